This design comes from an exercise in tuning for small area on the open sky130 flow, not from production work.
Where RTL was checked, it was by simulation tests only, not by an equivalence proof against the original.
Runs are listed by start time; runs that overlapped did not see each other's results, and the first one shown may already differ from the original design.
The series may have gaps, and a smaller design here may also do less where the tests do not look.
Only the layout flow was run in runs 9, 10, 12 and 14; the RTL was not checked for function there.
Power and IR drop assume default switching activity.

$ cat flow/config.mk
export PLATFORM = sky130hd
export DESIGN_NAME = collisionTop
export DESIGN_NICKNAME = collisionTop
export VERILOG_FILES = /design/flow/design.v
export SDC_FILE = /design/flow/constraint.sdc
export NUM_CORES = 4
export LEC_CHECK = 0
export CAP_MARGIN = 20
export CORE_MARGIN = 2
export CORE_UTILIZATION = 40
export SLEW_MARGIN = 20
$ cat flow/constraint.sdc
create_clock -name core_clock -period 7.0 [get_ports {Clk}]
set_input_delay 1.4000 -clock core_clock [delete_from_list [all_inputs] [get_ports {Clk}]]
set_output_delay 1.4000 -clock core_clock [all_outputs]
set_load 0.01 [all_outputs]
$ cat flow/design.v
`default_nettype none
package tankPkg;
	localparam int coordW    = 10;
	localparam int cmpW      = 11;     
	localparam int wallCount = 3;
	localparam int rectW     = 4 * coordW;     
	localparam int pointW    = 2 * coordW;     
	localparam logic [coordW-1:0] tankSize      = 10'd16;
	localparam logic [coordW-1:0] tankStep      = 10'd1;
	localparam logic [coordW-1:0] missileWidth  = 10'd8;
	localparam logic [coordW-1:0] missileHeight = 10'd16;
	localparam logic [coordW-1:0] missileStep   = 10'd2;
	localparam logic [coordW-1:0] baseX    = 10'd120;
	localparam logic [coordW-1:0] baseY    = 10'd240;
	localparam logic [coordW-1:0] baseSize = 10'd16;
	localparam logic [7:0] keyUp    = 8'h1d;
	localparam logic [7:0] keyDown  = 8'h1b;
	localparam logic [7:0] keyLeft  = 8'h1c;
	localparam logic [7:0] keyRight = 8'h23;
	localparam logic [1:0] dirUp    = 2'b00;
	localparam logic [1:0] dirLeft  = 2'b01;
	localparam logic [1:0] dirDown  = 2'b10;
	localparam logic [1:0] dirRight = 2'b11;
	localparam logic [1:0] hitNone  = 2'd0;
	localparam logic [1:0] hitWall  = 2'd1;
	localparam logic [1:0] hitEnemy = 2'd2;
	localparam logic [1:0] hitBase  = 2'd3;
	localparam logic [rectW-1:0] baseRect = {baseX, baseY, baseSize, baseSize};
endpackage
`default_nettype wire
`timescale 1ns/1ps
`default_nettype none
import tankPkg::*;
module tankMoveCheck
(
	input  logic [7:0]                 keycode,
	input  logic [pointW-1:0]          tankPos,      
	input  logic [pointW-1:0]          enemyPos,
	input  logic [wallCount*rectW-1:0] walls,        
	output logic                       blocked
);
	localparam int obstCount = wallCount + 1;     
	logic [obstCount*rectW-1:0] obstacles;
	logic [obstCount-1:0]       hitEach;
	logic [cmpW-1:0] tankLeft;
	logic [cmpW-1:0] tankTop;
	logic [cmpW-1:0] tankRight;
	logic [cmpW-1:0] tankBottom;
	logic [cmpW-1:0] upEdge;       
	logic [cmpW-1:0] downEdge;
	logic [cmpW-1:0] leftEdge;
	logic [cmpW-1:0] rightEdge;
	logic goUp;
	logic goDown;
	logic goLeft;
	logic goRight;
	always_comb
	begin
		goUp    = 1'b0;
		goDown  = 1'b0;
		goLeft  = 1'b0;
		goRight = 1'b0;
		case (keycode)
			keyUp:    goUp    = 1'b1;
			keyDown:  goDown  = 1'b1;
			keyLeft:  goLeft  = 1'b1;
			keyRight: goRight = 1'b1;
			default:  ;     
		endcase
	end
	assign tankLeft   = {1'b0, tankPos[pointW-1:coordW]};
	assign tankTop    = {1'b0, tankPos[coordW-1:0]};
	assign tankRight  = tankLeft + {1'b0, tankSize};
	assign tankBottom = tankTop + {1'b0, tankSize};
	assign upEdge    = tankTop - {1'b0, tankStep};
	assign downEdge  = tankBottom + {1'b0, tankStep};     
	assign leftEdge  = tankLeft - {1'b0, tankStep};
	assign rightEdge = tankRight + {1'b0, tankStep};
	assign obstacles[wallCount*rectW-1:0]       = walls;
	assign obstacles[wallCount*rectW +: rectW]  = {enemyPos, tankSize, tankSize};
	for (genvar i = 0; i < obstCount; i++)
	begin : obstLoop
		logic [cmpW-1:0] oLeft;
		logic [cmpW-1:0] oTop;
		logic [cmpW-1:0] oRight;
		logic [cmpW-1:0] oBottom;
		logic xOverlap;
		logic yOverlap;
		assign oLeft   = {1'b0, obstacles[i*rectW + 3*coordW +: coordW]};
		assign oTop    = {1'b0, obstacles[i*rectW + 2*coordW +: coordW]};
		assign oRight  = oLeft + {1'b0, obstacles[i*rectW + coordW +: coordW]};
		assign oBottom = oTop + {1'b0, obstacles[i*rectW +: coordW]};
		assign xOverlap = (tankLeft < oRight) && (tankRight > oLeft);
		assign yOverlap = (tankTop < oBottom) && (tankBottom > oTop);
		assign hitEach[i] = (goUp    && (upEdge == oBottom)   && xOverlap)
			|| (goDown  && (downEdge == oTop)    && xOverlap)
			|| (goLeft  && (leftEdge == oRight)  && yOverlap)
			|| (goRight && (rightEdge == oLeft)  && yOverlap);
	end
	assign blocked = |hitEach;
endmodule
`default_nettype wire
`timescale 1ns/1ps
`default_nettype none
import tankPkg::*;
module missileHitCheck
(
	input  logic [pointW-1:0]          missilePos,     
	input  logic [1:0]                 missileDir,
	input  logic [pointW-1:0]          enemyPos,
	input  logic [wallCount*rectW-1:0] walls,
	output logic [2:0]                 hits            
);
	localparam int enemyIdx    = wallCount;
	localparam int baseIdx     = wallCount + 1;
	localparam int targetCount = wallCount + 2;
	logic [targetCount*rectW-1:0] targets;
	logic [targetCount-1:0]       hitEach;
	logic [cmpW-1:0] mLeft;
	logic [cmpW-1:0] mTop;
	logic [cmpW-1:0] mRight;
	logic [cmpW-1:0] mBottom;
	logic [cmpW-1:0] nextTop;       
	logic [cmpW-1:0] nextBottom;
	logic [cmpW-1:0] nextLeft;
	logic [cmpW-1:0] nextRight;
	assign mLeft   = {1'b0, missilePos[pointW-1:coordW]};
	assign mTop    = {1'b0, missilePos[coordW-1:0]};
	assign mRight  = mLeft + {1'b0, missileWidth};
	assign mBottom = mTop + {1'b0, missileHeight};
	assign nextTop    = mTop - {1'b0, missileStep};
	assign nextBottom = mBottom + {1'b0, missileStep};     
	assign nextLeft   = mLeft - {1'b0, missileStep};
	assign nextRight  = mRight + {1'b0, missileStep};      
	assign targets[wallCount*rectW-1:0]      = walls;
	assign targets[enemyIdx*rectW +: rectW]  = {enemyPos, tankSize, tankSize};
	assign targets[baseIdx*rectW +: rectW]   = baseRect;
	for (genvar i = 0; i < targetCount; i++)
	begin : targetLoop
		logic [cmpW-1:0] tLeft;
		logic [cmpW-1:0] tTop;
		logic [cmpW-1:0] tRight;
		logic [cmpW-1:0] tBottom;
		logic xOverlap;
		logic yOverlap;
		logic hit;
		assign tLeft   = {1'b0, targets[i*rectW + 3*coordW +: coordW]};
		assign tTop    = {1'b0, targets[i*rectW + 2*coordW +: coordW]};
		assign tRight  = tLeft + {1'b0, targets[i*rectW + coordW +: coordW]};
		assign tBottom = tTop + {1'b0, targets[i*rectW +: coordW]};
		assign xOverlap = (mLeft <= tRight) && (mRight >= tLeft);
		assign yOverlap = (mTop <= tBottom) && (mBottom >= tTop);
		always_comb
		begin
			hit = 1'b0;
			case (missileDir)
				dirUp:
					hit = (nextTop <= tBottom) && (mTop > tTop) && xOverlap;
				dirDown:
					hit = (nextBottom >= tTop) && (mBottom < tBottom) && xOverlap;
				dirLeft:
					hit = (nextLeft <= tRight) && (mLeft > tLeft) && yOverlap;
				dirRight:
					hit = (nextRight >= tLeft) && (mRight < tRight) && yOverlap;
			endcase
		end
		assign hitEach[i] = hit;
	end
	assign hits[2] = |hitEach[wallCount-1:0];
	assign hits[1] = hitEach[enemyIdx];
	assign hits[0] = hitEach[baseIdx];
endmodule
`default_nettype wire
`timescale 1ns/1ps
`default_nettype none
import tankPkg::*;
module hitArbiter
(
	input  logic       Clk,
	input  logic       rstN,
	input  logic       blocked,
	input  logic [2:0] hits,       
	output logic [2:0] status      
);
	logic [1:0] nextKind;
	always_comb
	begin
		if (hits[0])
		begin
			nextKind = hitBase;
		end
		else if (hits[1])
		begin
			nextKind = hitEnemy;
		end
		else if (hits[2])
		begin
			nextKind = hitWall;
		end
		else
		begin
			nextKind = hitNone;
		end
	end
	always_ff @(posedge Clk)
	begin
		if (!rstN)
		begin
			status <= {1'b0, hitNone};
		end
		else
		begin
			status <= {blocked, nextKind};
		end
	end
endmodule
`default_nettype wire
`timescale 1ns/1ps
`default_nettype none
import tankPkg::*;
module collisionTop
(
	input  logic                       Clk,
	input  logic                       rstN,
	input  logic [7:0]                 keycode,
	input  logic [pointW-1:0]          tankPos,        
	input  logic [pointW-1:0]          enemyPos,       
	input  logic [wallCount*rectW-1:0] walls,          
	input  logic [pointW-1:0]          missilePos,     
	input  logic [1:0]                 missileDir,
	output logic [2:0]                 status          
);
	logic       blocked;     
	logic [2:0] hits;        
	tankMoveCheck u_moveCheck
	(
		.keycode  (keycode),
		.tankPos  (tankPos),
		.enemyPos (enemyPos),
		.walls    (walls),
		.blocked  (blocked)
	);
	missileHitCheck u_hitCheck
	(
		.missilePos (missilePos),
		.missileDir (missileDir),
		.enemyPos   (enemyPos),
		.walls      (walls),
		.hits       (hits)
	);
	hitArbiter u_arbiter
	(
		.Clk     (Clk),
		.rstN    (rstN),
		.blocked (blocked),
		.hits    (hits),
		.status  (status)
	);
endmodule
`default_nettype wire
$ cat flow/run.sh
#!/bin/bash
# synth_recipe.tcl (not shown) runs the flow's synth.tcl, then flattens the netlist and writes it again
# the make line also repeats each setting of config.mk as NAME=value (left out here)
make -C /OpenROAD-flow-scripts/flow DESIGN_CONFIG=/design/flow/config.mk WORK_HOME=/design/flow/orfs CLKGATE_MAP_FILE= SYNTH_SCRIPT=/design/flow/synth_recipe.tcl finish
==> summary.txt, run 1 <==
Drt
  – Final WL: 92.6 mm
  – DRC errors left: 0
  – First-pass DRT Iterations: 6
  – DR vias/cell: 6.34
  – DR vias: 21.5k
  – Detail Route Antenna Nets: 0
  – Avg WL per Cell: 27.3 um
  – DRT iter0 DRCs: 1958

GRT
  – Vias in the first global route: 20.7k
  – Initial antenna violation count: 3
  – First-pass GRT wire length: 134 mm
  – Overall Global Routing Usage: 0.356
  – Pin count of the biggest net entering global routing: 22
  – Gr ovfl total: 0

Synth
  – Top post-synthesis cells by area: ha_1 38%, xnor2_1 8.7%, a21oi_1 4.0%, xor2_1 3.4%, inv_1 3.2%
  – Flops & latches, synth: 3
  – Syn Inst Count: 2493
  – Ys async rst share: 0
  – Yosys top cell area share: 0.383
  – Syn Nets: 3290
  – EDFF count, synth: 0
  – Netlist Area Pre-Place: 0.0196 mm^2
  – Dominant cell type by area after synthesis: ha_1
  – Mean post-synth cell area: 7.84 um^2
  – Unique masters post-synth: 88
  – Synth Flop Type: dfxtp_1
  – Yosys Warn Count: 3
  – Sequential fraction of the synthesis area: 0.00307

Clocking
  – H-tree depth: 1
  – Total CTS buffers: 3
  – TritonCTS clock tree: done
  – Cts hold-fix bufs: 0
  – Setup bufs post-CTS: 0
  – Root buffer cell: clkbuf_16
  – CTS-repair resized insts: 0
  – Clock-pin slew on the worst setup and hold paths: 40 ps
  – Clk buf depth: 2
  – CTS Sinks: 3

Timing
  – Pins over their slew limit: 0
  – Post-route minimum period: 6010 ps
  – RSZ-0062 raised after global routing: false
  – Setup tns final: 0 ps
  – Max Clk Rate: 0.166 GHz
  – Actual slew at the worst max-slew pin: 1120 ps
  – Relative slew margins: 0.243
  – # setup viols final: 0
  – Post-route clock period utilization: 0.859
  – Final Hold Viols: 0

Power and ir drop
  – Pwr Density: 111 mW/mm^2
  – Tot Pwr: 2.56 mW
  – Static leakage: 10.5 nW
  – Max VDD drop: 68.0 uV

Worst setup path
  – Crit path kind: primary input to flip-flop
  – Worst path cell trace: clkdlybuf4s50_1, ha_1, fa_1, a211oi_1, nor2_1, xnor2_1, ha_1, nor2b_1, a221o_1, a221oi_1, a21oi_1, maj3_1, maj3_1, nand2_1, o311ai_0, a31oi_1
  – Crit-path max cell delay: 590 ps
  – Worst Path Required: 7150 ps
  – Crit path DAT: 6170 ps
  – Worst path bufs/invs: 1
  – Crit-path max FO: 5
  – CP endpoint kind: flip-flop
  – Slowest-stage cell, CP: xnor2_1
  – Worst Setup Start Kind: primary input
  – Crit path max-delay family: adder cells

Layout
  – Area of the multi-input gates: 0.0187 mm^2
  – Largest registers ranked by flip-flop count: u_arbiter.status: 3 flops
  – Fill cell count: 4812
  – Final net count: 3568
  – Number of flip-flops in the largest register: 3
  – Most common cell after layout, fill and taps aside: ha_1
  – Synth-to-Final Area Change: 18.0%
  – Largest register by flop count: u_arbiter.status
  – Share of cells above drive strength 1: 0.0588
  – Most frequent cells in the layout: 599 x ha_1, 195 x xnor2_1, 194 x clkdlybuf4s50_1
  – Reg area: 60.1 um^2
  – Ant. Diodes: 0

Floorplanning
  – Io pins: 195
  – Die Y: 225 um
  – Die Span X: 225 um
  – Die area: 0.0507 mm^2
  – Row count: 81
  – Initial Utilization: 0.402
  – Core area: 0.0486 mm^2

Placement
  – DP Wirelength: 75.9 mm
  – Final estimated routing congestion in global placement: 1.05
  – Buffers on Ports: 194

Flow run
  – Max_cap viols: 0

Status
  – Status: no timing/DRC/antenna violations

Hold path
  – Hold Path Class: primary input to flip-flop
## per-stage QoR
| stage | area [um^2] | util | std cells | setup slack [ps] | hold WS, ps |
|---|---|---|---|---|---|
| 5_1_grt | 23100 | 0.475 | 3392 | 642 | 1980 |
| 4_1_cts | 23100 | 0.474 | 3391 | 992 | 1950 |
| 2_1_floorplan | 19600 | - | 2493 | 2020 | 1530 |
| 3_5_place_dp | 23000 | 0.473 | 3387 | 755 | 2160 |
| 6_report | 23100 | 0.475 | 3392 | 985 | 2000 |
| 3_3_place_gp | 23000 | 0.473 | 3387 | 903 | 2170 |
## worst paths after layout
| kind | startpoint | end | depth (start not counted) | slack (ps) |
|---|---|---|---|---|
| max | walls[100] | u_arbiter.status[0] | 16 | 990 |
| min | rstN | u_arbiter.status[2] | 2 | 2000 |
## synthesized netlist by cell type, types with 53 or more instances
cell type / count
nor3_1: 55
nand4_1: 60
a21o_1: 69
o21a_1: 53
xor2_1: 76
inv_1: 167
nand3_1: 101
nand2_1: 121
ha_1: 599
xnor2_1: 195
o21ai_0: 124
a21oi_1: 155
nor2_1: 130
## report_power, final
part / internal, mW / switching (mW) / total [mW]
Combinational: 1.01 / 1.43 / 2.44
Clock: 0.0759 / 0.0225 / 0.0983
Sequential: 0.0184 / 0.00118 / 0.0195
## logic make-up (layout without fill, tap and decap cells)
logic type                 Yosys count  after routing  synth area share
and+or+nand+nor                    688            688             0.187
buffers and inverters              209            486            0.0408
xor gates and xnor gates           273            273             0.124
AOI/OAI and AO/OA                  679            679             0.238
adders and majority gates          634            634             0.404
DFF                                  3              3           0.00307
muxes                                7              7           0.00384
## area by class of cell
type,instances,share of cell area
tap,622,0.0337
multi-input combinational,2281,0.810
inverter,169,0.0275
timing repair buffer,313,0.123
clock buffer,4,0.00341
sequential,3,0.00260
## metal layers
layer / part of all wire / global-route usage / up-vias
li1: - / - / 10008
met4: 0.064 / 0.184 / 2
met2: 0.45 / 0.603 / 1034
met3: 0.074 / 0.0360 / 286
met1: 0.41 / 0.445 / 10171
met5: 0.00014 / 0 / -
==> inputs of run 2 (changes only) <==
==> flow/design.v (replaced) <==
`timescale 1ns/1ps
`default_nettype none
package tankPkg;
	localparam int coordW    = 10;
	localparam int cmpW      = 11;     
	localparam int wallCount = 3;
	localparam int rectW     = 4 * coordW;     
	localparam int pointW    = 2 * coordW;     
	localparam logic [coordW-1:0] tankSize      = 10'd16;
	localparam logic [coordW-1:0] tankStep      = 10'd1;
	localparam logic [coordW-1:0] missileWidth  = 10'd8;
	localparam logic [coordW-1:0] missileHeight = 10'd16;
	localparam logic [coordW-1:0] missileStep   = 10'd2;
	localparam logic [coordW-1:0] baseX    = 10'd120;
	localparam logic [coordW-1:0] baseY    = 10'd240;
	localparam logic [coordW-1:0] baseSize = 10'd16;
	localparam logic [7:0] keyUp    = 8'h1d;
	localparam logic [7:0] keyDown  = 8'h1b;
	localparam logic [7:0] keyLeft  = 8'h1c;
	localparam logic [7:0] keyRight = 8'h23;
	localparam logic [1:0] dirUp    = 2'b00;
	localparam logic [1:0] dirLeft  = 2'b01;
	localparam logic [1:0] dirDown  = 2'b10;
	localparam logic [1:0] dirRight = 2'b11;
	localparam logic [1:0] hitNone  = 2'd0;
	localparam logic [1:0] hitWall  = 2'd1;
	localparam logic [1:0] hitEnemy = 2'd2;
	localparam logic [1:0] hitBase  = 2'd3;
	localparam logic [rectW-1:0] baseRect = {baseX, baseY, baseSize, baseSize};
endpackage
module tankRipple
#(
	parameter int W = 11
)
(
	input  logic [W-1:0] a,
	input  logic [W-1:0] b,
	input  logic         cin,
	output logic [W-1:0] sum
);
	logic [W:0] carry;
	assign carry[0] = cin;
	for (genvar i = 0; i < W; i++)
	begin : bitLoop
		assign sum[i]     = a[i] ^ b[i] ^ carry[i];
		assign carry[i+1] = (a[i] & b[i]) | (carry[i] & (a[i] ^ b[i]));
	end
endmodule
`default_nettype wire
`timescale 1ns/1ps
`default_nettype none
import tankPkg::*;
module tankSpan
(
	input  logic [coordW-1:0] t,
	input  logic [coordW-1:0] lo,
	input  logic [coordW-1:0] size,
	output logic              overlap,
	output logic              nearHi,
	output logic              nearLo
);
	logic [cmpW-1:0] g;     
	logic [cmpW:0]   f;     
	tankRipple #(.W(cmpW)) u_g
	(
		.a   ({1'b0, lo}),
		.b   ({1'b1, ~t}),
		.cin (1'b1),
		.sum (g)
	);
	tankRipple #(.W(cmpW + 1)) u_f
	(
		.a   ({g[cmpW-1], g}),
		.b   ({2'b00, size}),
		.cin (1'b0),
		.sum (f)
	);
	assign overlap = !f[cmpW] && (|f[cmpW-1:0]) && (g[cmpW-1] || !(|g[cmpW-2:4]));
	assign nearHi  = &f;
	assign nearLo  = (g == 11'd17);
endmodule
module tankSpanSq
(
	input  logic [coordW-1:0] t,
	input  logic [coordW-1:0] lo,
	output logic              overlap,
	output logic              nearHi,
	output logic              nearLo
);
	logic [cmpW-1:0] g;     
	logic            hiZero;
	logic            hiOnes;
	tankRipple #(.W(cmpW)) u_g
	(
		.a   ({1'b0, lo}),
		.b   ({1'b1, ~t}),
		.cin (1'b1),
		.sum (g)
	);
	assign hiZero = !(|g[cmpW-1:5]);
	assign hiOnes = &g[cmpW-1:5];
	assign overlap = (hiZero && !g[4]) || (hiOnes && g[4] && (|g[3:0]));
	assign nearHi  = hiOnes && (g[4:0] == 5'b01111);
	assign nearLo  = hiZero && (g[4:0] == 5'b10001);
endmodule
module tankMoveCheck
(
	input  logic [7:0]                 keycode,
	input  logic [pointW-1:0]          tankPos,      
	input  logic [pointW-1:0]          enemyPos,
	input  logic [wallCount*rectW-1:0] walls,        
	output logic                       blocked
);
	localparam int obstCount = wallCount + 1;     
	logic [wallCount*rectW-1:0] obstacles;
	logic [obstCount-1:0]       hitEach;
	logic goUp;
	logic goDown;
	logic goLeft;
	logic goRight;
	assign goUp    = (keycode == keyUp);
	assign goDown  = (keycode == keyDown);
	assign goLeft  = (keycode == keyLeft);
	assign goRight = (keycode == keyRight);
	assign obstacles[wallCount*rectW-1:0]       = walls;
	for (genvar i = 0; i < wallCount; i++)
	begin : obstLoop
		logic xOverlap, xNearHi, xNearLo;
		logic yOverlap, yNearHi, yNearLo;
		tankSpan u_x
		(
			.t       (tankPos[pointW-1:coordW]),
			.lo      (obstacles[i*rectW + 3*coordW +: coordW]),
			.size    (obstacles[i*rectW + coordW +: coordW]),
			.overlap (xOverlap),
			.nearHi  (xNearHi),
			.nearLo  (xNearLo)
		);
		tankSpan u_y
		(
			.t       (tankPos[coordW-1:0]),
			.lo      (obstacles[i*rectW + 2*coordW +: coordW]),
			.size    (obstacles[i*rectW +: coordW]),
			.overlap (yOverlap),
			.nearHi  (yNearHi),
			.nearLo  (yNearLo)
		);
		assign hitEach[i] = (goUp    && yNearHi && xOverlap)
			|| (goDown  && yNearLo && xOverlap)
			|| (goLeft  && xNearHi && yOverlap)
			|| (goRight && xNearLo && yOverlap);
	end
	begin : enemyCheck
		logic xOverlap, xNearHi, xNearLo;
		logic yOverlap, yNearHi, yNearLo;
		tankSpanSq u_x
		(
			.t       (tankPos[pointW-1:coordW]),
			.lo      (enemyPos[pointW-1:coordW]),
			.overlap (xOverlap),
			.nearHi  (xNearHi),
			.nearLo  (xNearLo)
		);
		tankSpanSq u_y
		(
			.t       (tankPos[coordW-1:0]),
			.lo      (enemyPos[coordW-1:0]),
			.overlap (yOverlap),
			.nearHi  (yNearHi),
			.nearLo  (yNearLo)
		);
		assign hitEach[wallCount] = (goUp    && yNearHi && xOverlap)
			|| (goDown  && yNearLo && xOverlap)
			|| (goLeft  && xNearHi && yOverlap)
			|| (goRight && xNearLo && yOverlap);
	end
	assign blocked = |hitEach;
endmodule
`default_nettype wire
`timescale 1ns/1ps
`default_nettype none
import tankPkg::*;
module missileSpan
#(
	parameter int len = 8
)
(
	input  logic [coordW-1:0] m,
	input  logic [coordW-1:0] lo,
	input  logic [coordW-1:0] size,
	output logic              closed,
	output logic              hitDec,
	output logic              hitInc
);
	logic [cmpW-1:0] p;     
	logic [cmpW:0]   q;     
	logic            pSmall;     
	logic            qBig;       
	tankRipple #(.W(cmpW)) u_p
	(
		.a   ({1'b0, lo}),
		.b   ({1'b1, ~m}),
		.cin (1'b1),
		.sum (p)
	);
	tankRipple #(.W(cmpW + 1)) u_q
	(
		.a   ({p[cmpW-1], p}),
		.b   ({2'b00, size}),
		.cin (1'b0),
		.sum (q)
	);
	assign pSmall = !p[cmpW-1] && !(|p[cmpW-2:5]);
	assign qBig   = !q[cmpW] && (|q[cmpW-1:5]);
	assign closed = !q[cmpW] && (p[cmpW-1] || (pSmall && (p[4:0] <= 5'(len))));
	assign hitDec = (!q[cmpW] || (&q[cmpW-1:1])) && p[cmpW-1];
	assign hitInc = (p[cmpW-1] || (pSmall && (p[4:0] <= 5'(len + 2))))
		&& (qBig || (!q[cmpW] && (q[4:0] >= 5'(len + 1))));
endmodule
module missileSpanSq
#(
	parameter int len = 8
)
(
	input  logic [coordW-1:0] m,
	input  logic [coordW-1:0] lo,
	output logic              closed,
	output logic              hitDec,
	output logic              hitInc
);
	logic [cmpW-1:0]   p;     
	logic              pNear;     
	logic signed [5:0] v;         
	tankRipple #(.W(cmpW)) u_p
	(
		.a   ({1'b0, lo}),
		.b   ({1'b1, ~m}),
		.cin (1'b1),
		.sum (p)
	);
	assign pNear = !(|p[cmpW-1:5]) || (&p[cmpW-1:5]);
	assign v     = {p[cmpW-1], p[4:0]};
	assign closed = pNear && (v >= -6'sd16) && (v <= 6'(len));
	assign hitDec = pNear && (v >= -6'sd18) && (v <= -6'sd1);
	assign hitInc = pNear && (v >= 6'(len - 15)) && (v <= 6'(len + 2));
endmodule
module missileSpanFix
#(
	parameter int len  = 8,
	parameter int lo   = 0,
	parameter int size = 16
)
(
	input  logic [coordW-1:0] m,
	output logic              closed,
	output logic              hitDec,
	output logic              hitInc
);
	assign closed = (m >= 10'(lo - len)) && (m <= 10'(lo + size));
	assign hitDec = (m >= 10'(lo + 1)) && (m <= 10'(lo + size + 2));
	assign hitInc = (m >= 10'(lo - len - 2)) && (m <= 10'(lo + size - len - 1));
endmodule
module missileHitCheck
(
	input  logic [pointW-1:0]          missilePos,     
	input  logic [1:0]                 missileDir,
	input  logic [pointW-1:0]          enemyPos,
	input  logic [wallCount*rectW-1:0] walls,
	output logic [2:0]                 hits            
);
	localparam int enemyIdx    = wallCount;
	localparam int baseIdx     = wallCount + 1;
	localparam int targetCount = wallCount + 2;
	logic [targetCount*rectW-1:0] targets;
	logic [targetCount-1:0]       hitEach;
	logic xNotOne;     
	logic yNotOne;
	assign xNotOne = (missilePos[pointW-1:coordW] != 10'd1);
	assign yNotOne = (missilePos[coordW-1:0] != 10'd1);
	assign targets[wallCount*rectW-1:0]      = walls;
	assign targets[enemyIdx*rectW +: rectW]  = {enemyPos, tankSize, tankSize};
	assign targets[baseIdx*rectW +: rectW]   = baseRect;
	for (genvar i = 0; i < targetCount; i++)
	begin : targetLoop
		logic xClosed, xDec, xInc;
		logic yClosed, yDec, yInc;
		logic hit;
		if (i < wallCount)
		begin : wallSpan
			missileSpan #(.len(8)) u_x
			(
				.m      (missilePos[pointW-1:coordW]),
				.lo     (targets[i*rectW + 3*coordW +: coordW]),
				.size   (targets[i*rectW + coordW +: coordW]),
				.closed (xClosed),
				.hitDec (xDec),
				.hitInc (xInc)
			);
			missileSpan #(.len(16)) u_y
			(
				.m      (missilePos[coordW-1:0]),
				.lo     (targets[i*rectW + 2*coordW +: coordW]),
				.size   (targets[i*rectW +: coordW]),
				.closed (yClosed),
				.hitDec (yDec),
				.hitInc (yInc)
			);
		end
		else if (i == enemyIdx)
		begin : enemySpan
			missileSpanSq #(.len(8)) u_x
			(
				.m      (missilePos[pointW-1:coordW]),
				.lo     (enemyPos[pointW-1:coordW]),
				.closed (xClosed),
				.hitDec (xDec),
				.hitInc (xInc)
			);
			missileSpanSq #(.len(16)) u_y
			(
				.m      (missilePos[coordW-1:0]),
				.lo     (enemyPos[coordW-1:0]),
				.closed (yClosed),
				.hitDec (yDec),
				.hitInc (yInc)
			);
		end
		else
		begin : baseSpan
			missileSpanFix #(.len(8), .lo(baseX), .size(baseSize)) u_x
			(
				.m      (missilePos[pointW-1:coordW]),
				.closed (xClosed),
				.hitDec (xDec),
				.hitInc (xInc)
			);
			missileSpanFix #(.len(16), .lo(baseY), .size(baseSize)) u_y
			(
				.m      (missilePos[coordW-1:0]),
				.closed (yClosed),
				.hitDec (yDec),
				.hitInc (yInc)
			);
		end
		always_comb
		begin
			case (missileDir)
				dirUp:    hit = yDec && yNotOne && xClosed;
				dirDown:  hit = yInc && xClosed;
				dirLeft:  hit = xDec && xNotOne && yClosed;
				default:  hit = xInc && yClosed;
			endcase
		end
		assign hitEach[i] = hit;
	end
	assign hits[2] = |hitEach[wallCount-1:0];
	assign hits[1] = hitEach[enemyIdx];
	assign hits[0] = hitEach[baseIdx];
endmodule
`default_nettype wire
`timescale 1ns/1ps
`default_nettype none
import tankPkg::*;
module hitArbiter
(
	input  logic       Clk,
	input  logic       rstN,
	input  logic       blocked,
	input  logic [2:0] hits,       
	output logic [2:0] status      
);
	logic [1:0] nextKind;
	always_comb
	begin
		if (hits[0])
		begin
			nextKind = hitBase;
		end
		else if (hits[1])
		begin
			nextKind = hitEnemy;
		end
		else if (hits[2])
		begin
			nextKind = hitWall;
		end
		else
		begin
			nextKind = hitNone;
		end
	end
	always_ff @(posedge Clk)
	begin
		if (!rstN)
		begin
			status <= {1'b0, hitNone};
		end
		else
		begin
			status <= {blocked, nextKind};
		end
	end
endmodule
`default_nettype wire
`timescale 1ns/1ps
`default_nettype none
import tankPkg::*;
module collisionTop
(
	input  logic                       Clk,
	input  logic                       rstN,
	input  logic [7:0]                 keycode,
	input  logic [pointW-1:0]          tankPos,        
	input  logic [pointW-1:0]          enemyPos,       
	input  logic [wallCount*rectW-1:0] walls,          
	input  logic [pointW-1:0]          missilePos,     
	input  logic [1:0]                 missileDir,
	output logic [2:0]                 status          
);
	logic       blocked;     
	logic [2:0] hits;        
	tankMoveCheck u_moveCheck
	(
		.keycode  (keycode),
		.tankPos  (tankPos),
		.enemyPos (enemyPos),
		.walls    (walls),
		.blocked  (blocked)
	);
	missileHitCheck u_hitCheck
	(
		.missilePos (missilePos),
		.missileDir (missileDir),
		.enemyPos   (enemyPos),
		.walls      (walls),
		.hits       (hits)
	);
	hitArbiter u_arbiter
	(
		.Clk     (Clk),
		.rstN    (rstN),
		.blocked (blocked),
		.hits    (hits),
		.status  (status)
	);
endmodule
`default_nettype wire
==> summary.txt, run 2 <==
Floorplanning
  – Initial Utilization: 0.408 (+0.00643)
  – Die area: 0.0219 mm^2 (-57%)
  – Core area: 0.0203 mm^2 (-58%)
  – Row count: 52 (-36%)
  – Die Y: 148 um (-34%)
  – Io pins: 195 (unchanged)
  – Die Span X: 148 um (-34%)

Timing
  – Post-route minimum period: 7300 ps (+1280 ps)
  – # setup viols final: 1 (+1)
  – Relative slew margins: 0.239 (-0.00370)
  – Final Hold Viols: 0 (unchanged)
  – Post-route clock period utilization: 1.04 (+0.183)
  – Pins over their slew limit: 0 (unchanged)
  – Setup tns final: -296 ps (-296 ps)
  – RSZ-0062 raised after global routing: true
  – Max Clk Rate: 0.137 GHz (-18%)
  – Actual slew at the worst max-slew pin: 1130 ps (+11.5 ps)
  – Worst setup margin: -296 ps (-1280 ps)

Synth
  – Count leader, synth: fa_1
  – Dominant cell type by area after synthesis: fa_1
  – Syn Inst Count: 767 (-69%)
  – Mean post-synth cell area: 10.8 um^2 (+38%)
  – Ys async rst share: 0 (unchanged)
  – Top post-synthesis cells by area: fa_1 61%, inv_1 7.1%, ha_1 6.0%, nand4_1 2.0%, nand3_1 1.5%
  – Commonest cells post-synth: 252 x fa_1, 156 x inv_1, 40 x ha_1
  – Yosys Warn Count: 2 (-1)
  – Netlist Area Pre-Place: 0.00829 mm^2 (-58%)
  – EDFF count, synth: 0 (unchanged)
  – Syn Nets: 1251 (-62%)
  – Synth Flop Type: dfxtp_1
  – Sequential fraction of the synthesis area: 0.00724 (+0.00417)
  – Flops & latches, synth: 3 (unchanged)
  – Yosys top cell area share: 0.609 (+0.225)
  – Unique masters post-synth: 61 (-31%)

Drt
  – Detail Route Antenna Nets: 0 (unchanged)
  – Avg WL per Cell: 21.5 um (-21%)
  – DRT iter0 DRCs: 511 (-74%)
  – DR vias/cell: 5.42 (-14%)
  – Final WL: 29.3 mm (-68%)
  – DR vias: 7397 (-66%)
  – DRC errors left: 0 (unchanged)
  – First-pass DRT Iterations: 5 (-1)

Layout
  – Most frequent cells in the layout: 177 x clkdlybuf4s50_1, 136 x inv_1, 130 x fa_1
  – Fill cell count: 1717 (-64%)
  – Synth-to-Final Area Change: 48.2%
  – Most common cell after layout, fill and taps aside: clkdlybuf4s50_1
  – Share of cells above drive strength 1: 0.301 (+0.242)
  – Final net count: 1579 (-56%)
  – Post-route design area: 0.0123 mm^2 (-47%)
  – Largest register by flop count: u_arbiter.status
  – Number of flip-flops in the largest register: 3 (unchanged)
  – Finished Layout Cells: 1364 (-60%)
  – Ant. Diodes: 0 (unchanged)
  – Largest registers ranked by flip-flop count: u_arbiter.status: 3 flops

Placement
  – Placed cell area: 0.0115 mm^2 (-50%)
  – Buffers on Ports: 194 (unchanged)
  – Final estimated routing congestion in global placement: 0.933 (-11%)
  – Placed cell count: 1346 (-60%)
  – DP Wirelength: 26.1 mm (-66%)

Hold path
  – Worst Hold Path EP: u_arbiter.status[0]
  – Hold Path Class: primary input to flip-flop
  – Worst Min Path Start: rstN
  – Hold depth: 2 (unchanged)

Clocking
  – Root buffer cell: clkbuf_16
  – Clk buf depth: 2 (unchanged)
  – H-tree depth: 1 (unchanged)
  – Total CTS buffers: 3 (unchanged)
  – CTS Sinks: 3 (unchanged)
  – Clock-pin slew on the worst setup and hold paths: 30 ps (about the same)
  – TritonCTS clock tree: done
  – Cts hold-fix bufs: 0 (unchanged)

Power and ir drop
  – Pwr Density: 137 mW/mm^2 (+24%)
  – Switching pwr: 0.795 mW (-45%)
  – Flop pwr share: 0.011 (+0.003)
  – Combinational power share: 0.935 (-0.019)
  – Clock Power Share: 0.054 (+0.016)
  – Tot Pwr: 1.68 mW (-34%)
  – Internal power: 0.887 mW (-20%)
  – Max VDD drop: 69.1 uV (+1.6%)
  – Static leakage: 4.85 nW (-54%)
  – Switching part of the total: 0.473 (-0.0962)

Status
  – SO Faults: setup timing
  – Status: failed layout checks

Worst setup path
  – Worst Setup Start Kind: primary input
  – Crit path DAT: 7460 ps (+1290 ps)
  – Crit path kind: primary input to flip-flop
  – Crit-path max FO: 4 (-1)
  – CP endpoint kind: flip-flop
  – Worst Path Required: 7170 ps (+20 ps)

GRT
  – Vias in the first global route: 8068 (-61%)
  – Pin count of the biggest net entering global routing: 11 (-50%)
  – Met3 usage: 0.0373 (+0.00136)
  – Initial antenna violation count: 1 (-2)
  – Layer carrying the most global-route usage: met2
  – Overall Global Routing Usage: 0.271 (-0.0845)
  – Met1 usage in global routing: 0.381 (-0.0647)
  – Met2 usage: 0.459 (-0.144)
  – Gr ovfl total: 0 (unchanged)
  – First-pass GRT wire length: 44.7 mm (-67%)

Flow run
  – Max_cap viols: 0 (unchanged)
==> run 2: cell types whose count changed after synthesis, sizes merged, moves of 35 or more <==
| cell | previous run | this run |
|---|---|---|
| a211oi | 36 | 1 |
| a21o | 69 | 4 |
| a21oi | 155 | 12 |
| fa | 6 | 252 |
| ha | 599 | 40 |
| nand2 | 121 | 22 |
| nand3 | 101 | 25 |
| nor2 | 130 | 20 |
| nor2b | 44 | 9 |
| o21a | 53 | 2 |
| o21ai | 124 | 15 |
| xnor2 | 195 | 0 |
| xor2 | 76 | 0 |
==> run 2: power groups by stage <==
stage	Sequential [mW]	Clock [mW]	Combinational [mW]
detailed placement	0.0190	0	1.38
finish	0.0189	0.0911	1.57
global route	0.0189	0.0923	1.74
global placement	0.0190	0	1.35
floorplan	0.0189	0	0.827
CTS	0.0188	0.0907	1.45
==> run 2: final cells by class <==
class	instances	area, um^2	area share
Clock buffer	4	78.8	0.00642
Inverter	156	591	0.0481
Multi-Input combinational cell	606	8270	0.674
Sequential cell	3	60.1	0.00489
Tap cell	270	338	0.0275
Timing Repair Buffer	325	2940	0.239
==> run 2: through the flow <==
step	worst slack [ps]	utilization	hold WS [ps]
final	-296	0.605	1820
after global routing	-491	0.605	1830
after CTS	-322	0.582	1800
after detailed placement	-1020	0.564	2020
after global placement	-971	0.564	2020
after floorplan	7.13	-	1520
==> run 2: cells by family (layout without fill, tap and decap cells) <==
| family | after synthesis | count (layout) | share of synthesized area |
|---|---|---|---|
| AOI/OAI and AO/OA | 102 | 102 | 0.0904 |
| adders and majority gates | 292 | 292 | 0.669 |
| buffers and inverters | 158 | 485 | 0.0718 |
| DFF | 3 | 3 | 0.00724 |
| muxes | 1 | 1 | 0.00121 |
| and+or+nand+nor | 211 | 211 | 0.160 |
==> run 2: worst max-delay path by stage <==
stage                        start             endpoint  slack, ps  cells past startpoint
floorplan               walls[100]  u_arbiter.status[0]          7                     22
global placement       tankPos[10]  u_arbiter.status[2]       -970                     22
detailed placement     tankPos[10]  u_arbiter.status[2]      -1020                     22
CTS                 missilePos[10]  u_arbiter.status[0]       -320                     24
global route             walls[30]  u_arbiter.status[0]       -490                     26
finish              missilePos[11]  u_arbiter.status[0]       -300                     23
==> run 2: critical path, stage by stage <==
cell           delay (ps)
dlygate4sd2_1         270
inv_4                  90
fa_2                  370
fa_2                  400
fa_2                  380
fa_2                  400
fa_2                  400
fa_2                  400
fa_2                  400
fa_1                  570
inv_2                  40
fa_2                  330
inv_2                  70
fa_2                  210
inv_2                  50
ha_4                  210
nand4bb_1             210
o41ai_2               380
a41oi_2               170
nor3_2                220
nor3_2                100
a311oi_2              250
o21a_1                140
==> run 2: timing repair <==
action	4_1_cts	5_1_grt
resized for setup	85	146
setup buffers	7	9
pin swaps	37	78
endpoints found under the setup margin	2	2
==> run 2: per-layer routing <==
metal	routed length (um)	up-vias
li1	-	3312
met4	511	2
met5	13	-
met3	2020	34
met1	12400	3740
met2	14400	309
==> inputs of run 3 (changes only) <==
--- a/flow/config.mk
+++ b/flow/config.mk
@@ -7,5 +7,5 @@
 export LEC_CHECK = 0
 export CAP_MARGIN = 20
 export CORE_MARGIN = 2
-export CORE_UTILIZATION = 40
+export CORE_UTILIZATION = 70
 export SLEW_MARGIN = 20
==> summary.txt, run 3 <==
Synth
  – Adder-cell share of the synthesized area: 0.669 (unchanged)
  – Sequential fraction of the synthesis area: 0.00724 (unchanged)
  – Yosys top cell area share: 0.609 (unchanged)
  – Top post-synthesis cells by area: fa_1 61%, inv_1 7.1%, ha_1 6.0%, nand4_1 2.0%, nand3_1 1.5%
  – Post-synthesis mux area share: 0.00121 (unchanged)
  – Dominant cell type by area after synthesis: fa_1
  – Mean post-synth cell area: 10.8 um^2 (unchanged)
  – EDFF count, synth: 0 (unchanged)
  – Flops & latches, synth: 3 (unchanged)
  – Compound-gate portion of the synthesized area: 0.0904 (unchanged)
  – Synth Flop Type: dfxtp_1
  – Netlist Area Pre-Place: 0.00829 mm^2 (unchanged)
  – Commonest cells post-synth: 252 x fa_1, 156 x inv_1, 40 x ha_1
  – Syn Inst Count: 767 (unchanged)
  – Xor and xnor fraction of the mapped netlist area: 0 (unchanged)
  – Count leader, synth: fa_1
  – Ys async rst share: 0 (unchanged)
  – Unique masters post-synth: 61 (unchanged)
  – Main combinational cell family by area after synthesis: adder cells
  – Simple-Gate Fraction of Synth Area: 0.160 (unchanged)
  – Syn Nets: 1251 (unchanged)
  – Yosys Warn Count: 2 (unchanged)

Status
  – First Err: [ERROR DPL-0038] Utilization greater than 100%, impossible to legalize
  – Status: did not finish
  – Fail Step: clock tree synthesis

Clocking
  – H-tree depth: 1 (unchanged)
  – Cts hold-fix bufs: 0 (unchanged)
  – CTS Sinks: 3 (unchanged)
  – Setup bufs post-CTS: 27 (+20)
  – Total CTS buffers: 3 (unchanged)
  – CTS-repair resized insts: 277 (+230%)
  – Clk buf depth: 2 (unchanged)
  – Root buffer cell: clkbuf_16

Placement
  – Final estimated routing congestion in global placement: 1.03 (+11%)
  – Placed cell area: 0.0112 mm^2 (-2.0%)
  – DP Wirelength: 33.0 mm (+26%)
  – Buffers on Ports: 194 (unchanged)

Floorplanning
  – Die Y: 113 um (-24%)
  – Die Span X: 113 um (-24%)
  – Row count: 39 (-25%)
  – Io pins: 195 (unchanged)
  – Initial Utilization: 0.723 (+0.315)
run 3: power groups by stage:
stage	clock network (mW)	logic (mW)	registers [mW]
2_1_floorplan	0	0.827	0.0189
3_3_place_gp	0	1.26	0.0184
3_5_place_dp	0	1.51	0.0185
run 3: worst max path at each step:
stage	slack (ps)	end	cells past startpoint
after floorplan	7	u_arbiter.status[0]	22
after global placement	-780	u_arbiter.status[0]	24
after detailed placement	-1410	u_arbiter.status[0]	22
run 3: logic make-up after synthesis:
| kind of cell | count (synthesis) |
|---|---|
| compound gates | 102 |
| fa+ha+maj | 292 |
| buf+inv | 158 |
| flops | 3 |
| mux | 1 |
| simple gates | 211 |
run 3: metrics by stage:
stage / instances / setup slack (ps) / power, mW
3_3_place_gp: 1210 / -780 / 1.28
3_5_place_dp: 1210 / -1410 / 1.53
2_1_floorplan: 767 / 7.13 / 0.846
==> inputs of run 4 (changes only) <==
--- a/flow/design.v
+++ b/flow/design.v
@@ -28,6 +28,7 @@
 	localparam logic [1:0] hitBase  = 2'd3;
 	localparam logic [rectW-1:0] baseRect = {baseX, baseY, baseSize, baseSize};
 endpackage
+import tankPkg::*;
 module tankRipple
 #(
 	parameter int W = 11
@@ -46,6 +47,138 @@
 		assign carry[i+1] = (a[i] & b[i]) | (carry[i] & (a[i] ^ b[i]));
 	end
 endmodule
+module tankGe
+#(
+	parameter int W = 12
+)
+(
+	input  logic [W-1:0] a,
+	input  logic [W-1:0] b,
+	input  logic         cin,
+	output logic         ge
+);
+	logic [W-1:0] carry;
+	assign carry[0] = cin;
+	for (genvar i = 0; i < W - 1; i++)
+	begin : bitLoop
+		assign carry[i+1] = (a[i] & b[i]) | (carry[i] & (a[i] | b[i]));
+	end
+	assign ge = !(a[W-1] ^ b[W-1] ^ carry[W-1]);
+endmodule
+module tankRippleC
+#(
+	parameter int W = 5
+)
+(
+	input  logic [W-1:0] a,
+	input  logic [W-1:0] b,
+	output logic [W-1:0] sum,
+	output logic         cout
+);
+	logic [W:0] carry;
+	assign carry[0] = 1'b0;
+	for (genvar i = 0; i < W; i++)
+	begin : bitLoop
+		assign sum[i]     = a[i] ^ b[i] ^ carry[i];
+		assign carry[i+1] = (a[i] & b[i]) | (carry[i] & (a[i] ^ b[i]));
+	end
+	assign cout = carry[W];
+endmodule
+module tankSplitDiff
+(
+	input  logic [coordW-1:0] lo,
+	input  logic [coordW-1:0] v,
+	input  logic [coordW-1:0] size,
+	output logic [4:0]        dLow,
+	output logic              dNeg,       
+	output logic              dZero,      
+	output logic              dMinus,     
+	output logic              dBelow,     
+	output logic [4:0]        eLow,
+	output logic              eNeg,       
+	output logic              eZero,      
+	output logic              eMinus,     
+	output logic              eBig        
+);
+	logic [4:0] dHighSum;
+	logic       dHighCarry;
+	logic [5:0] dHigh;
+	logic [6:0] eHigh;
+	logic       dCarry;
+	logic       eCarry;
+	tankRippleC #(.W(5)) u_dLow
+	(
+		.a    (lo[4:0]),
+		.b    (~v[4:0]),
+		.sum  (dLow),
+		.cout (dCarry)
+	);
+	tankRippleC #(.W(5)) u_dHigh
+	(
+		.a    (lo[9:5]),
+		.b    (~v[9:5]),
+		.sum  (dHighSum),
+		.cout (dHighCarry)
+	);
+	tankRippleC #(.W(5)) u_eLow
+	(
+		.a    (dLow),
+		.b    (size[4:0]),
+		.sum  (eLow),
+		.cout (eCarry)
+	);
+	assign dHigh = {dHighCarry, dHighSum};
+	tankRippleC #(.W(6)) u_eHigh
+	(
+		.a    (dHigh),
+		.b    ({1'b0, size[9:5]}),
+		.sum  (eHigh[5:0]),
+		.cout (eHigh[6])
+	);
+	always_comb
+	begin
+		if (dCarry)
+		begin
+			dNeg   = !dHigh[5] && (dHigh != 6'd31);
+			dZero  = (dHigh == 6'd31);
+			dMinus = (dHigh == 6'd30);
+			dBelow = !dHigh[5] && (dHigh != 6'd31) && (dHigh != 6'd30);
+		end
+		else
+		begin
+			dNeg   = !dHigh[5];
+			dZero  = (dHigh == 6'd32);
+			dMinus = (dHigh == 6'd31);
+			dBelow = !dHigh[5] && (dHigh != 6'd31);
+		end
+	end
+	always_comb
+	begin
+		case ({dCarry, eCarry})
+			2'b00:
+			begin
+				eNeg   = (eHigh[6:5] == 2'b00);
+				eZero  = (eHigh == 7'd32);
+				eMinus = (eHigh == 7'd31);
+				eBig   = (eHigh[6:5] != 2'b00) && (eHigh != 7'd32);
+			end
+			2'b11:
+			begin
+				eNeg   = (eHigh[6:5] == 2'b00) && (eHigh != 7'd31) && (eHigh != 7'd30);
+				eZero  = (eHigh == 7'd30);
+				eMinus = (eHigh == 7'd29);
+				eBig   = (eHigh[6:5] != 2'b00) || (eHigh == 7'd31);
+			end
+			default:
+			begin
+				eNeg   = (eHigh[6:5] == 2'b00) && (eHigh != 7'd31);
+				eZero  = (eHigh == 7'd31);
+				eMinus = (eHigh == 7'd30);
+				eBig   = (eHigh[6:5] != 2'b00);
+			end
+		endcase
+	end
+endmodule
 `default_nettype wire
 `timescale 1ns/1ps
 `default_nettype none
@@ -59,25 +192,28 @@
 	output logic              nearHi,
 	output logic              nearLo
 );
-	logic [cmpW-1:0] g;     
-	logic [cmpW:0]   f;     
-	tankRipple #(.W(cmpW)) u_g
+	logic [4:0] gLow, fLow;
+	logic       gNeg, gZero, gMinus, gBelow;
+	logic       fNeg, fZero, fMinus, fBig;
+	tankSplitDiff u_diff
 	(
-		.a   ({1'b0, lo}),
-		.b   ({1'b1, ~t}),
-		.cin (1'b1),
-		.sum (g)
+		.lo     (lo),
+		.v      (t),
+		.size   (size),
+		.dLow   (gLow),
+		.dNeg   (gNeg),
+		.dZero  (gZero),
+		.dMinus (gMinus),
+		.dBelow (gBelow),
+		.eLow   (fLow),
+		.eNeg   (fNeg),
+		.eZero  (fZero),
+		.eMinus (fMinus),
+		.eBig   (fBig)
 	);
-	tankRipple #(.W(cmpW + 1)) u_f
-	(
-		.a   ({g[cmpW-1], g}),
-		.b   ({2'b00, size}),
-		.cin (1'b0),
-		.sum (f)
-	);
-	assign overlap = !f[cmpW] && (|f[cmpW-1:0]) && (g[cmpW-1] || !(|g[cmpW-2:4]));
-	assign nearHi  = &f;
-	assign nearLo  = (g == 11'd17);
+	assign overlap = !fNeg && (gNeg || (gZero && (gLow != 5'd15) && !gLow[4]));
+	assign nearHi  = fMinus && (fLow == 5'd30);
+	assign nearLo  = gZero && (gLow == 5'd16);
 endmodule
 module tankSpanSq
 (
@@ -150,6 +286,7 @@
 			|| (goLeft  && xNearHi && yOverlap)
 			|| (goRight && xNearLo && yOverlap);
 	end
+	if (1)
 	begin : enemyCheck
 		logic xOverlap, xNearHi, xNearLo;
 		logic yOverlap, yNearHi, yNearLo;
@@ -192,30 +329,40 @@
 	output logic              hitDec,
 	output logic              hitInc
 );
-	logic [cmpW-1:0] p;     
-	logic [cmpW:0]   q;     
-	logic            pSmall;     
-	logic            qBig;       
-	tankRipple #(.W(cmpW)) u_p
+	logic [4:0]  pLow, qLow;
+	logic        pNeg, pZero, pMinus, pBelow;
+	logic        qNeg, qZero, qMinus, qBig;
+	logic [31:0] pLowLen;      
+	logic [31:0] pLowHi;       
+	logic [31:0] qLowStep;     
+	for (genvar k = 0; k < 32; k++)
+	begin : maskLoop
+		assign pLowLen[k]  = (k <= len - 1);
+		assign pLowHi[k]   = (k <= len + 1);
+		assign qLowStep[k] = (k >= len);
+	end
+	tankSplitDiff u_diff
 	(
-		.a   ({1'b0, lo}),
-		.b   ({1'b1, ~m}),
-		.cin (1'b1),
-		.sum (p)
+		.lo     (lo),
+		.v      (m),
+		.size   (size),
+		.dLow   (pLow),
+		.dNeg   (pNeg),
+		.dZero  (pZero),
+		.dMinus (pMinus),
+		.dBelow (pBelow),
+		.eLow   (qLow),
+		.eNeg   (qNeg),
+		.eZero  (qZero),
+		.eMinus (qMinus),
+		.eBig   (qBig)
 	);
-	tankRipple #(.W(cmpW + 1)) u_q
-	(
-		.a   ({p[cmpW-1], p}),
-		.b   ({2'b00, size}),
-		.cin (1'b0),
-		.sum (q)
-	);
-	assign pSmall = !p[cmpW-1] && !(|p[cmpW-2:5]);
-	assign qBig   = !q[cmpW] && (|q[cmpW-1:5]);
-	assign closed = !q[cmpW] && (p[cmpW-1] || (pSmall && (p[4:0] <= 5'(len))));
-	assign hitDec = (!q[cmpW] || (&q[cmpW-1:1])) && p[cmpW-1];
-	assign hitInc = (p[cmpW-1] || (pSmall && (p[4:0] <= 5'(len + 2))))
-		&& (qBig || (!q[cmpW] && (q[4:0] >= 5'(len + 1))));
+	assign closed = (!qNeg || (qMinus && (&qLow)))
+		&& (pNeg || (pZero && pLowLen[pLow]));
+	assign hitDec = (!qNeg || (qMinus && (qLow[4:2] == 3'b111) && (qLow[1:0] != 2'b00)))
+		&& (pBelow || (pMinus && (pLow != 5'd31)));
+	assign hitInc = (pNeg || (pZero && pLowHi[pLow]))
+		&& (qBig || (qZero && qLowStep[qLow]));
 endmodule
 module missileSpanSq
 #(
==> flow/flow/run.sh (new file) <==
#!/bin/bash
# The standard layout (standard.sh, unchanged synthesis), except
# that the port buffers are plain buf_2 cells rather than delay buffers.
set -euo pipefail
export BUFFER_PORTS_ARGS="-buffer_cell sky130_fd_sc_hd__buf_2"
bash standard.sh > standard.log 2>&1
==> flow/standard.sh (new file) <==
#!/bin/bash
# synth_recipe.tcl (not shown) runs the flow's synth.tcl, then flattens the netlist and writes it again
# the make line also repeats each setting of config.mk as NAME=value (left out here)
make -C /OpenROAD-flow-scripts/flow DESIGN_CONFIG=/design/flow/config.mk WORK_HOME=/design/flow/orfs CLKGATE_MAP_FILE= SYNTH_SCRIPT=/design/flow/synth_recipe.tcl "${@:-finish}"
--- a/flow/config.mk
+++ b/flow/config.mk
@@ -7,5 +7,6 @@
 export LEC_CHECK = 0
 export CAP_MARGIN = 20
 export CORE_MARGIN = 2
-export CORE_UTILIZATION = 70
+export CORE_UTILIZATION = 60
+export GPL_TIMING_DRIVEN = 0
 export SLEW_MARGIN = 20
removed: flow/run.sh
==> summary.txt, run 4 <==
GRT
  – Gr ovfl total: 0
  – Initial antenna violation count: 1
  – Pin count of the biggest net entering global routing: 11
  – Vias in the first global route: 9558
  – Overall Global Routing Usage: 0.346
  – First-pass GRT wire length: 48.5 mm

Timing
  – Relative slew margins: 0.305
  – Final Hold Viols: 0
  – Post-route clock period utilization: 0.944
  – # setup viols final: 0
  – Max Clk Rate: 0.151 GHz
  – Post-route minimum period: 6610 ps
  – RSZ-0062 raised after global routing: false
  – Hold slack: 1510 ps
  – Setup tns final: 0 ps
  – Actual slew at the worst max-slew pin: 1030 ps
  – Pins over their slew limit: 0

Power and ir drop
  – Static leakage: 5.54 nW
  – Tot Pwr: 1.55 mW
  – Max VDD drop: 153 uV
  – Pwr Density: 133 mW/mm^2

Drt
  – DRT iter0 DRCs: 675
  – DRC errors left: 0
  – DR vias: 9506
  – Avg WL per Cell: 19.9 um
  – Final WL: 30.7 mm
  – Detail Route Antenna Nets: 0
  – DR vias/cell: 6.15
  – First-pass DRT Iterations: 5

Worst setup path
  – Worst path bufs/invs: 4
  – Worst Setup Start Kind: primary input
  – Crit-path max FO: 2
  – Crit-path max cell delay: 590 ps
  – Crit path DAT: 6750 ps
  – Worst path cell trace: buf_2, inv_1, ha_1, inv_1, fa_1, fa_1, fa_1, fa_1, fa_1, fa_1, fa_1, fa_1, inv_1, fa_1, or4b_2, nor3_1, a31oi_1, o221ai_1, o41a_1
  – Slowest-stage cell, CP: or4b_2
  – Cell mode on critical path: fa_1
  – Crit path max-delay family: adder cells
  – Worst Path Required: 7140 ps
  – CP endpoint kind: flip-flop
  – Crit path kind: primary input to flip-flop

Placement
  – DP Wirelength: 27.7 mm (-16%)
  – Final estimated routing congestion in global placement: 0.996 (-3.5%)
  – Buffers on Ports: 194 (unchanged)
  – Placed cell area: 0.0116 mm^2 (+2.9%)

Layout
  – Post-route design area: 0.0116 mm^2
  – Final net count: 1852
  – Synth-to-Final Area Change: 12.9%
  – Largest register by flop count: u_arbiter.status
  – Largest registers ranked by flip-flop count: u_arbiter.status: 3 flops
  – Number of flip-flops in the largest register: 3
  – Share of cells above drive strength 1: 0.158
  – Most common cell after layout, fill and taps aside: inv_1
  – Most frequent cells in the layout: 244 x inv_1, 228 x fa_1, 194 x buf_2

Synth
  – Syn Nets: 1653 (+32%)
  – Yosys top cell area share: 0.443 (-0.166)
  – Compound-gate portion of the synthesized area: 0.138 (+0.0477)
  – Count leader, synth: inv_1
  – Synth Flop Type: dfxtp_1
  – Post-synthesis mux area share: 0.00801 (+0.00681)
  – Top post-synthesis cells by area: fa_1 44%, ha_1 13%, inv_1 8.9%, nand2_1 2.2%, nor2_1 2.0%
  – Unique masters post-synth: 69 (+13%)
  – Netlist Area Pre-Place: 0.0103 mm^2 (+24%)
  – Dominant cell type by area after synthesis: fa_1
  – Simple-Gate Fraction of Synth Area: 0.175 (+0.0150)
  – Mean post-synth cell area: 9.14 um^2 (-15%)
  – Sequential fraction of the synthesis area: 0.00583 (-0.00142)
  – Syn Inst Count: 1127 (+47%)
  – Commonest cells post-synth: 244 x inv_1, 228 x fa_1, 106 x ha_1
  – Main combinational cell family by area after synthesis: adder cells
  – Ys async rst share: 0 (unchanged)
  – Xor and xnor fraction of the mapped netlist area: 0.0110 (+0.0110)
  – Yosys Warn Count: 3 (+1)
  – Flops & latches, synth: 3 (unchanged)
  – Adder-cell share of the synthesized area: 0.572 (-0.0972)
  – EDFF count, synth: 0 (unchanged)

Clocking
  – Cts hold-fix bufs: 0 (unchanged)
  – H-tree depth: 1 (unchanged)
  – Total CTS buffers: 3 (unchanged)
  – Clk buf depth: 2 (unchanged)
  – Clock-pin slew on the worst setup and hold paths: 30 ps
  – CTS-repair resized insts: 0 (-100%)
  – Root buffer cell: clkbuf_16
  – Setup bufs post-CTS: 0 (-100%)
  – CTS Sinks: 3 (unchanged)
  – TritonCTS clock tree: done

Flow run
  – Max_cap viols: 0

Hold path
  – Worst Min Path Start: rstN
  – Worst Hold Path EP: u_arbiter.status[1]
  – Hold depth: 2
  – Hold Path Class: primary input to flip-flop

Floorplanning
  – Die Span X: 135 um (+20%)
  – Die area: 0.0182 mm^2
  – Die Y: 135 um (+20%)
  – Io pins: 195 (unchanged)
  – Core area: 0.0167 mm^2
  – Row count: 47 (+21%)
  – Initial Utilization: 0.617 (-0.106)

Status
  – Status: no timing/DRC/antenna violations
run 4: worst max-delay path by stage:
stage,from,to,depth (start not counted)
6_report,enemyPos[10],u_arbiter.status[2],19
5_1_grt,enemyPos[10],u_arbiter.status[2],19
4_1_cts,enemyPos[10],u_arbiter.status[2],19
3_5_place_dp,enemyPos[10],u_arbiter.status[2],19
3_3_place_gp,enemyPos[10],u_arbiter.status[2],19
2_1_floorplan,enemyPos[0],u_arbiter.status[0],19
run 4: layer usage:
| metal | track usage | share of wire |
|---|---|---|
| met4 | 0.0775 | 0.024 |
| met5 | 0 | 0 |
| met1 | 0.469 | 0.41 |
| met3 | 0.0537 | 0.087 |
| met2 | 0.592 | 0.48 |
run 4: cell families after synthesis:
group,Yosys count
buffers and inverters,247
XOR/XNOR,13
AO/OA/AOI/OAI,197
adder cells (fa/ha/maj),334
AND/OR/NAND/NOR,325
multiplexers,8
flip-flops,3
run 4: metrics by stage:
stage          utilization  setup slack, ps  std cells
6_report             0.697              389       1546
3_3_place_gp         0.692              271       1541
5_1_grt              0.697              194       1546
4_1_cts              0.696              409       1545
3_5_place_dp         0.692              203       1541
2_1_floorplan            -              898       1127
run 4: power by group:
| group | internal (mW) | switching (mW) | total [mW] |
|---|---|---|---|
| combinational | 0.605 | 0.836 | 1.44 |
| clock | 0.0753 | 0.0167 | 0.0920 |
| sequential | 0.0184 | 0.000193 | 0.0186 |
| total | 0.699 | 0.853 | 1.55 |
run 4: final cells by class:
cell class | instances | area (um^2)
buffer | 3 | 11.3
timing repair buffer | 194 | 971
fill | 1416 | 5070
antenna | 1 | 2.50
inverter | 244 | 916
sequential | 3 | 60.1
tap | 220 | 275
clock buffer | 4 | 78.8
multi-input combinational | 877 | 9320
==> inputs of run 5 (changes only) <==
--- a/flow/design.v
+++ b/flow/design.v
@@ -192,28 +192,25 @@
 	output logic              nearHi,
 	output logic              nearLo
 );
-	logic [4:0] gLow, fLow;
-	logic       gNeg, gZero, gMinus, gBelow;
-	logic       fNeg, fZero, fMinus, fBig;
-	tankSplitDiff u_diff
+	logic [cmpW-1:0] g;     
+	logic [cmpW:0]   f;     
+	tankRipple #(.W(cmpW)) u_g
 	(
-		.lo     (lo),
-		.v      (t),
-		.size   (size),
-		.dLow   (gLow),
-		.dNeg   (gNeg),
-		.dZero  (gZero),
-		.dMinus (gMinus),
-		.dBelow (gBelow),
-		.eLow   (fLow),
-		.eNeg   (fNeg),
-		.eZero  (fZero),
-		.eMinus (fMinus),
-		.eBig   (fBig)
+		.a   ({1'b0, lo}),
+		.b   ({1'b1, ~t}),
+		.cin (1'b1),
+		.sum (g)
 	);
-	assign overlap = !fNeg && (gNeg || (gZero && (gLow != 5'd15) && !gLow[4]));
-	assign nearHi  = fMinus && (fLow == 5'd30);
-	assign nearLo  = gZero && (gLow == 5'd16);
+	tankRipple #(.W(cmpW + 1)) u_f
+	(
+		.a   ({g[cmpW-1], g}),
+		.b   ({2'b00, size}),
+		.cin (1'b0),
+		.sum (f)
+	);
+	assign overlap = !f[cmpW] && (|f[cmpW-1:0]) && (g[cmpW-1] || !(|g[cmpW-2:4]));
+	assign nearHi  = &f;
+	assign nearLo  = (g == 11'd17);
 endmodule
 module tankSpanSq
 (
==> summary.txt, run 5 <==
Status
  – Status: no timing/DRC/antenna violations

Synth
  – Ys async rst share: 0 (unchanged)
  – Yosys Warn Count: 3 (unchanged)
  – Main combinational cell family by area after synthesis: adder cells
  – Mean post-synth cell area: 9.44 um^2 (+3.2%)
  – Adder-cell share of the synthesized area: 0.592 (+0.0206)
  – Compound-gate portion of the synthesized area: 0.121 (-0.0170)
  – Synth Flop Type: dfxtp_1
  – Flops & latches, synth: 3 (unchanged)
  – Top post-synthesis cells by area: fa_1 50%, ha_1 9.5%, inv_1 7.9%, nor2_1 2.2%, nand4_1 2.1%
  – Simple-Gate Fraction of Synth Area: 0.194 (+0.0182)
  – Syn Nets: 1528 (-7.6%)
  – Commonest cells post-synth: 240 x fa_1, 202 x inv_1, 73 x ha_1
  – Xor and xnor fraction of the mapped netlist area: 0 (-0.0110)
  – Dominant cell type by area after synthesis: fa_1
  – Post-synthesis mux area share: 0.00752 (-0.000497)
  – Netlist Area Pre-Place: 0.00965 mm^2 (-6.3%)
  – Syn Inst Count: 1023 (-9.2%)
  – Count leader, synth: fa_1
  – Sequential fraction of the synthesis area: 0.00622 (+0.000393)
  – Yosys top cell area share: 0.498 (+0.0547)
  – Unique masters post-synth: 64 (-7.2%)
  – EDFF count, synth: 0 (unchanged)

Layout
  – Most frequent cells in the layout: 225 x fa_1, 200 x inv_1, 192 x buf_2
  – Number of flip-flops in the largest register: 3 (unchanged)
  – Largest register by flop count: u_arbiter.status
  – Fill cell count: 1295 (-8.5%)
  – Synth-to-Final Area Change: 15.1%
  – Reg area: 60.1 um^2 (unchanged)
  – Finished Layout Cells: 1442 (-6.7%)
  – Largest registers ranked by flip-flop count: u_arbiter.status: 3 flops
  – Final core occ: 0.702 (+0.00547)
  – Final net count: 1730 (-6.6%)
  – Most common cell after layout, fill and taps aside: fa_1
  – Area of the multi-input gates: 0.00892 mm^2 (-4.2%)
  – Share of cells above drive strength 1: 0.201 (+0.0425)

Flow run
  – Max_cap viols: 0 (unchanged)

Floorplanning
  – Die Span X: 131 um (-3.1%)
  – Die area: 0.0171 mm^2 (-6.1%)
  – Io pins: 195 (unchanged)
  – Die Y: 131 um (-3.1%)
  – Initial Utilization: 0.610 (-0.00706)
  – Row count: 46 (-2.1%)
  – Core area: 0.0158 mm^2 (-5.2%)

Drt
  – DR vias: 8529 (-10%)
  – Avg WL per Cell: 19.6 um (-1.6%)
  – Detail Route Antenna Nets: 0 (unchanged)
  – DR vias/cell: 5.91 (-3.8%)
  – First-pass DRT Iterations: 5 (unchanged)
  – DRT iter0 DRCs: 545 (-19%)
  – DRC errors left: 0 (unchanged)
  – Final WL: 28.2 mm (-8.2%)

Timing
  – Pins over their slew limit: 0 (unchanged)
  – Actual slew at the worst max-slew pin: 871 ps (-164 ps)
  – Post-route minimum period: 6850 ps (+240 ps)
  – # setup viols final: 0 (unchanged)
  – Post-route clock period utilization: 0.979 (+0.0343)
  – Max Clk Rate: 0.146 GHz (-3.5%)
  – Setup tns final: 0 ps (unchanged)
  – Final Hold Viols: 0 (unchanged)
  – Relative slew margins: 0.417 (+0.112)

Worst setup path
  – Worst Path Required: 7170 ps (+30 ps)
  – Crit path kind: primary input to flip-flop
  – Crit path DAT: 7020 ps (+270 ps)
  – Crit-path max FO: 4 (+2)
  – Worst Setup Start Kind: primary input
  – CP endpoint kind: flip-flop

Power and ir drop
  – Max VDD drop: 73.5 uV (-52%)
  – Tot Pwr: 1.53 mW (-1.2%)
  – Static leakage: 4.99 nW (-9.8%)
  – Pwr Density: 138 mW/mm^2 (+3.4%)

GRT
  – Gr ovfl total: 0 (unchanged)
  – Vias in the first global route: 8547 (-11%)
  – Overall Global Routing Usage: 0.339 (-0.00727)
  – First-pass GRT wire length: 43.5 mm (-10%)
  – Pin count of the biggest net entering global routing: 11 (unchanged)
  – Initial antenna violation count: 2 (+1)

Clocking
  – H-tree depth: 1 (unchanged)
  – Clock-pin slew on the worst setup and hold paths: 30 ps (about the same)
  – CTS Sinks: 3 (unchanged)
  – Clk buf depth: 2 (unchanged)
  – TritonCTS clock tree: done
  – Total CTS buffers: 3 (unchanged)
  – Root buffer cell: clkbuf_16

Placement
  – Placed cell count: 1432 (-7.1%)
  – Buffers on Ports: 193 (-0.52%)
  – DP Wirelength: 25.6 mm (-7.5%)
  – Final estimated routing congestion in global placement: 0.983 (-1.3%)

Hold path
  – Hold Path Class: primary input to flip-flop
==> run 5: changes by cell type after synthesis, moves of 7 or more <==
| cell | previous run | this run |
|---|---|---|
| o31ai_1 | 16 | 5 |
| ha_1 | 106 | 73 |
| a41o_1 | 7 | 0 |
| o21ai_0 | 23 | 33 |
| inv_1 | 244 | 202 |
| xor2_1 | 8 | 0 |
| nand2_1 | 61 | 53 |
| nor3_1 | 35 | 24 |
| fa_1 | 228 | 240 |
| nand2b_1 | 6 | 15 |
==> run 5: path summary, 6_finish.rpt <==
path | from | end | cells after the start
hold / removal | rstN | u_arbiter.status[1] | 2
setup / recovery | tankPos[11] | u_arbiter.status[2] | 20
==> run 5: critical path: stages <==
cell and delay [ps]:
buf_2 100, clkinvlp_4 170, fa_2 430, fa_2 360, fa_2 360, fa_2 350, fa_2 360, fa_1 390
fa_2 360, fa_2 350, fa_1 490, fa_1 410, inv_1 70, ha_1 150, nand2_1 60, or4_4 550
o22ai_4 220, o211ai_1 180, nand4_1 130, o31a_1 130
==> run 5: layout make-up <==
type	count	area share
buffer	2	0.000676
tap	216	0.0243
sequential	3	0.00541
inverter	202	0.0689
multi-input combinational	816	0.803
timing repair buffer	197	0.0899
antenna	2	0.000450
clock buffer	4	0.00709
==> run 5: report_power, final <==
group	internal, mW	total (mW)	switching (mW)
registers	0.0183	0.0185	0.000203
logic	0.619	1.42	0.802
clock network	0.0754	0.0934	0.0180
==> run 5: cells by family after synthesis <==
kind of cell	count (synthesis)
AND/OR/NAND/NOR	327
adder cells (fa/ha/maj)	313
buffers and inverters	204
AO/OA/AOI/OAI	169
multiplexers	7
flip-flops	3
==> run 5: metal layers <==
metal	vias up	GRT usage	routed length (um)
met5	-	0	0
li1	3952	-	-
met4	0	0.0826	755
met3	48	0.0460	2140
met1	4150	0.450	11500
met2	379	0.593	13800
==> run 5: timing repair <==
action | in CTS | in global routing
gates cloned | 0 | 0
pin swaps | 1 | 9
endpoints found under the setup margin | 1 | 1
setup buffers | 0 | 4
hold endpoints to repair | 0 | 0
gates resized for setup | 6 | 26
hold buffers | 0 | 0
==> run 5: metrics by stage <==
stage / cell area (um^2) / worst slack, ps / hold slack, ps
after floorplan: 9650 / 307 / 1520
after global placement: 10900 / -396 / 1640
after detailed placement: 10900 / -419 / 1640
after CTS: 11000 / 22.4 / 1410
after global routing: 11100 / -44.4 / 1430
final: 11100 / 149 / 1410
==> inputs of run 6 (changes only) <==
==> flow/flow/run.sh (replaced) <==
#!/bin/bash
# The standard layout (standard.sh, unchanged synthesis), except
# that the port buffers are plain buf_1 cells rather than delay buffers.
set -euo pipefail
export BUFFER_PORTS_ARGS="-buffer_cell sky130_fd_sc_hd__buf_1"
bash standard.sh > standard.log 2>&1
--- a/flow/config.mk
+++ b/flow/config.mk
@@ -8,5 +8,6 @@
 export CAP_MARGIN = 20
 export CORE_MARGIN = 2
 export CORE_UTILIZATION = 60
+export CTS_BUF_LIST = sky130_fd_sc_hd__clkbuf_2
 export GPL_TIMING_DRIVEN = 0
 export SLEW_MARGIN = 20
==> summary.txt, run 6 <==
Status
  – Status: no timing/DRC/antenna violations

Synth
  – Synth Flop Type: dfxtp_1
  – Ys async rst share: 0 (unchanged)
  – EDFF count, synth: 0 (unchanged)
  – Top post-synthesis cells by area: fa_1 50%, ha_1 9.5%, inv_1 7.9%, nor2_1 2.2%, nand4_1 2.1%
  – Netlist Area Pre-Place: 0.00965 mm^2 (unchanged)
  – Xor and xnor fraction of the mapped netlist area: 0 (unchanged)
  – Commonest cells post-synth: 240 x fa_1, 202 x inv_1, 73 x ha_1
  – Mean post-synth cell area: 9.44 um^2 (unchanged)
  – Flops & latches, synth: 3 (unchanged)
  – Main combinational cell family by area after synthesis: adder cells
  – Yosys Warn Count: 3 (unchanged)
  – Count leader, synth: fa_1
  – Syn Inst Count: 1023 (unchanged)
  – Simple-Gate Fraction of Synth Area: 0.194 (unchanged)
  – Unique masters post-synth: 64 (unchanged)
  – Adder-cell share of the synthesized area: 0.592 (unchanged)
  – Syn Nets: 1528 (unchanged)
  – Sequential fraction of the synthesis area: 0.00622 (unchanged)
  – Dominant cell type by area after synthesis: fa_1
  – Compound-gate portion of the synthesized area: 0.121 (unchanged)
  – Post-synthesis mux area share: 0.00752 (unchanged)
  – Yosys top cell area share: 0.498 (unchanged)

Layout
  – Final core occ: 0.682 (-0.0197)
  – Share of cells above drive strength 1: 0.0500 (-0.151)
  – Largest register by flop count: u_arbiter.status
  – Finished Layout Cells: 1437 (-0.35%)
  – Ant. Diodes: 0 (-2)
  – Synth-to-Final Area Change: 11.9%
  – Most frequent cells in the layout: 216 x fa_1, 201 x inv_1, 190 x buf_1
  – Largest registers ranked by flip-flop count: u_arbiter.status: 3 flops
  – Final net count: 1727 (-0.17%)
  – Number of flip-flops in the largest register: 3 (unchanged)
  – Most common cell after layout, fill and taps aside: fa_1
  – Fill cell count: 1373 (+6.0%)

Drt
  – WL met2: 13.5 mm (-2.2%)
  – First-pass DRT Iterations: 5 (unchanged)
  – DRC errors left: 0 (unchanged)
  – Avg WL per Cell: 19.8 um (+1.3%)
  – DR vias/cell: 6.00 (+1.5%)
  – Final WL: 28.5 mm (+0.95%)
  – DRT iter0 DRCs: 595 (+9.2%)
  – Max layer used: met5
  – Met3 routed WL: 2.50 mm (+17%)
  – Metal-1 WL: 11.3 mm (-2.0%)
  – DR vias: 8623 (+1.1%)
  – Detail Route Antenna Nets: 0 (unchanged)

Worst setup path
  – Slowest-stage cell, CP: fa_2
  – Crit-path max cell delay: 540 ps (about the same)
  – Worst path cell trace: clkbuf_4, ha_1, inv_1, fa_1, fa_1, fa_1, fa_1, fa_1, fa_1, fa_2, fa_2, inv_1, fa_1, inv_1, fa_1, nor4b_2, a31oi_1, nand3_1, nand4_1, o31a_1
  – CP endpoint kind: flip-flop
  – Cell mode on critical path: fa_1
  – Worst Path Required: 7100 ps (-70 ps)
  – Crit path kind: primary input to flip-flop
  – Crit-path max FO: 4 (unchanged)
  – Crit path DAT: 6910 ps (-110 ps)
  – Crit path max-delay family: adder cells
  – Worst path bufs/invs: 4 (+1)
  – Worst Setup Start Kind: primary input

Timing
  – Hold slack: 1440 ps (+32.8 ps)
  – Post-route clock period utilization: 0.974 (-0.00500)
  – # setup viols final: 0 (unchanged)
  – Pins over their slew limit: 0 (unchanged)
  – Post-route minimum period: 6820 ps (-35.0 ps)
  – Max Clk Rate: 0.147 GHz (+0.51%)
  – Final Hold Viols: 0 (unchanged)
  – RSZ-0062 raised after global routing: false
  – Relative slew margins: 0.473 (+0.0563)
  – Actual slew at the worst max-slew pin: 790 ps (-80.3 ps)

Hold path
  – Hold depth: 2 (unchanged)
  – Worst Hold Path EP: u_arbiter.status[2]
  – Hold Path Class: primary input to flip-flop
  – Worst Min Path Start: rstN

GRT
  – Initial antenna violation count: 1 (-1)
  – Overall Global Routing Usage: 0.344 (+0.00497)
  – Pin count of the biggest net entering global routing: 11 (unchanged)
  – First-pass GRT wire length: 44.5 mm (+2.2%)
  – Gr ovfl total: 0 (unchanged)
  – Vias in the first global route: 8663 (+1.4%)

Clocking
  – TritonCTS clock tree: done
  – Cts hold-fix bufs: 0 (unchanged)
  – Root buffer cell: clkbuf_2
  – H-tree depth: 1 (unchanged)
  – Clk buf depth: 2 (unchanged)
  – Total CTS buffers: 3 (unchanged)
  – CTS Sinks: 3 (unchanged)
  – Clock-pin slew on the worst setup and hold paths: 40 ps (about the same)

Placement
  – DP Wirelength: 25.7 mm (+0.39%)
  – Placed cell count: 1432 (unchanged)
  – Final estimated routing congestion in global placement: 1.00 (+2.2%)
  – Buffers on Ports: 193 (unchanged)

Floorplanning
  – Die Y: 131 um (unchanged)
  – Core area: 0.0158 mm^2 (unchanged)
  – Die area: 0.0171 mm^2 (unchanged)
  – Io pins: 195 (unchanged)
  – Row count: 46 (unchanged)
  – Die Span X: 131 um (unchanged)
  – Initial Utilization: 0.610 (unchanged)

Flow run
  – Max_cap viols: 0 (unchanged)

Power and ir drop
  – Static leakage: 4.43 nW (-11%)
  – Max VDD drop: 92.3 uV (+26%)
  – Pwr Density: 135 mW/mm^2 (-2.0%)
-- run 6: cell counts after synthesis --
No cell type changed its count.
-- run 6: metal layers --
metal	vias to the layer above	track usage
met5	-	0
met4	2	0.128
met3	76	0.0432
met2	439	0.581
met1	4159	0.459
li1	3947	-
-- run 6: worst max path at each step --
stage	from	endpoint	cells past startpoint
floorplan	walls[110]	u_arbiter.status[2]	19
global placement	tankPos[10]	u_arbiter.status[2]	19
detailed placement	tankPos[10]	u_arbiter.status[2]	19
CTS	tankPos[10]	u_arbiter.status[2]	19
global route	tankPos[0]	u_arbiter.status[2]	22
finish	tankPos[10]	u_arbiter.status[2]	20
-- run 6: what timing repair did --
| action | in CTS | in global routing |
|---|---|---|
| pin swaps | 4 | 18 |
| gates resized for setup | 11 | 31 |
| setup buffers | 0 | 1 |
| setup endpoints to repair | 1 | 1 |
-- run 6: logic make-up (layout without fill, tap and decap cells) --
family                   after synthesis  count (layout)
AND/OR/NAND/NOR                      327             327
adder cells (fa/ha/maj)              313             313
buffers and inverters                204             402
AO/OA/AOI/OAI                        169             169
multiplexers                           7               7
flip-flops                             3               3
-- run 6: stage by stage --
| step | TNS (ps) | setup WS [ps] | area [um^2] | total power, mW |
|---|---|---|---|---|
| after floorplan | 0 | 307 | 9650 | 1.00 |
| after global placement | -599 | -599 | 10600 | 1.35 |
| after detailed placement | -638 | -638 | 10600 | 1.38 |
| after CTS | 0 | 0.510 | 10700 | 1.42 |
| after global routing | 0 | 9.15 | 10800 | 1.65 |
| final | 0 | 184 | 10800 | 1.46 |
-- run 6: area by class of cell --
cell class                 instances  area, um^2  share of cell area
tap                              216         270              0.0250
buffer                             2        7.51            0.000695
timing repair buffer             194         738              0.0684
sequential                         3        60.1             0.00556
inverter                         202         758              0.0702
multi-input combinational        816        8940               0.828
clock buffer                       4        20.0             0.00185
-- run 6: where the power goes --
group	switching [mW]	internal (mW)	leakage [nW]
clock network	0.0105	0.0151	0.0166
logic	0.808	0.609	4.39
registers	0.000200	0.0183	0.0244
total	0.818	0.642	4.43
==> inputs of run 7 (changes only) <==
--- a/flow/design.v
+++ b/flow/design.v
@@ -47,43 +47,6 @@
 		assign carry[i+1] = (a[i] & b[i]) | (carry[i] & (a[i] ^ b[i]));
 	end
 endmodule
-module tankGe
-#(
-	parameter int W = 12
-)
-(
-	input  logic [W-1:0] a,
-	input  logic [W-1:0] b,
-	input  logic         cin,
-	output logic         ge
-);
-	logic [W-1:0] carry;
-	assign carry[0] = cin;
-	for (genvar i = 0; i < W - 1; i++)
-	begin : bitLoop
-		assign carry[i+1] = (a[i] & b[i]) | (carry[i] & (a[i] | b[i]));
-	end
-	assign ge = !(a[W-1] ^ b[W-1] ^ carry[W-1]);
-endmodule
-module tankRippleC
-#(
-	parameter int W = 5
-)
-(
-	input  logic [W-1:0] a,
-	input  logic [W-1:0] b,
-	output logic [W-1:0] sum,
-	output logic         cout
-);
-	logic [W:0] carry;
-	assign carry[0] = 1'b0;
-	for (genvar i = 0; i < W; i++)
-	begin : bitLoop
-		assign sum[i]     = a[i] ^ b[i] ^ carry[i];
-		assign carry[i+1] = (a[i] & b[i]) | (carry[i] & (a[i] ^ b[i]));
-	end
-	assign cout = carry[W];
-endmodule
 module tankSplitDiff
 (
 	input  logic [coordW-1:0] lo,
@@ -92,89 +55,75 @@
 	output logic [4:0]        dLow,
 	output logic              dNeg,       
 	output logic              dZero,      
-	output logic              dMinus,     
-	output logic              dBelow,     
 	output logic [4:0]        eLow,
 	output logic              eNeg,       
 	output logic              eZero,      
 	output logic              eMinus,     
 	output logic              eBig        
 );
-	logic [4:0] dHighSum;
-	logic       dHighCarry;
-	logic [5:0] dHigh;
-	logic [6:0] eHigh;
-	logic       dCarry;
+	logic [5:0] dLowC;      
+	logic [5:0] dHigh0;     
+	logic [5:0] eLowC;      
+	logic [6:0] eHigh0;     
+	logic       dBorrow;
 	logic       eCarry;
-	tankRippleC #(.W(5)) u_dLow
+	tankRipple #(.W(6)) u_dLow
 	(
-		.a    (lo[4:0]),
-		.b    (~v[4:0]),
-		.sum  (dLow),
-		.cout (dCarry)
+		.a   ({1'b0, lo[4:0]}),
+		.b   ({1'b1, ~v[4:0]}),
+		.cin (1'b1),
+		.sum (dLowC)
 	);
-	tankRippleC #(.W(5)) u_dHigh
+	tankRipple #(.W(6)) u_dHigh
 	(
-		.a    (lo[9:5]),
-		.b    (~v[9:5]),
-		.sum  (dHighSum),
-		.cout (dHighCarry)
+		.a   ({1'b0, lo[9:5]}),
+		.b   ({1'b1, ~v[9:5]}),
+		.cin (1'b1),
+		.sum (dHigh0)
 	);
-	tankRippleC #(.W(5)) u_eLow
+	tankRipple #(.W(6)) u_eLow
 	(
-		.a    (dLow),
-		.b    (size[4:0]),
-		.sum  (eLow),
-		.cout (eCarry)
+		.a   ({1'b0, dLowC[4:0]}),
+		.b   ({1'b0, size[4:0]}),
+		.cin (1'b0),
+		.sum (eLowC)
 	);
-	assign dHigh = {dHighCarry, dHighSum};
-	tankRippleC #(.W(6)) u_eHigh
+	tankRipple #(.W(7)) u_eHigh
 	(
-		.a    (dHigh),
-		.b    ({1'b0, size[9:5]}),
-		.sum  (eHigh[5:0]),
-		.cout (eHigh[6])
+		.a   ({dHigh0[5], dHigh0}),
+		.b   ({2'b00, size[9:5]}),
+		.cin (1'b0),
+		.sum (eHigh0)
 	);
+	assign dLow    = dLowC[4:0];
+	assign eLow    = eLowC[4:0];
+	assign dBorrow = dLowC[5];
+	assign eCarry  = eLowC[5];
+	assign dNeg  = dHigh0[5] || (dBorrow && (dHigh0 == 6'd0));
+	assign dZero = dBorrow ? (dHigh0 == 6'd1) : (dHigh0 == 6'd0);
 	always_comb
 	begin
-		if (dCarry)
-		begin
-			dNeg   = !dHigh[5] && (dHigh != 6'd31);
-			dZero  = (dHigh == 6'd31);
-			dMinus = (dHigh == 6'd30);
-			dBelow = !dHigh[5] && (dHigh != 6'd31) && (dHigh != 6'd30);
-		end
-		else
-		begin
-			dNeg   = !dHigh[5];
-			dZero  = (dHigh == 6'd32);
-			dMinus = (dHigh == 6'd31);
-			dBelow = !dHigh[5] && (dHigh != 6'd31);
-		end
-	end
-	always_comb
-	begin
-		case ({dCarry, eCarry})
-			2'b00:
+		case ({eCarry, dBorrow})
+			2'b01:     
 			begin
-				eNeg   = (eHigh[6:5] == 2'b00);
-				eZero  = (eHigh == 7'd32);
-				eMinus = (eHigh == 7'd31);
-				eBig   = (eHigh[6:5] != 2'b00) && (eHigh != 7'd32);
+				eNeg   = eHigh0[6] || (eHigh0 == 7'd0);
+				eZero  = (eHigh0 == 7'd1);
+				eMinus = (eHigh0 == 7'd0);
+				eBig   = !eHigh0[6] && (eHigh0 != 7'd0) && (eHigh0 != 7'd1);
 			end
-			2'b11:
+			2'b10:     
 			begin
-				eNeg   = (eHigh[6:5] == 2'b00) && (eHigh != 7'd31) && (eHigh != 7'd30);
-				eZero  = (eHigh == 7'd30);
-				eMinus = (eHigh == 7'd29);
-				eBig   = (eHigh[6:5] != 2'b00) || (eHigh == 7'd31);
+				eNeg   = eHigh0[6] && (eHigh0 != 7'h7f);
+				eZero  = (eHigh0 == 7'h7f);
+				eMinus = (eHigh0 == 7'h7e);
+				eBig   = !eHigh0[6];
 			end
 			default:
 			begin
-				eNeg   = (eHigh[6:5] == 2'b00) && (eHigh != 7'd31);
-				eZero  = (eHigh == 7'd31);
-				eMinus = (eHigh == 7'd30);
-				eBig   = (eHigh[6:5] != 2'b00);
+				eNeg   = eHigh0[6];
+				eZero  = (eHigh0 == 7'd0);
+				eMinus = (eHigh0 == 7'h7f);
+				eBig   = !eHigh0[6] && (eHigh0 != 7'd0);
 			end
 		endcase
 	end
@@ -326,18 +275,12 @@
 	output logic              hitDec,
 	output logic              hitInc
 );
-	logic [4:0]  pLow, qLow;
-	logic        pNeg, pZero, pMinus, pBelow;
-	logic        qNeg, qZero, qMinus, qBig;
-	logic [31:0] pLowLen;      
-	logic [31:0] pLowHi;       
-	logic [31:0] qLowStep;     
-	for (genvar k = 0; k < 32; k++)
-	begin : maskLoop
-		assign pLowLen[k]  = (k <= len - 1);
-		assign pLowHi[k]   = (k <= len + 1);
-		assign qLowStep[k] = (k >= len);
-	end
+	localparam logic [4:0] lenLo   = 5'(len);
+	localparam logic [4:0] lenHi   = 5'(len + 2);
+	localparam logic [4:0] lenStep = 5'(len + 1);
+	logic [4:0] pLow, qLow;
+	logic       pNeg, pZero;
+	logic       qNeg, qZero, qMinus, qBig;
 	tankSplitDiff u_diff
 	(
 		.lo     (lo),
@@ -346,20 +289,16 @@
 		.dLow   (pLow),
 		.dNeg   (pNeg),
 		.dZero  (pZero),
-		.dMinus (pMinus),
-		.dBelow (pBelow),
 		.eLow   (qLow),
 		.eNeg   (qNeg),
 		.eZero  (qZero),
 		.eMinus (qMinus),
 		.eBig   (qBig)
 	);
-	assign closed = (!qNeg || (qMinus && (&qLow)))
-		&& (pNeg || (pZero && pLowLen[pLow]));
-	assign hitDec = (!qNeg || (qMinus && (qLow[4:2] == 3'b111) && (qLow[1:0] != 2'b00)))
-		&& (pBelow || (pMinus && (pLow != 5'd31)));
-	assign hitInc = (pNeg || (pZero && pLowHi[pLow]))
-		&& (qBig || (qZero && qLowStep[qLow]));
+	assign closed = !qNeg && (pNeg || (pZero && (pLow <= lenLo)));
+	assign hitDec = (!qNeg || (qMinus && (&qLow[4:1]))) && pNeg;
+	assign hitInc = (pNeg || (pZero && (pLow <= lenHi)))
+		&& (qBig || (qZero && (qLow >= lenStep)));
 endmodule
 module missileSpanSq
 #(
==> summary.txt, run 7 <==
Synth
  – Syn Nets: 1473 (-3.6%)
  – Ys async rst share: 0 (unchanged)
  – Commonest cells post-synth: 240 x fa_1, 216 x inv_1, 67 x ha_1
  – Syn Inst Count: 974 (-4.8%)
  – Flops & latches, synth: 3 (unchanged)
  – Main combinational cell family by area after synthesis: adder cells
  – EDFF count, synth: 0 (unchanged)
  – Top post-synthesis cells by area: fa_1 51%, ha_1 9.0%, inv_1 8.7%, nor4_1 1.9%, nor2_1 1.8%
  – Mean post-synth cell area: 9.59 um^2 (+1.6%)
  – Simple-Gate Fraction of Synth Area: 0.178 (-0.0159)
  – Post-synthesis mux area share: 0.00536 (-0.00216)
  – Adder-cell share of the synthesized area: 0.606 (+0.0139)
  – Netlist Area Pre-Place: 0.00934 mm^2 (-3.2%)
  – Synth Flop Type: dfxtp_1
  – Yosys top cell area share: 0.514 (+0.0167)
  – Unique masters post-synth: 71 (+11%)
  – Yosys Warn Count: 3 (unchanged)
  – Xor and xnor fraction of the mapped netlist area: 0.000938 (+0.000938)
  – Sequential fraction of the synthesis area: 0.00643 (+0.000208)
  – Dominant cell type by area after synthesis: fa_1
  – Compound-gate portion of the synthesized area: 0.116 (-0.00492)
  – Count leader, synth: fa_1

Clocking
  – Cts hold-fix bufs: 0 (unchanged)
  – TritonCTS clock tree: done
  – Root buffer cell: clkbuf_2
  – Clock-pin slew on the worst setup and hold paths: 50 ps (about the same)
  – Total CTS buffers: 3 (unchanged)
  – H-tree depth: 1 (unchanged)
  – Clk buf depth: 2 (unchanged)
  – CTS Sinks: 3 (unchanged)

Power and ir drop
  – Max VDD drop: 84.5 uV (-8.4%)
  – Pwr Density: 132 mW/mm^2 (-2.5%)
  – Static leakage: 4.38 nW (-1.2%)

Layout
  – Finished Layout Cells: 1363 (-5.1%)
  – Most frequent cells in the layout: 224 x fa_1, 215 x inv_1, 192 x buf_1
  – Final net count: 1673 (-3.1%)
  – Largest register by flop count: u_arbiter.status
  – Share of cells above drive strength 1: 0.0546 (+0.00460)
  – Most common cell after layout, fill and taps aside: fa_1
  – Number of flip-flops in the largest register: 3 (unchanged)
  – Post-route design area: 0.0105 mm^2 (-2.7%)
  – Synth-to-Final Area Change: 12.5%
  – Largest registers ranked by flip-flop count: u_arbiter.status: 3 flops

Floorplanning
  – Row count: 45 (-2.2%)
  – Initial Utilization: 0.614 (+0.00453)
  – Die Y: 129 um (-1.6%)
  – Io pins: 195 (unchanged)
  – Die area: 0.0166 mm^2 (-3.1%)
  – Core area: 0.0152 mm^2 (-4.0%)
  – Die Span X: 129 um (-1.6%)

Drt
  – DR vias: 8185 (-5.1%)
  – DRC errors left: 0 (unchanged)
  – Final WL: 26.9 mm (-5.4%)
  – Detail Route Antenna Nets: 0 (unchanged)
  – DRT iter0 DRCs: 560 (-5.9%)
  – First-pass DRT Iterations: 7 (+2)
  – Avg WL per Cell: 19.8 um (-0.27%)
  – DR vias/cell: 6.01 (about the same)

Worst setup path
  – Crit-path max FO: 4 (unchanged)
  – Crit path DAT: 6970 ps (+60 ps)
  – Worst Setup Start Kind: primary input
  – Crit path kind: primary input to flip-flop
  – Worst Path Required: 7100 ps (about the same)
  – CP endpoint kind: flip-flop

Placement
  – Buffers on Ports: 194 (+0.52%)
  – DP Wirelength: 24.4 mm (-5.0%)
  – Final estimated routing congestion in global placement: 0.986 (-1.8%)
  – Placed cell count: 1356 (-5.3%)
  – Placed cell area: 0.0103 mm^2 (-3.2%)
  – Pre-CTS setup slack: -536 ps (+102 ps)

GRT
  – Initial antenna violation count: 1 (unchanged)
  – Gr ovfl total: 0 (unchanged)
  – Pin count of the biggest net entering global routing: 10 (-1)
  – Vias in the first global route: 8319 (-4.0%)
  – First-pass GRT wire length: 42.3 mm (-4.9%)
  – Overall Global Routing Usage: 0.335 (-0.00806)

Timing
  – # setup viols final: 0 (unchanged)
  – Setup tns final: 0 ps (unchanged)
  – Post-route minimum period: 6870 ps (+57.8 ps)
  – Hold slack: 1450 ps (+6.66 ps)
  – Worst setup margin: 126 ps (-57.8 ps)
  – Relative slew margins: 0.396 (-0.0776)
  – Pins over their slew limit: 0 (unchanged)
  – Max Clk Rate: 0.145 GHz (-0.84%)
  – Actual slew at the worst max-slew pin: 900 ps (+110 ps)
  – Post-route clock period utilization: 0.982 (+0.00826)
  – Final Hold Viols: 0 (unchanged)

Hold path
  – Hold Path Class: primary input to flip-flop
  – Hold depth: 2 (unchanged)

Status
  – Status: no timing/DRC/antenna violations

Flow run
  – Max_cap viols: 0 (unchanged)
## run 7: layout make-up
class,instances,area [um^2]
timing repair buffer,195,738
clock buffer,4,20.0
buffer,1,3.75
fill,1290,4690
multi-input combinational,754,8630
antenna,2,5.00
sequential,3,60.1
tap,188,235
inverter,216,811
## run 7: what timing repair did
action,4_1_cts,5_1_grt
gates resized for setup,12,34
pin swaps,3,10
setup buffers,0,1
cloned,0,0
endpoints found under the setup margin,1,1
## run 7: worst max-delay path: stages
cell and delay [ps]:
buf_2 160, ha_1 170, inv_1 50, fa_1 380
fa_1 410, fa_2 360, fa_2 370, fa_1 390
fa_1 380, fa_1 390, fa_1 510, inv_1 60
fa_1 380, inv_1 70, fa_1 450, nand4_1 110
nor3_1 60, a22oi_1 310, o22ai_2 150, o41a_1 420
## run 7: cell families (layout without fill, tap and decap cells)
kind of cell               Yosys count  count (layout)
AOI/OAI and AO/OA                  161             161
other                                0               2
adders and majority gates          309             309
DFF                                  3               3
xor gates and xnor gates             1               1
and+or+nand+nor                    278             278
muxes                                5               5
buffers and inverters              217             416
## run 7: per-layer routing
layer / vias up / wire (um) / track usage
met4: 0 / 916 / 0.109
li1: 3748 / - / -
met1: 4003 / 11100 / 0.454
met3: 54 / 2240 / 0.0524
met2: 380 / 12700 / 0.561
met5: - / 0 / 0
## run 7: metrics by stage
step                 util  power (mW)
floorplan               -       0.932
global placement    0.678        1.26
detailed placement  0.678        1.28
CTS                 0.681        1.33
global route        0.691        1.56
finish              0.691        1.39
## run 7: worst paths after layout
path | start | slack, ps | end
max | tankPos[10] | 130 | u_arbiter.status[2]
min | rstN | 1450 | u_arbiter.status[2]
## run 7: report_power, final
| part | internal, mW | switching [mW] | leakage, nW |
|---|---|---|---|
| clock network | 0.0151 | 0.0101 | 0.0166 |
| logic | 0.586 | 0.756 | 4.34 |
| registers | 0.0181 | 0.000183 | 0.0244 |
| total | 0.619 | 0.766 | 4.38 |
==> inputs of run 8 (changes only) <==
--- a/flow/config.mk
+++ b/flow/config.mk
@@ -8,6 +8,6 @@
 export CAP_MARGIN = 20
 export CORE_MARGIN = 2
 export CORE_UTILIZATION = 60
-export CTS_BUF_LIST = sky130_fd_sc_hd__clkbuf_2
+export CTS_BUF_LIST = sky130_fd_sc_hd__clkbuf_1
 export GPL_TIMING_DRIVEN = 0
 export SLEW_MARGIN = 20
==> summary.txt, run 8 <==
Status
  – Status: no timing/DRC/antenna violations

Layout
  – Most common cell after layout, fill and taps aside: fa_1
  – Final core occ: 0.688 (-0.00321)
  – Finished Layout Cells: 1362 (-0.073%)
  – Largest registers ranked by flip-flop count: u_arbiter.status: 3 flops
  – Fill cell count: 1299 (+0.70%)
  – Final net count: 1672 (-0.060%)
  – Most frequent cells in the layout: 231 x fa_1, 215 x inv_1, 192 x buf_1
  – Area of the multi-input gates: 0.00860 mm^2 (-0.42%)
  – Post-route design area: 0.0105 mm^2 (-0.46%)
  – Synth-to-Final Area Change: 12.0%
  – Reg area: 60.1 um^2 (unchanged)
  – Largest register by flop count: u_arbiter.status
  – Number of flip-flops in the largest register: 3 (unchanged)
  – Share of cells above drive strength 1: 0.0427 (-0.0119)

Worst setup path
  – Crit-path max cell delay: 480 ps (-30 ps)
  – Worst path cell trace: buf_2, ha_1, inv_1, fa_2, fa_1, fa_1, fa_1, fa_1, fa_1, fa_2, fa_1, fa_1, fa_1, inv_1, ha_1, nor3b_2, a31oi_1, o21ai_1, o22ai_2, o41a_1
  – Crit path kind: primary input to flip-flop
  – Worst Path Required: 7150 ps (+50 ps)
  – Crit-path max FO: 4 (unchanged)
  – CP endpoint kind: flip-flop
  – Cell mode on critical path: fa_1
  – Crit path DAT: 7020 ps (+50 ps)
  – Slowest-stage cell, CP: fa_2
  – Worst Setup Start Kind: primary input

Hold path
  – Hold Path Class: primary input to flip-flop

GRT
  – Initial antenna violation count: 1 (unchanged)
  – Met3 usage: 0.0524 (unchanged)
  – First-pass GRT wire length: 42.3 mm (about the same)
  – Met1 usage in global routing: 0.454 (unchanged)
  – Layer carrying the most global-route usage: met2
  – Overall Global Routing Usage: 0.335 (about the same)
  – Gr ovfl total: 0 (unchanged)
  – Pin count of the biggest net entering global routing: 10 (unchanged)
  – Met2 usage: 0.560 (-0.000622)
  – Vias in the first global route: 8311 (-0.096%)

Synth
  – Mean post-synth cell area: 9.59 um^2 (unchanged)
  – Sequential fraction of the synthesis area: 0.00643 (unchanged)
  – Count leader, synth: fa_1
  – Top post-synthesis cells by area: fa_1 51%, ha_1 9.0%, inv_1 8.7%, nor4_1 1.9%, nor2_1 1.8%
  – Syn Inst Count: 974 (unchanged)
  – Flops & latches, synth: 3 (unchanged)
  – Unique masters post-synth: 71 (unchanged)
  – EDFF count, synth: 0 (unchanged)
  – Dominant cell type by area after synthesis: fa_1
  – Ys async rst share: 0 (unchanged)
  – Yosys top cell area share: 0.514 (unchanged)
  – Netlist Area Pre-Place: 0.00934 mm^2 (unchanged)
  – Yosys Warn Count: 3 (unchanged)
  – Synth Flop Type: dfxtp_1
  – Syn Nets: 1473 (unchanged)
  – Commonest cells post-synth: 240 x fa_1, 216 x inv_1, 67 x ha_1

Power and ir drop
  – Tot Pwr: 1.37 mW (-1.4%)
  – Static leakage: 4.36 nW (-0.38%)
  – Max VDD drop: 84.6 uV (+0.12%)
  – Pwr Density: 131 mW/mm^2 (-0.94%)

Drt
  – DRC errors left: 0 (unchanged)
  – DRT iter0 DRCs: 501 (-11%)
  – Avg WL per Cell: 19.7 um (-0.24%)
  – DR vias/cell: 5.98 (-0.45%)
  – DR vias: 8142 (-0.53%)
  – First-pass DRT Iterations: 5 (-2)
  – Detail Route Antenna Nets: 0 (unchanged)
  – Final WL: 26.9 mm (-0.32%)

Floorplanning
  – Die Y: 129 um (unchanged)
  – Row count: 45 (unchanged)
  – Io pins: 195 (unchanged)
  – Initial Utilization: 0.614 (unchanged)
  – Die Span X: 129 um (unchanged)
  – Core area: 0.0152 mm^2 (unchanged)
  – Die area: 0.0166 mm^2 (unchanged)

Timing
  – # setup viols final: 0 (unchanged)
  – Hold slack: 1400 ps (-51.5 ps)
  – Pins over their slew limit: 0 (unchanged)
  – Relative slew margins: 0.385 (-0.0108)
  – Max Clk Rate: 0.146 GHz (about the same)
  – Actual slew at the worst max-slew pin: 916 ps (+16.1 ps)
  – Final Hold Viols: 0 (unchanged)
  – Setup tns final: 0 ps (unchanged)
  – Post-route clock period utilization: 0.981 (about the same)
  – Post-route minimum period: 6870 ps (-4.85 ps)
  – Worst setup margin: 131 ps (+4.85 ps)

Clocking
  – CTS Sinks: 3 (unchanged)
  – Cts hold-fix bufs: 0 (unchanged)
  – Setup bufs post-CTS: 0 (unchanged)
  – H-tree depth: 1 (unchanged)
  – Total CTS buffers: 3 (unchanged)
  – Root buffer cell: clkbuf_1
  – Clock-pin slew on the worst setup and hold paths: 90 ps (+40 ps)
  – TritonCTS clock tree: done
  – Clk buf depth: 2 (unchanged)

Placement
  – Placed cell area: 0.0103 mm^2 (unchanged)
  – Pre-CTS setup slack: -536 ps (unchanged)
  – Buffers on Ports: 194 (unchanged)
  – Placed cell count: 1356 (unchanged)
  – Final estimated routing congestion in global placement: 0.986 (unchanged)
  – DP Wirelength: 24.4 mm (unchanged)

Flow run
  – Max_cap viols: 0 (unchanged)
run 8: cell counts after synthesis:
Identical to the previous run, type by type.
run 8: final cells by class:
| type | count | area share |
|---|---|---|
| multi-input cells | 754 | 0.822 |
| inverters | 216 | 0.0775 |
| repair buffers | 194 | 0.0699 |
| well taps | 188 | 0.0225 |
| flip-flops and latches | 3 | 0.00574 |
| clock buffers | 4 | 0.00144 |
| diodes | 2 | 0.000479 |
| plain buffers | 1 | 0.000359 |
run 8: path summary, 6_finish.rpt:
check / from / endpoint / cells past startpoint
hold / removal: rstN / u_arbiter.status[2] / 2
setup / recovery: tankPos[0] / u_arbiter.status[2] / 20
run 8: worst max-delay path: cells and delay by family:
kind,cells,cell delay (ps)
buf+inv,3,310
compound gates,4,830
simple gates,1,140
fa+ha+maj,12,4330
run 8: logic make-up (layout without fill, tap and decap cells):
| family | count (synthesis) | after routing | synth area share |
|---|---|---|---|
| adders and majority gates | 309 | 309 | 0.606 |
| and+or+nand+nor | 278 | 278 | 0.178 |
| buffers and inverters | 217 | 415 | 0.0872 |
| AOI/OAI and AO/OA | 161 | 161 | 0.116 |
| muxes | 5 | 5 | 0.00536 |
| DFF | 3 | 3 | 0.00643 |
| xor gates and xnor gates | 1 | 1 | 0.000938 |
| other | 0 | 2 | 0 |
run 8: layer usage:
layer  vias to the layer above  routed length (um)  part of all wire
li1                       3741                   -                 -
met1                      3989               11200              0.42
met2                       360               12700              0.47
met3                        52                2070             0.077
met4                         0                 904             0.034
met5                         -                   0                 0
run 8: what timing repair did:
action                     in CTS  in global routing
pin swaps                       0                  5
setup endpoints to repair       1                  1
resized for setup               8                 27
run 8: power by group:
| group | leakage [nW] | switching (mW) | internal (mW) |
|---|---|---|---|
| combinational | 4.33 | 0.750 | 0.578 |
| clock | 0.00474 | 0.0106 | 0.00916 |
| sequential | 0.0244 | 0.000182 | 0.0181 |
==> inputs of run 9 (changes only) <==
--- a/flow/design.v
+++ b/flow/design.v
@@ -47,6 +47,25 @@
 		assign carry[i+1] = (a[i] & b[i]) | (carry[i] & (a[i] ^ b[i]));
 	end
 endmodule
+module tankRippleC
+#(
+	parameter int W = 5
+)
+(
+	input  logic [W-1:0] a,
+	input  logic [W-1:0] b,
+	output logic [W-1:0] sum,
+	output logic         cout
+);
+	logic [W:0] carry;
+	assign carry[0] = 1'b0;
+	for (genvar i = 0; i < W; i++)
+	begin : bitLoop
+		assign sum[i]     = a[i] ^ b[i] ^ carry[i];
+		assign carry[i+1] = (a[i] & b[i]) | (carry[i] & (a[i] ^ b[i]));
+	end
+	assign cout = carry[W];
+endmodule
 module tankSplitDiff
 (
 	input  logic [coordW-1:0] lo,
@@ -141,25 +160,26 @@
 	output logic              nearHi,
 	output logic              nearLo
 );
-	logic [cmpW-1:0] g;     
-	logic [cmpW:0]   f;     
-	tankRipple #(.W(cmpW)) u_g
+	logic [cmpW-1:0] gBiased;     
+	logic [cmpW:0]   fBiased;     
+	tankRippleC #(.W(coordW)) u_g
 	(
-		.a   ({1'b0, lo}),
-		.b   ({1'b1, ~t}),
-		.cin (1'b1),
-		.sum (g)
+		.a    (lo),
+		.b    (~t),
+		.sum  (gBiased[coordW-1:0]),
+		.cout (gBiased[coordW])
 	);
-	tankRipple #(.W(cmpW + 1)) u_f
+	tankRippleC #(.W(cmpW)) u_f
 	(
-		.a   ({g[cmpW-1], g}),
-		.b   ({2'b00, size}),
-		.cin (1'b0),
-		.sum (f)
+		.a    (gBiased),
+		.b    ({1'b0, size}),
+		.sum  (fBiased[cmpW-1:0]),
+		.cout (fBiased[cmpW])
 	);
-	assign overlap = !f[cmpW] && (|f[cmpW-1:0]) && (g[cmpW-1] || !(|g[cmpW-2:4]));
-	assign nearHi  = &f;
-	assign nearLo  = (g == 11'd17);
+	assign overlap = (fBiased[cmpW] || fBiased[cmpW-1])
+		&& (!gBiased[coordW] || (!(|gBiased[coordW-1:4]) && (gBiased[3:0] != 4'hf)));
+	assign nearHi  = (fBiased == 12'd1022);
+	assign nearLo  = (gBiased == 11'd1040);
 endmodule
 module tankSpanSq
 (
@@ -275,30 +295,28 @@
 	output logic              hitDec,
 	output logic              hitInc
 );
-	localparam logic [4:0] lenLo   = 5'(len);
-	localparam logic [4:0] lenHi   = 5'(len + 2);
-	localparam logic [4:0] lenStep = 5'(len + 1);
-	logic [4:0] pLow, qLow;
-	logic       pNeg, pZero;
-	logic       qNeg, qZero, qMinus, qBig;
-	tankSplitDiff u_diff
+	localparam logic [cmpW-1:0] pClosed = 11'(1023 + len);
+	localparam logic [cmpW-1:0] pInc    = 11'(1025 + len);
+	localparam logic [cmpW:0]   qInc    = 12'(1024 + len);
+	logic [cmpW-1:0] pBiased;     
+	logic [cmpW:0]   qBiased;     
+	tankRippleC #(.W(coordW)) u_p
+	(
+		.a    (lo),
+		.b    (~m),
+		.sum  (pBiased[coordW-1:0]),
+		.cout (pBiased[coordW])
+	);
+	tankRippleC #(.W(cmpW)) u_q
 	(
-		.lo     (lo),
-		.v      (m),
-		.size   (size),
-		.dLow   (pLow),
-		.dNeg   (pNeg),
-		.dZero  (pZero),
-		.eLow   (qLow),
-		.eNeg   (qNeg),
-		.eZero  (qZero),
-		.eMinus (qMinus),
-		.eBig   (qBig)
+		.a    (pBiased),
+		.b    ({1'b0, size}),
+		.sum  (qBiased[cmpW-1:0]),
+		.cout (qBiased[cmpW])
 	);
-	assign closed = !qNeg && (pNeg || (pZero && (pLow <= lenLo)));
-	assign hitDec = (!qNeg || (qMinus && (&qLow[4:1]))) && pNeg;
-	assign hitInc = (pNeg || (pZero && (pLow <= lenHi)))
-		&& (qBig || (qZero && (qLow >= lenStep)));
+	assign closed = (qBiased >= 12'd1023) && (pBiased <= pClosed);
+	assign hitDec = (qBiased >= 12'd1021) && (pBiased <= 11'd1022);
+	assign hitInc = (pBiased <= pInc) && (qBiased >= qInc);
 endmodule
 module missileSpanSq
 #(
==> flow/flow/run.sh (replaced) <==
#!/bin/bash
# The standard layout (standard.sh, unchanged synthesis), except
# that the port buffers are plain buf_2 cells rather than delay buffers.
set -euo pipefail
export BUFFER_PORTS_ARGS="-buffer_cell sky130_fd_sc_hd__buf_2"
bash standard.sh > standard.log 2>&1
--- a/flow/config.mk
+++ b/flow/config.mk
@@ -8,6 +8,6 @@
 export CAP_MARGIN = 20
 export CORE_MARGIN = 2
 export CORE_UTILIZATION = 60
-export CTS_BUF_LIST = sky130_fd_sc_hd__clkbuf_1
+export CTS_BUF_LIST = sky130_fd_sc_hd__clkbuf_2
 export GPL_TIMING_DRIVEN = 0
 export SLEW_MARGIN = 20
==> summary.txt, run 9 <==
Status
  – Status: failed layout checks
  – SO Faults: setup timing

Clocking
  – Root buffer cell: clkbuf_2
  – Clock-pin slew on the worst setup and hold paths: 50 ps (-40 ps)
  – Total CTS buffers: 3 (unchanged)
  – H-tree depth: 1 (unchanged)
  – Clk buf depth: 2 (unchanged)
  – CTS Sinks: 3 (unchanged)
  – TritonCTS clock tree: done

Synth
  – Dominant cell type by area after synthesis: fa_1
  – EDFF count, synth: 0 (unchanged)
  – Netlist Area Pre-Place: 0.00818 mm^2 (-12%)
  – Syn Inst Count: 747 (-23%)
  – Top post-synthesis cells by area: fa_1 62%, ha_1 6.1%, inv_1 6.0%, nand4_1 2.2%, nor4_1 2.0%
  – Ys async rst share: 0 (unchanged)
  – Yosys top cell area share: 0.616 (+0.102)
  – Flops & latches, synth: 3 (unchanged)
  – Commonest cells post-synth: 252 x fa_1, 130 x inv_1, 40 x ha_1
  – Yosys Warn Count: 2 (-1)
  – Synth Flop Type: dfxtp_1
  – Count leader, synth: fa_1
  – Unique masters post-synth: 60 (-15%)
  – Mean post-synth cell area: 11.0 um^2 (+14%)
  – Sequential fraction of the synthesis area: 0.00734 (+0.000909)
  – Syn Nets: 1231 (-16%)

Placement
  – Final estimated routing congestion in global placement: 1.05 (+6.2%)
  – Placed cell count: 1116 (-18%)
  – Buffers on Ports: 193 (-0.52%)
  – DP Wirelength: 23.0 mm (-5.7%)

Worst setup path
  – Crit path to: u_arbiter.status[0]
  – Crit path kind: primary input to flip-flop
  – CP endpoint kind: flip-flop
  – Worst Setup Start Kind: primary input
  – Worst Path Required: 7130 ps (-20 ps)
  – Crit path DAT: 7310 ps (+290 ps)
  – Crit-path max FO: 5 (+1)
  – Critical Path Start: missilePos[1]

Floorplanning
  – Row count: 42 (-6.7%)
  – Core area: 0.0133 mm^2 (-13%)
  – Io pins: 195 (unchanged)
  – Die Y: 121 um (-6.2%)
  – Die area: 0.0146 mm^2 (-12%)
  – Initial Utilization: 0.616 (+0.00108)
  – Die Span X: 121 um (-6.2%)

Layout
  – Ant. Diodes: 0 (-2)
  – Final net count: 1450 (-13%)
  – Reg area: 60.1 um^2 (unchanged)
  – Synth-to-Final Area Change: 21.1%
  – Number of flip-flops in the largest register: 3 (unchanged)
  – Share of cells above drive strength 1: 0.312 (+0.269)
  – Largest register by flop count: u_arbiter.status
  – Most common cell after layout, fill and taps aside: fa_1
  – Largest registers ranked by flip-flop count: u_arbiter.status: 3 flops
  – Fill cell count: 971 (-25%)
  – Most frequent cells in the layout: 203 x fa_1, 188 x buf_2, 124 x inv_1
  – Finished Layout Cells: 1141 (-16%)
  – Area of the multi-input gates: 0.00793 mm^2 (-7.8%)

Power and ir drop
  – Pwr Density: 131 mW/mm^2 (+0.62%)
  – Static leakage: 4.17 nW (-4.4%)
  – Max VDD drop: 101 uV (+19%)

Drt
  – Detail Route Antenna Nets: 0 (unchanged)
  – Final WL: 26.3 mm (-2.0%)
  – DR vias: 7366 (-9.5%)
  – First-pass DRT Iterations: 5 (unchanged)
  – DRC errors left: 0 (unchanged)
  – DR vias/cell: 6.46 (+8.0%)
  – Avg WL per Cell: 23.1 um (+17%)
  – DRT iter0 DRCs: 616 (+23%)

GRT
  – Gr ovfl total: 0 (unchanged)
  – Vias in the first global route: 7995 (-3.8%)
  – Initial antenna violation count: 0 (-1)
  – Overall Global Routing Usage: 0.372 (+0.0370)
  – Pin count of the biggest net entering global routing: 11 (+1)
  – First-pass GRT wire length: 40.7 mm (-3.8%)

Timing
  – Max Clk Rate: 0.139 GHz (-4.4%)
  – Post-route clock period utilization: 1.03 (+0.0452)
  – RSZ-0062 raised after global routing: true
  – Setup tns final: -186 ps (-186 ps)
  – Relative slew margins: 0.438 (+0.0528)
  – Final Hold Viols: 0 (unchanged)
  – Worst setup margin: -186 ps (-316 ps)
  – # setup viols final: 1 (+1)
  – Actual slew at the worst max-slew pin: 841 ps (-75.3 ps)
  – Pins over their slew limit: 0 (unchanged)
  – Post-route minimum period: 7190 ps (+316 ps)

Hold path
  – Hold Path Class: primary input to flip-flop

Flow run
  – Max_cap viols: 0 (unchanged)
-- run 9: logic make-up (layout without fill, tap and decap cells) --
| group | Yosys count | count (layout) | synth area share |
|---|---|---|---|
| adder cells (fa/ha/maj) | 292 | 292 | 0.678 |
| AND/OR/NAND/NOR | 219 | 219 | 0.163 |
| buffers and inverters | 133 | 351 | 0.0610 |
| AO/OA/AOI/OAI | 100 | 100 | 0.0911 |
| flip-flops | 3 | 3 | 0.00734 |
-- run 9: final cells by class --
cell class	count	share of cell area
Buffer	1	0.000379
Clock buffer	4	0.00202
Inverter	132	0.0520
Multi-Input combinational cell	611	0.799
Sequential cell	3	0.00606
Tap cell	176	0.0222
Timing Repair Buffer	214	0.118
-- run 9: how the worst min path moves through the flow --
stage                     from                   to  cells after the start
after floorplan           rstN  u_arbiter.status[2]                      1
final                     rstN  u_arbiter.status[2]                      2
after detailed placement  rstN  u_arbiter.status[2]                      2
after global routing      rstN  u_arbiter.status[2]                      2
after global placement    rstN  u_arbiter.status[2]                      2
after CTS                 rstN  u_arbiter.status[2]                      2
-- run 9: per-layer routing --
| metal | vias up | part of all wire | global-route usage | wire length (um) |
|---|---|---|---|---|
| met3 | 88 | 0.10 | 0.0821 | 2660 |
| met5 | - | 0 | 0 | 0 |
| li1 | 3062 | - | - | - |
| met4 | 0 | 0.036 | 0.121 | 959 |
| met1 | 3759 | 0.39 | 0.500 | 10100 |
| met2 | 457 | 0.48 | 0.609 | 12600 |
-- run 9: per-stage QoR --
| stage | setup WS [ps] | instance area (um^2) | hold slack (ps) | util | power [mW] |
|---|---|---|---|---|---|
| 2_1_floorplan | 2.31 | 8190 | 1530 | - | 0.787 |
| 3_3_place_gp | -864 | 9380 | 1680 | 0.705 | 1.09 |
| 3_5_place_dp | -964 | 9380 | 1680 | 0.705 | 1.16 |
| 4_1_cts | -244 | 9670 | 1460 | 0.727 | 1.23 |
| 5_1_grt | -292 | 9910 | 1440 | 0.746 | 1.45 |
| 6_report | -186 | 9910 | 1470 | 0.746 | 1.30 |
-- run 9: worst max-delay path: stages --
cell and delay, ps:
buf_4 120, clkinvlp_4 160, fa_2 390, fa_2 420
fa_2 410, fa_2 400, fa_2 400, fa_2 510
fa_2 360, fa_2 380, fa_2 400, fa_1 570
nand4_1 120, o31ai_1 290, nand4_1 220, a221oi_4 450
a2111oi_4 90, o32ai_2 220
-- run 9: power breakdown --
group / leakage [nW] / internal [mW] / switching, mW
Clock: 0.0166 / 0.0151 / 0.0102
Sequential: 0.0244 / 0.0181 / 0.000463
Combinational: 4.13 / 0.565 / 0.694
Total: 4.17 / 0.598 / 0.704
-- run 9: repair_timing --
item / 4_1_cts / 5_1_grt
pin swaps: 24 / 34
setup buffers: 12 / 9
hold buffers: 0 / 0
endpoints found under the setup margin: 2 / 2
resized for setup: 51 / 54
==> inputs of run 10 (changes only) <==
==> flow/flow/run.sh (replaced) <==
#!/bin/bash
# The standard layout (standard.sh, unchanged synthesis), except
# that the port buffers are plain buf_1 cells rather than delay buffers.
set -euo pipefail
export BUFFER_PORTS_ARGS="-buffer_cell sky130_fd_sc_hd__buf_1"
bash standard.sh > standard.log 2>&1
--- a/flow/config.mk
+++ b/flow/config.mk
@@ -10,4 +10,5 @@
 export CORE_UTILIZATION = 60
 export CTS_BUF_LIST = sky130_fd_sc_hd__clkbuf_2
 export GPL_TIMING_DRIVEN = 0
+export SETUP_SLACK_MARGIN = 0.15
 export SLEW_MARGIN = 20
==> summary.txt, run 10 <==
Status
  – Status: failed layout checks
  – SO Faults: setup timing

Synth
  – Yosys top cell area share: 0.616 (unchanged)
  – Commonest cells post-synth: 252 x fa_1, 130 x inv_1, 40 x ha_1
  – Dominant cell type by area after synthesis: fa_1
  – EDFF count, synth: 0 (unchanged)
  – Yosys Warn Count: 2 (unchanged)
  – Syn Nets: 1231 (unchanged)
  – Syn Inst Count: 747 (unchanged)
  – Count leader, synth: fa_1
  – Synth Flop Type: dfxtp_1
  – Netlist Area Pre-Place: 0.00818 mm^2 (unchanged)
  – Top post-synthesis cells by area: fa_1 62%, ha_1 6.1%, inv_1 6.0%, nand4_1 2.2%, nor4_1 2.0%
  – Unique masters post-synth: 60 (unchanged)
  – Flops & latches, synth: 3 (unchanged)
  – Ys async rst share: 0 (unchanged)
  – Mean post-synth cell area: 11.0 um^2 (unchanged)
  – Sequential fraction of the synthesis area: 0.00734 (unchanged)

Timing
  – Post-route minimum period: 7050 ps (-137 ps)
  – Relative slew margins: 0.424 (-0.0134)
  – Post-route clock period utilization: 1.01 (-0.0196)
  – Worst setup margin: -48.6 ps (+137 ps)
  – Pins over their slew limit: 0 (unchanged)
  – # setup viols final: 1 (unchanged)
  – RSZ-0062 raised after global routing: true
  – Max Clk Rate: 0.142 GHz (+1.9%)
  – Final Hold Viols: 0 (unchanged)
  – Actual slew at the worst max-slew pin: 860 ps (+19.1 ps)

Drt
  – DRT iter0 DRCs: 638 (+3.6%)
  – Detail Route Antenna Nets: 0 (unchanged)
  – First-pass DRT Iterations: 5 (unchanged)
  – DR vias: 7208 (-2.1%)
  – Final WL: 25.9 mm (-1.6%)
  – DR vias/cell: 6.36 (-1.5%)
  – Avg WL per Cell: 22.8 um (-0.98%)
  – DRC errors left: 0 (unchanged)

Layout
  – Post-route design area: 0.00976 mm^2 (-1.6%)
  – Largest register by flop count: u_arbiter.status
  – Synth-to-Final Area Change: 19.2%
  – Fill cell count: 995 (+2.5%)
  – Number of flip-flops in the largest register: 3 (unchanged)
  – Most frequent cells in the layout: 187 x buf_1, 145 x fa_1, 122 x inv_1
  – Largest registers ranked by flip-flop count: u_arbiter.status: 3 flops
  – Ant. Diodes: 0 (unchanged)
  – Final net count: 1443 (-0.48%)
  – Most common cell after layout, fill and taps aside: buf_1
  – Finished Layout Cells: 1134 (-0.61%)
  – Share of cells above drive strength 1: 0.178 (-0.133)

Clocking
  – CTS Sinks: 3 (unchanged)
  – Clk buf depth: 2 (unchanged)
  – Total CTS buffers: 3 (unchanged)
  – Root buffer cell: clkbuf_2
  – Cts hold-fix bufs: 0 (unchanged)
  – H-tree depth: 1 (unchanged)
  – TritonCTS clock tree: done
  – Clock-pin slew on the worst setup and hold paths: 50 ps (about the same)

Hold path
  – Worst Hold Path EP: u_arbiter.status[2]
  – Hold depth: 2 (unchanged)
  – Worst Min Path Start: rstN
  – Hold Path Class: primary input to flip-flop

Power and ir drop
  – Tot Pwr: 1.30 mW (about the same)
  – Pwr Density: 134 mW/mm^2 (+1.6%)
  – Max VDD drop: 130 uV (+30%)
  – Static leakage: 3.58 nW (-14%)

Worst setup path
  – Worst Path Required: 7130 ps (about the same)
  – Crit-path max FO: 5 (unchanged)
  – Crit path kind: primary input to flip-flop
  – Worst Setup Start Kind: primary input
  – CP endpoint kind: flip-flop
  – Crit path DAT: 7180 ps (-130 ps)

Floorplanning
  – Initial Utilization: 0.616 (unchanged)
  – Die Span X: 121 um (unchanged)
  – Core area: 0.0133 mm^2 (unchanged)
  – Row count: 42 (unchanged)
  – Io pins: 195 (unchanged)
  – Die Y: 121 um (unchanged)
  – Die area: 0.0146 mm^2 (unchanged)

Placement
  – DP Wirelength: 23.1 mm (+0.33%)
  – Buffers on Ports: 193 (unchanged)
  – Final estimated routing congestion in global placement: 1.00 (-4.3%)
  – Pre-CTS setup slack: -1080 ps (-115 ps)
  – Placed cell area: 0.00919 mm^2 (-2.1%)
  – Placed cell count: 1116 (unchanged)

GRT
  – Vias in the first global route: 7913 (-1.0%)
  – Met2 usage: 0.614 (+0.00424)
  – Met3 usage: 0.0750 (-0.00708)
  – Met1 usage in global routing: 0.485 (-0.0150)
  – Layer carrying the most global-route usage: met2
  – Initial antenna violation count: 0 (unchanged)
  – Pin count of the biggest net entering global routing: 11 (unchanged)
  – First-pass GRT wire length: 39.9 mm (-1.9%)
  – Overall Global Routing Usage: 0.366 (-0.00667)
  – Gr ovfl total: 0 (unchanged)

Flow run
  – Max_cap viols: 0 (unchanged)
-- run 10: how the worst max path moves through the flow --
stage / start / to / slack (ps) / cells past startpoint
after floorplan: missilePos[10] / u_arbiter.status[0] / 160 / 20
after global placement: missilePos[0] / u_arbiter.status[0] / -870 / 19
after detailed placement: missilePos[0] / u_arbiter.status[0] / -1080 / 19
after CTS: missilePos[10] / u_arbiter.status[0] / -80 / 21
after global routing: missilePos[10] / u_arbiter.status[0] / -220 / 21
final: missilePos[0] / u_arbiter.status[0] / -50 / 19
-- run 10: worst max-delay path: stages --
cell	delay, ps
buf_4	130
inv_4	60
ha_1	200
fa_2	340
fa_1	390
fa_2	370
fa_2	390
fa_2	350
fa_2	470
fa_1	430
fa_2	350
fa_2	350
fa_1	520
nand4_1	140
o31ai_2	230
nand4_1	200
a221oi_4	450
a2111oi_4	90
o32ai_4	320
-- run 10: area by class of cell --
class | instances | area, um^2 | share of cell area
Inverter | 132 | 502 | 0.0514
Clock buffer | 4 | 20.0 | 0.00205
Multi-Input combinational cell | 611 | 8100 | 0.830
Tap cell | 176 | 220 | 0.0226
Buffer | 1 | 3.75 | 0.000385
Timing Repair Buffer | 207 | 855 | 0.0876
Sequential cell | 3 | 60.1 | 0.00615
-- run 10: layer usage --
metal / vias to the layer above / share of wire
met1: 3646 / 0.38
met4: 0 / 0.034
li1: 3049 / -
met3: 71 / 0.10
met5: - / 0
met2: 442 / 0.49
-- run 10: power breakdown --
part,leakage [nW],switching [mW],internal [mW]
sequential,0.0244,0.000261,0.0180
clock,0.0166,0.0118,0.0151
combinational,3.54,0.695,0.563
total,3.58,0.707,0.596
-- run 10: cells by family (layout without fill, tap and decap cells) --
family                     count (synthesis)  after routing  synth area share
AOI/OAI and AO/OA                        100            100            0.0911
and+or+nand+nor                          219            219             0.163
DFF                                        3              3           0.00734
buffers and inverters                    133            344            0.0610
adders and majority gates                292            292             0.678
-- run 10: what timing repair did --
action,4_1_cts,5_1_grt
setup buffers,7,7
setup endpoints to repair,2,2
gates resized for setup,71,70
pin swaps,32,49
-- run 10: through the flow --
stage          hold WS (ps)  setup TNS, ps  utilization
5_1_grt                1530           -222        0.734
3_3_place_gp           1730          -1070        0.691
3_5_place_dp           1730          -1460        0.691
2_1_floorplan          1530              0            -
6_report               1530          -48.6        0.734
4_1_cts                1500          -81.4        0.714
==> inputs of run 11 (changes only) <==
--- a/flow/design.v
+++ b/flow/design.v
@@ -285,7 +285,8 @@
 import tankPkg::*;
 module missileSpan
 #(
-	parameter int len = 8
+	parameter int len = 8,
+	parameter int L   = 8      
 )
 (
 	input  logic [coordW-1:0] m,
@@ -295,28 +296,90 @@
 	output logic              hitDec,
 	output logic              hitInc
 );
-	localparam logic [cmpW-1:0] pClosed = 11'(1023 + len);
-	localparam logic [cmpW-1:0] pInc    = 11'(1025 + len);
-	localparam logic [cmpW:0]   qInc    = 12'(1024 + len);
-	logic [cmpW-1:0] pBiased;     
-	logic [cmpW:0]   qBiased;     
-	tankRippleC #(.W(coordW)) u_p
+	localparam int H = coordW - L;
+	logic [L-1:0] pLow, qLow;
+	logic         pCarry, qCarry;
+	logic [H:0]   pHigh;
+	logic [H+1:0] qHigh;
+	tankRippleC #(.W(L)) u_pLow
 	(
-		.a    (lo),
-		.b    (~m),
-		.sum  (pBiased[coordW-1:0]),
-		.cout (pBiased[coordW])
+		.a    (lo[L-1:0]),
+		.b    (~m[L-1:0]),
+		.sum  (pLow),
+		.cout (pCarry)
 	);
-	tankRippleC #(.W(cmpW)) u_q
+	tankRippleC #(.W(H)) u_pHigh
 	(
-		.a    (pBiased),
-		.b    ({1'b0, size}),
-		.sum  (qBiased[cmpW-1:0]),
-		.cout (qBiased[cmpW])
+		.a    (lo[coordW-1:L]),
+		.b    (~m[coordW-1:L]),
+		.sum  (pHigh[H-1:0]),
+		.cout (pHigh[H])
 	);
-	assign closed = (qBiased >= 12'd1023) && (pBiased <= pClosed);
-	assign hitDec = (qBiased >= 12'd1021) && (pBiased <= 11'd1022);
-	assign hitInc = (pBiased <= pInc) && (qBiased >= qInc);
+	tankRippleC #(.W(L)) u_qLow
+	(
+		.a    (pLow),
+		.b    (size[L-1:0]),
+		.sum  (qLow),
+		.cout (qCarry)
+	);
+	tankRippleC #(.W(H + 1)) u_qHigh
+	(
+		.a    (pHigh),
+		.b    ({1'b0, size[coordW-1:L]}),
+		.sum  (qHigh[H:0]),
+		.cout (qHigh[H+1])
+	);
+	localparam int kpClosed = 1023 + len;     
+	localparam int kpDec    = 1022;           
+	localparam int kpInc    = 1025 + len;     
+	localparam int kqClosed = 1023;           
+	localparam int kqDec    = 1021;           
+	localparam int kqInc    = 1024 + len;     
+	logic [2:0] pLe;     
+	logic [2:0] qGe;
+	for (genvar n = 0; n < 3; n++)
+	begin : testLoop
+		localparam int kp  = (n == 0) ? kpClosed : (n == 1) ? kpDec : kpInc;
+		localparam int kq  = (n == 0) ? kqClosed : (n == 1) ? kqDec : kqInc;
+		localparam int kpH = kp >> L;
+		localparam int kpL = kp % (1 << L);
+		localparam int kqH = kq >> L;
+		localparam int kqL = kq % (1 << L);
+		logic [(1 << (H + 1)) - 1:0] pHighLt [2];     
+		logic [(1 << (H + 1)) - 1:0] pHighEq [2];     
+		logic [(1 << (H + 2)) - 1:0] qHighGt [3];     
+		logic [(1 << (H + 2)) - 1:0] qHighEq [3];     
+		logic [(1 << L) - 1:0]       pLowLe;          
+		logic [(1 << L) - 1:0]       qLowGe;          
+		logic [1:0]                  qAdd;
+		for (genvar v = 0; v < (1 << (H + 1)); v++)
+		begin : pHighLoop
+			for (genvar c = 0; c < 2; c++)
+			begin : carryLoop
+				assign pHighLt[c][v] = (v + c < kpH);
+				assign pHighEq[c][v] = (v + c == kpH);
+			end
+		end
+		for (genvar v = 0; v < (1 << (H + 2)); v++)
+		begin : qHighLoop
+			for (genvar c = 0; c < 3; c++)
+			begin : carryLoop
+				assign qHighGt[c][v] = (v + c > kqH);
+				assign qHighEq[c][v] = (v + c == kqH);
+			end
+		end
+		for (genvar v = 0; v < (1 << L); v++)
+		begin : lowLoop
+			assign pLowLe[v] = (v <= kpL);
+			assign qLowGe[v] = (v >= kqL);
+		end
+		assign qAdd = {1'b0, pCarry} + {1'b0, qCarry};
+		assign pLe[n] = pHighLt[pCarry][pHigh] || (pHighEq[pCarry][pHigh] && pLowLe[pLow]);
+		assign qGe[n] = qHighGt[qAdd][qHigh] || (qHighEq[qAdd][qHigh] && qLowGe[qLow]);
+	end
+	assign closed = pLe[0] && qGe[0];
+	assign hitDec = pLe[1] && qGe[1];
+	assign hitInc = pLe[2] && qGe[2];
 endmodule
 module missileSpanSq
 #(
--- a/flow/config.mk
+++ b/flow/config.mk
@@ -9,6 +9,6 @@
 export CORE_MARGIN = 2
 export CORE_UTILIZATION = 60
 export CTS_BUF_LIST = sky130_fd_sc_hd__clkbuf_2
-export GPL_TIMING_DRIVEN = 0
-export SETUP_SLACK_MARGIN = 0.15
+export GPL_TIMING_DRIVEN = 1
+export SETUP_SLACK_MARGIN = 0.1
 export SLEW_MARGIN = 20
==> summary.txt, run 11 <==
Status
  – Status: no timing/DRC/antenna violations

Synth
  – Ys async rst share: 0 (unchanged)
  – Xor and xnor fraction of the mapped netlist area: 0 (unchanged)
  – Syn Inst Count: 874 (+17%)
  – Main combinational cell family by area after synthesis: adder cells
  – Dominant cell type by area after synthesis: fa_1
  – Flops & latches, synth: 3 (unchanged)
  – Post-synthesis mux area share: 0.0164 (+0.0164)
  – Compound-gate portion of the synthesized area: 0.121 (+0.0303)
  – Count leader, synth: fa_1
  – Top post-synthesis cells by area: fa_1 54%, ha_1 11%, inv_1 6.6%, o21ai_0 2.2%, nor2_1 2.0%
  – Mean post-synth cell area: 10.2 um^2 (-6.7%)
  – Commonest cells post-synth: 240 x fa_1, 158 x inv_1, 76 x ha_1
  – Sequential fraction of the synthesis area: 0.00672 (-0.000615)
  – Adder-cell share of the synthesized area: 0.644 (-0.0332)
  – Netlist Area Pre-Place: 0.00893 mm^2 (+9.1%)
  – Syn Nets: 1382 (+12%)
  – Unique masters post-synth: 65 (+8.3%)
  – Yosys Warn Count: 28 (+26)
  – Synth Flop Type: dfxtp_1
  – Simple-Gate Fraction of Synth Area: 0.143 (-0.0204)
  – EDFF count, synth: 0 (unchanged)
  – Yosys top cell area share: 0.538 (-0.0785)

Floorplanning
  – Row count: 44 (+4.8%)
  – Die Span X: 126 um (+4.3%)
  – Die area: 0.0159 mm^2 (+8.8%)
  – Io pins: 195 (unchanged)
  – Die Y: 126 um (+4.3%)
  – Initial Utilization: 0.615 (-0.000982)
  – Core area: 0.0145 mm^2 (+9.3%)

Timing
  – Max Clk Rate: 0.148 GHz (+4.2%)
  – # setup viols final: 0 (-1)
  – Worst setup margin: 235 ps (+283 ps)
  – RSZ-0062 raised after global routing: true
  – Relative slew margins: 0.196 (-0.228)
  – Post-route clock period utilization: 0.966 (-0.0405)
  – Pins over their slew limit: 0 (unchanged)
  – Final Hold Viols: 0 (unchanged)
  – Post-route minimum period: 6770 ps (-283 ps)
  – Actual slew at the worst max-slew pin: 1200 ps (+337 ps)

Drt
  – Detail Route Antenna Nets: 0 (unchanged)
  – DR vias/cell: 6.06 (-4.7%)
  – DR vias: 8199 (+14%)
  – First-pass DRT Iterations: 5 (unchanged)
  – Final WL: 27.9 mm (+7.6%)
  – Avg WL per Cell: 20.6 um (-9.9%)
  – DRT iter0 DRCs: 707 (+11%)
  – DRC errors left: 0 (unchanged)

Worst setup path
  – Crit path to: u_arbiter.status[2]
  – Worst Path Required: 7120 ps (about the same)
  – Crit-path max FO: 3 (-2)
  – CP endpoint kind: flip-flop
  – Crit path kind: primary input to flip-flop
  – Critical Path Start: tankPos[10]
  – Crit path DAT: 6880 ps (-300 ps)
  – Worst Setup Start Kind: primary input

Placement
  – Placed cell count: 1344 (+20%)
  – Final estimated routing congestion in global placement: 0.977 (-2.5%)
  – Buffers on Ports: 194 (+0.52%)
  – Pre-CTS setup slack: -309 ps (+770 ps)
  – DP Wirelength: 25.0 mm (+8.4%)

Clocking
  – Total CTS buffers: 3 (unchanged)
  – H-tree depth: 1 (unchanged)
  – CTS Sinks: 3 (unchanged)
  – TritonCTS clock tree: done
  – Clk buf depth: 2 (unchanged)
  – Root buffer cell: clkbuf_2
  – Clock-pin slew on the worst setup and hold paths: 50 ps (about the same)

Layout
  – Finished Layout Cells: 1354 (+19%)
  – Number of flip-flops in the largest register: 3 (unchanged)
  – Most frequent cells in the layout: 193 x buf_1, 189 x fa_1, 152 x inv_1
  – Share of cells above drive strength 1: 0.165 (-0.0135)
  – Synth-to-Final Area Change: 22.6%
  – Fill cell count: 1099 (+10%)
  – Final net count: 1679 (+16%)
  – Ant. Diodes: 0 (unchanged)
  – Largest registers ranked by flip-flop count: u_arbiter.status: 3 flops
  – Largest register by flop count: u_arbiter.status
  – Most common cell after layout, fill and taps aside: buf_1

Flow run
  – Max_cap viols: 0 (unchanged)

GRT
  – Gr ovfl total: 0 (unchanged)
  – Initial antenna violation count: 0 (unchanged)
  – Pin count of the biggest net entering global routing: 13 (+2)
  – Vias in the first global route: 8573 (+8.3%)
  – First-pass GRT wire length: 43.8 mm (+9.7%)
  – Overall Global Routing Usage: 0.358 (-0.00724)

Power and ir drop
  – Flop pwr share: 0.013 (about the same)
  – Switching pwr: 0.775 mW (+9.6%)
  – Switching part of the total: 0.527 (-0.0155)
  – Clock Power Share: 0.019 (-0.002)
  – Combinational power share: 0.968 (+0.003)
  – Internal power: 0.696 mW (+17%)
  – Tot Pwr: 1.47 mW (+13%)
  – Static leakage: 4.58 nW (+28%)
  – Max VDD drop: 77.9 uV (-40%)
  – Pwr Density: 134 mW/mm^2 (+0.62%)

Hold path
  – Hold Path Class: primary input to flip-flop
[run 11: through the flow]
step / hold slack (ps) / cell area [um^2] / TNS, ps / utilization
6_report: 1510 / 10900 / 0 / 0.753
2_1_floorplan: 1530 / 8930 / 0 / -
4_1_cts: 1490 / 10700 / 0 / 0.739
5_1_grt: 1490 / 10900 / 0 / 0.753
3_5_place_dp: 1720 / 10600 / -533 / 0.729
3_3_place_gp: 1730 / 10600 / -269 / 0.729
[run 11: logic make-up (layout without fill, tap and decap cells)]
logic type,after synthesis,count (layout)
simple gates,222,222
mux,14,14
flops,3,3
fa+ha+maj,316,316
compound gates,157,157
buf+inv,162,458
[run 11: cell type report]
class / count / area (um^2) / area share
Clock buffer: 4 / 20.0 / 0.00183
Tap cell: 184 / 230 / 0.0210
Inverter: 158 / 593 / 0.0542
Sequential cell: 3 / 60.1 / 0.00549
Timing Repair Buffer: 296 / 1500 / 0.137
Multi-Input combinational cell: 709 / 8550 / 0.781
[run 11: power by group through the flow]
stage	clock network (mW)	registers [mW]	logic, mW
6_report	0.0275	0.0197	1.42
2_1_floorplan	0	0.0198	0.845
3_3_place_gp	0	0.0199	1.30
5_1_grt	0.0292	0.0195	1.60
4_1_cts	0.0266	0.0195	1.36
3_5_place_dp	0	0.0198	1.33
[run 11: how the worst min path moves through the flow]
stage / cells past startpoint / slack, ps / endpoint / from
finish: 2 / 1510 / u_arbiter.status[2] / rstN
global route: 2 / 1490 / u_arbiter.status[2] / rstN
CTS: 2 / 1490 / u_arbiter.status[2] / rstN
detailed placement: 2 / 1720 / u_arbiter.status[2] / rstN
global placement: 2 / 1730 / u_arbiter.status[2] / rstN
floorplan: 2 / 1530 / u_arbiter.status[1] / rstN
[run 11: per-layer routing]
layer | vias to the layer above | wire length (um) | global-route usage
li1 | 3659 | - | -
met1 | 4032 | 11300 | 0.509
met2 | 433 | 13000 | 0.577
met3 | 75 | 2720 | 0.0675
met4 | 0 | 789 | 0.0924
met5 | - | 0 | 0
[run 11: repair_timing]
item,CTS,global route
gates cloned,0,0
endpoints found under the setup margin,2,2
hold buffers,0,0
endpoints found under the hold margin,0,0
resized for setup,27,62
pin swaps,15,23
setup buffers,5,1
[run 11: worst max-delay path: stages]
cell,delay [ps]
buf_2,110
inv_2,70
buf_4,130
ha_1,200
fa_1,380
fa_2,360
fa_1,380
fa_1,390
fa_1,400
fa_1,390
fa_1,390
fa_1,400
inv_1,100
fa_1,420
inv_2,80
fa_1,420
nand4b_1,130
nor4_2,60
a41oi_2,260
o22ai_1,130
o41a_1,300
==> inputs of run 12 (changes only) <==
==> flow/design.v: back to that of run 9 <==
--- a/flow/config.mk
+++ b/flow/config.mk
@@ -7,8 +7,8 @@
 export LEC_CHECK = 0
 export CAP_MARGIN = 20
 export CORE_MARGIN = 2
-export CORE_UTILIZATION = 60
+export CORE_UTILIZATION = 75
 export CTS_BUF_LIST = sky130_fd_sc_hd__clkbuf_2
-export GPL_TIMING_DRIVEN = 1
+export GPL_TIMING_DRIVEN = 0
 export SETUP_SLACK_MARGIN = 0.1
 export SLEW_MARGIN = 20
==> summary.txt, run 12 <==
Status
  – Status: failed layout checks
  – SO Faults: setup timing

Floorplanning
  – Row count: 38 (-14%)
  – Die Span X: 108 um (-14%)
  – Die area: 0.0118 mm^2 (-26%)
  – Die Y: 108 um (-14%)
  – Core area: 0.0107 mm^2 (-26%)
  – Io pins: 195 (unchanged)
  – Initial Utilization: 0.762 (+0.147)

Worst setup path
  – WP depth: 20 (-4.8%)
  – Slowest-stage cell, CP: fa_1
  – Cell mode on critical path: fa_1
  – Worst path cell trace: clkbuf_2, inv_4, ha_2, fa_2, fa_1, fa_1, fa_1, fa_1, fa_1, fa_1, fa_1, fa_1, inv_1, fa_1, nor2_1, nand3_1, nor4_4, o22ai_1, o21ai_2, o41a_1
  – Worst Setup Start Kind: primary input
  – Crit path DAT: 7480 ps (+600 ps)
  – Crit-path max cell delay: 530 ps (+110 ps)
  – Crit path to: u_arbiter.status[2]
  – Crit path max-delay family: adder cells
  – CP endpoint kind: flip-flop
  – Worst path bufs/invs: 3 (-2)
  – Crit path kind: primary input to flip-flop
  – Critical Path Start: tankPos[10]
  – Crit-path max FO: 3 (unchanged)
  – Worst Path Required: 7200 ps (+80 ps)

Power and ir drop
  – Static leakage: 3.63 nW (-21%)
  – Pwr Density: 149 mW/mm^2 (+11%)
  – Max VDD drop: 100 uV (+28%)

Layout
  – Most frequent cells in the layout: 188 x fa_1, 186 x buf_1, 121 x inv_1
  – Fill cell count: 471 (-57%)
  – Finished Layout Cells: 1103 (-19%)
  – Share of cells above drive strength 1: 0.142 (-0.0234)
  – Number of flip-flops in the largest register: 3 (unchanged)
  – Final net count: 1446 (-14%)
  – Most common cell after layout, fill and taps aside: fa_1
  – Largest register by flop count: u_arbiter.status
  – Largest registers ranked by flip-flop count: u_arbiter.status: 3 flops
  – Synth-to-Final Area Change: 18.0%
  – Final core occ: 0.899 (+0.145)

Drt
  – Detail Route Antenna Nets: 0 (unchanged)
  – DR vias/cell: 7.70 (+27%)
  – Final WL: 31.9 mm (+14%)
  – DRT iter0 DRCs: 1421 (+100%)
  – DRC errors left: 0 (unchanged)
  – DR vias: 8488 (+3.5%)
  – Avg WL per Cell: 28.9 um (+41%)
  – First-pass DRT Iterations: 9 (+4)

Synth
  – Dominant cell type by area after synthesis: fa_1
  – Sequential fraction of the synthesis area: 0.00734 (+0.000615)
  – Simple-Gate Fraction of Synth Area: 0.163 (+0.0204)
  – Commonest cells post-synth: 252 x fa_1, 130 x inv_1, 40 x ha_1
  – Post-synthesis mux area share: 0 (-0.0164)
  – EDFF count, synth: 0 (unchanged)
  – Top post-synthesis cells by area: fa_1 62%, ha_1 6.1%, inv_1 6.0%, nand4_1 2.2%, nor4_1 2.0%
  – Syn Nets: 1231 (-11%)
  – Syn Inst Count: 747 (-15%)
  – Netlist Area Pre-Place: 0.00818 mm^2 (-8.4%)
  – Yosys Warn Count: 2 (-93%)
  – Xor and xnor fraction of the mapped netlist area: 0 (unchanged)
  – Synth Flop Type: dfxtp_1
  – Mean post-synth cell area: 11.0 um^2 (+7.2%)
  – Yosys top cell area share: 0.616 (+0.0785)
  – Adder-cell share of the synthesized area: 0.678 (+0.0332)
  – Flops & latches, synth: 3 (unchanged)
  – Main combinational cell family by area after synthesis: adder cells
  – Count leader, synth: fa_1
  – Ys async rst share: 0 (unchanged)
  – Compound-gate portion of the synthesized area: 0.0911 (-0.0303)
  – Unique masters post-synth: 60 (-7.7%)

Clocking
  – Total CTS buffers: 3 (unchanged)
  – Clock-pin slew on the worst setup and hold paths: 60 ps (about the same)
  – CTS Sinks: 3 (unchanged)
  – H-tree depth: 1 (unchanged)
  – Root buffer cell: clkbuf_2
  – TritonCTS clock tree: done
  – Clk buf depth: 2 (unchanged)
  – Cts hold-fix bufs: 0 (unchanged)

GRT
  – Initial antenna violation count: 2 (+2)
  – Vias in the first global route: 9093 (+6.1%)
  – Pin count of the biggest net entering global routing: 11 (-2)
  – Overall Global Routing Usage: 0.520 (+0.161)
  – Gr ovfl total: 0 (unchanged)
  – First-pass GRT wire length: 44.8 mm (+2.3%)

Placement
  – Final estimated routing congestion in global placement: 1.00 (+2.5%)
  – DP Wirelength: 23.1 mm (-7.9%)
  – Placed cell count: 1080 (-20%)
  – Pre-CTS setup slack: -810 ps (-502 ps)
  – Buffers on Ports: 193 (-0.52%)

Timing
  – Worst setup margin: -282 ps (-516 ps)
  – Post-route clock period utilization: 1.04 (+0.0738)
  – Final Hold Viols: 0 (unchanged)
  – # setup viols final: 2 (+2)
  – Post-route minimum period: 7280 ps (+516 ps)
  – Pins over their slew limit: 0 (unchanged)
  – RSZ-0062 raised after global routing: true
  – Max Clk Rate: 0.137 GHz (-7.1%)
  – Actual slew at the worst max-slew pin: 1280 ps (+83.7 ps)
  – Relative slew margins: 0.138 (-0.0575)

Hold path
  – Hold Path Class: primary input to flip-flop

Flow run
  – Max_cap viols: 0 (unchanged)
==> run 12: changes by cell type after synthesis, moves of 12 or more <==
cell     previous run  this run
a21oi_1            24        12
fa_1              240       252
ha_1               76        40
inv_1             158       130
nor2_1             47        24
o21ai_0            40         9
==> run 12: kinds of logic after synthesis <==
logic type               after synthesis
AND/OR/NAND/NOR                      219
adder cells (fa/ha/maj)              292
buffers and inverters                133
AO/OA/AOI/OAI                        100
flip-flops                             3
==> run 12: cell type report <==
type                    count  area (um^2)  share of cell area
well taps                 140          175              0.0181
repair buffers            210          885              0.0916
inverters                 132          505              0.0524
multi-input cells         611         8000               0.829
flip-flops and latches      3         60.1             0.00622
plain buffers               1         3.75            0.000389
clock buffers               4         20.0             0.00207
diodes                      2         5.00            0.000518
==> run 12: how the worst min path moves through the flow <==
stage                                     end  cells after the start  slack, ps  startpoint
after floorplan           u_arbiter.status[2]                      1       1530        rstN
after global placement    u_arbiter.status[2]                      2       1640        rstN
after detailed placement  u_arbiter.status[1]                      3       1680        rstN
after CTS                 u_arbiter.status[2]                      2       1430        rstN
after global routing      u_arbiter.status[2]                      2       1450        rstN
final                     u_arbiter.status[2]                      2       1410        rstN
==> run 12: routing by layer <==
layer	vias up	wire length (um)	track usage
met5	-	0	0
met4	0	3630	0.375
met3	381	4840	0.162
met2	1053	14500	0.829
met1	3993	8940	0.595
li1	3061	-	-
==> run 12: report_power, final <==
group          internal [mW]  switching (mW)
logic                  0.590           0.798
registers             0.0180        0.000463
clock network         0.0151          0.0148
total                  0.623           0.814
==> run 12: repair_timing <==
item,CTS,global route
setup buffers,14,3
resized for setup,72,45
pin swaps,36,27
setup endpoints to repair,2,2
==> run 12: stage by stage <==
step                setup TNS (ps)  hold slack, ps  power, mW  instance area (um^2)
floorplan                        0            1530      0.792                  8220
global placement              -723            1640       1.05                  9120
detailed placement           -1160            1680       1.14                  9120
CTS                          -26.0            1430       1.24                  9480
global route                  -943            1450       1.55                  9650
finish                        -543            1410       1.44                  9660
==> inputs of run 13 (changes only) <==
==> flow/design.v: back to that of run 11 <==
--- a/flow/config.mk
+++ b/flow/config.mk
@@ -7,8 +7,8 @@
 export LEC_CHECK = 0
 export CAP_MARGIN = 20
 export CORE_MARGIN = 2
-export CORE_UTILIZATION = 75
+export CORE_UTILIZATION = 60
 export CTS_BUF_LIST = sky130_fd_sc_hd__clkbuf_2
 export GPL_TIMING_DRIVEN = 0
-export SETUP_SLACK_MARGIN = 0.1
+export SETUP_SLACK_MARGIN = 0.15
 export SLEW_MARGIN = 20
==> summary.txt, run 13 <==
Drt
  – Met3 routed WL: 2.55 mm (-47%)
  – DR vias/cell: 6.12 (-20%)
  – Metal-1 WL: 10.9 mm (+22%)
  – Final WL: 26.9 mm (-16%)
  – First-pass DRT Iterations: 5 (-4)
  – DR vias: 7802 (-8.1%)
  – Detail Route Antenna Nets: 0 (unchanged)
  – Max layer used: met4
  – DRT iter0 DRCs: 684 (-52%)
  – Avg WL per Cell: 21.1 um (-27%)
  – WL met2: 13.0 mm (-10%)
  – DRC errors left: 0 (unchanged)

Floorplanning
  – Row count: 44 (+16%)
  – Io pins: 195 (unchanged)
  – Die Span X: 126 um (+16%)
  – Core area: 0.0145 mm^2 (+35%)
  – Die area: 0.0159 mm^2 (+35%)
  – Die Y: 126 um (+16%)
  – Initial Utilization: 0.615 (-0.147)

Layout
  – Reg area: 60.1 um^2 (unchanged)
  – Area of the multi-input gates: 0.00879 mm^2 (+9.9%)
  – Ant. Diodes: 0 (-2)
  – Number of flip-flops in the largest register: 3 (unchanged)
  – Final net count: 1600 (+11%)
  – Most frequent cells in the layout: 188 x buf_1, 156 x fa_1, 147 x inv_1
  – Share of cells above drive strength 1: 0.158 (+0.0161)
  – Largest registers ranked by flip-flop count: u_arbiter.status: 3 flops
  – Most common cell after layout, fill and taps aside: buf_1
  – Synth-to-Final Area Change: 19.3%
  – Largest register by flop count: u_arbiter.status
  – Fill cell count: 1146 (+140%)

Clocking
  – Cts hold-fix bufs: 0 (unchanged)
  – Clk buf depth: 2 (unchanged)
  – Root buffer cell: clkbuf_2
  – CTS Sinks: 3 (unchanged)
  – Clock-pin slew on the worst setup and hold paths: 40 ps (-20 ps)
  – Total CTS buffers: 3 (unchanged)
  – H-tree depth: 1 (unchanged)
  – TritonCTS clock tree: done

Worst setup path
  – Worst Path Required: 7080 ps (-120 ps)
  – Crit path kind: primary input to flip-flop
  – Worst Setup Start Kind: primary input
  – Critical Path Start: missilePos[0]
  – CP endpoint kind: flip-flop
  – Crit path DAT: 6860 ps (-620 ps)
  – Crit-path max FO: 5 (+2)

Timing
  – Post-route clock period utilization: 0.968 (-0.0722)
  – Worst setup margin: 224 ps (+506 ps)
  – # setup viols final: 0 (-2)
  – Relative slew margins: 0.285 (+0.147)
  – Actual slew at the worst max-slew pin: 1060 ps (-216 ps)
  – RSZ-0062 raised after global routing: false
  – Max Clk Rate: 0.148 GHz (+7.5%)
  – Final Hold Viols: 0 (unchanged)
  – Post-route minimum period: 6780 ps (-506 ps)
  – Pins over their slew limit: 0 (unchanged)

Power and ir drop
  – Static leakage: 4.22 nW (+16%)
  – Tot Pwr: 1.40 mW (-2.3%)
  – Max VDD drop: 74.2 uV (-26%)
  – Pwr Density: 132 mW/mm^2 (-11%)

GRT
  – Overall Global Routing Usage: 0.343 (-0.177)
  – Vias in the first global route: 8090 (-11%)
  – Initial antenna violation count: 0 (-2)
  – First-pass GRT wire length: 42.1 mm (-6.1%)
  – Pin count of the biggest net entering global routing: 11 (unchanged)
  – Gr ovfl total: 0 (unchanged)

Synth
  – Synth Flop Type: dfxtp_1
  – Unique masters post-synth: 65 (+8.3%)
  – Count leader, synth: fa_1
  – Sequential fraction of the synthesis area: 0.00672 (-0.000615)
  – Syn Inst Count: 874 (+17%)
  – Syn Nets: 1382 (+12%)
  – Mean post-synth cell area: 10.2 um^2 (-6.7%)
  – Ys async rst share: 0 (unchanged)
  – Dominant cell type by area after synthesis: fa_1
  – Top post-synthesis cells by area: fa_1 54%, ha_1 11%, inv_1 6.6%, o21ai_0 2.2%, nor2_1 2.0%
  – Flops & latches, synth: 3 (unchanged)
  – Yosys Warn Count: 28 (+26)
  – EDFF count, synth: 0 (unchanged)
  – Commonest cells post-synth: 240 x fa_1, 158 x inv_1, 76 x ha_1
  – Netlist Area Pre-Place: 0.00893 mm^2 (+9.1%)
  – Yosys top cell area share: 0.538 (-0.0785)

Hold path
  – Worst Hold Path EP: u_arbiter.status[2]
  – Worst Min Path Start: rstN
  – Hold depth: 2 (unchanged)
  – Hold Path Class: primary input to flip-flop

Status
  – Status: no timing/DRC/antenna violations

Placement
  – Final estimated routing congestion in global placement: 0.987 (-1.5%)
  – Buffers on Ports: 194 (+0.52%)
  – DP Wirelength: 23.7 mm (+2.6%)
  – Pre-CTS setup slack: -846 ps (-35.7 ps)

Flow run
  – Max_cap viols: 0 (unchanged)
run 13: cell types whose count changed after synthesis, sizes merged, moves of 7 or more:
cell	change
ha	+36
o21ai	+31
inv	+27
nor2	+23
a21oi	+12
fa	-12
a22oi	+9
mux2i	+9
a41oi	+7
and3	+7
nand3b	-7
nor4	-7
nor4b	-7
run 13: per-stage QoR:
step / setup TNS, ps / hold slack, ps / util / instance area [um^2] / std cells
after floorplan: 0 / 1530 / - / 8930 / 874
after global placement: -1210 / 1750 / 0.681 / 9890 / 1252
after detailed placement: -1270 / 1760 / 0.681 / 9900 / 1252
after CTS: 0 / 1560 / 0.702 / 10200 / 1262
after global routing: 0 / 1570 / 0.733 / 10700 / 1275
final: 0 / 1590 / 0.733 / 10700 / 1275
run 13: per-layer routing:
metal | GRT usage | vias up
li1 | - | 3499
met2 | 0.573 | 396
met1 | 0.500 | 3869
met3 | 0.0370 | 38
met4 | 0.0543 | 0
met5 | 0 | -
run 13: logic make-up after synthesis:
family / count (synthesis) / share of synthesized area
flops: 3 / 0.00672
mux: 14 / 0.0164
compound gates: 157 / 0.121
simple gates: 222 / 0.143
fa+ha+maj: 316 / 0.644
buf+inv: 162 / 0.0685
run 13: worst max path at each step:
| stage | end | depth (start not counted) | slack [ps] |
|---|---|---|---|
| global placement | u_arbiter.status[0] | 21 | -820 |
| CTS | u_arbiter.status[2] | 20 | 150 |
| finish | u_arbiter.status[0] | 18 | 220 |
| global route | u_arbiter.status[2] | 19 | 130 |
| floorplan | u_arbiter.status[2] | 17 | 340 |
| detailed placement | u_arbiter.status[0] | 21 | -850 |
run 13: area by class of cell:
class,count,area share
multi-input combinational,709,0.825
clock buffer,4,0.00188
timing repair buffer,213,0.0869
inverter,158,0.0574
sequential,3,0.00563
tap,184,0.0216
buffer,4,0.00176
run 13: repair_timing:
action / 4_1_cts / 5_1_grt
setup buffers: 6 / 13
cloned: 0 / 0
resized for setup: 79 / 90
endpoints found under the setup margin: 2 / 2
pin swaps: 31 / 56
run 13: power by group:
group | switching (mW) | internal [mW]
Combinational | 0.757 | 0.605
Clock | 0.00848 | 0.0151
Sequential | 0.000246 | 0.0185
run 13: worst max-delay path, stage by stage:
cell and delay, ps:
buf_2 160, inv_4 80, ha_1 190, fa_1 380
fa_2 360, fa_2 340, fa_1 380, fa_1 390
fa_2 360, fa_1 510, inv_1 160, ha_1 200
nor2_1 40, a2111oi_0 820, o21ai_2 200, a2111oi_4 440
nor4_2 100, o32ai_2 330
==> inputs of run 14 (changes only) <==
--- a/flow/design.v
+++ b/flow/design.v
@@ -285,8 +285,7 @@
 import tankPkg::*;
 module missileSpan
 #(
-	parameter int len = 8,
-	parameter int L   = 8      
+	parameter int len = 8
 )
 (
 	input  logic [coordW-1:0] m,
@@ -296,90 +295,28 @@
 	output logic              hitDec,
 	output logic              hitInc
 );
-	localparam int H = coordW - L;
-	logic [L-1:0] pLow, qLow;
-	logic         pCarry, qCarry;
-	logic [H:0]   pHigh;
-	logic [H+1:0] qHigh;
-	tankRippleC #(.W(L)) u_pLow
-	(
-		.a    (lo[L-1:0]),
-		.b    (~m[L-1:0]),
-		.sum  (pLow),
-		.cout (pCarry)
-	);
-	tankRippleC #(.W(H)) u_pHigh
-	(
-		.a    (lo[coordW-1:L]),
-		.b    (~m[coordW-1:L]),
-		.sum  (pHigh[H-1:0]),
-		.cout (pHigh[H])
-	);
-	tankRippleC #(.W(L)) u_qLow
+	localparam logic [cmpW-1:0] pClosed = 11'(1023 + len);
+	localparam logic [cmpW-1:0] pInc    = 11'(1025 + len);
+	localparam logic [cmpW:0]   qInc    = 12'(1024 + len);
+	logic [cmpW-1:0] pBiased;     
+	logic [cmpW:0]   qBiased;     
+	tankRippleC #(.W(coordW)) u_p
 	(
-		.a    (pLow),
-		.b    (size[L-1:0]),
-		.sum  (qLow),
-		.cout (qCarry)
+		.a    (lo),
+		.b    (~m),
+		.sum  (pBiased[coordW-1:0]),
+		.cout (pBiased[coordW])
 	);
-	tankRippleC #(.W(H + 1)) u_qHigh
+	tankRippleC #(.W(cmpW)) u_q
 	(
-		.a    (pHigh),
-		.b    ({1'b0, size[coordW-1:L]}),
-		.sum  (qHigh[H:0]),
-		.cout (qHigh[H+1])
+		.a    (pBiased),
+		.b    ({1'b0, size}),
+		.sum  (qBiased[cmpW-1:0]),
+		.cout (qBiased[cmpW])
 	);
-	localparam int kpClosed = 1023 + len;     
-	localparam int kpDec    = 1022;           
-	localparam int kpInc    = 1025 + len;     
-	localparam int kqClosed = 1023;           
-	localparam int kqDec    = 1021;           
-	localparam int kqInc    = 1024 + len;     
-	logic [2:0] pLe;     
-	logic [2:0] qGe;
-	for (genvar n = 0; n < 3; n++)
-	begin : testLoop
-		localparam int kp  = (n == 0) ? kpClosed : (n == 1) ? kpDec : kpInc;
-		localparam int kq  = (n == 0) ? kqClosed : (n == 1) ? kqDec : kqInc;
-		localparam int kpH = kp >> L;
-		localparam int kpL = kp % (1 << L);
-		localparam int kqH = kq >> L;
-		localparam int kqL = kq % (1 << L);
-		logic [(1 << (H + 1)) - 1:0] pHighLt [2];     
-		logic [(1 << (H + 1)) - 1:0] pHighEq [2];     
-		logic [(1 << (H + 2)) - 1:0] qHighGt [3];     
-		logic [(1 << (H + 2)) - 1:0] qHighEq [3];     
-		logic [(1 << L) - 1:0]       pLowLe;          
-		logic [(1 << L) - 1:0]       qLowGe;          
-		logic [1:0]                  qAdd;
-		for (genvar v = 0; v < (1 << (H + 1)); v++)
-		begin : pHighLoop
-			for (genvar c = 0; c < 2; c++)
-			begin : carryLoop
-				assign pHighLt[c][v] = (v + c < kpH);
-				assign pHighEq[c][v] = (v + c == kpH);
-			end
-		end
-		for (genvar v = 0; v < (1 << (H + 2)); v++)
-		begin : qHighLoop
-			for (genvar c = 0; c < 3; c++)
-			begin : carryLoop
-				assign qHighGt[c][v] = (v + c > kqH);
-				assign qHighEq[c][v] = (v + c == kqH);
-			end
-		end
-		for (genvar v = 0; v < (1 << L); v++)
-		begin : lowLoop
-			assign pLowLe[v] = (v <= kpL);
-			assign qLowGe[v] = (v >= kqL);
-		end
-		assign qAdd = {1'b0, pCarry} + {1'b0, qCarry};
-		assign pLe[n] = pHighLt[pCarry][pHigh] || (pHighEq[pCarry][pHigh] && pLowLe[pLow]);
-		assign qGe[n] = qHighGt[qAdd][qHigh] || (qHighEq[qAdd][qHigh] && qLowGe[qLow]);
-	end
-	assign closed = pLe[0] && qGe[0];
-	assign hitDec = pLe[1] && qGe[1];
-	assign hitInc = pLe[2] && qGe[2];
+	assign closed = (qBiased >= 12'd1023) && (pBiased <= pClosed);
+	assign hitDec = (qBiased >= 12'd1021) && (pBiased <= 11'd1022);
+	assign hitInc = (pBiased <= pInc) && (qBiased >= qInc);
 endmodule
 module missileSpanSq
 #(
@@ -441,6 +378,13 @@
 	logic yNotOne;
 	assign xNotOne = (missilePos[pointW-1:coordW] != 10'd1);
 	assign yNotOne = (missilePos[coordW-1:0] != 10'd1);
+	logic goUp, goDown, goLeft, goRight, goVert, goHorz;
+	assign goUp    = (missileDir == dirUp) && yNotOne;
+	assign goDown  = (missileDir == dirDown);
+	assign goLeft  = (missileDir == dirLeft) && xNotOne;
+	assign goRight = (missileDir == dirRight);
+	assign goVert  = (missileDir == dirUp) || (missileDir == dirDown);
+	assign goHorz  = (missileDir == dirLeft) || (missileDir == dirRight);
 	assign targets[wallCount*rectW-1:0]      = walls;
 	assign targets[enemyIdx*rectW +: rectW]  = {enemyPos, tankSize, tankSize};
 	assign targets[baseIdx*rectW +: rectW]   = baseRect;
@@ -506,15 +450,10 @@
 				.hitInc (yInc)
 			);
 		end
-		always_comb
-		begin
-			case (missileDir)
-				dirUp:    hit = yDec && yNotOne && xClosed;
-				dirDown:  hit = yInc && xClosed;
-				dirLeft:  hit = xDec && xNotOne && yClosed;
-				default:  hit = xInc && yClosed;
-			endcase
-		end
+		logic xPass, yPass;
+		assign xPass = (goVert && xClosed) || (goLeft && xDec) || (goRight && xInc);
+		assign yPass = (goHorz && yClosed) || (goUp && yDec) || (goDown && yInc);
+		assign hit   = xPass && yPass;
 		assign hitEach[i] = hit;
 	end
 	assign hits[2] = |hitEach[wallCount-1:0];
--- a/flow/config.mk
+++ b/flow/config.mk
@@ -10,5 +10,4 @@
 export CORE_UTILIZATION = 60
 export CTS_BUF_LIST = sky130_fd_sc_hd__clkbuf_2
 export GPL_TIMING_DRIVEN = 0
-export SETUP_SLACK_MARGIN = 0.15
 export SLEW_MARGIN = 20
==> summary.txt, run 14 <==
Synth
  – Unique masters post-synth: 68 (+4.6%)
  – Mean post-synth cell area: 11.1 um^2 (+8.2%)
  – Syn Nets: 1226 (-11%)
  – Synth Flop Type: dfxtp_1
  – Ys async rst share: 0 (unchanged)
  – Sequential fraction of the synthesis area: 0.00732 (+0.000596)
  – Count leader, synth: fa_1
  – EDFF count, synth: 0 (unchanged)
  – Top post-synthesis cells by area: fa_1 61%, inv_1 6.6%, ha_1 6.1%, nand4_1 2.5%, nor4_1 2.2%
  – Netlist Area Pre-Place: 0.00821 mm^2 (-8.1%)
  – Flops & latches, synth: 3 (unchanged)
  – Yosys Warn Count: 1 (-96%)
  – Commonest cells post-synth: 252 x fa_1, 145 x inv_1, 40 x ha_1
  – Dominant cell type by area after synthesis: fa_1
  – Yosys top cell area share: 0.615 (+0.0769)
  – Syn Inst Count: 742 (-15%)

Placement
  – Final estimated routing congestion in global placement: 0.980 (-0.73%)
  – Buffers on Ports: 193 (-0.52%)
  – DP Wirelength: 22.5 mm (-5.0%)

GRT
  – First-pass GRT wire length: 39.2 mm (-6.8%)
  – Gr ovfl total: 0 (unchanged)
  – Overall Global Routing Usage: 0.358 (+0.0150)
  – Vias in the first global route: 7751 (-4.2%)
  – Pin count of the biggest net entering global routing: 11 (unchanged)
  – Initial antenna violation count: 1 (+1)

Power and ir drop
  – Switching part of the total: 0.543 (-0.00250)
  – Static leakage: 3.75 nW (-11%)
  – Combinational power share: 0.965 (-0.005)
  – Tot Pwr: 1.28 mW (-8.9%)
  – Flop pwr share: 0.014 (about the same)
  – Internal power: 0.585 mW (-8.4%)
  – Pwr Density: 133 mW/mm^2 (+0.73%)
  – Clock Power Share: 0.021 (+0.004)
  – Switching pwr: 0.694 mW (-9.3%)
  – Max VDD drop: 86.8 uV (+17%)

Worst setup path
  – Worst path cell trace: buf_4, inv_2, ha_2, fa_2, fa_2, fa_1, fa_1, fa_2, fa_2, fa_2, fa_2, fa_2, fa_2, nand4_1, o31ai_2, a21oi_2, o41ai_2, o311ai_1, a32oi_1, o21a_1
  – Cell mode on critical path: fa_2
  – Crit path DAT: 7200 ps (+340 ps)
  – Slowest-stage cell, CP: fa_2
  – Worst Setup Start Kind: primary input
  – Crit-path max cell delay: 540 ps (-280 ps)
  – Crit path kind: primary input to flip-flop
  – CP endpoint kind: flip-flop
  – Worst Path Required: 7170 ps (+90 ps)
  – Crit-path max FO: 5 (unchanged)

Drt
  – DR vias: 7059 (-9.5%)
  – Avg WL per Cell: 22.1 um (+4.7%)
  – DRC errors left: 0 (unchanged)
  – DRT iter0 DRCs: 514 (-25%)
  – Detail Route Antenna Nets: 0 (unchanged)
  – First-pass DRT Iterations: 7 (+2)
  – Final WL: 25.0 mm (-7.0%)
  – DR vias/cell: 6.23 (+1.8%)

Floorplanning
  – Core area: 0.0133 mm^2 (-8.5%)
  – Row count: 42 (-4.5%)
  – Die Span X: 121 um (-4.0%)
  – Io pins: 195 (unchanged)
  – Initial Utilization: 0.617 (+0.00258)
  – Die area: 0.0146 mm^2 (-7.9%)
  – Die Y: 121 um (-4.0%)

Clocking
  – Total CTS buffers: 3 (unchanged)
  – TritonCTS clock tree: done
  – Clk buf depth: 2 (unchanged)
  – Cts hold-fix bufs: 0 (unchanged)
  – Clock-pin slew on the worst setup and hold paths: 50 ps (about the same)
  – H-tree depth: 1 (unchanged)
  – Root buffer cell: clkbuf_2
  – CTS Sinks: 3 (unchanged)

Timing
  – Worst setup margin: -29.9 ps (-254 ps)
  – Final Hold Viols: 0 (unchanged)
  – Post-route clock period utilization: 1.00 (+0.0363)
  – Actual slew at the worst max-slew pin: 999 ps (-65.0 ps)
  – Max Clk Rate: 0.142 GHz (-3.6%)
  – Post-route minimum period: 7030 ps (+254 ps)
  – Relative slew margins: 0.316 (+0.0315)
  – Hold slack: 1430 ps (-162 ps)
  – # setup viols final: 1 (+1)
  – RSZ-0062 raised after global routing: true
  – Pins over their slew limit: 0 (unchanged)

Layout
  – Synth-to-Final Area Change: 17.5%
  – Most frequent cells in the layout: 188 x buf_1, 180 x fa_1, 137 x inv_1
  – Final net count: 1441 (-9.9%)
  – Largest register by flop count: u_arbiter.status
  – Number of flip-flops in the largest register: 3 (unchanged)
  – Share of cells above drive strength 1: 0.158 (+0.000296)
  – Final core occ: 0.725 (-0.00837)
  – Largest registers ranked by flip-flop count: u_arbiter.status: 3 flops
  – Most common cell after layout, fill and taps aside: buf_1

Hold path
  – Hold depth: 2 (unchanged)
  – Hold Path Class: primary input to flip-flop
  – Worst Hold Path EP: u_arbiter.status[1]
  – Worst Min Path Start: rstN

Flow run
  – Max_cap viols: 0 (unchanged)

Status
  – Status: failed layout checks
  – SO Faults: setup timing
run 14: cell types whose count changed in the layout (fill, tap and decap cells not counted), sizes merged, moves of 7 or more:
cell and change:
mux2i -7, a41oi -7, inv -12, nor2 -27
a22oi -9, nand4 +10, and4 -7, a21oi -8
ha -36, o21ai -30, fa +12, o31ai +7
nor4 +11, nor3 -7
run 14: worst max-delay path, delay by kind of cell:
kind / cells / cell delay, ps
AND/OR/NAND/NOR: 1 / 130
adder cells (fa/ha/maj): 11 / 4150
buffers and inverters: 2 / 230
AO/OA/AOI/OAI: 6 / 1300
run 14: layer usage:
layer,vias up,GRT usage,part of all wire,wire length [um]
met1,3562,0.448,0.37,9260
li1,3003,-,-,-
met2,407,0.632,0.50,12600
met4,0,0.153,0.052,1310
met3,87,0.0385,0.074,1860
met5,-,0,0,0
run 14: power groups by stage:
stage,Sequential [mW],Combinational [mW],Clock [mW]
finish,0.0182,1.23,0.0270
global route,0.0183,1.38,0.0284
CTS,0.0183,1.17,0.0260
detailed placement,0.0186,1.11,0
global placement,0.0186,1.05,0
floorplan,0.0191,0.762,0
run 14: worst max path at each step:
stage                         startpoint  cells after the start  slack (ps)                   to
after floorplan           missilePos[10]                     19           4  u_arbiter.status[0]
after global placement    missilePos[10]                     20        -740  u_arbiter.status[0]
after detailed placement  missilePos[10]                     22        -820  u_arbiter.status[0]
after CTS                  missilePos[0]                     20         -20  u_arbiter.status[0]
after global routing       missilePos[0]                     20        -170  u_arbiter.status[0]
final                     missilePos[10]                     20         -30  u_arbiter.status[0]
run 14: timing repair:
action,CTS,global route
resized for setup,70,39
cloned,0,0
endpoints found under the setup margin,2,2
setup buffers,15,2
pin swaps,34,30
run 14: layout make-up:
class,instances,area [um^2]
Fill cell,1010,3660
Buffer,2,15.0
Antenna cell,1,2.50
Tap cell,176,220
Inverter,145,544
Clock buffer,4,20.0
Timing Repair Buffer,210,863
Multi-Input combinational cell,592,7910
Sequential cell,3,60.1
run 14: per-stage QoR:
step	setup TNS, ps	cells	area (um^2)	worst slack, ps
final	-29.9	1133	9640	-29.9
after global placement	-1180	1111	9170	-742
after detailed placement	-1350	1111	9170	-822
after global routing	-168	1133	9640	-168
after CTS	-21.3	1130	9480	-21.3
after floorplan	0	742	8230	3.61
run 14: cells by family (layout without fill, tap and decap cells):
group | after synthesis | in the layout | share of synthesized area
DFF | 3 | 3 | 0.00732
other | 0 | 1 | 0
AOI/OAI and AO/OA | 99 | 99 | 0.0907
adders and majority gates | 294 | 294 | 0.678
and+or+nand+nor | 197 | 197 | 0.153
muxes | 2 | 2 | 0.00244
buffers and inverters | 147 | 361 | 0.0682
==> inputs of run 15 (changes only) <==
--- a/flow/design.v
+++ b/flow/design.v
@@ -295,28 +295,30 @@
 	output logic              hitDec,
 	output logic              hitInc
 );
-	localparam logic [cmpW-1:0] pClosed = 11'(1023 + len);
-	localparam logic [cmpW-1:0] pInc    = 11'(1025 + len);
-	localparam logic [cmpW:0]   qInc    = 12'(1024 + len);
-	logic [cmpW-1:0] pBiased;     
-	logic [cmpW:0]   qBiased;     
-	tankRippleC #(.W(coordW)) u_p
+	localparam logic [4:0] lenLo   = 5'(len);
+	localparam logic [4:0] lenHi   = 5'(len + 2);
+	localparam logic [4:0] lenStep = 5'(len + 1);
+	logic [4:0] pLow, qLow;
+	logic       pNeg, pZero;
+	logic       qNeg, qZero, qMinus, qBig;
+	tankSplitDiff u_diff
 	(
-		.a    (lo),
-		.b    (~m),
-		.sum  (pBiased[coordW-1:0]),
-		.cout (pBiased[coordW])
+		.lo     (lo),
+		.v      (m),
+		.size   (size),
+		.dLow   (pLow),
+		.dNeg   (pNeg),
+		.dZero  (pZero),
+		.eLow   (qLow),
+		.eNeg   (qNeg),
+		.eZero  (qZero),
+		.eMinus (qMinus),
+		.eBig   (qBig)
 	);
-	tankRippleC #(.W(cmpW)) u_q
-	(
-		.a    (pBiased),
-		.b    ({1'b0, size}),
-		.sum  (qBiased[cmpW-1:0]),
-		.cout (qBiased[cmpW])
-	);
-	assign closed = (qBiased >= 12'd1023) && (pBiased <= pClosed);
-	assign hitDec = (qBiased >= 12'd1021) && (pBiased <= 11'd1022);
-	assign hitInc = (pBiased <= pInc) && (qBiased >= qInc);
+	assign closed = !qNeg && (pNeg || (pZero && (pLow <= lenLo)));
+	assign hitDec = (!qNeg || (qMinus && (&qLow[4:1]))) && pNeg;
+	assign hitInc = (pNeg || (pZero && (pLow <= lenHi)))
+		&& (qBig || (qZero && (qLow >= lenStep)));
 endmodule
 module missileSpanSq
 #(
@@ -378,13 +380,6 @@
 	logic yNotOne;
 	assign xNotOne = (missilePos[pointW-1:coordW] != 10'd1);
 	assign yNotOne = (missilePos[coordW-1:0] != 10'd1);
-	logic goUp, goDown, goLeft, goRight, goVert, goHorz;
-	assign goUp    = (missileDir == dirUp) && yNotOne;
-	assign goDown  = (missileDir == dirDown);
-	assign goLeft  = (missileDir == dirLeft) && xNotOne;
-	assign goRight = (missileDir == dirRight);
-	assign goVert  = (missileDir == dirUp) || (missileDir == dirDown);
-	assign goHorz  = (missileDir == dirLeft) || (missileDir == dirRight);
 	assign targets[wallCount*rectW-1:0]      = walls;
 	assign targets[enemyIdx*rectW +: rectW]  = {enemyPos, tankSize, tankSize};
 	assign targets[baseIdx*rectW +: rectW]   = baseRect;
@@ -450,10 +445,15 @@
 				.hitInc (yInc)
 			);
 		end
-		logic xPass, yPass;
-		assign xPass = (goVert && xClosed) || (goLeft && xDec) || (goRight && xInc);
-		assign yPass = (goHorz && yClosed) || (goUp && yDec) || (goDown && yInc);
-		assign hit   = xPass && yPass;
+		always_comb
+		begin
+			case (missileDir)
+				dirUp:    hit = yDec && yNotOne && xClosed;
+				dirDown:  hit = yInc && xClosed;
+				dirLeft:  hit = xDec && xNotOne && yClosed;
+				default:  hit = xInc && yClosed;
+			endcase
+		end
 		assign hitEach[i] = hit;
 	end
 	assign hits[2] = |hitEach[wallCount-1:0];
==> summary.txt, run 15 <==
Synth
  – Yosys Warn Count: 3 (+2)
  – Unique masters post-synth: 76 (+12%)
  – EDFF count, synth: 0 (unchanged)
  – Ys async rst share: 0 (unchanged)
  – Flops & latches, synth: 3 (unchanged)
  – Yosys top cell area share: 0.523 (-0.0919)
  – Count leader, synth: fa_1
  – Post-synthesis mux area share: 0.00654 (+0.00410)
  – Adder-cell share of the synthesized area: 0.605 (-0.0732)
  – Syn Nets: 1419 (+16%)
  – Xor and xnor fraction of the mapped netlist area: 0 (unchanged)
  – Sequential fraction of the synthesis area: 0.00654 (-0.000782)
  – Compound-gate portion of the synthesized area: 0.121 (+0.0298)
  – Simple-Gate Fraction of Synth Area: 0.180 (+0.0271)
  – Top post-synthesis cells by area: fa_1 52%, ha_1 7.9%, inv_1 7.8%, nor4_1 1.7%, nand2_1 1.7%
  – Dominant cell type by area after synthesis: fa_1
  – Mean post-synth cell area: 9.89 um^2 (-11%)
  – Synth Flop Type: dfxtp_1
  – Netlist Area Pre-Place: 0.00919 mm^2 (+12%)
  – Syn Inst Count: 929 (+25%)
  – Main combinational cell family by area after synthesis: adder cells
  – Commonest cells post-synth: 240 x fa_1, 190 x inv_1, 58 x ha_1

GRT
  – Overall Global Routing Usage: 0.331 (-0.0266)
  – Vias in the first global route: 8070 (+4.1%)
  – Gr ovfl total: 0 (unchanged)
  – Initial antenna violation count: 1 (unchanged)
  – Pin count of the biggest net entering global routing: 11 (unchanged)
  – First-pass GRT wire length: 41.5 mm (+5.9%)

Floorplanning
  – Core area: 0.0151 mm^2 (+13%)
  – Die area: 0.0163 mm^2 (+12%)
  – Die Span X: 128 um (+5.6%)
  – Row count: 45 (+7.1%)
  – Initial Utilization: 0.609 (-0.00829)
  – Io pins: 195 (unchanged)
  – Die Y: 128 um (+5.6%)

Power and ir drop
  – Tot Pwr: 1.29 mW (+0.95%)
  – Max VDD drop: 85.5 uV (-1.5%)
  – Static leakage: 4.24 nW (+13%)
  – Pwr Density: 125 mW/mm^2 (-5.5%)

Layout
  – Synth-to-Final Area Change: 12.0%
  – Number of flip-flops in the largest register: 3 (unchanged)
  – Share of cells above drive strength 1: 0.0514 (-0.107)
  – Final net count: 1619 (+12%)
  – Most frequent cells in the layout: 218 x fa_1, 192 x buf_1, 188 x inv_1
  – Ant. Diodes: 0 (-1)
  – Post-route design area: 0.0103 mm^2 (+6.8%)
  – Most common cell after layout, fill and taps aside: fa_1
  – Largest registers ranked by flip-flop count: u_arbiter.status: 3 flops
  – Largest register by flop count: u_arbiter.status

Clocking
  – Total CTS buffers: 3 (unchanged)
  – Clock-pin slew on the worst setup and hold paths: 50 ps (about the same)
  – Clk buf depth: 2 (unchanged)
  – CTS Sinks: 3 (unchanged)
  – TritonCTS clock tree: done
  – H-tree depth: 1 (unchanged)
  – Cts hold-fix bufs: 0 (unchanged)
  – Root buffer cell: clkbuf_2

Worst setup path
  – Worst Setup Start Kind: primary input
  – CP endpoint kind: flip-flop
  – Slowest-stage cell, CP: or4bb_1
  – Crit-path max FO: 3 (-2)
  – Crit path DAT: 7050 ps (-150 ps)
  – Crit-path max cell delay: 540 ps (about the same)
  – Worst Path Required: 7140 ps (-30 ps)
  – Cell mode on critical path: fa_1
  – Worst path cell trace: buf_2, inv_2, ha_1, fa_2, fa_1, fa_1, fa_1, fa_1, fa_1, fa_1, fa_1, fa_2, fa_2, or4bb_1, nor4_4, o22ai_2, o2111ai_1, o31a_1
  – Crit path kind: primary input to flip-flop

Placement
  – Buffers on Ports: 192 (-0.52%)
  – DP Wirelength: 23.5 mm (+4.4%)
  – Final estimated routing congestion in global placement: 0.956 (-2.5%)
  – Placed cell area: 0.0101 mm^2 (+11%)

Timing
  – Setup tns final: 0 ps (+29.9 ps)
  – Actual slew at the worst max-slew pin: 970 ps (-29.0 ps)
  – Post-route minimum period: 6920 ps (-113 ps)
  – # setup viols final: 0 (-1)
  – Relative slew margins: 0.348 (+0.0310)
  – Post-route clock period utilization: 0.988 (-0.0162)
  – Max Clk Rate: 0.145 GHz (+1.6%)
  – Final Hold Viols: 0 (unchanged)
  – Pins over their slew limit: 0 (unchanged)

Drt
  – Avg WL per Cell: 19.7 um (-11%)
  – Final WL: 26.0 mm (+3.7%)
  – First-pass DRT Iterations: 5 (-2)
  – DR vias/cell: 6.02 (-3.4%)
  – DRC errors left: 0 (unchanged)
  – Detail Route Antenna Nets: 0 (unchanged)
  – DR vias: 7917 (+12%)
  – DRT iter0 DRCs: 513 (-0.19%)

Status
  – Status: no timing/DRC/antenna violations

Hold path
  – Hold Path Class: primary input to flip-flop

Flow run
  – Max_cap viols: 0 (unchanged)
[run 15: cell types whose count changed in the layout (fill, tap and decap cells not counted), sizes merged, moves of 10 or more]
cell	before	now
nand4	33	18
buf	212	199
o21ai	11	25
nor2	20	40
nor3	15	27
fa	252	240
inv	145	190
ha	40	58
a31oi	7	17
nand2	24	41
[run 15: routing by layer]
layer  up-vias  share of wire  GRT usage
li1       3626              -          -
met3        38          0.074     0.0326
met1      3875           0.41      0.463
met2       376           0.49      0.570
met5         -        0.00050          0
met4         2          0.022     0.0685
[run 15: final timing paths]
path                  slack (ps)  depth (start not counted)         from                   to
worst max-delay path          80                         18  tankPos[10]  u_arbiter.status[2]
worst min-delay path        1490                          2         rstN  u_arbiter.status[1]
[run 15: per-stage QoR]
stage                     cells  hold slack, ps  setup WS [ps]   util
final                      1316            1490           83.2  0.682
after global routing       1316            1490         -0.595  0.682
after CTS                  1316            1470           6.35  0.678
after detailed placement   1309            1710           -505  0.672
after global placement     1309            1710           -447  0.672
after floorplan             929            1520            372      -
[run 15: cell type report]
cell class	count	area [um^2]
plain buffers	6	32.5
clock buffers	4	20.0
fillers	1253	4800
inverters	190	713
multi-input cells	730	8490
flip-flops and latches	3	60.1
well taps	188	235
repair buffers	195	744
[run 15: worst max-delay path: cells and delay by family]
family | cells | cell delay (ps)
AND/OR/NAND/NOR | 2 | 840
AO/OA/AOI/OAI | 3 | 480
adder cells (fa/ha/maj) | 11 | 4110
buffers and inverters | 2 | 230
[run 15: cell families (layout without fill, tap and decap cells)]
group                      Yosys count  count (layout)
muxes                                6               6
buffers and inverters              196             395
DFF                                  3               3
adders and majority gates          301             301
AOI/OAI and AO/OA                  154             154
and+or+nand+nor                    269             269
[run 15: timing repair]
action                     in CTS  in global routing
setup buffers                   3                  0
pin swaps                       9                  8
gates resized for setup        13                 21
setup endpoints to repair       1                  1
[run 15: report_power, final]
part / internal [mW] / total [mW] / switching (mW)
Clock: 0.0151 / 0.0247 / 0.00959
Combinational: 0.547 / 1.25 / 0.702
Sequential: 0.0181 / 0.0183 / 0.000215
==> inputs of run 16 (changes only) <==
==> flow/design.v: back to that of run 11 <==
--- a/flow/config.mk
+++ b/flow/config.mk
@@ -7,7 +7,8 @@
 export LEC_CHECK = 0
 export CAP_MARGIN = 20
 export CORE_MARGIN = 2
-export CORE_UTILIZATION = 60
+export CORE_UTILIZATION = 55
 export CTS_BUF_LIST = sky130_fd_sc_hd__clkbuf_2
 export GPL_TIMING_DRIVEN = 0
+export SETUP_SLACK_MARGIN = 0.05
 export SLEW_MARGIN = 20
==> summary.txt, run 16 <==
GRT
  – Overall Global Routing Usage: 0.329 (-0.00234)
  – Initial antenna violation count: 0 (-1)
  – Gr ovfl total: 0 (unchanged)
  – Pin count of the biggest net entering global routing: 11 (unchanged)
  – Vias in the first global route: 8159 (+1.1%)
  – First-pass GRT wire length: 43.5 mm (+4.8%)

Synth
  – Syn Inst Count: 874 (-5.9%)
  – Count leader, synth: fa_1
  – Flops & latches, synth: 3 (unchanged)
  – Sequential fraction of the synthesis area: 0.00672 (+0.000187)
  – Ys async rst share: 0 (unchanged)
  – Top post-synthesis cells by area: fa_1 54%, ha_1 11%, inv_1 6.6%, o21ai_0 2.2%, nor2_1 2.0%
  – Post-synthesis mux area share: 0.0164 (+0.00985)
  – Commonest cells post-synth: 240 x fa_1, 158 x inv_1, 76 x ha_1
  – Dominant cell type by area after synthesis: fa_1
  – Compound-gate portion of the synthesized area: 0.121 (+0.000923)
  – Syn Nets: 1382 (-2.6%)
  – Yosys top cell area share: 0.538 (+0.0149)
  – EDFF count, synth: 0 (unchanged)
  – Unique masters post-synth: 65 (-14%)
  – Synth Flop Type: dfxtp_1
  – Xor and xnor fraction of the mapped netlist area: 0 (unchanged)
  – Mean post-synth cell area: 10.2 um^2 (+3.3%)
  – Adder-cell share of the synthesized area: 0.644 (+0.0391)
  – Main combinational cell family by area after synthesis: adder cells
  – Yosys Warn Count: 28 (+25)
  – Simple-Gate Fraction of Synth Area: 0.143 (-0.0374)
  – Netlist Area Pre-Place: 0.00893 mm^2 (-2.8%)

Placement
  – DP Wirelength: 24.5 mm (+4.3%)
  – Buffers on Ports: 194 (+1.0%)
  – Placed cell count: 1284 (-1.9%)
  – Final estimated routing congestion in global placement: 0.939 (-1.7%)
  – Pre-CTS setup slack: -859 ps (-355 ps)

Worst setup path
  – Cell mode on critical path: fa_2
  – Crit path max-delay family: adder cells
  – Worst Path Required: 7140 ps (about the same)
  – Worst path cell trace: buf_2, inv_2, ha_1, fa_2, fa_2, fa_2, fa_2, fa_2, fa_2, fa_1, fa_1, fa_1, fa_2, or4bb_4, nor4_4, a41oi_2, o22ai_2, o41a_1
  – Crit path kind: primary input to flip-flop
  – Worst Setup Start Kind: primary input
  – Slowest-stage cell, CP: or4bb_4
  – Crit path DAT: 7050 ps (about the same)
  – CP endpoint kind: flip-flop
  – Crit-path max FO: 3 (unchanged)
  – Worst path bufs/invs: 2 (unchanged)
  – Critical Path Start: tankPos[10]
  – Crit-path max cell delay: 560 ps (+20 ps)

Drt
  – First-pass DRT Iterations: 5 (unchanged)
  – Final WL: 27.4 mm (+5.7%)
  – Detail Route Antenna Nets: 0 (unchanged)
  – DR vias/cell: 5.95 (-1.1%)
  – DR vias: 7702 (-2.7%)
  – DRT iter0 DRCs: 621 (+21%)
  – DRC errors left: 0 (unchanged)
  – Avg WL per Cell: 21.2 um (+7.4%)

Power and ir drop
  – Max VDD drop: 71.7 uV (-16%)
  – Pwr Density: 130 mW/mm^2 (+3.7%)
  – Static leakage: 4.18 nW (-1.4%)

Flow run
  – Max_cap viols: 0 (unchanged)

Clocking
  – H-tree depth: 1 (unchanged)
  – TritonCTS clock tree: done
  – Root buffer cell: clkbuf_2
  – Total CTS buffers: 3 (unchanged)
  – CTS Sinks: 3 (unchanged)
  – Clk buf depth: 2 (unchanged)
  – Clock-pin slew on the worst setup and hold paths: 40 ps (about the same)

Floorplanning
  – Initial Utilization: 0.562 (-0.0466)
  – Row count: 46 (+2.2%)
  – Die Y: 131 um (+2.9%)
  – Die Span X: 131 um (+2.9%)
  – Core area: 0.0159 mm^2 (+5.3%)
  – Die area: 0.0173 mm^2 (+5.9%)
  – Io pins: 195 (unchanged)

Timing
  – Post-route clock period utilization: 0.987 (about the same)
  – Max Clk Rate: 0.145 GHz (about the same)
  – Post-route minimum period: 6910 ps (-5.18 ps)
  – Pins over their slew limit: 0 (unchanged)
  – # setup viols final: 0 (unchanged)
  – Hold slack: 1560 ps (+69.6 ps)
  – Final Hold Viols: 0 (unchanged)
  – Worst setup margin: 88.4 ps (+5.18 ps)
  – Relative slew margins: 0.233 (-0.115)
  – RSZ-0062 raised after global routing: true
  – Actual slew at the worst max-slew pin: 1140 ps (+171 ps)

Layout
  – Most frequent cells in the layout: 193 x fa_1, 190 x buf_1, 151 x inv_1
  – Final core occ: 0.650 (-0.0323)
  – Most common cell after layout, fill and taps aside: fa_1
  – Ant. Diodes: 0 (unchanged)
  – Number of flip-flops in the largest register: 3 (unchanged)
  – Final net count: 1588 (-1.9%)
  – Synth-to-Final Area Change: 15.6%
  – Share of cells above drive strength 1: 0.0964 (+0.0450)
  – Largest register by flop count: u_arbiter.status
  – Largest registers ranked by flip-flop count: u_arbiter.status: 3 flops
  – Finished Layout Cells: 1295 (-1.6%)
  – Fill cell count: 1400 (+12%)

Status
  – Status: no timing/DRC/antenna violations

Hold path
  – Hold Path Class: primary input to flip-flop
  – Worst Min Path Start: rstN
run 16: cell types whose count changed after synthesis, sizes merged, moves of 7 or more:
cell    previous run  this run
nor4b             15         3
nand2             41        30
nor2              40        47
a31oi             17         9
ha                58        76
o21ai             25        41
nor4              26        19
a22oi              1        10
nand2b            13         6
inv              190       158
or4                2        12
run 16: timing repair:
item,in CTS,in global routing
pin swaps,15,21
endpoints found under the setup margin,2,2
resized for setup,37,57
hold endpoints to repair,0,0
hold buffers,0,0
gates cloned,0,0
setup buffers,4,3
run 16: logic make-up after synthesis:
logic type,after synthesis
mux,14
buf+inv,162
simple gates,222
fa+ha+maj,316
compound gates,157
flops,3
run 16: per-layer routing:
| metal | vias up | routed length [um] | track usage |
|---|---|---|---|
| met1 | 3821 | 11500 | 0.465 |
| met5 | - | 0 | 0 |
| met4 | 0 | 652 | 0.0803 |
| met3 | 42 | 2340 | 0.0475 |
| li1 | 3471 | - | - |
| met2 | 368 | 13000 | 0.540 |
run 16: metrics by stage:
stage,total power [mW],instance area (um^2),setup TNS [ps]
floorplan,0.865,8930,0
global placement,1.21,9930,-1250
detailed placement,1.23,9940,-1300
CTS,1.29,10100,0
global route,1.53,10300,-15.2
finish,1.34,10300,0
run 16: path summary, 6_finish.rpt:
check / endpoint / slack (ps) / cells after the start
hold / removal: u_arbiter.status[2] / 1560 / 2
setup / recovery: u_arbiter.status[2] / 90 / 18
run 16: where the power goes:
part | total (mW) | switching (mW) | internal [mW]
Combinational | 1.30 | 0.733 | 0.565
Sequential | 0.0187 | 0.000289 | 0.0184
Clock | 0.0269 | 0.0118 | 0.0151
run 16: layout make-up:
cell class	instances	area, um^2	area share
multi-input cells	709	8580	0.831
repair buffers	201	786	0.0761
inverters	158	593	0.0574
well taps	216	270	0.0262
flip-flops and latches	3	60.1	0.00582
clock buffers	4	20.0	0.00194
plain buffers	4	18.8	0.00182
==> inputs of run 17 (changes only) <==
==> flow/design.v: back to that of run 15 <==
--- a/flow/config.mk
+++ b/flow/config.mk
@@ -8,7 +8,7 @@
 export CAP_MARGIN = 20
 export CORE_MARGIN = 2
 export CORE_UTILIZATION = 55
-export CTS_BUF_LIST = sky130_fd_sc_hd__clkbuf_2
+export CTS_BUF_LIST = sky130_fd_sc_hd__clkbuf_1
 export GPL_TIMING_DRIVEN = 0
 export SETUP_SLACK_MARGIN = 0.05
 export SLEW_MARGIN = 20
==> summary.txt, run 17 <==
Status
  – Status: no timing/DRC/antenna violations

Drt
  – DRC errors left: 0 (unchanged)
  – First-pass DRT Iterations: 5 (unchanged)
  – DRT iter0 DRCs: 446 (-28%)
  – Final WL: 26.4 mm (-3.8%)
  – DR vias/cell: 5.74 (-3.5%)
  – Avg WL per Cell: 19.6 um (-7.5%)
  – DR vias: 7725 (+0.30%)
  – Detail Route Antenna Nets: 0 (unchanged)

Timing
  – Relative slew margins: 0.369 (+0.136)
  – Final Hold Viols: 0 (unchanged)
  – # setup viols final: 0 (unchanged)
  – Max Clk Rate: 0.147 GHz (+1.5%)
  – Actual slew at the worst max-slew pin: 939 ps (-202 ps)
  – RSZ-0062 raised after global routing: false
  – Post-route clock period utilization: 0.973 (-0.0147)
  – Post-route minimum period: 6810 ps (-103 ps)
  – Pins over their slew limit: 0 (unchanged)
  – Worst setup margin: 191 ps (+103 ps)

Clocking
  – Clk buf depth: 2 (unchanged)
  – H-tree depth: 1 (unchanged)
  – CTS Sinks: 3 (unchanged)
  – TritonCTS clock tree: done
  – Total CTS buffers: 3 (unchanged)
  – Cts hold-fix bufs: 0 (unchanged)
  – Clock-pin slew on the worst setup and hold paths: 90 ps (+50 ps)
  – Root buffer cell: clkbuf_1

GRT
  – Vias in the first global route: 8101 (-0.71%)
  – First-pass GRT wire length: 42.6 mm (-2.0%)
  – Gr ovfl total: 0 (unchanged)
  – Pin count of the biggest net entering global routing: 11 (unchanged)
  – Overall Global Routing Usage: 0.311 (-0.0172)
  – Initial antenna violation count: 0 (unchanged)

Power and ir drop
  – Pwr Density: 125 mW/mm^2 (-4.0%)
  – Max VDD drop: 73.1 uV (+2.0%)
  – Static leakage: 4.22 nW (+0.79%)

Layout
  – Area of the multi-input gates: 0.00846 mm^2 (-1.3%)
  – Most common cell after layout, fill and taps aside: fa_1
  – Fill cell count: 1488 (+6.3%)
  – Most frequent cells in the layout: 226 x fa_1, 193 x buf_1, 187 x inv_1
  – Final net count: 1617 (+1.8%)
  – Share of cells above drive strength 1: 0.0382 (-0.0582)
  – Final core occ: 0.625 (-0.0250)
  – Largest registers ranked by flip-flop count: u_arbiter.status: 3 flops
  – Ant. Diodes: 0 (unchanged)
  – Reg area: 60.1 um^2 (unchanged)
  – Number of flip-flops in the largest register: 3 (unchanged)
  – Largest register by flop count: u_arbiter.status
  – Synth-to-Final Area Change: 12.0%

Synth
  – Flops & latches, synth: 3 (unchanged)
  – Top post-synthesis cells by area: fa_1 52%, ha_1 7.9%, inv_1 7.8%, nor4_1 1.7%, nand2_1 1.7%
  – Mean post-synth cell area: 9.89 um^2 (-3.2%)
  – Ys async rst share: 0 (unchanged)
  – Unique masters post-synth: 76 (+17%)
  – Commonest cells post-synth: 240 x fa_1, 190 x inv_1, 58 x ha_1
  – Syn Inst Count: 929 (+6.3%)
  – Netlist Area Pre-Place: 0.00919 mm^2 (+2.9%)
  – Sequential fraction of the synthesis area: 0.00654 (-0.000187)
  – Count leader, synth: fa_1
  – Syn Nets: 1419 (+2.7%)
  – EDFF count, synth: 0 (unchanged)
  – Yosys top cell area share: 0.523 (-0.0149)
  – Dominant cell type by area after synthesis: fa_1
  – Yosys Warn Count: 3 (-89%)
  – Synth Flop Type: dfxtp_1

Floorplanning
  – Core area: 0.0165 mm^2 (+3.7%)
  – Die Span X: 133 um (+1.4%)
  – Die Y: 133 um (+1.4%)
  – Die area: 0.0178 mm^2 (+2.8%)
  – Initial Utilization: 0.558 (-0.00432)
  – Io pins: 195 (unchanged)
  – Row count: 47 (+2.2%)

Flow run
  – Max_cap viols: 0 (unchanged)

Worst setup path
  – Crit-path max FO: 3 (unchanged)
  – Critical Path Start: tankPos[10]
  – CP endpoint kind: flip-flop
  – Worst Setup Start Kind: primary input
  – Crit path kind: primary input to flip-flop
  – Crit path DAT: 7000 ps (-50 ps)
  – Worst Path Required: 7190 ps (+50 ps)

Hold path
  – Worst Min Path Start: rstN
  – Hold Path Class: primary input to flip-flop

Placement
  – DP Wirelength: 24.3 mm (-0.84%)
  – Pre-CTS setup slack: -492 ps (+367 ps)
  – Final estimated routing congestion in global placement: 0.945 (+0.60%)
  – Buffers on Ports: 192 (-1.0%)
[run 17: changes by cell type after synthesis, moves of 7 or more]
| cell | before | now |
|---|---|---|
| nand2_1 | 30 | 41 |
| o21ai_0 | 40 | 25 |
| a22oi_1 | 10 | 1 |
| or4_1 | 11 | 2 |
| a31oi_1 | 9 | 17 |
| nor2_1 | 47 | 40 |
| nand2b_1 | 6 | 13 |
| inv_1 | 158 | 190 |
| ha_1 | 76 | 58 |
| nor4b_1 | 3 | 13 |
[run 17: final timing paths]
check,cells past startpoint,endpoint,slack [ps]
max,18,u_arbiter.status[2],190
min,2,u_arbiter.status[2],1410
[run 17: cell families after synthesis]
family	share of synthesized area
mux	0.00654
simple gates	0.180
compound gates	0.121
flops	0.00654
fa+ha+maj	0.605
buf+inv	0.0812
[run 17: stage by stage]
step	area, um^2	hold WS, ps	instances	setup TNS, ps	total power [mW]
finish	10300	1410	1346	0	1.29
global route	10300	1390	1346	0	1.47
CTS	10200	1400	1345	0	1.28
detailed placement	10200	1680	1341	-492	1.24
global placement	10200	1660	1341	-495	1.22
floorplan	9190	1520	929	0	0.894
[run 17: final cells by class]
class	instances	area share
inverter	190	0.0693
sequential	3	0.00584
clock buffer	4	0.00146
timing repair buffer	193	0.0708
multi-input combinational	730	0.823
tap	220	0.0268
buffer	6	0.00316
[run 17: worst max-delay path, cell delays in order]
cell       delay [ps]
buf_1             130
inv_2             100
ha_1              220
fa_2              460
fa_1              420
fa_1              390
fa_1              390
fa_1              390
fa_1              420
fa_2              360
fa_1              380
fa_1              390
fa_2              370
or4bb_4           540
nor4_4            220
o22ai_1           150
o2111ai_1         130
o31a_1            130
[run 17: per-layer routing]
metal / up-vias / track usage / wire, um
met5: - / 0 / 0
met4: 0 / 0.0544 / 479
met3: 29 / 0.0236 / 1550
met2: 276 / 0.543 / 13000
met1: 3797 / 0.437 / 11400
li1: 3623 / - / -
[run 17: power breakdown]
group / internal (mW) / total, mW / leakage, nW / switching, mW
clock network: 0.00920 / 0.0209 / 0.00472 / 0.0117
logic: 0.544 / 1.25 / 4.19 / 0.702
registers: 0.0181 / 0.0187 / 0.0244 / 0.000650
total: 0.571 / 1.29 / 4.22 / 0.714
[run 17: what timing repair did]
| action | 4_1_cts | 5_1_grt |
|---|---|---|
| endpoints found under the setup margin | 1 | 1 |
| setup buffers | 0 | 1 |
| pin swaps | 5 | 4 |
| resized for setup | 14 | 12 |
==> inputs of run 18 (changes only) <==
==> flow/design.v: back to that of run 11 <==
--- a/flow/config.mk
+++ b/flow/config.mk
@@ -7,8 +7,8 @@
 export LEC_CHECK = 0
 export CAP_MARGIN = 20
 export CORE_MARGIN = 2
-export CORE_UTILIZATION = 55
-export CTS_BUF_LIST = sky130_fd_sc_hd__clkbuf_1
+export CORE_UTILIZATION = 60
+export CTS_BUF_LIST = sky130_fd_sc_hd__clkbuf_2
 export GPL_TIMING_DRIVEN = 0
 export SETUP_SLACK_MARGIN = 0.05
 export SLEW_MARGIN = 20
==> summary.txt, run 18 <==
Status
  – Status: no timing/DRC/antenna violations

Drt
  – Final WL: 26.4 mm (+0.25%)
  – DRT iter0 DRCs: 596 (+34%)
  – DR vias/cell: 6.16 (+7.3%)
  – DR vias: 7755 (+0.39%)
  – First-pass DRT Iterations: 5 (unchanged)
  – DRC errors left: 0 (unchanged)
  – Detail Route Antenna Nets: 0 (unchanged)
  – Avg WL per Cell: 21.0 um (+7.2%)

Floorplanning
  – Row count: 44 (-6.4%)
  – Die area: 0.0159 mm^2 (-11%)
  – Initial Utilization: 0.615 (+0.0566)
  – Io pins: 195 (unchanged)
  – Core area: 0.0145 mm^2 (-12%)
  – Die Y: 126 um (-5.4%)
  – Die Span X: 126 um (-5.4%)

Clocking
  – Clk buf depth: 2 (unchanged)
  – Root buffer cell: clkbuf_2
  – H-tree depth: 1 (unchanged)
  – Total CTS buffers: 3 (unchanged)
  – TritonCTS clock tree: done
  – Clock-pin slew on the worst setup and hold paths: 40 ps (-50 ps)
  – CTS Sinks: 3 (unchanged)

Worst setup path
  – Crit path DAT: 7030 ps (+30 ps)
  – Worst Path Required: 7120 ps (-70 ps)
  – Critical Path Start: tankPos[10]
  – Crit-path max cell delay: 530 ps (about the same)
  – Worst path cell trace: buf_2, inv_2, ha_1, fa_2, fa_2, fa_2, fa_2, fa_2, fa_2, fa_2, fa_1, fa_2, fa_1, or4bb_1, nor4_2, a31oi_2, o22ai_2, o41a_1
  – Worst Setup Start Kind: primary input
  – Crit-path max FO: 3 (unchanged)
  – CP endpoint kind: flip-flop
  – Crit path to: u_arbiter.status[2]
  – Cell mode on critical path: fa_2
  – Crit path kind: primary input to flip-flop
  – Slowest-stage cell, CP: or4bb_1

GRT
  – Pin count of the biggest net entering global routing: 11 (unchanged)
  – Gr ovfl total: 0 (unchanged)
  – First-pass GRT wire length: 42.0 mm (-1.6%)
  – Overall Global Routing Usage: 0.342 (+0.0305)
  – Vias in the first global route: 8041 (-0.74%)
  – Initial antenna violation count: 0 (unchanged)

Power and ir drop
  – Max VDD drop: 73.9 uV (+1.1%)
  – Pwr Density: 130 mW/mm^2 (+4.2%)
  – Static leakage: 4.15 nW (-1.5%)
  – Tot Pwr: 1.34 mW (+4.1%)

Layout
  – Most frequent cells in the layout: 192 x fa_1, 190 x buf_1, 151 x inv_1
  – Number of flip-flops in the largest register: 3 (unchanged)
  – Ant. Diodes: 0 (unchanged)
  – Synth-to-Final Area Change: 15.2%
  – Largest register by flop count: u_arbiter.status
  – Finished Layout Cells: 1259 (-6.5%)
  – Final net count: 1584 (-2.0%)
  – Fill cell count: 1222 (-18%)
  – Share of cells above drive strength 1: 0.0940 (+0.0558)
  – Largest registers ranked by flip-flop count: u_arbiter.status: 3 flops
  – Most common cell after layout, fill and taps aside: fa_1

Synth
  – Yosys top cell area share: 0.538 (+0.0149)
  – Count leader, synth: fa_1
  – Flops & latches, synth: 3 (unchanged)
  – Commonest cells post-synth: 240 x fa_1, 158 x inv_1, 76 x ha_1
  – Synth Flop Type: dfxtp_1
  – Unique masters post-synth: 65 (-14%)
  – Top post-synthesis cells by area: fa_1 54%, ha_1 11%, inv_1 6.6%, o21ai_0 2.2%, nor2_1 2.0%
  – Syn Nets: 1382 (-2.6%)
  – Sequential fraction of the synthesis area: 0.00672 (+0.000187)
  – Dominant cell type by area after synthesis: fa_1
  – Netlist Area Pre-Place: 0.00893 mm^2 (-2.8%)
  – Ys async rst share: 0 (unchanged)
  – Yosys Warn Count: 28 (+25)
  – EDFF count, synth: 0 (unchanged)
  – Mean post-synth cell area: 10.2 um^2 (+3.3%)
  – Syn Inst Count: 874 (-5.9%)

Placement
  – DP Wirelength: 23.7 mm (-2.6%)
  – Buffers on Ports: 194 (+1.0%)
  – Placed cell count: 1252 (-6.6%)
  – Final estimated routing congestion in global placement: 0.987 (+4.5%)

Flow run
  – Max_cap viols: 0 (unchanged)

Timing
  – Final Hold Viols: 0 (unchanged)
  – Post-route minimum period: 6910 ps (+102 ps)
  – Max Clk Rate: 0.145 GHz (-1.5%)
  – # setup viols final: 0 (unchanged)
  – Relative slew margins: 0.128 (-0.241)
  – RSZ-0062 raised after global routing: false
  – Actual slew at the worst max-slew pin: 1300 ps (+359 ps)
  – Pins over their slew limit: 0 (unchanged)
  – Post-route clock period utilization: 0.987 (+0.0146)

Hold path
  – Hold Path Class: primary input to flip-flop
==> run 18: kinds of logic (layout without fill, tap and decap cells) <==
kind of cell / Yosys count / count (layout) / share of synthesized area
AOI/OAI and AO/OA: 157 / 157 / 0.121
adders and majority gates: 316 / 316 / 0.644
buffers and inverters: 162 / 363 / 0.0685
DFF: 3 / 3 / 0.00672
muxes: 14 / 14 / 0.0164
and+or+nand+nor: 222 / 222 / 0.143
==> run 18: worst min path at each step <==
stage                     start             endpoint  slack, ps  depth (start not counted)
final                      rstN  u_arbiter.status[2]       1590                          2
after global routing       rstN  u_arbiter.status[2]       1570                          2
after CTS                  rstN  u_arbiter.status[2]       1560                          2
after detailed placement   rstN  u_arbiter.status[1]       1760                          3
after global placement     rstN  u_arbiter.status[1]       1750                          3
after floorplan            rstN  u_arbiter.status[1]       1530                          2
==> run 18: critical path: cells and delay by family <==
family	cells	cell delay [ps]
adder cells (fa/ha/maj)	11	4070
AND/OR/NAND/NOR	2	740
AO/OA/AOI/OAI	3	630
buffers and inverters	2	180
==> run 18: cell type report <==
cell class                 instances  area (um^2)  area share
multi-input combinational        709         8610       0.837
timing repair buffer             197          756      0.0735
inverter                         158          593      0.0577
tap                              184          230      0.0224
sequential                         3         60.1     0.00584
clock buffer                       4         20.0     0.00195
buffer                             4         18.8     0.00182
==> run 18: metal layers <==
metal / GRT usage / wire length (um) / vias to the layer above
met1: 0.502 / 11000 / 3893
li1: - / - / 3469
met3: 0.0348 / 2240 / 29
met4: 0.0459 / 303 / 0
met5: 0 / 0 / -
met2: 0.575 / 12900 / 364
==> run 18: per-stage QoR <==
stage	util	setup WS, ps	hold WS, ps	cell area (um^2)	setup TNS (ps)
final	0.708	89.0	1590	10300	0
after global routing	0.708	16.9	1570	10300	0
after CTS	0.693	54.8	1560	10100	0
after detailed placement	0.681	-846	1760	9900	-1270
after global placement	0.681	-816	1750	9890	-1210
after floorplan	-	343	1530	8930	0
==> run 18: what timing repair did <==
item / CTS / global route
pin swaps: 14 / 25
hold buffers: 0 / 0
setup buffers: 1 / 2
gates resized for setup: 46 / 51
setup endpoints to repair: 2 / 2
==> run 18: where the power goes <==
part	switching [mW]	internal [mW]
logic	0.733	0.563
clock network	0.00869	0.0151
registers	0.000246	0.0185
==> inputs of run 19 (changes only) <==
==> flow/design.v: back to that of run 15 <==
--- a/flow/config.mk
+++ b/flow/config.mk
@@ -7,7 +7,7 @@
 export LEC_CHECK = 0
 export CAP_MARGIN = 20
 export CORE_MARGIN = 2
-export CORE_UTILIZATION = 60
+export CORE_UTILIZATION = 55
 export CTS_BUF_LIST = sky130_fd_sc_hd__clkbuf_2
 export GPL_TIMING_DRIVEN = 0
 export SETUP_SLACK_MARGIN = 0.05
==> summary.txt, run 19 <==
Timing
  – Max Clk Rate: 0.147 GHz (+1.6%)
  – Actual slew at the worst max-slew pin: 954 ps (-344 ps)
  – Final Hold Viols: 0 (unchanged)
  – Post-route clock period utilization: 0.971 (-0.0158)
  – Pins over their slew limit: 0 (unchanged)
  – RSZ-0062 raised after global routing: false
  – Post-route minimum period: 6800 ps (-111 ps)
  – Hold slack: 1450 ps (-137 ps)
  – Relative slew margins: 0.359 (+0.231)
  – # setup viols final: 0 (unchanged)

Floorplanning
  – Core area: 0.0165 mm^2 (+13%)
  – Row count: 47 (+6.8%)
  – Initial Utilization: 0.558 (-0.0566)
  – Io pins: 195 (unchanged)
  – Die area: 0.0178 mm^2 (+12%)
  – Die Y: 133 um (+5.7%)
  – Die Span X: 133 um (+5.7%)

Worst setup path
  – Crit path kind: primary input to flip-flop
  – Crit path DAT: 6950 ps (-80 ps)
  – CP endpoint kind: flip-flop
  – Crit-path max FO: 3 (unchanged)
  – Worst Setup Start Kind: primary input
  – Worst Path Required: 7150 ps (+30 ps)

Clocking
  – TritonCTS clock tree: done
  – Root buffer cell: clkbuf_2
  – Clk buf depth: 2 (unchanged)
  – Clock-pin slew on the worst setup and hold paths: 50 ps (about the same)
  – CTS Sinks: 3 (unchanged)
  – H-tree depth: 1 (unchanged)
  – Total CTS buffers: 3 (unchanged)

Layout
  – Most frequent cells in the layout: 227 x fa_1, 192 x buf_1, 187 x inv_1
  – Share of cells above drive strength 1: 0.0453 (-0.0487)
  – Fill cell count: 1486 (+22%)
  – Largest register by flop count: u_arbiter.status
  – Final net count: 1618 (+2.1%)
  – Synth-to-Final Area Change: 12.3%
  – Number of flip-flops in the largest register: 3 (unchanged)
  – Final core occ: 0.627 (-0.0811)
  – Ant. Diodes: 0 (unchanged)
  – Finished Layout Cells: 1347 (+7.0%)
  – Most common cell after layout, fill and taps aside: fa_1
  – Largest registers ranked by flip-flop count: u_arbiter.status: 3 flops

Synth
  – Netlist Area Pre-Place: 0.00919 mm^2 (+2.9%)
  – Dominant cell type by area after synthesis: fa_1
  – Unique masters post-synth: 76 (+17%)
  – Mean post-synth cell area: 9.89 um^2 (-3.2%)
  – Top post-synthesis cells by area: fa_1 52%, ha_1 7.9%, inv_1 7.8%, nor4_1 1.7%, nand2_1 1.7%
  – EDFF count, synth: 0 (unchanged)
  – Ys async rst share: 0 (unchanged)
  – Count leader, synth: fa_1
  – Commonest cells post-synth: 240 x fa_1, 190 x inv_1, 58 x ha_1
  – Sequential fraction of the synthesis area: 0.00654 (-0.000187)
  – Syn Nets: 1419 (+2.7%)
  – Syn Inst Count: 929 (+6.3%)
  – Yosys Warn Count: 3 (-89%)
  – Yosys top cell area share: 0.523 (-0.0149)
  – Flops & latches, synth: 3 (unchanged)
  – Synth Flop Type: dfxtp_1

GRT
  – Pin count of the biggest net entering global routing: 11 (unchanged)
  – Vias in the first global route: 8118 (+0.96%)
  – Overall Global Routing Usage: 0.311 (-0.0307)
  – Initial antenna violation count: 0 (unchanged)
  – First-pass GRT wire length: 42.6 mm (+1.6%)
  – Gr ovfl total: 0 (unchanged)

Flow run
  – Max_cap viols: 0 (unchanged)

Status
  – Status: no timing/DRC/antenna violations

Drt
  – DR vias: 7767 (+0.15%)
  – First-pass DRT Iterations: 5 (unchanged)
  – Final WL: 26.4 mm (-0.27%)
  – DR vias/cell: 5.77 (-6.4%)
  – Avg WL per Cell: 19.6 um (-6.8%)
  – DRT iter0 DRCs: 432 (-28%)
  – Detail Route Antenna Nets: 0 (unchanged)
  – DRC errors left: 0 (unchanged)

Placement
  – Placed cell count: 1341 (+7.1%)
  – Final estimated routing congestion in global placement: 0.945 (-4.3%)
  – DP Wirelength: 24.3 mm (+2.6%)
  – Buffers on Ports: 192 (-1.0%)

Hold path
  – Hold Path Class: primary input to flip-flop
  – Worst Hold Path EP: u_arbiter.status[2]
  – Worst Min Path Start: rstN
  – Hold depth: 2 (unchanged)

Power and ir drop
  – Max VDD drop: 73.1 uV (-1.1%)
  – Tot Pwr: 1.29 mW (-3.4%)
  – Pwr Density: 125 mW/mm^2 (-3.7%)
  – Static leakage: 4.23 nW (+2.0%)
-- run 19: cell types whose count changed after synthesis, sizes merged, moves of 8 or more --
cell	delta
o21ai	-16
or4	-10
nand2	+11
nor4b	+12
inv	+32
a31oi	+8
a22oi	-9
ha	-18
-- run 19: stage by stage --
step           instance area (um^2)  worst slack, ps  TNS [ps]
2_1_floorplan                  9190              372         0
3_3_place_gp                  10200             -495      -495
3_5_place_dp                  10200             -492      -492
4_1_cts                       10300             79.6         0
5_1_grt                       10300             53.4         0
6_report                      10300              200         0
-- run 19: cell families (layout without fill, tap and decap cells) --
logic type               after synthesis  after routing  synth area share
AO/OA/AOI/OAI                        154            154             0.121
adder cells (fa/ha/maj)              301            301             0.605
flip-flops                             3              3           0.00654
AND/OR/NAND/NOR                      269            269             0.180
multiplexers                           6              6           0.00654
buffers and inverters                196            394            0.0812
-- run 19: metal layers --
metal	track usage	vias to the layer above	share of wire
met3	0.0236	29	0.061
li1	-	3628	-
met5	0	-	0
met4	0.0526	0	0.017
met1	0.436	3833	0.43
met2	0.544	277	0.49
-- run 19: worst max-delay path: stages --
cell       delay, ps
buf_2            120
inv_4             60
ha_1             210
fa_2             340
fa_1             520
fa_1             440
fa_1             390
fa_1             390
fa_1             390
fa_1             380
fa_1             390
fa_1             400
fa_1             430
or4bb_1          540
nor4_2           160
o21ai_1          140
o2111ai_1        100
o31a_1           130
-- run 19: worst max path at each step --
stage                 from             endpoint  slack [ps]  cells past startpoint
6_report       tankPos[10]  u_arbiter.status[2]         200                     18
2_1_floorplan  tankPos[10]  u_arbiter.status[2]         370                     17
5_1_grt        tankPos[10]  u_arbiter.status[2]          50                     18
4_1_cts        tankPos[10]  u_arbiter.status[2]          80                     18
3_3_place_gp   tankPos[10]  u_arbiter.status[2]        -500                     18
3_5_place_dp   tankPos[10]  u_arbiter.status[2]        -490                     18
-- run 19: layout make-up --
class	count	area [um^2]	area share
Buffer	6	32.5	0.00315
Multi-Input combinational cell	730	8480	0.822
Sequential cell	3	60.1	0.00582
Timing Repair Buffer	194	737	0.0714
Clock buffer	4	20.0	0.00194
Tap cell	220	275	0.0267
Inverter	190	716	0.0694
-- run 19: repair_timing --
| item | CTS | global route |
|---|---|---|
| gates resized for setup | 18 | 12 |
| endpoints found under the setup margin | 1 | 1 |
| setup buffers | 2 | 0 |
| hold endpoints to repair | 0 | 0 |
| hold buffers | 0 | 0 |
| pin swaps | 7 | 3 |
-- run 19: report_power, final --
part,internal [mW],total [mW],leakage (nW),switching [mW]
logic,0.545,1.25,4.19,0.703
registers,0.0181,0.0187,0.0244,0.000643
clock network,0.0152,0.0267,0.0166,0.0116

-- separate check: timing with driven ports --
The results above use ideal ports. As a check the final layouts listed here were re-extracted and re-timed, cells and wires unchanged. Step 1 assumes that a clkbuf_16 drives the clock port and a buf_2 every other input. Step 2 times the ports against the registers' clock, not the clock port: input delays grow and output delays shrink by t, the midpoint of the rising clock arrivals with the driver on. Slacks: ideal / step 1 / step 2; pairs: ideal / step 1.
| run | t, ns | setup WS [ns] | worst data-port slew with drivers (ns) |
|---|---|---|---|
| run 1 | 0.270 | 0.985 / 0.997 / 0.727 | 0.05 |
| run 2 | 0.259 | -0.296 / -0.302 / -0.560 | 0.09 |
| run 4 | 0.249 | 0.389 / 0.392 / 0.143 | 0.07 |
| run 5 | 0.253 | 0.149 / 0.142 / -0.111 | 0.07 |
| run 6 | 0.233 | 0.184 / 0.176 / -0.057 | 0.08 |
| run 7 | 0.244 | 0.126 / 0.124 / -0.120 | 0.07 |
| run 8 | 0.280 | 0.131 / 0.137 / -0.143 | 0.08 |
| run 9 | 0.240 | -0.186 / -0.219 / -0.459 | 0.07 |
| run 10 | 0.238 | -0.049 / -0.061 / -0.300 | 0.06 |
| run 11 | 0.257 | 0.235 / 0.237 / -0.020 | 0.05 |
| run 12 | 0.277 | -0.282 / -0.282 / -0.559 | 0.07 |
| run 13 | 0.210 | 0.224 / 0.197 / -0.013 | 0.06 |
| run 14 | 0.252 | -0.030 / -0.026 / -0.278 | 0.07 |
| run 15 | 0.217 | 0.083 / 0.077 / -0.140 | 0.07 |
| run 16 | 0.238 | 0.088 / 0.079 / -0.159 | 0.06 |
| run 17 | 0.269 | 0.191 / 0.174 / -0.095 | 0.06 |
| run 18 | 0.210 | 0.089 / 0.083 / -0.128 | 0.06 |
| run 19 | 0.230 | 0.200 / 0.181 / -0.049 | 0.06 |
Met with ideal ports but missed after step 2: setup timing in 11 of these runs. For run 17, which loses most, drivers alone change the setup slack by -0.017 ns; drivers and shift together by -0.286 ns.
